Context: an optimization exercise on an open-source flow, tuned for small area, a short achievable clock period and few clock cycles. The choices shown serve that exercise and are no tape-out recipe. RTL that was checked went through simulation tests only; none was proved equivalent to the original. Order is by start time. A run may have started before the one above it ended, and the first run may already hold edits. Some runs may be left out. An edit can pass the tests and still lose a function that they never use. The RTL of run 2 was laid out without a check of its function.

## design/flow/design.v

```verilog
package stack_cpu_pkg;
    localparam int word_width = 32;
    localparam int addr_width = 24;    
    localparam int byte_width = 8;
    localparam int stack_depth_log2_default = 3;
    typedef enum logic [7:0] {
        op_push  = 8'h01,    
        op_add   = 8'h02,
        op_sub   = 8'h03,
        op_drop  = 8'h05,
        op_print = 8'h08,    
        op_eq    = 8'h09,
        op_lt_s  = 8'h0a,
        op_lt_u  = 8'h0c,
        op_br_if = 8'h0e,    
        op_jump  = 8'h0f,    
        op_dup   = 8'h12,
        op_swap  = 8'h13,
        op_over  = 8'h14,
        op_and   = 8'h16,
        op_or    = 8'h17,
        op_xor   = 8'h18,
        op_not   = 8'h19,
        op_eqz   = 8'h35,
        op_halt  = 8'hff
    } opcode_t;
    typedef enum logic [2:0] {
        stk_hold,
        stk_push,       
        stk_pop,        
        stk_set_top,    
        stk_reduce,     
        stk_swap,
        stk_over        
    } stack_cmd_t;
    typedef enum logic [3:0] {
        alu_add,
        alu_sub,
        alu_and,
        alu_or,
        alu_xor,
        alu_not,
        alu_eq,
        alu_lt_s,
        alu_lt_u,
        alu_eqz
    } alu_op_t;
    function automatic logic has_immediate(opcode_t op);
        has_immediate = (op == 8'h01) || (op == 8'h0e) || (op == 8'h0f);    
    endfunction
endpackage
module stack_alu (
    input  stack_cpu_pkg::alu_op_t              alu_op,
    input  logic [stack_cpu_pkg::word_width-1:0] top,
    input  logic [stack_cpu_pkg::word_width-1:0] second,
    output logic [stack_cpu_pkg::word_width-1:0] result
);
    logic is_eq;
    logic is_lt_s;
    logic is_lt_u;
    assign is_eq   = (second == top);
    assign is_lt_s = ($signed(second) < $signed(top));
    assign is_lt_u = (second < top);
    always_comb begin
        result = '0;
        case (alu_op)
            stack_cpu_pkg::alu_add:  result = second + top;
            stack_cpu_pkg::alu_sub:  result = second - top;
            stack_cpu_pkg::alu_and:  result = second & top;
            stack_cpu_pkg::alu_or:   result = second | top;
            stack_cpu_pkg::alu_xor:  result = second ^ top;
            stack_cpu_pkg::alu_not:  result = ~top;    
            stack_cpu_pkg::alu_eq:   result[0] = is_eq;
            stack_cpu_pkg::alu_lt_s: result[0] = is_lt_s;
            stack_cpu_pkg::alu_lt_u: result[0] = is_lt_u;
            stack_cpu_pkg::alu_eqz:  result[0] = (top == '0);
            default: ;
        endcase
    end
endmodule
module data_stack #(
    parameter int stack_depth_log2 = stack_cpu_pkg::stack_depth_log2_default
) (
    input  logic                                clk,
    input  logic                                reset,
    input  stack_cpu_pkg::stack_cmd_t           stack_cmd,
    input  logic [stack_cpu_pkg::word_width-1:0] push_value,
    output logic [stack_cpu_pkg::word_width-1:0] top,
    output logic [stack_cpu_pkg::word_width-1:0] second
);
    localparam int entries = 2 ** stack_depth_log2;
    logic [stack_cpu_pkg::word_width-1:0] mem [entries];
    logic [stack_depth_log2-1:0]          sp;         
    logic [stack_depth_log2-1:0]          top_idx;
    logic [stack_depth_log2-1:0]          sec_idx;
    assign top_idx = sp - 1'b1;
    assign sec_idx = sp - 2'd2;
    assign top     = mem[top_idx];
    assign second  = mem[sec_idx];
    always_ff @(posedge clk) begin
        if (reset) begin
            sp <= '0;
        end else begin
            case (stack_cmd)
                stack_cpu_pkg::stk_push,
                stack_cpu_pkg::stk_over:   sp <= sp + 1'b1;
                stack_cpu_pkg::stk_pop,
                stack_cpu_pkg::stk_reduce: sp <= sp - 1'b1;
                default: ;
            endcase
        end
    end
    always_ff @(posedge clk) begin
        case (stack_cmd)
            stack_cpu_pkg::stk_push:    mem[sp] <= push_value;
            stack_cpu_pkg::stk_over:    mem[sp] <= second;
            stack_cpu_pkg::stk_set_top: mem[top_idx] <= push_value;
            stack_cpu_pkg::stk_reduce:  mem[sec_idx] <= push_value;
            stack_cpu_pkg::stk_swap: begin
                mem[top_idx] <= second;    
                mem[sec_idx] <= top;
            end
            default: ;
        endcase
    end
endmodule
module fetch_unit (
    input  logic                                clk,
    input  logic                                reset,
    input  logic                                fetch_start,
    input  logic                                pc_load,
    input  logic [stack_cpu_pkg::addr_width-1:0] pc_target,
    output logic [stack_cpu_pkg::addr_width-1:0] flash_addr,
    output logic                                flash_enable,
    input  logic [stack_cpu_pkg::byte_width-1:0] flash_data,
    input  logic                                flash_ready,
    output logic                                fetch_done,
    output stack_cpu_pkg::opcode_t              opcode,
    output logic [stack_cpu_pkg::word_width-1:0] imm
);
    typedef enum logic [1:0] {
        idle,
        wait_low,     
        wait_high     
    } fetch_state_t;
    fetch_state_t                         state;
    logic [stack_cpu_pkg::addr_width-1:0] pc;
    logic [stack_cpu_pkg::addr_width-1:0] read_addr;
    logic                                 imm_pending;    
    logic [1:0]                           byte_cnt;
    stack_cpu_pkg::opcode_t               new_opcode;
    assign read_addr  = pc_load ? pc_target : pc;
    assign new_opcode = stack_cpu_pkg::opcode_t'(flash_data);
    always_ff @(posedge clk) begin
        if (reset) begin
            state        <= idle;
            pc           <= '0;
            flash_addr   <= '0;
            flash_enable <= 1'b0;
            fetch_done   <= 1'b0;
            imm_pending  <= 1'b0;
            byte_cnt     <= '0;
        end else begin
            fetch_done <= 1'b0;
            case (state)
                idle: begin
                    if (fetch_start || imm_pending) begin
                        flash_addr   <= read_addr;
                        pc           <= read_addr;
                        flash_enable <= 1'b1;
                        state        <= wait_low;
                    end
                end
                wait_low: begin
                    if (!flash_ready) begin
                        state <= wait_high;
                    end
                end
                wait_high: begin
                    if (flash_ready) begin
                        flash_enable <= 1'b0;    
                        pc           <= pc + 1'b1;
                        state        <= idle;
                        if (!imm_pending) begin
                            opcode   <= new_opcode;
                            byte_cnt <= '0;
                            if (stack_cpu_pkg::has_immediate(new_opcode)) begin
                                imm_pending <= 1'b1;
                            end else begin
                                fetch_done <= 1'b1;
                            end
                        end else begin
                            imm[byte_cnt*stack_cpu_pkg::byte_width +: stack_cpu_pkg::byte_width]
                                <= flash_data;
                            byte_cnt <= byte_cnt + 1'b1;
                            if (byte_cnt == 2'd3) begin
                                imm_pending <= 1'b0;
                                fetch_done  <= 1'b1;
                            end
                        end
                    end
                end
                default: state <= idle;
            endcase
        end
    end
endmodule
module exec_control (
    input  logic                                clk,
    input  logic                                reset,
    input  logic                                fetch_done,
    input  stack_cpu_pkg::opcode_t              opcode,
    input  logic [stack_cpu_pkg::word_width-1:0] imm,
    input  logic [stack_cpu_pkg::word_width-1:0] top,
    input  logic [stack_cpu_pkg::word_width-1:0] alu_result,
    output logic                                fetch_start,
    output logic                                pc_load,
    output logic [stack_cpu_pkg::addr_width-1:0] pc_target,
    output stack_cpu_pkg::stack_cmd_t           stack_cmd,
    output logic [stack_cpu_pkg::word_width-1:0] push_value,
    output stack_cpu_pkg::alu_op_t              alu_op,
    output logic [stack_cpu_pkg::byte_width-1:0] uart_data,
    output logic                                uart_send,
    input  logic                                uart_busy,
    output logic                                halted
);
    typedef enum logic [1:0] {
        fetching,
        execute,
        uart_wait,
        halt
    } state_t;
    state_t state;
    logic   kick;         
    logic   exec_next;    
    logic   uart_done;
    assign exec_next = (state == execute) && (opcode != stack_cpu_pkg::op_print)
                       && (opcode != stack_cpu_pkg::op_halt);
    assign uart_done   = (state == uart_wait) && !uart_busy && !uart_send;
    assign fetch_start = kick || exec_next || uart_done;
    assign pc_target   = imm[stack_cpu_pkg::addr_width-1:0];
    always_comb begin
        stack_cmd  = stack_cpu_pkg::stk_hold;
        alu_op     = stack_cpu_pkg::alu_add;
        push_value = alu_result;
        pc_load    = 1'b0;
        if (state == execute) begin
            case (opcode)
                stack_cpu_pkg::op_push: begin
                    stack_cmd  = stack_cpu_pkg::stk_push;
                    push_value = imm;
                end
                stack_cpu_pkg::op_dup: begin
                    stack_cmd  = stack_cpu_pkg::stk_push;
                    push_value = top;
                end
                stack_cpu_pkg::op_add: stack_cmd = stack_cpu_pkg::stk_reduce;
                stack_cpu_pkg::op_sub: begin
                    stack_cmd = stack_cpu_pkg::stk_reduce;
                    alu_op    = stack_cpu_pkg::alu_sub;
                end
                stack_cpu_pkg::op_and: begin
                    stack_cmd = stack_cpu_pkg::stk_reduce;
                    alu_op    = stack_cpu_pkg::alu_and;
                end
                stack_cpu_pkg::op_or: begin
                    stack_cmd = stack_cpu_pkg::stk_reduce;
                    alu_op    = stack_cpu_pkg::alu_or;
                end
                stack_cpu_pkg::op_xor: begin
                    stack_cmd = stack_cpu_pkg::stk_reduce;
                    alu_op    = stack_cpu_pkg::alu_xor;
                end
                stack_cpu_pkg::op_eq: begin
                    stack_cmd = stack_cpu_pkg::stk_reduce;
                    alu_op    = stack_cpu_pkg::alu_eq;
                end
                stack_cpu_pkg::op_lt_s: begin
                    stack_cmd = stack_cpu_pkg::stk_reduce;
                    alu_op    = stack_cpu_pkg::alu_lt_s;
                end
                stack_cpu_pkg::op_lt_u: begin
                    stack_cmd = stack_cpu_pkg::stk_reduce;
                    alu_op    = stack_cpu_pkg::alu_lt_u;
                end
                stack_cpu_pkg::op_not: begin
                    stack_cmd = stack_cpu_pkg::stk_set_top;
                    alu_op    = stack_cpu_pkg::alu_not;
                end
                stack_cpu_pkg::op_eqz: begin
                    stack_cmd = stack_cpu_pkg::stk_set_top;
                    alu_op    = stack_cpu_pkg::alu_eqz;
                end
                stack_cpu_pkg::op_drop:  stack_cmd = stack_cpu_pkg::stk_pop;
                stack_cpu_pkg::op_print: stack_cmd = stack_cpu_pkg::stk_pop;
                stack_cpu_pkg::op_swap:  stack_cmd = stack_cpu_pkg::stk_swap;
                stack_cpu_pkg::op_over:  stack_cmd = stack_cpu_pkg::stk_over;
                stack_cpu_pkg::op_br_if: begin
                    stack_cmd = stack_cpu_pkg::stk_pop;    
                    pc_load   = (top != '0);
                end
                stack_cpu_pkg::op_jump: pc_load = 1'b1;
                default: ;    
            endcase
        end
    end
    always_ff @(posedge clk) begin
        if (reset) begin
            state     <= fetching;
            kick      <= 1'b1;
            uart_send <= 1'b0;
            halted    <= 1'b0;
        end else begin
            kick <= 1'b0;
            case (state)
                fetching: if (fetch_done) state <= execute;
                execute: begin
                    if (opcode == stack_cpu_pkg::op_print) begin
                        uart_data <= top[stack_cpu_pkg::byte_width-1:0];
                        uart_send <= 1'b1;
                        state     <= uart_wait;
                    end else if (opcode == stack_cpu_pkg::op_halt) begin
                        halted <= 1'b1;
                        state  <= halt;
                    end else begin
                        state <= fetching;
                    end
                end
                uart_wait: begin
                    if (uart_send && uart_busy) uart_send <= 1'b0;    
                    if (uart_done) state <= fetching;
                end
                halt: state <= halt;    
                default: state <= fetching;
            endcase
        end
    end
endmodule
module stack_cpu #(
    parameter int stack_depth_log2 = stack_cpu_pkg::stack_depth_log2_default
) (
    input  logic                                clk,
    input  logic                                reset,
    output logic [stack_cpu_pkg::addr_width-1:0] flash_addr,
    output logic                                flash_enable,
    input  logic [stack_cpu_pkg::byte_width-1:0] flash_data,
    input  logic                                flash_ready,
    output logic [stack_cpu_pkg::byte_width-1:0] uart_data,
    output logic                                uart_send,
    input  logic                                uart_busy,
    output logic                                halted
);
    logic                                 fetch_start;
    logic                                 fetch_done;
    logic                                 pc_load;
    logic [stack_cpu_pkg::addr_width-1:0] pc_target;
    stack_cpu_pkg::opcode_t               opcode;
    logic [stack_cpu_pkg::word_width-1:0] imm;
    stack_cpu_pkg::stack_cmd_t            stack_cmd;
    logic [stack_cpu_pkg::word_width-1:0] push_value;
    logic [stack_cpu_pkg::word_width-1:0] top;
    logic [stack_cpu_pkg::word_width-1:0] second;
    stack_cpu_pkg::alu_op_t               alu_op;
    logic [stack_cpu_pkg::word_width-1:0] alu_result;
    fetch_unit u_fetch (
        .clk          (clk),
        .reset        (reset),
        .fetch_start  (fetch_start),
        .pc_load      (pc_load),
        .pc_target    (pc_target),
        .flash_addr   (flash_addr),
        .flash_enable (flash_enable),
        .flash_data   (flash_data),
        .flash_ready  (flash_ready),
        .fetch_done   (fetch_done),
        .opcode       (opcode),
        .imm          (imm)
    );
    exec_control u_exec (
        .clk         (clk),
        .reset       (reset),
        .fetch_done  (fetch_done),
        .opcode      (opcode),
        .imm         (imm),
        .top         (top),
        .alu_result  (alu_result),
        .fetch_start (fetch_start),
        .pc_load     (pc_load),
        .pc_target   (pc_target),
        .stack_cmd   (stack_cmd),
        .push_value  (push_value),
        .alu_op      (alu_op),
        .uart_data   (uart_data),
        .uart_send   (uart_send),
        .uart_busy   (uart_busy),
        .halted      (halted)
    );
    data_stack #(
        .stack_depth_log2 (stack_depth_log2)
    ) u_stack (
        .clk        (clk),
        .reset      (reset),
        .stack_cmd  (stack_cmd),
        .push_value (push_value),
        .top        (top),
        .second     (second)
    );
    stack_alu u_alu (
        .alu_op (alu_op),
        .top    (top),
        .second (second),
        .result (alu_result)
    );
endmodule
```

## design/flow/config.mk

```make
export PLATFORM = sky130hd
export DESIGN_NAME = stack_cpu
export DESIGN_NICKNAME = stack_cpu
export VERILOG_FILES = /design/flow/design.v
export SDC_FILE = /design/flow/constraint.sdc
export NUM_CORES = 4
export LEC_CHECK = 0
export CAP_MARGIN = 20
export CORE_MARGIN = 2
export CORE_UTILIZATION = 40
export SLEW_MARGIN = 20
```

## design/flow/run.sh

```bash
#!/bin/bash
# synth_recipe.tcl (not shown) runs the flow's synth.tcl, then flattens the netlist and writes it again
# the make line also repeats each setting of config.mk as NAME=value (left out here)
make -C /OpenROAD-flow-scripts/flow DESIGN_CONFIG=/design/flow/config.mk WORK_HOME=/design/flow/orfs CLKGATE_MAP_FILE= SYNTH_SCRIPT=/design/flow/synth_recipe.tcl finish
```

## design/flow/constraint.sdc

```tcl
create_clock -name core_clock -period 8.0 [get_ports {clk}]
set_input_delay 1.6000 -clock core_clock [delete_from_list [all_inputs] [get_ports {clk}]]
set_output_delay 1.6000 -clock core_clock [all_outputs]
set_load 0.01 [all_outputs]
```

==> results of run 1 <==
[cells in the mapped netlist, drive strengths merged, types with 15 or more instances]
master	number
a2111oi	15
a211o	15
a211oi	45
a21o	22
a21oi	205
a221oi	18
a22oi	30
a311oi	20
a31oi	32
and2	34
and3	25
buf	103
clkbuf	102
dfxtp	63
edfxtp	304
ha	117
inv	142
mux2	17
mux2i	224
mux4	125
nand2	277
nand3	81
nand4	19
nor2	263
nor2b	21
nor3	64
nor4	29
o211ai	38
o21ai	206
o22ai	20
o31ai	23
[stage by stage]
stage / setup WS, ns / util (%) / hold slack (ns) / instances / cell area [um2]
after floorplan: 2.08 / - / 0.465 / 2942 / 28800
after global placement: 1.27 / 42.6 / 0.454 / 3832 / 30400
after detailed placement: 1.11 / 42.6 / 0.458 / 3832 / 30400
after CTS: 1.10 / 44.6 / 0.469 / 3911 / 31800
after global routing: 0.697 / 44.6 / 0.498 / 3913 / 31800
final: 0.823 / 44.6 / 0.463 / 3913 / 31800
[sequential cells by signal, summed over array words and instances (netlist names), 2 cells and up]
register            cells
u_fetch.byte_cnt        2
u_exec.state            2
u_stack.sp              3
u_fetch.imm            32
u_fetch.flash_addr     24
u_fetch.state           2
u_stack.mem           256
u_fetch.opcode          8
u_exec.uart_data        8
u_fetch.pc             24
[cells in the final DEF (no fill, tap or decap), types with 45 or more instances in the layout]
cell and n:
edfxtp_1 304, nand2_1 276, nor2_1 260, mux2i_1 223, a21oi_1 201, o21ai_0 173
inv_1 141, mux4_2 125, ha_1 114, buf_4 98, nand3_1 81, dfxtp_1 61
nor3_1 56, clkbuf_16 45, clkdlybuf4s50_1 45
[cells by family (layout without fill, tap and decap cells)]
kind of cell	after synthesis	count (layout)	synth area share, %
fa+ha+maj	119	119	5.23
buf+inv	350	371	5.30
simple gates	905	905	15.1
flops	367	367	36.1
mux	366	366	18.3
compound gates	824	824	19.5
xor+xnor	11	11	0.453
[layer usage]
metal	global-route usage, %	wire (um)	share of wire, %
met4	14.3	6050	4.8
met1	44.2	50400	40
met2	50.9	55100	44
met3	8.41	13400	11
met5	0	91	0.073
[worst max path at each step]
stage	end	startpoint	slack, ns	depth (start not counted)
global placement	u_stack.mem[7][0]	u_stack.sp[1]	1.27	14
global route	u_stack.mem[7][0]	u_stack.sp[1]	0.70	15
CTS	u_stack.mem[1][0]	u_stack.sp[1]	1.10	15
finish	u_stack.mem[1][0]	u_stack.sp[1]	0.82	15
detailed placement	u_stack.mem[1][0]	u_stack.sp[1]	1.11	15
floorplan	u_stack.mem[0][30]	u_stack.sp[1]	2.08	21
[final cells by class]
type,instances,area [um2],area share (%)
tap,950,1190,3.73
timing repair buffer,147,1250,3.93
inverter,145,544,1.71
multi-input combinational,2225,17000,53.5
sequential,367,10400,32.7
clock inverter,20,235,0.739
clock buffer,59,1190,3.73
[critical path, cell delays in order (launching register included)]
cell and delay, ns:
dfxtp_4 0.62, inv_1 0.22, ha_4 0.75, buf_4 0.36, mux4_2 0.32, mux2i_1 0.65, ha_1 0.44, or2_2 0.36
a21o_1 0.21, a2111oi_2 0.76, o211ai_1 0.34, a21boi_0 0.58, a2111oi_0 0.29, a21o_1 0.25, o211ai_2 0.45, o21ai_0 0.21
==> results.toml, run 1 <==
[run_status]
status = "complete, no violations"

[routing]
drt-vias-per-instance = 6.73
vias = 26300
ant_nets = 0
dr.pass1.iters = 8
remaining_drc_errors = 0
wire_per_inst_um = 31.9
routed_wl_um = 125000
drt-initial-drc-count = 3644

[clocking]
cts_sinks = 367
root_buffer = "clkbuf_16"
cts-resized-gates = 0
htreeDepth = 2
cts_buffer_depth = 3
clkTransAtPathRegs_ns = 0.06
cts_buffers = 43
tritoncts = "done"
ctsHoldBuffers = 0
cts_setup_buffers = 0
clock_latency_ns = 0.61

[grt]
grt_pass1_vias = 25300
antenna_found_initial = 7
grt_max_degree = 93
grt_usage_pct = 33.1
grt_pass1_wl_um = 180000
grt_overflow_total = 0

[logic_synthesis]
synth_top_area_share_pct = 31.7
synth_area_mm2 = 0.0288
syn-instance-count = 2942
synthTopCellsByArea = "edfxtp_1 32%, mux4_2 9.8%, mux2i_1 7.8%"
ys_ff_latch = 367
synth.distinct_cells = 114
yosys.area.top_type = "edfxtp_1"
synth_edf_count = 304
ys.flop_type = "edfxtp_1"
ys_seq_area_share_pct = 36.1
synth_nets = 3073
async_reset_ff_share_pct = 0
avgSynthCellArea_um2 = 9.77
ys.warnings.count = 4

[worst_setup_path]
r2r_end = "u_stack.mem[1][0]"
crit_type = "register to register"
crit_fanout = 39
r2r_slack_ns = 0.82
crit_path_end_kind = "register"
arrival_ns = 7.48
rr_startpoint = "u_stack.sp[1]"
r2r_cells = 15
cp-start-kind = "register"
worstPathRequired_ns = 8.31

[finish]
final_nets = 3060
layout-drive-gt1-share_pct = 13.7
antenna_cells = 0
n_fill_cell = 6864
synthToLayoutAreaGrowth_pct = 10.7

[floorplanning]
core_mm2 = 0.0714
die_area_mm2 = 0.0741
io_pins = 47
fp-row-count = 98
die_w_um = 272
die_h_um = 272
start_util_pct = 40.3

[timing]
relSlewSlack_pct = 19.0
hold_viol_final = 0
rsz0062_at_grt = "no"
tns_ns = 0
post-route-period-util_pct = 89.7
fin_skew_ns = 0.0301
slew_viol_final = 0
setup_viol = 0
fin_crit_ns = 7.18
tightestPinTransition_ns = 1.21
fmax_mhz = 139

[min_path]
min_path_cells = 2
hold_path.startpoint = "u_fetch.flash_enable"
min_to = "u_fetch.flash_enable"
hold_class = "register to register"

[place]
hpwlAfterDp_um = 90300
gp_congestion = 1.03
port_buffers = 46

[flow_run]
max-cap-violations = 0
Testbench counts, summed over its fixed seeds: cycles 526,580.
Power of run 1 is not shown: the default activity estimate is doubtful for this run.
==> run 2: changes to the inputs <==
==> design/flow/design.v (replaced) <==
package stack_cpu_pkg;
    localparam int word_width = 32;
    localparam int addr_width = 24;    
    localparam int byte_width = 8;
endpackage
module stack_alu (
    input  logic [7:0]  op,        
    input  logic [31:0] top,
    input  logic [31:0] second,
    output logic [31:0] result
);
    logic        is_sub;
    logic [32:0] sum;
    logic        lt_u;
    logic        lt_s;
    logic        eq;
    assign is_sub = (op[3:0] != 4'h2);
    assign sum    = {1'b0, second} + {1'b0, top ^ {32{is_sub}}} + {32'd0, is_sub};
    assign lt_u   = !sum[32];
    assign lt_s   = (second[31] ^ top[31]) ? second[31] : sum[31];
    assign eq     = (second == top);
    always_comb begin
        case (op)
            8'h02, 8'h03: result = sum[31:0];
            8'h09:        result = {31'd0, eq};
            8'h0a:        result = {31'd0, lt_s};
            8'h0c:        result = {31'd0, lt_u};
            8'h16:        result = second & top;
            8'h17:        result = second | top;
            8'h18:        result = second ^ top;
            8'h19:        result = ~top;
            default:      result = {31'd0, top == 32'd0};    
        endcase
    end
endmodule
module data_stack (
    input  logic        clk,
    input  logic        reset,
    input  logic        push,        
    input  logic        pop,         
    input  logic [1:0]  top_sel,     
    input  logic        sec_top,     
    input  logic [31:0] load_value,
    input  logic [7:0]  shift_byte,
    output logic [31:0] top,
    output logic [31:0] second
);
    logic [31:0] mem [6];
    logic [2:0]  p;
    logic [2:0]  pm1;
    logic [31:0] spilled;
    assign pm1 = p - 3'd1;
    always_comb begin
        case (pm1)
            3'd0: spilled = mem[0];
            3'd1: spilled = mem[1];
            3'd2: spilled = mem[2];
            3'd3: spilled = mem[3];
            3'd4, 3'd6: spilled = mem[4];
            default: spilled = mem[5];
        endcase
    end
    always_ff @(posedge clk) begin
        if (reset) p <= 3'd6;
        else if (push) p <= p + 3'd1;
        else if (pop) p <= pm1;
    end
    always_ff @(posedge clk) begin
        if (push) begin
            case (p)
                3'd0: mem[0] <= second;
                3'd1: mem[1] <= second;
                3'd2: mem[2] <= second;
                3'd3: mem[3] <= second;
                3'd4: mem[4] <= second;
                3'd5: mem[5] <= second;
                default: ;
            endcase
        end
    end
    always_ff @(posedge clk) begin
        if (push || sec_top) second <= top;
        else if (pop) second <= spilled;
    end
    always_ff @(posedge clk) begin
        case (top_sel)
            2'd1: top <= load_value;
            2'd2: top <= second;
            2'd3: top <= {shift_byte, top[31:8]};
            default: ;
        endcase
    end
endmodule
module stack_cpu (
    input  logic        clk,
    input  logic        reset,
    output logic [23:0] flash_addr,
    output logic        flash_enable,
    input  logic [7:0]  flash_data,
    input  logic        flash_ready,
    output logic [7:0]  uart_data,
    output logic        uart_send,
    input  logic        uart_busy,
    output logic        halted
);
    localparam logic [2:0] f_idle = 3'd0;    
    localparam logic [2:0] f_r1   = 3'd1;    
    localparam logic [2:0] f_r2   = 3'd2;    
    localparam logic [2:0] f_chk  = 3'd3;    
    localparam logic [2:0] f_hold = 3'd4;    
    logic [2:0]  fst;
    logic        hold_mode;
    logic        low_seen;
    logic        got;           
    logic        fail;
    logic        xv;            
    logic [7:0]  xb;
    logic        can_exec;
    logic        ex;            
    logic        slot_free;     
    logic [2:0]  imc;           
    logic        is_branch;     
    logic        taken;
    logic [15:0] target_lo;
    logic        imm_last;      
    assign imm_last  = (imc == 3'd1);
    assign slot_free = !xv || can_exec;
    assign got  = flash_ready && low_seen &&
                  ((fst == f_chk) || ((fst == f_hold) && slot_free));
    assign fail = (fst == f_chk) && !(flash_ready && low_seen);
    always_ff @(posedge clk) begin
        if (reset) begin
            fst          <= f_idle;
            flash_enable <= 1'b0;
            flash_addr   <= 24'd0;
            hold_mode    <= 1'b0;
            low_seen     <= 1'b0;
        end else if (halted) begin
            fst          <= f_idle;
            flash_enable <= 1'b0;
        end else begin
            if (got) begin
                if (is_branch && imm_last) begin
                    flash_addr <= taken ? {flash_data, target_lo} : flash_addr + 24'd2;
                end else begin
                    flash_addr <= flash_addr + 24'd1;
                end
            end
            case (fst)
                f_idle: begin
                    flash_enable <= 1'b1;
                    hold_mode    <= 1'b0;
                    low_seen     <= 1'b0;
                    fst          <= f_r1;
                end
                f_r1: fst <= f_r2;
                f_r2: begin
                    low_seen <= !flash_ready;
                    if (hold_mode || !slot_free) begin
                        fst <= f_hold;
                    end else begin
                        flash_enable <= 1'b0;
                        fst          <= f_chk;
                    end
                end
                f_chk: begin
                    flash_enable <= 1'b1;
                    hold_mode    <= fail;
                    low_seen     <= 1'b0;
                    fst          <= f_r1;
                end
                f_hold: begin
                    if (!flash_ready) low_seen <= 1'b1;
                    if (got) begin
                        flash_enable <= 1'b0;
                        fst          <= f_idle;
                    end
                end
                default: fst <= f_idle;
            endcase
        end
    end
    logic        is_op;
    assign is_op = (imc == 3'd0);
    logic        op_print;
    logic        op_halt;
    assign op_print = is_op && (xb == 8'h08);
    assign op_halt  = is_op && (xb == 8'hff);
    assign can_exec = !((op_print || op_halt) && uart_send);
    assign ex       = xv && can_exec && !halted;
    always_ff @(posedge clk) begin
        if (reset) begin
            xv <= 1'b0;
        end else begin
            if (got) xv <= 1'b1;
            else if (ex) xv <= 1'b0;
        end
        if (slot_free) xb <= flash_data;
    end
    logic        s_push;
    logic        s_pop;
    logic [1:0]  s_top;
    logic        s_swap;
    logic [31:0] top;
    logic [31:0] second;
    logic [31:0] alu_result;
    always_comb begin
        s_push = 1'b0;
        s_pop  = 1'b0;
        s_top  = 2'd0;
        s_swap = 1'b0;
        if (ex) begin
            if (!is_op) begin
                if (!is_branch) s_top = 2'd3;
            end else begin
                case (xb)
                    8'h01, 8'h12: s_push = 1'b1;                                
                    8'h14: begin s_push = 1'b1; s_top = 2'd2; end               
                    8'h02, 8'h03, 8'h09, 8'h0a, 8'h0c, 8'h16, 8'h17, 8'h18: begin
                        s_pop = 1'b1;
                        s_top = 2'd1;
                    end
                    8'h19, 8'h35: s_top = 2'd1;                                 
                    8'h05, 8'h08, 8'h0e: begin s_pop = 1'b1; s_top = 2'd2; end  
                    8'h13: begin s_swap = 1'b1; s_top = 2'd2; end               
                    default: ;
                endcase
            end
        end
    end
    always_ff @(posedge clk) begin
        if (reset) begin
            imc    <= 3'd0;
            halted <= 1'b0;
        end else if (ex) begin
            if (!is_op) begin
                imc <= imc - 3'd1;
            end else begin
                case (xb)
                    8'h01: imc <= 3'd4;
                    8'h0e, 8'h0f: imc <= 3'd3;
                    8'hff: halted <= 1'b1;
                    default: ;
                endcase
            end
        end
    end
    always_ff @(posedge clk) begin
        if (ex) begin
            if (is_op) begin
                is_branch <= (xb != 8'h01);
                taken     <= (xb == 8'h0f) || (top != 32'd0);
            end else begin
                if (imc == 3'd3) target_lo[7:0]  <= xb;
                if (imc == 3'd2) target_lo[15:8] <= xb;
            end
        end
    end
    always_ff @(posedge clk) begin
        if (reset) begin
            uart_send <= 1'b0;
        end else if (ex && op_print) begin
            uart_send <= 1'b1;
        end else if (!uart_busy) begin
            uart_send <= 1'b0;    
        end
        if (ex && op_print) uart_data <= top[7:0];
    end
    data_stack u_stack (
        .clk        (clk),
        .reset      (reset),
        .push       (s_push),
        .pop        (s_pop),
        .top_sel    (s_top),
        .sec_top    (s_swap),
        .load_value (alu_result),
        .shift_byte (xb),
        .top        (top),
        .second     (second)
    );
    stack_alu u_alu (
        .op     (xb),
        .top    (top),
        .second (second),
        .result (alu_result)
    );
endmodule
==> results.toml, run 2 <==
[routing]
drt-initial-drc-count = 1677
remaining_drc_errors = 0
dr.pass1.iters = 6
ant_nets = 0
routed_wl_um = 50700
wire_per_inst_um = 22.1
vias = 13700
drt-vias-per-instance = 5.98

[logic_synthesis]
avgSynthCellArea_um2 = 10.8
synth_area_mm2 = 0.0180
synth_top_area_share_pct = 48.4
ys_ff_latch = 334
syn-instance-count = 1664
yosysMostFrequentCell = "edfxtp_1"
ys_top_cells_by_count = "290 x edfxtp_1, 149 x a21oi_1, 137 x nand2_1"
synth_edf_count = 290
yosys.area.top_type = "edfxtp_1"
synth.distinct_cells = 83
synthTopCellsByArea = "edfxtp_1 48%, ha_1 8.2%, dfxtp_1 4.9%"
ys.warnings.count = 4
ys_seq_area_share_pct = 53.2
ys.flop_type = "edfxtp_1"
async_reset_ff_share_pct = 0
synth_nets = 1795

[clocking]
cts_buffers = 36
root_buffer = "clkbuf_16"
ctsHoldBuffers = 0
htreeDepth = 2
clock_latency_ns = 0.53
clkTransAtPathRegs_ns = 0.06
cts-resized-gates = 0
cts_buffer_depth = 3
cts_setup_buffers = 0
cts_sinks = 334
tritoncts = "done"

[floorplanning]
fp-row-count = 77
die_area_mm2 = 0.0467
die_h_um = 216
start_util_pct = 40.6
core_mm2 = 0.0443
die_w_um = 216
io_pins = 47

[worst_setup_path]
r2r_cells = 13
cp_slowest_stage_delay_ns = 0.73
rr_startpoint = "xb[0]"
crit_type = "register to register"
crit_path_end_kind = "register"
crit_fanout = 33
r2r_end = "u_stack.top[30]"
cp.buffers_inverters = 1
worstPathRequired_ns = 8.28
cp-start-kind = "register"
arrival_ns = 5.17
worstPathCellList = "or4b_2 -> buf_4 -> xnor2_1 -> fa_1 -> a21o_1 -> a221o_1 -> a22oi_2 -> o32ai_1 -> a221o_1 -> a311oi_2 -> nand4b_1 -> nand3_1 -> o21bai_1"
critical-path-top-delay-family = "compound AO/OA/AOI/OAI gates"
crit_top_cell = "a221o_1"
slowest_stage = "or4b_2"
r2r_slack_ns = 3.11

[finish]
layout_common_cells = "290 x edfxtp_1, 148 x a21oi_1, 137 x nand2_1, 126 x nor2_1, 118 x ha_1"
synthToLayoutAreaGrowth_pct = 12.4
n_fill_cell = 4060
top_regs = "u_stack.mem (192), u_stack.second (32), u_stack.top (32)"
antenna_cells = 0
largest_reg_flops = 192
final_common_cell = "edfxtp_1"
layout-drive-gt1-share_pct = 7.04
final_nets = 1808
top_register = "u_stack.mem"

[timing]
fin_skew_ns = 0.0163
tightestPinTransition_ns = 0.970
hold_viol_final = 0
fin_crit_ns = 4.89
slew_viol_final = 0
rsz0062_at_grt = "no"
post-route-period-util_pct = 61.2
relSlewSlack_pct = 35.4
fmax_mhz = 204
setup_viol = 0
tns_ns = 0

[min_path]
hold_class = "register to register"
hold_path.startpoint = "hold_mode"
min_to = "hold_mode"
min_path_cells = 2

[grt]
grt_overflow_total = 0
grt_usage_pct = 21.4
grt_pass1_vias = 13100
grt_pass1_wl_um = 78200
antenna_found_initial = 0
grt_max_degree = 66

[run_status]
status = "complete, no violations"

[place]
port_buffers = 46
gp_congestion = 0.926
hpwlAfterDp_um = 32800

[flow_run]
max-cap-violations = 0
## run 2: cells by family (layout without fill, tap and decap cells)
| group | count (synthesis) | count (layout) | synth area share (%) |
|---|---|---|---|
| compound gates | 509 | 509 | 18.8 |
| xor+xnor | 66 | 66 | 3.21 |
| fa+ha+maj | 119 | 119 | 8.31 |
| buf+inv | 181 | 221 | 4.02 |
| flops | 334 | 334 | 53.2 |
| mux | 12 | 12 | 0.688 |
| simple gates | 443 | 443 | 11.8 |
## run 2: worst max-delay path by stage
stage | start | endpoint | cells after the start
3_5_place_dp | xb[0] | u_stack.top[30] | 13
2_1_floorplan | xb[0] | u_stack.top[30] | 14
5_1_grt | xb[0] | u_stack.top[30] | 13
4_1_cts | xb[0] | u_stack.top[30] | 13
6_report | xb[0] | u_stack.top[30] | 13
3_3_place_gp | xb[0] | u_stack.top[30] | 13
## run 2: area by class of cell
type                            instances  area [um2]  area share (%)
Clock inverter                         23         244            1.21
Sequential cell                       334        9590            47.4
Timing Repair Buffer                   70         641            3.17
Multi-Input combinational cell       1149        7750            38.3
Tap cell                              592         741            3.66
Inverter                               86         323            1.60
Clock buffer                           42         945            4.67
## run 2: per-stage QoR
step	util, %	area [um2]	hold WS [ns]	setup WS (ns)	std cells
2_1_floorplan	-	18000	0.443	3.86	1664
3_3_place_gp	43.0	19000	0.462	3.27	2231
3_5_place_dp	43.0	19000	0.480	3.19	2231
4_1_cts	45.7	20200	0.489	3.16	2296
5_1_grt	45.7	20200	0.524	2.95	2296
6_report	45.7	20200	0.484	3.11	2296
## run 2: routing by layer
metal	up-vias	track usage [%]	wire length, um
met5	-	0	0
met3	79	3.19	3740
met4	0	6.42	1150
li1	6356	-	-
met2	503	33.1	22700
met1	6781	31.2	23100
## run 2: worst min-delay path, delay by kind of cell, from the launching register on
kind            cells  cell delay [ns]
compound gates      2             0.13
flops               1             0.31
Power of run 2 is not shown: the default activity estimate is doubtful for this run.
==> run 3: changes to the inputs <==
==> design/flow/design.v (replaced) <==
package stack_cpu_pkg;
    localparam int word_width = 32;
    localparam int addr_width = 24;    
    localparam int byte_width = 8;
endpackage
module stack_alu (
    input  logic [31:0] top,
    input  logic [31:0] second,
    input  logic [3:0]  ctl,         
    input  logic        sub,
    input  logic        carry_in,    
    input  logic        arith_lo,    
    input  logic        arith_hi,    
    input  logic        shift,       
    input  logic [7:0]  shift_byte,
    input  logic        flag_sel,    
    input  logic        flag,
    output logic [31:0] lut,
    output logic        carry_lo,
    output logic        lt_u,
    output logic        lt_s,
    output logic [31:0] next_top
);
    logic [31:0] tb;
    logic [17:0] add_lo;
    logic [17:0] add_hi;
    logic [16:0] sum_lo;
    logic [16:0] sum_hi;
    assign tb     = top ^ {32{sub}};
    assign add_lo = {1'b0, second[15:0], 1'b1} + {1'b0, tb[15:0], sub};
    assign add_hi = {1'b0, second[31:16], 1'b1} + {1'b0, tb[31:16], carry_in};
    assign sum_lo = add_lo[17:1];
    assign sum_hi = add_hi[17:1];
    assign carry_lo = sum_lo[16];
    assign lt_u     = !sum_hi[16];
    assign lt_s     = (second[31] ^ top[31]) ? second[31] : sum_hi[15];
    always_comb begin
        for (int i = 0; i < 32; i++) begin
            lut[i] = ctl[{second[i], top[i]}];
        end
    end
    always_comb begin
        next_top = shift ? {shift_byte, top[31:8]} : lut;
        if (arith_lo) next_top[15:0]  = sum_lo[15:0];
        if (arith_hi) next_top[31:16] = sum_hi[15:0];
        if (flag_sel) next_top[0]     = flag;
    end
endmodule
module data_stack (
    input  logic        clk,
    input  logic        reset,
    input  logic        push,        
    input  logic        pop,         
    input  logic        swap,        
    input  logic [31:0] top,
    output logic [31:0] second
);
    logic [31:0] mem [6];
    logic [2:0]  p;
    logic [2:0]  pm1;
    logic [31:0] spilled;
    assign pm1 = p - 3'd1;
    always_comb begin
        case (pm1)
            3'd0: spilled = mem[0];
            3'd1: spilled = mem[1];
            3'd2: spilled = mem[2];
            3'd3: spilled = mem[3];
            3'd4, 3'd6: spilled = mem[4];
            default: spilled = mem[5];
        endcase
    end
    always_ff @(posedge clk) begin
        if (reset) p <= 3'd6;
        else if (push) p <= p + 3'd1;
        else if (pop) p <= pm1;
    end
    always_ff @(posedge clk) begin
        for (int i = 0; i < 6; i++) begin
            if (push && p == 3'(i)) mem[i] <= second;
        end
    end
    always_ff @(posedge clk) begin
        if (push || swap) second <= top;
        else if (pop) second <= spilled;
    end
endmodule
module stack_cpu (
    input  logic        clk,
    input  logic        reset,
    output logic [23:0] flash_addr,
    output logic        flash_enable,
    input  logic [7:0]  flash_data,
    input  logic        flash_ready,
    output logic [7:0]  uart_data,
    output logic        uart_send,
    input  logic        uart_busy,
    output logic        halted
);
    localparam logic [3:0] l_hold = 4'b1010;
    localparam logic [3:0] l_sec  = 4'b1100;
    localparam logic [3:0] l_and  = 4'b1000;
    localparam logic [3:0] l_or   = 4'b1110;
    localparam logic [3:0] l_xor  = 4'b0110;
    localparam logic [3:0] l_not  = 4'b0101;
    localparam logic [3:0] l_zero = 4'b0000;
    localparam logic [2:0] f_idle = 3'd0;    
    localparam logic [2:0] f_r1   = 3'd1;    
    localparam logic [2:0] f_r2   = 3'd2;    
    localparam logic [2:0] f_chk  = 3'd3;    
    localparam logic [2:0] f_hold = 3'd4;    
    logic [2:0]  fst;
    logic        hold_mode;
    logic        low_seen;
    logic        got;           
    logic        fail;
    logic [3:0]  c_ctl;         
    logic        c_alo;         
    logic        c_ahi;         
    logic        c_sh;          
    logic        c_fsel;        
    logic [1:0]  c_fsrc;        
    logic        c_push;
    logic        c_pop;
    logic        c_swap;
    logic        c_uart;        
    logic        c_flag;        
    logic        c_taken;       
    logic        c_jump;        
    logic        c_tgt0;
    logic        c_tgt1;
    logic        c_e2;          
    logic        pp;            
    logic        hp;            
    logic [7:0]  xb;            
    logic        xb_sub;        
    logic        slot_free;     
    logic [2:0]  imc;           
    logic        is_branch;     
    logic        taken;
    logic [15:0] target_lo;
    logic        imm_last;      
    logic        is_op;
    logic [31:0] top;
    logic [31:0] second;
    logic [31:0] lut;
    logic [31:0] next_top;
    logic        zero;
    logic        carry;
    logic        carry_lo;
    logic        lt_u;
    logic        lt_s;
    logic        flagq;
    logic        flag;
    assign is_op     = (imc == 3'd0);
    assign imm_last  = (imc == 3'd1);
    assign slot_free = !c_e2 && !pp && !hp;
    assign got  = flash_ready && low_seen &&
                  ((fst == f_chk) || ((fst == f_hold) && slot_free));
    assign fail = (fst == f_chk) && !(flash_ready && low_seen);
    always_ff @(posedge clk) begin
        if (reset) begin
            fst          <= f_idle;
            flash_enable <= 1'b0;
            flash_addr   <= 24'd0;
            hold_mode    <= 1'b0;
            low_seen     <= 1'b0;
        end else if (halted) begin
            fst          <= f_idle;
            flash_enable <= 1'b0;
        end else begin
            if (got) begin
                if (is_branch && imm_last) begin
                    flash_addr <= taken ? {flash_data, target_lo} : flash_addr + 24'd2;
                end else begin
                    flash_addr <= flash_addr + 24'd1;
                end
            end
            case (fst)
                f_idle: begin
                    flash_enable <= 1'b1;
                    hold_mode    <= 1'b0;
                    low_seen     <= 1'b0;
                    fst          <= f_r1;
                end
                f_r1: fst <= f_r2;
                f_r2: begin
                    low_seen <= !flash_ready;
                    if (hold_mode || !slot_free) begin
                        fst <= f_hold;
                    end else begin
                        flash_enable <= 1'b0;
                        fst          <= f_chk;
                    end
                end
                f_chk: begin
                    flash_enable <= 1'b1;
                    hold_mode    <= fail;
                    low_seen     <= 1'b0;
                    fst          <= f_r1;
                end
                f_hold: begin
                    if (!flash_ready) low_seen <= 1'b1;
                    if (got) begin
                        flash_enable <= 1'b0;
                        fst          <= f_idle;
                    end
                end
                default: fst <= f_idle;
            endcase
        end
    end
    always_ff @(posedge clk) begin
        if (reset) begin
            imc <= 3'd0;
        end else if (got) begin
            if (!is_op) begin
                imc <= imc - 3'd1;
            end else if (flash_data == 8'h01) begin
                imc       <= 3'd4;
                is_branch <= 1'b0;
            end else if (flash_data == 8'h0e || flash_data == 8'h0f) begin
                imc       <= 3'd3;
                is_branch <= 1'b1;
            end
        end
        if (got) begin
            xb     <= flash_data;
            xb_sub <= (flash_data[3:0] != 4'h2);    
        end
    end
    always_ff @(posedge clk) begin
        c_ctl   <= l_hold;
        c_alo   <= 1'b0;
        c_ahi   <= 1'b0;
        c_sh    <= 1'b0;
        c_fsel  <= 1'b0;
        c_fsrc  <= 2'd0;
        c_push  <= 1'b0;
        c_pop   <= 1'b0;
        c_swap  <= 1'b0;
        c_uart  <= 1'b0;
        c_flag  <= 1'b0;
        c_taken <= 1'b0;
        c_jump  <= 1'b0;
        c_tgt0  <= 1'b0;
        c_tgt1  <= 1'b0;
        c_e2    <= 1'b0;
        if (reset) begin
            pp     <= 1'b0;
            hp     <= 1'b0;
            halted <= 1'b0;
        end else if (got) begin
            if (!is_op) begin
                if (!is_branch) c_sh <= 1'b1;
                if (is_branch && imc == 3'd3) c_tgt0 <= 1'b1;
                if (is_branch && imc == 3'd2) c_tgt1 <= 1'b1;
            end else begin
                case (flash_data)
                    8'h01, 8'h12: c_push <= 1'b1;                                    
                    8'h14: begin c_push <= 1'b1; c_ctl <= l_sec; end                 
                    8'h02, 8'h03, 8'h0a, 8'h0c: begin c_alo <= 1'b1; c_e2 <= 1'b1; end
                    8'h09: begin c_ctl <= l_xor; c_flag <= 1'b1; c_e2 <= 1'b1; end   
                    8'h35: begin c_flag <= 1'b1; c_e2 <= 1'b1; end                   
                    8'h0e: begin c_taken <= 1'b1; c_e2 <= 1'b1; end                  
                    8'h0f: c_jump <= 1'b1;
                    8'h16: begin c_ctl <= l_and; c_pop <= 1'b1; end
                    8'h17: begin c_ctl <= l_or;  c_pop <= 1'b1; end
                    8'h18: begin c_ctl <= l_xor; c_pop <= 1'b1; end
                    8'h19: c_ctl <= l_not;
                    8'h05: begin c_ctl <= l_sec; c_pop <= 1'b1; end                  
                    8'h13: begin c_ctl <= l_sec; c_swap <= 1'b1; end                 
                    8'h08: pp <= 1'b1;                                               
                    8'hff: hp <= 1'b1;                                               
                    default: ;
                endcase
            end
        end else if (c_e2) begin
            case (xb)
                8'h02, 8'h03: begin c_ahi <= 1'b1; c_pop <= 1'b1; end
                8'h0a: begin c_ctl <= l_zero; c_fsel <= 1'b1; c_fsrc <= 2'd1; c_pop <= 1'b1; end
                8'h0c: begin c_ctl <= l_zero; c_fsel <= 1'b1; c_fsrc <= 2'd2; c_pop <= 1'b1; end
                8'h09: begin c_ctl <= l_zero; c_fsel <= 1'b1; c_pop <= 1'b1; end
                8'h35: begin c_ctl <= l_zero; c_fsel <= 1'b1; end
                default: begin c_ctl <= l_sec; c_pop <= 1'b1; end                   
            endcase
        end else if (pp && !uart_send) begin
            c_ctl  <= l_sec;
            c_pop  <= 1'b1;
            c_uart <= 1'b1;
            pp     <= 1'b0;
        end else if (hp && !uart_send) begin
            halted <= 1'b1;
            hp     <= 1'b0;
        end
    end
    always_comb begin
        case (c_fsrc)
            2'd1: flag = lt_s;
            2'd2: flag = lt_u;
            default: flag = flagq;
        endcase
    end
    always_ff @(posedge clk) begin
        if (c_flag) flagq <= zero;
        if (c_alo) carry <= carry_lo;
        if (c_taken) taken <= !zero;
        if (c_jump) taken <= 1'b1;
        if (c_tgt0) target_lo[7:0]  <= xb;
        if (c_tgt1) target_lo[15:8] <= xb;
        top <= next_top;
    end
    always_ff @(posedge clk) begin
        if (reset) begin
            uart_send <= 1'b0;
        end else if (c_uart) begin
            uart_send <= 1'b1;
        end else if (!uart_busy) begin
            uart_send <= 1'b0;    
        end
        if (c_uart) uart_data <= top[7:0];
    end
    assign zero = (lut == 32'd0);
    stack_alu u_alu (
        .top        (top),
        .second     (second),
        .ctl        (c_ctl),
        .sub        (xb_sub),
        .carry_in   (carry),
        .arith_lo   (c_alo),
        .arith_hi   (c_ahi),
        .shift      (c_sh),
        .shift_byte (xb),
        .flag_sel   (c_fsel),
        .flag       (flag),
        .lut        (lut),
        .carry_lo   (carry_lo),
        .lt_u       (lt_u),
        .lt_s       (lt_s),
        .next_top   (next_top)
    );
    data_stack u_stack (
        .clk    (clk),
        .reset  (reset),
        .push   (c_push),
        .pop    (c_pop),
        .swap   (c_swap),
        .top    (top),
        .second (second)
    );
endmodule
--- a/design/flow/config.mk
+++ b/design/flow/config.mk
@@ -10,2 +10,3 @@
 export CORE_UTILIZATION = 40
+export SETUP_SLACK_MARGIN = 5
 export SLEW_MARGIN = 20
==> results.toml, run 3 <==
[run_status]
status = "complete, no violations"

[routing]
vias = 12800
dr.pass1.iters = 6
ant_nets = 0
routed_wl_um = 47300
drt-initial-drc-count = 1093
remaining_drc_errors = 0
drt-vias-per-instance = 5.94
wire_per_inst_um = 22.0

[grt]
antenna_found_initial = 0
grt_usage_pct = 20.5
use_met2_pct = 31.5
use_met3_pct = 4.31
grt_most_used_layer = "met2"
grt_pass1_vias = 12300
met1_usage_pct = 29.2
grt_overflow_total = 0
grt_max_degree = 65
grt_pass1_wl_um = 71800

[logic_synthesis]
ys.warnings.count = 4
synth_xor_area_share_pct = 3.26
ys_ff_latch = 353
async_reset_ff_share_pct = 0
ys_top_cells_by_count = "260 x edfxtp_1, 140 x nand2_1, 110 x o21ai_0"
synthTopCellsByArea = "edfxtp_1 45%, dfxtp_1 11%, mux4_2 4.1%"
synth_comb_area_leader = "compound AO/OA/AOI/OAI gates"
synth_mux_area_share_pct = 6.38
yosys.area.top_type = "edfxtp_1"
synthSimpleGateAreaFrac_pct = 13.1
synth_area_mm2 = 0.0175
synthAdderAreaFrac_pct = 3.70
synth_top_area_share_pct = 44.7
synth_edf_count = 260
synth_compound_area_share_pct = 15.0
ys.flop_type = "edfxtp_1"
yosysMostFrequentCell = "edfxtp_1"
syn-instance-count = 1527
ys_seq_area_share_pct = 55.4
avgSynthCellArea_um2 = 11.4
synth.distinct_cells = 83
synth_nets = 1590

[worst_setup_path]
crit_type = "input pin to register"
worstPathRequired_ns = 8.39
crit_path_end_kind = "register"
arrival_ns = 3.32
crit_fanout = 11
cp-start-kind = "input pin"

[finish]
layout_common_cells = "260 x edfxtp_1, 138 x nand2_1, 107 x o21ai_0, 75 x a21oi_1, 68 x dfxtp_1"
top_register = "u_stack.mem"
finish.utilization_pct = 46.1
final_common_cell = "edfxtp_1"
synthToLayoutAreaGrowth_pct = 13.7
largest_reg_flops = 192
top_regs = "u_stack.mem (192), top (32), u_stack.second (32)"
antenna_cells = 0
multi_input_area_mm2 = 0.00739
final_nets = 1604
seqCellArea_mm2 = 0.00973
layout-drive-gt1-share_pct = 12.8
n_fill_cell = 3914

[timing]
tns_ns = 0
post-route-period-util_pct = 36.6
hold_viol_final = 0
fmax_mhz = 341
rsz0062_at_grt = "yes"
slew_viol_final = 0
setup_viol = 0
tightestPinTransition_ns = 1.07
fin_skew_ns = 0.0230
relSlewSlack_pct = 28.9
fin_crit_ns = 2.93

[clocking]
cts_buffer_depth = 3
tritoncts = "done"
cts_buffers = 38
clock_latency_ns = 0.54
root_buffer = "clkbuf_16"
htreeDepth = 2
cts_sinks = 353
clkTransAtPathRegs_ns = 0.06

[floorplanning]
start_util_pct = 40.5
core_mm2 = 0.0431
io_pins = 47
die_h_um = 213
die_area_mm2 = 0.0453
fp-row-count = 76
die_w_um = 213

[min_path]
hold_class = "register to register"

[place]
gp_congestion = 0.867
port_buffers = 46
hpwlAfterDp_um = 28500

[flow_run]
max-cap-violations = 0
run 3: cell types whose count changed after synthesis, moves of 18 or more:
cell	delta
a21oi_1	-74
ha_1	-68
nor2_1	-63
a221oi_1	-52
inv_1	-51
dfxtp_1	+49
mux4_2	+32
edfxtp_1	-30
xnor2_1	-30
xor2_1	+29
nand4_1	+27
mux2i_1	+19
a22oi_1	-18
run 3: final cells by class:
class / count / share of cell area, %
repair buffers: 74 / 3.30
multi-input cells: 1039 / 37.2
clock inverters: 20 / 0.888
flip-flops and latches: 353 / 49.0
clock buffers: 50 / 5.22
inverters: 35 / 0.693
well taps: 585 / 3.69
run 3: final timing paths:
check                                  start            endpoint  slack, ns  cells after the start
worst max-delay path             flash_ready      flash_addr[18]       5.07                      7
worst min-delay path                  c_flag               flagq       0.44                      0
worst max register to register  u_stack.p[1]  u_stack.second[28]       5.11                      7
worst min register to register        c_flag               flagq       0.44                      0
run 3: metrics by stage:
step / instance area, um2 / hold WS (ns) / setup WS [ns] / instances
3_3_place_gp: 18400 / 0.432 / 4.12 / 2072
2_1_floorplan: 17500 / 0.407 / 5.03 / 1527
4_1_cts: 19800 / 0.437 / 4.96 / 2152
5_1_grt: 19900 / 0.442 / 5.00 / 2156
3_5_place_dp: 18400 / 0.425 / 4.00 / 2072
6_report: 19900 / 0.439 / 5.07 / 2156
run 3: critical path, stage by stage:
cell	delay, ns
clkdlybuf4s50_1	0.54
nand2_2	0.19
nor2_4	0.23
nand2_4	0.16
o311a_1	0.38
a31oi_1	0.13
a21oi_1	0.08
run 3: cells by family after synthesis:
logic type / Yosys count
simple gates: 447
mux: 70
flops: 353
xor+xnor: 65
buf+inv: 139
fa+ha+maj: 51
compound gates: 402
run 3: layer usage:
metal	wire, um	vias up	share of wire [%]
li1	-	5939	-
met3	3420	76	7.2
met2	21100	454	45
met5	0	-	0
met1	21600	6346	46
met4	1210	0	2.6
run 3: timing repair:
item	CTS	global route
hold buffers	0	0
setup endpoints to repair	95	32
gates cloned	1	3
setup buffers	9	1
gates resized for setup	88	17
endpoints found under the hold margin	0	0
pin swaps	2	1
Testbench counts for the RTL of run 3, summed over its fixed seeds: cycles 321,388.
Power of run 3 is not shown: the default activity estimate is doubtful for this run.
==> run 4: changes to the inputs <==
--- a/design/flow/design.v
+++ b/design/flow/design.v
@@ -130,3 +130,2 @@
     logic        c_tgt0;
-    logic        c_tgt1;
     logic        c_e2;          
@@ -140,3 +139,3 @@
     logic        taken;
-    logic [15:0] target_lo;
+    logic [7:0]  target_lo;     
     logic        imm_last;      
@@ -160,2 +159,16 @@
     assign fail = (fst == f_chk) && !(flash_ready && low_seen);
+    logic        skip;
+    logic        load_target;
+    logic        inc_lo;
+    logic [22:0] inc_hi;
+    logic [23:0] addr_inc;
+    assign skip        = is_branch && imm_last;
+    assign load_target = skip && taken;
+    assign inc_lo      = flash_addr[0] | skip;
+    always_comb begin
+        for (int i = 0; i < 23; i++) begin
+            inc_hi[i] = flash_addr[i + 1] ^ (inc_lo && (&(flash_addr[23:1] | ~(23'h7fffff >> (23 - i)))));
+        end
+    end
+    assign addr_inc = {inc_hi, flash_addr[0] ^ !skip};
     always_ff @(posedge clk) begin
@@ -171,9 +184,3 @@
         end else begin
-            if (got) begin
-                if (is_branch && imm_last) begin
-                    flash_addr <= taken ? {flash_data, target_lo} : flash_addr + 24'd2;
-                end else begin
-                    flash_addr <= flash_addr + 24'd1;
-                end
-            end
+            if (got) flash_addr <= (load_target) ? {flash_data, xb, target_lo} : addr_inc;
             case (fst)
@@ -246,3 +253,2 @@
         c_tgt0  <= 1'b0;
-        c_tgt1  <= 1'b0;
         c_e2    <= 1'b0;
@@ -256,3 +262,2 @@
                 if (is_branch && imc == 3'd3) c_tgt0 <= 1'b1;
-                if (is_branch && imc == 3'd2) c_tgt1 <= 1'b1;
             end else begin
@@ -308,4 +313,3 @@
         if (c_jump) taken <= 1'b1;
-        if (c_tgt0) target_lo[7:0]  <= xb;
-        if (c_tgt1) target_lo[15:8] <= xb;
+        if (c_tgt0) target_lo <= xb;
         top <= next_top;
==> results.toml, run 4 <==
[run_status]
status = "complete, no violations"

[logic_synthesis]
synth_edf_count = 252
synth_area_mm2 = 0.0162
synth_nets = 1416
syn-instance-count = 1356
ys_top_cells_by_count = "252 x edfxtp_1, 112 x nand2_1, 110 x nor2_1"
yosys.area.top_type = "edfxtp_1"
async_reset_ff_share_pct = 0
ys_ff_latch = 344
ys.warnings.count = 4
synthTopCellsByArea = "edfxtp_1 47%, dfxtp_1 11%, mux4_2 4.4%"
ys_seq_area_share_pct = 57.9
synth_top_area_share_pct = 46.6
yosysMostFrequentCell = "edfxtp_1"
ys.flop_type = "edfxtp_1"
avgSynthCellArea_um2 = 12.0
synth.distinct_cells = 73

[place]
dp.cells = 1854
hpwlAfterDp_um = 24200
gp_congestion = 0.864
dpl_cell_area_mm2 = 0.0171
port_buffers = 46

[clocking]
clkTransAtPathRegs_ns = 0.06
cts_buffers = 37
cts_buffer_depth = 3
htreeDepth = 2
root_buffer = "clkbuf_16"
tritoncts = "done"
cts_sinks = 344
clock_latency_ns = 0.53

[finish]
layout-drive-gt1-share_pct = 12.3
multi_input_area_mm2 = 0.00649
stdcell_area_mm2 = 0.0186
antenna_cells = 0
top_regs = "u_stack.mem (192), top (32), u_stack.second (32)"
finish.utilization_pct = 46.7
stdcell_count = 1940
top_register = "u_stack.mem"
synthToLayoutAreaGrowth_pct = 14.6
final_common_cell = "edfxtp_1"
final_nets = 1447
largest_reg_flops = 192
seqCellArea_mm2 = 0.00943
n_fill_cell = 3568
layout_common_cells = "252 x edfxtp_1, 112 x nand2_1, 108 x nor2_1, 80 x dfxtp_1, 68 x a21oi_1"

[routing]
dr.pass1.iters = 5
vias = 11400
routed_wl_um = 42100
ant_nets = 0
drt-vias-per-instance = 5.88
remaining_drc_errors = 0
wire_per_inst_um = 21.7
drt-initial-drc-count = 969

[worst_setup_path]
rr_startpoint = "xb_sub"
crit_fanout = 19
cp_slowest_stage_delay_ns = 0.51
r2r_end = "top[30]"
worstPathCellList = "clkdlybuf4s50_1 -> nand2_1 -> or2_4 -> or3_1 -> a21oi_1"
cp-start-kind = "input pin"
arrival_ns = 3.16
slowest_stage = "clkdlybuf4s50_1"
crit_path_end_kind = "register"
crit_type = "input pin to register"
worstPathRequired_ns = 8.22
r2r_slack_ns = 5.13
r2r_cells = 10

[timing]
setup_viol = 0
rsz0062_at_grt = "yes"
tightestPinTransition_ns = 1.09
hold_viol_final = 0
fmax_mhz = 340
relSlewSlack_pct = 27.1
fin_crit_ns = 2.94
slew_viol_final = 0
fin_skew_ns = 0.0252
tns_ns = 0
post-route-period-util_pct = 36.8

[min_path]
min_path_cells = 1
hold_path.startpoint = "c_jump"
hold_class = "register to register"
min_to = "taken"

[floorplanning]
die_h_um = 206
start_util_pct = 40.7
fp-row-count = 73
die_w_um = 206
io_pins = 47
die_area_mm2 = 0.0423
core_mm2 = 0.0399

[grt]
grt_pass1_wl_um = 65400
antenna_found_initial = 0
grt_overflow_total = 0
grt_pass1_vias = 11200
grt_max_degree = 52
grt_usage_pct = 20.1

[flow_run]
max-cap-violations = 0
[run 4: cell types whose count changed after synthesis, moves of 31 or more]
cell and change:
nand4_1 -38, a22oi_1 -54, a31oi_1 +31, a222oi_1 +32, o21ai_0 -47, nor2_1 +46
[run 4: worst max path at each step]
stage,from,to,slack (ns)
2_1_floorplan,flash_ready,imc[0],5.00
3_3_place_gp,flash_ready,flash_addr[3],3.89
3_5_place_dp,flash_ready,flash_addr[6],3.84
4_1_cts,xb_sub,top[31],5.00
5_1_grt,flash_data[0],imc[2],4.94
6_report,flash_ready,is_branch,5.06
[run 4: repair_timing]
action,4_1_cts,5_1_grt
hold buffers,0,0
setup buffers,11,4
pin swaps,5,5
resized for setup,66,20
gates cloned,4,0
setup endpoints to repair,118,32
[run 4: cell type report]
class	instances	area share, %
Clock inverter	15	0.873
Multi-Input combinational cell	896	34.9
Inverter	30	0.625
Tap cell	525	3.53
Timing Repair Buffer	77	3.94
Clock buffer	52	5.50
Sequential cell	344	50.6
Timing Repair inverter	1	0.0403
[run 4: metrics by stage]
| stage | setup slack, ns | hold slack (ns) |
|---|---|---|
| finish | 5.06 | 0.432 |
| detailed placement | 3.84 | 0.411 |
| CTS | 5.00 | 0.419 |
| global route | 4.94 | 0.453 |
| global placement | 3.89 | 0.397 |
| floorplan | 5.00 | 0.393 |
[run 4: critical path, delay by kind of cell]
| family | cells | cell delay (ns) |
|---|---|---|
| and+or+nand+nor | 3 | 0.90 |
| AOI/OAI and AO/OA | 1 | 0.15 |
| buffers and inverters | 1 | 0.51 |
[run 4: kinds of logic (layout without fill, tap and decap cells)]
kind of cell / after synthesis / count (layout) / share of synthesized area (%)
xor gates and xnor gates: 56 / 56 / 3.02
AOI/OAI and AO/OA: 350 / 350 / 14.8
buffers and inverters: 118 / 175 / 2.94
DFF: 344 / 344 / 57.9
adders and majority gates: 48 / 48 / 3.74
and+or+nand+nor: 381 / 383 / 11.5
muxes: 59 / 59 / 6.11
[run 4: layer usage]
| layer | vias up | track usage, % | wire length, um |
|---|---|---|---|
| li1 | 5321 | - | - |
| met1 | 5660 | 27.9 | 18500 |
| met2 | 355 | 32.5 | 19900 |
| met3 | 80 | 3.25 | 2570 |
| met4 | 0 | 6.14 | 1110 |
| met5 | - | 0 | 0 |
Testbench counts for the RTL of run 4, summed over its fixed seeds: cycles 321,388.
Power of run 4 is not shown: the default activity estimate is doubtful for this run.
==> run 5: changes to the inputs <==
==> design/flow/flow/run.sh (new file) <==
#!/bin/bash
set -euo pipefail
bash standard.sh SETUP_SLACK_MARGIN=5.3 finish > standard_flow.log 2>&1
==> design/flow/standard.sh (new file) <==
#!/bin/bash
# synth_recipe.tcl (not shown) runs the flow's synth.tcl, then flattens the netlist and writes it again
# the make line also repeats each setting of config.mk as NAME=value (left out here)
make -C /OpenROAD-flow-scripts/flow DESIGN_CONFIG=/design/flow/config.mk WORK_HOME=/design/flow/orfs CLKGATE_MAP_FILE= SYNTH_SCRIPT=/design/flow/synth_recipe.tcl "${@:-finish}"
--- a/design/flow/config.mk
+++ b/design/flow/config.mk
@@ -10,3 +10,2 @@
 export CORE_UTILIZATION = 40
-export SETUP_SLACK_MARGIN = 5
 export SLEW_MARGIN = 20
removed: design/flow/run.sh
==> results.toml, run 5 <==
[run_status]
status = "complete, no violations"

[place]
port_buffers = 46
gp_congestion = 0.867
hpwlAfterDp_um = 24400
place_ws_ns = 3.84

[logic_synthesis]
synth_area_mm2 = 0.0162
synthTopCellsByArea = "edfxtp_1 47%, dfxtp_1 11%, mux4_2 4.4%"
synth_nets = 1416
synth_top_area_share_pct = 46.6
ys.flop_type = "edfxtp_1"
ys_seq_area_share_pct = 57.9
syn-instance-count = 1356
yosys.area.top_type = "edfxtp_1"
async_reset_ff_share_pct = 0
ys_top_cells_by_count = "252 x edfxtp_1, 112 x nand2_1, 110 x nor2_1"
avgSynthCellArea_um2 = 12.0
yosysMostFrequentCell = "edfxtp_1"
ys.warnings.count = 4
synth.distinct_cells = 73
ys_ff_latch = 344
synth_edf_count = 252

[clocking]
cts_sinks = 344
clkTransAtPathRegs_ns = 0.06
htreeDepth = 2
cts_buffers = 37
clock_latency_ns = 0.54
root_buffer = "clkbuf_16"
cts_buffer_depth = 3
tritoncts = "done"

[routing]
vias = 11800
dr.pass1.iters = 7
ant_nets = 0
wire_per_inst_um = 21.8
drt-vias-per-instance = 5.91
remaining_drc_errors = 0
drt-initial-drc-count = 1031
routed_wl_um = 43300

[min_path]
hold_class = "register to register"

[worst_setup_path]
crit_path_end_kind = "register"
crit_fanout = 4
crit_type = "register to register"
arrival_ns = 3.24
worstPathRequired_ns = 8.41
cp-start-kind = "register"

[finish]
top_regs = "u_stack.mem (192), top (32), u_stack.second (32)"
multi_input_area_mm2 = 0.00674
antenna_cells = 0
seqCellArea_mm2 = 0.00949
largest_reg_flops = 192
final_common_cell = "edfxtp_1"
final_nets = 1496
layout_common_cells = "252 x edfxtp_1, 109 x nand2_1, 106 x nor2_1, 66 x buf_4"
n_fill_cell = 3553
synthToLayoutAreaGrowth_pct = 18.2
top_register = "u_stack.mem"
layout-drive-gt1-share_pct = 22.6

[floorplanning]
die_w_um = 206
die_h_um = 206
die_area_mm2 = 0.0423
io_pins = 47
start_util_pct = 40.7
core_mm2 = 0.0399
fp-row-count = 73

[flow_run]
max-cap-violations = 0

[grt]
grt_max_degree = 52
grt_most_used_layer = "met2"
grt_overflow_total = 0
antenna_found_initial = 0
met1_usage_pct = 27.7
grt_usage_pct = 20.0
use_met2_pct = 32.5
use_met3_pct = 3.45
grt_pass1_wl_um = 65000
grt_pass1_vias = 11300

[timing]
fmax_mhz = 354
relSlewSlack_pct = 24.1
setup_viol = 0
slew_viol_final = 0
fin_crit_ns = 2.83
post-route-period-util_pct = 35.3
hold_viol_final = 0
fin_skew_ns = 0.0230
tns_ns = 0
rsz0062_at_grt = "yes"
tightestPinTransition_ns = 1.14
fin_ws_ns = 5.17
==> run 5: cell counts after synthesis <==
No cell type changed its count.
==> run 5: cell families (layout without fill, tap and decap cells) <==
group / count (synthesis) / after routing / synth area share (%)
AND/OR/NAND/NOR: 381 / 383 / 11.5
XOR/XNOR: 56 / 56 / 3.02
AO/OA/AOI/OAI: 350 / 350 / 14.8
flip-flops: 344 / 344 / 57.9
buffers and inverters: 118 / 225 / 2.94
multiplexers: 59 / 59 / 6.11
adder cells (fa/ha/maj): 48 / 48 / 3.74
==> run 5: worst max-delay path: stages, from the launching register on <==
cell	delay, ns
edfxtp_1	0.44
buf_6	0.17
clkbuf_16	0.16
xor2_2	0.16
ha_1	0.32
a211oi_2	0.24
o21a_1	0.20
or3_4	0.16
a21oi_4	0.06
o31a_1	0.26
or3_1	0.31
a31o_2	0.23
==> run 5: per-layer routing <==
metal | wire length [um] | vias to the layer above
li1 | - | 5422
met1 | 19300 | 5913
met2 | 20700 | 360
met3 | 2620 | 62
met4 | 744 | 0
met5 | 0 | -
==> run 5: cell type report <==
cell class / instances / area share (%)
sequential: 344 / 49.4
multi-input combinational: 896 / 35.1
clock buffer: 53 / 5.51
timing repair buffer: 126 / 5.37
tap: 525 / 3.42
inverter: 30 / 0.606
clock inverter: 15 / 0.573
timing repair inverter: 1 / 0.0391
==> run 5: stage by stage <==
stage          hold slack [ns]  instance area [um2]  utilization, %  cells
3_5_place_dp             0.399                17200            43.0   1854
2_1_floorplan            0.393                16300               -   1356
3_3_place_gp             0.398                17200            43.0   1854
5_1_grt                  0.430                19200            48.1   1990
4_1_cts                  0.411                18800            47.1   1964
6_report                 0.415                19200            48.1   1990
==> run 5: repair_timing <==
item | 4_1_cts | 5_1_grt
endpoints found under the setup margin | 143 | 57
setup buffers | 38 | 23
hold buffers | 0 | 0
gates resized for setup | 239 | 70
pin swaps | 17 | 47
gates cloned | 4 | 3
==> run 5: path summary, 6_finish.rpt <==
check,slack [ns],end,from,cells past startpoint
worst max-delay path,5.17,top[30],xb_sub,11
worst min-delay path,0.41,taken,c_jump,1
worst max register to register,5.17,top[30],xb_sub,11
worst min register to register,0.41,taken,c_jump,1
Power of run 5 is not shown: the default activity estimate is doubtful for this run.
==> run 6: changes to the inputs <==
==> design/flow/design.v (replaced) <==
module stack_cpu (
    input  logic        clk,
    input  logic        reset,
    output logic [23:0] flash_addr,
    output logic        flash_enable,
    input  logic [7:0]  flash_data,
    input  logic        flash_ready,
    output logic [7:0]  uart_data,
    output logic        uart_send,
    input  logic        uart_busy,
    output logic        halted
);
    localparam logic [3:0] l_hold = 4'b1010;
    localparam logic [3:0] l_sec  = 4'b1100;
    localparam logic [3:0] l_and  = 4'b1000;
    localparam logic [3:0] l_or   = 4'b1110;
    localparam logic [3:0] l_xor  = 4'b0110;
    localparam logic [3:0] l_xnor = 4'b1001;
    localparam logic [3:0] l_not  = 4'b0101;
    localparam logic [3:0] l_zero = 4'b0000;
    localparam logic [2:0] f_idle = 3'd0;    
    localparam logic [2:0] f_r1   = 3'd1;    
    localparam logic [2:0] f_r2   = 3'd2;    
    localparam logic [2:0] f_chk  = 3'd3;    
    localparam logic [2:0] f_hold = 3'd4;    
    logic [2:0]  fst;
    logic        hold_mode;
    logic        low_seen;
    logic        got;           
    logic        fail;
    logic [3:0]  c_lo;          
    logic [3:0]  c_hi;          
    logic        c_alo;         
    logic        c_ahi;         
    logic        c_sub;         
    logic        c_fsel;        
    logic        c_fz;          
    logic        c_flt;         
    logic        c_sgn;         
    logic        c_push;        
    logic        c_pop;         
    logic        c_swap;        
    logic        c_ssh;         
    logic        c_uart;        
    logic        c_taken;       
    logic        c_jump;        
    logic        c_tgt0;        
    logic        c_e2;          
    logic        c_e2imm;       
    logic        c_e3;          
    logic        pp;            
    logic        hp;            
    logic [7:0]  xb;            
    logic        armed;         
    logic        free_next;     
    logic [2:0]  imc;           
    logic        is_branch;     
    logic        taken;
    logic [7:0]  target_lo;     
    logic        imm_last;      
    logic        is_op;
    logic [31:0] top;
    logic [31:0] second;
    logic [31:0] lut;
    logic [31:0] carries;
    logic [31:0] next_top;
    logic        zero;
    logic        carry;         
    logic        cout_lo;
    logic        cout_hi;
    logic        lt_u;
    logic        lt_s;
    logic        flagq;
    assign is_op     = (imc == 3'd0);
    assign imm_last  = (imc == 3'd1);
    assign free_next = !c_e2 && !pp && !hp;
    assign got  = flash_ready && armed;
    assign fail = (fst == f_chk) && !(flash_ready && low_seen);
    logic        skip;
    logic        load_target;
    logic        inc_lo;
    logic [22:0] inc_hi;
    logic [23:0] addr_inc;
    assign skip        = is_branch && imm_last;
    assign load_target = skip && taken;
    assign inc_lo      = flash_addr[0] | skip;
    always_comb begin
        for (int i = 0; i < 23; i++) begin
            inc_hi[i] = flash_addr[i + 1] ^ (inc_lo && (&(flash_addr[23:1] | ~(23'h7fffff >> (23 - i)))));
        end
    end
    assign addr_inc = {inc_hi, flash_addr[0] ^ !skip};
    always_ff @(posedge clk) begin
        if (reset) flash_addr <= 24'd0;
        else if (got) flash_addr <= (load_target) ? {flash_data, xb, target_lo} : addr_inc;
    end
    logic [2:0]  fst_n;
    logic        fen_n;
    logic        hold_n;
    logic        low_n;
    logic        free_n;
    always_comb begin
        fst_n  = fst;
        fen_n  = flash_enable;
        hold_n = hold_mode;
        low_n  = low_seen;
        if (reset) begin
            fst_n  = f_idle;
            fen_n  = 1'b0;
            hold_n = 1'b0;
            low_n  = 1'b0;
        end else if (halted) begin
            fst_n = f_idle;
            fen_n = 1'b0;
        end else begin
            case (fst)
                f_idle: begin
                    fen_n  = 1'b1;
                    hold_n = 1'b0;
                    low_n  = 1'b0;
                    fst_n  = f_r1;
                end
                f_r1: fst_n = f_r2;
                f_r2: begin
                    low_n = !flash_ready;
                    if (hold_mode || !free_next) begin
                        fst_n = f_hold;
                    end else begin
                        fen_n = 1'b0;
                        fst_n = f_chk;
                    end
                end
                f_chk: begin
                    fen_n  = 1'b1;
                    hold_n = fail;
                    low_n  = 1'b0;
                    fst_n  = f_r1;
                end
                f_hold: begin
                    if (!flash_ready) low_n = 1'b1;
                    if (got) begin
                        fen_n = 1'b0;
                        fst_n = f_idle;
                    end
                end
                default: fst_n = f_idle;
            endcase
        end
        free_n = reset ||
                 !((c_e2 && !c_e2imm && (xb == 8'h0a || xb == 8'h0c)) ||
                   ((pp || hp) && (c_e2 || c_e3 || uart_send)));
    end
    always_ff @(posedge clk) begin
        fst          <= fst_n;
        flash_enable <= fen_n;
        hold_mode    <= hold_n;
        low_seen     <= low_n;
        armed        <= low_n && ((fst_n == f_chk) || ((fst_n == f_hold) && free_n));
    end
    always_ff @(posedge clk) begin
        if (reset) begin
            imc <= 3'd0;
        end else if (got) begin
            if (!is_op) begin
                imc <= imc - 3'd1;
            end else if (flash_data == 8'h01) begin
                imc       <= 3'd4;
                is_branch <= 1'b0;
            end else if (flash_data == 8'h0e || flash_data == 8'h0f) begin
                imc       <= 3'd3;
                is_branch <= 1'b1;
            end
        end
        if (got) xb <= flash_data;
    end
    always_ff @(posedge clk) begin
        c_lo    <= l_hold;
        c_hi    <= l_hold;
        c_alo   <= 1'b0;
        c_ahi   <= 1'b0;
        c_sub   <= 1'b0;
        c_fsel  <= 1'b0;
        c_fz    <= 1'b0;
        c_flt   <= 1'b0;
        c_sgn   <= 1'b0;
        c_push  <= 1'b0;
        c_pop   <= 1'b0;
        c_swap  <= 1'b0;
        c_ssh   <= 1'b0;
        c_uart  <= 1'b0;
        c_taken <= 1'b0;
        c_jump  <= 1'b0;
        c_tgt0  <= 1'b0;
        c_e2    <= 1'b0;
        c_e2imm <= 1'b0;
        c_e3    <= 1'b0;
        if (reset) begin
            pp     <= 1'b0;
            hp     <= 1'b0;
            halted <= 1'b0;
        end else if (armed) begin
            if (flash_ready) begin
                if (!is_op) begin
                    if (!is_branch) begin
                        c_ssh <= 1'b1;
                        if (imm_last) begin c_e2 <= 1'b1; c_e2imm <= 1'b1; end
                    end
                    if (is_branch && imc == 3'd3) c_tgt0 <= 1'b1;
                end else begin
                    case (flash_data)
                        8'h01, 8'h12: c_push <= 1'b1;                                    
                        8'h14: begin c_push <= 1'b1; c_lo <= l_sec; c_hi <= l_sec; end  
                        8'h02: begin c_lo <= l_xor; c_alo <= 1'b1; c_e2 <= 1'b1; end
                        8'h03, 8'h0a, 8'h0c: begin
                            c_lo  <= l_xnor;
                            c_alo <= 1'b1;
                            c_sub <= 1'b1;
                            c_e2  <= 1'b1;
                        end
                        8'h09: begin c_lo <= l_xor; c_hi <= l_xor; c_fz <= 1'b1; c_e2 <= 1'b1; end
                        8'h35: begin c_fz <= 1'b1; c_e2 <= 1'b1; end                     
                        8'h0e: begin c_taken <= 1'b1; c_e2 <= 1'b1; end                  
                        8'h0f: c_jump <= 1'b1;
                        8'h16: begin c_lo <= l_and; c_hi <= l_and; c_pop <= 1'b1; end
                        8'h17: begin c_lo <= l_or;  c_hi <= l_or;  c_pop <= 1'b1; end
                        8'h18: begin c_lo <= l_xor; c_hi <= l_xor; c_pop <= 1'b1; end
                        8'h19: begin c_lo <= l_not; c_hi <= l_not; end
                        8'h05: begin c_lo <= l_sec; c_hi <= l_sec; c_pop <= 1'b1; end    
                        8'h13: begin c_lo <= l_sec; c_hi <= l_sec; c_swap <= 1'b1; end   
                        8'h08: pp <= 1'b1;                                               
                        8'hff: hp <= 1'b1;                                               
                        default: ;
                    endcase
                end
            end
        end else if (c_e2) begin
            if (c_e2imm) begin
                c_lo   <= l_sec;
                c_hi   <= l_sec;
                c_swap <= 1'b1;
            end else begin
                case (xb)
                    8'h02: begin c_hi <= l_xor; c_ahi <= 1'b1; c_pop <= 1'b1; end
                    8'h03: begin c_hi <= l_xnor; c_ahi <= 1'b1; c_pop <= 1'b1; end
                    8'h0a, 8'h0c: begin
                        c_hi  <= l_xnor;
                        c_ahi <= 1'b1;
                        c_flt <= 1'b1;
                        c_sgn <= !xb[2];
                        c_pop <= 1'b1;
                        c_e3  <= 1'b1;
                    end
                    8'h09: begin c_lo <= l_zero; c_hi <= l_zero; c_fsel <= 1'b1; c_pop <= 1'b1; end
                    8'h35: begin c_lo <= l_zero; c_hi <= l_zero; c_fsel <= 1'b1; end
                    default: begin c_lo <= l_sec; c_hi <= l_sec; c_pop <= 1'b1; end   
                endcase
            end
        end else if (c_e3) begin
            c_lo   <= l_zero;
            c_hi   <= l_zero;
            c_fsel <= 1'b1;
        end else if (pp && !uart_send) begin
            c_lo   <= l_sec;
            c_hi   <= l_sec;
            c_pop  <= 1'b1;
            c_uart <= 1'b1;
            pp     <= 1'b0;
        end else if (hp && !uart_send) begin
            halted <= 1'b1;
            hp     <= 1'b0;
        end
    end
    always_comb begin
        for (int i = 0; i < 16; i++) lut[i] = c_lo[{second[i], top[i]}];
        for (int i = 16; i < 32; i++) lut[i] = c_hi[{second[i], top[i]}];
    end
    logic [15:0] g_lo;
    logic [15:0] g_hi;
    logic [16:0] c_lo_chain;
    logic [16:0] c_hi_chain;
    always_comb begin
        for (int i = 0; i < 16; i++) begin
            g_lo[i] = c_alo && second[i] && !lut[i];
            g_hi[i] = c_ahi && second[i + 16] && !lut[i + 16];
        end
    end
    prefix_carry u_carry_lo (.g(g_lo), .p(lut[15:0]),  .cin(c_sub),          .c(c_lo_chain));
    prefix_carry u_carry_hi (.g(g_hi), .p(lut[31:16]), .cin(c_ahi && carry), .c(c_hi_chain));
    assign carries = {c_hi_chain[15:0], c_lo_chain[15:0]};
    assign cout_lo = c_lo_chain[16];
    assign cout_hi = c_hi_chain[16];
    always_comb begin
        next_top = lut ^ carries;
        if (c_fsel) next_top = {31'd0, flagq};
    end
    assign zero = (lut == 32'd0);
    assign lt_u = !cout_hi;
    assign lt_s = lut[31] ? !carries[31] : second[31];
    always_ff @(posedge clk) begin
        top <= next_top;
        if (c_fz) flagq <= zero;
        if (c_flt) flagq <= c_sgn ? lt_s : lt_u;
        if (c_alo) carry <= cout_lo;
        if (c_taken) taken <= !zero;
        if (c_jump) taken <= 1'b1;
        if (c_tgt0) target_lo <= xb;
    end
    logic [31:0] mem [6];
    logic [2:0]  p;
    logic [2:0]  pm1;
    logic [31:0] spilled;
    assign pm1 = p - 3'd1;
    always_comb begin
        case (pm1)
            3'd0: spilled = mem[0];
            3'd1: spilled = mem[1];
            3'd2: spilled = mem[2];
            3'd3: spilled = mem[3];
            3'd4, 3'd6: spilled = mem[4];
            default: spilled = mem[5];
        endcase
    end
    always_ff @(posedge clk) begin
        if (reset) p <= 3'd6;
        else if (c_push) p <= p + 3'd1;
        else if (c_pop) p <= pm1;
    end
    always_ff @(posedge clk) begin
        for (int i = 0; i < 6; i++) begin
            if (c_push && p == 3'(i)) mem[i] <= second;
        end
    end
    always_ff @(posedge clk) begin
        if (c_push || c_swap) second <= top;
        else if (c_pop) second <= spilled;
        else if (c_ssh) second <= {xb, second[31:8]};
    end
    always_ff @(posedge clk) begin
        if (reset) begin
            uart_send <= 1'b0;
        end else if (c_uart) begin
            uart_send <= 1'b1;
        end else if (!uart_busy) begin
            uart_send <= 1'b0;    
        end
        if (c_uart) uart_data <= top[7:0];
    end
endmodule
module prefix_carry (
    input  logic [15:0] g,
    input  logic [15:0] p,
    input  logic        cin,
    output logic [16:0] c
);
    logic [15:0] gg [5];
    logic [15:0] pp [5];
    always_comb begin
        gg[0] = g;
        pp[0] = p;
        gg[0][0] = g[0] | (p[0] & cin);
        for (int l = 0; l < 4; l++) begin
            for (int i = 0; i < 16; i++) begin
                if ((i >> l) & 1) begin
                    gg[l + 1][i] = gg[l][i] | (pp[l][i] & gg[l][((i >> l) << l) - 1]);
                    pp[l + 1][i] = pp[l][i] & pp[l][((i >> l) << l) - 1];
                end else begin
                    gg[l + 1][i] = gg[l][i];
                    pp[l + 1][i] = pp[l][i];
                end
            end
        end
        c = {gg[4], cin};
    end
endmodule
--- a/design/flow/config.mk
+++ b/design/flow/config.mk
@@ -10,2 +10,4 @@
 export CORE_UTILIZATION = 40
+export CTS_CLUSTER_DIAMETER = 150
+export CTS_CLUSTER_SIZE = 25
 export SLEW_MARGIN = 20
==> results.toml, run 6 <==
[grt]
grt_usage_pct = 20.1
grt_overflow_total = 0
grt_max_degree = 57
grt_pass1_vias = 11200
antenna_found_initial = 0
grt_pass1_wl_um = 65500

[timing]
fin_skew_ns = 0.0355
tns_ns = 0
tightestPinTransition_ns = 1.04
post-route-period-util_pct = 34.4
rsz0062_at_grt = "yes"
setup_viol = 0
fmax_mhz = 364
fin_crit_ns = 2.75
hold_viol_final = 0
relSlewSlack_pct = 30.8
slew_viol_final = 0

[min_path]
hold_class = "register to register"
min_path_cells = 1

[clocking]
clkTransAtPathRegs_ns = 0.09
tritoncts = "done"
htreeDepth = 1
cts_sinks = 350
ctsHoldBuffers = 0
root_buffer = "clkbuf_16"
cts_buffer_depth = 3
cts_buffers = 17
clock_latency_ns = 0.54

[logic_synthesis]
synth_top_area_share_pct = 46.4
synth_area_mm2 = 0.0163
avgSynthCellArea_um2 = 11.7
ys_top_cells_by_count = "251 x edfxtp_1, 133 x nor2_1, 99 x dfxtp_1"
synthTopCellsByArea = "edfxtp_1 46%, dfxtp_1 12%, mux4_2 4.3%"
ys_ff_latch = 350
synth.distinct_cells = 82
ys_seq_area_share_pct = 58.6
synthSimpleGateAreaFrac_pct = 13.6
synth_edf_count = 251
syn-instance-count = 1387
yosysMostFrequentCell = "edfxtp_1"
ys.flop_type = "edfxtp_1"
yosys.area.top_type = "edfxtp_1"
synth_nets = 1412
ys.warnings.count = 5
synth_comb_area_leader = "compound AO/OA/AOI/OAI gates"
synthAdderAreaFrac_pct = 1.00
synth_compound_area_share_pct = 15.7
synth_xor_area_share_pct = 1.51
synth_mux_area_share_pct = 6.55
async_reset_ff_share_pct = 0

[worst_setup_path]
r2r_slack_ns = 5.36
slowest_stage = "or4b_4"
arrival_ns = 3.16
crit_path_end_kind = "register"
crit_fanout = 8
crit_top_cell = "a21oi_2"
worstPathCellList = "buf_8 -> or4b_4 -> nor2_4 -> nand2_2 -> a21oi_2 -> a21oi_2 -> and3_4 -> nor4_4 -> nor2_1"
worstPathRequired_ns = 8.41
crit_type = "input pin to register"
cp-start-kind = "input pin"
cp_slowest_stage_delay_ns = 0.55
r2r_cells = 13

[finish]
synthToLayoutAreaGrowth_pct = 12.8
layout-drive-gt1-share_pct = 20.3
final_common_cell = "edfxtp_1"
antenna_cells = 0
stdcell_count = 1960
n_fill_cell = 3636
top_register = "mem"
top_regs = "mem (192), second (32), top (32)"
final_nets = 1449
layout_common_cells = "251 x edfxtp_1, 127 x nor2_1, 94 x nand2_1, 73 x a21oi_1, 63 x o21ai_0"
finish.utilization_pct = 45.9
largest_reg_flops = 192

[floorplanning]
die_area_mm2 = 0.0423
core_mm2 = 0.0399
fp-row-count = 73
die_h_um = 206
io_pins = 47
start_util_pct = 40.7
die_w_um = 206

[routing]
wire_per_inst_um = 22.5
dr.pass1.iters = 6
ant_nets = 0
remaining_drc_errors = 0
routed_wl_um = 44200
drt-vias-per-instance = 5.98
drt-initial-drc-count = 1174
vias = 11700

[flow_run]
max-cap-violations = 0

[place]
port_buffers = 46
hpwlAfterDp_um = 25100
gp_congestion = 0.853
dp.cells = 1876

[run_status]
status = "complete, no violations"
## run 6: cell types whose count changed after synthesis, moves of 17 or more
| cell | previous run | this run |
|---|---|---|
| a221oi_1 | 32 | 9 |
| nor2_1 | 110 | 133 |
| nand2b_1 | 9 | 43 |
| o211ai_1 | 3 | 24 |
| a22oi_1 | 10 | 50 |
| xor2_1 | 41 | 12 |
| ha_1 | 47 | 13 |
| nand3_1 | 25 | 45 |
| buf_2 | 4 | 21 |
## run 6: per-layer routing
metal / global-route usage (%) / wire (um) / vias up / share of wire (%)
met5: 0 / 0 / - / 0
met4: 4.80 / 903 / 0 / 2.0
met3: 1.74 / 2240 / 49 / 5.1
met2: 34.6 / 21900 / 357 / 50
met1: 27.5 / 19200 / 5926 / 43
li1: - / - / 5388 / -
## run 6: worst paths after layout
check | end | startpoint
min | taken | c_jump
max | c_lo[3] | flash_data[7]
min reg2reg | taken | c_jump
max reg2reg | flash_addr[23] | imc[1]
## run 6: kinds of logic (layout without fill, tap and decap cells)
| family | count (synthesis) | after routing |
|---|---|---|
| AND/OR/NAND/NOR | 443 | 445 |
| AO/OA/AOI/OAI | 369 | 369 |
| flip-flops | 350 | 350 |
| buffers and inverters | 118 | 164 |
| multiplexers | 66 | 66 |
| XOR/XNOR | 28 | 28 |
| adder cells (fa/ha/maj) | 13 | 13 |
## run 6: worst max-delay path: cells and delay by family
family,cells,cell delay (ns)
AOI/OAI and AO/OA,2,0.23
buffers and inverters,1,0.12
and+or+nand+nor,6,1.20
## run 6: area by class of cell
cell class / count / area, um2 / area share, %
clock buffer: 29 / 470 / 2.57
tap: 525 / 657 / 3.58
sequential: 350 / 9590 / 52.3
multi-input combinational: 921 / 6560 / 35.8
inverter: 22 / 82.6 / 0.450
timing repair buffer: 112 / 965 / 5.26
clock inverter: 1 / 8.76 / 0.0478
## run 6: repair_timing
item | in CTS | in global routing
gates resized for setup | 254 | 69
pin swaps | 12 | 11
setup endpoints to repair | 137 | 70
setup buffers | 29 | 19
cloned | 2 | 4
## run 6: stage by stage
step           hold WS (ns)  worst slack (ns)  instance area [um2]
2_1_floorplan         0.385              4.97                16300
3_3_place_gp          0.398              3.98                17100
3_5_place_dp          0.401              3.91                17100
4_1_cts               0.417              5.06                17900
5_1_grt               0.434              5.20                18300
6_report              0.417              5.25                18300
Testbench counts for the RTL of run 6, summed over its fixed seeds: cycles 321,388.
Power of run 6 is not shown: the default activity estimate is doubtful for this run.
==> run 7: changes to the inputs <==
==> design/flow/run.sh (new file) <==
#!/bin/bash
# synth_recipe.tcl (not shown) runs the flow's synth.tcl, then flattens the netlist and writes it again
# the make line also repeats each setting of config.mk as NAME=value (left out here)
make -C /OpenROAD-flow-scripts/flow DESIGN_CONFIG=/design/flow/config.mk WORK_HOME=/design/flow/orfs CLKGATE_MAP_FILE= SYNTH_SCRIPT=/design/flow/synth_recipe.tcl finish
--- a/design/flow/config.mk
+++ b/design/flow/config.mk
@@ -12,2 +12,3 @@
 export CTS_CLUSTER_SIZE = 25
+export SETUP_SLACK_MARGIN = 5
 export SLEW_MARGIN = 20
removed: design/flow/flow/run.sh
removed: design/flow/standard.sh
==> results.toml, run 7 <==
[logic_synthesis]
ys_top_cells_by_count = "251 x edfxtp_1, 133 x nor2_1, 99 x dfxtp_1"
synth_edf_count = 251
ys_ff_latch = 350
synth.distinct_cells = 82
yosysMostFrequentCell = "edfxtp_1"
ys.flop_type = "edfxtp_1"
avgSynthCellArea_um2 = 11.7
synthTopCellsByArea = "edfxtp_1 46%, dfxtp_1 12%, mux4_2 4.3%"
ys_seq_area_share_pct = 58.6
ys.warnings.count = 5
yosys.area.top_type = "edfxtp_1"
synth_top_area_share_pct = 46.4
async_reset_ff_share_pct = 0
syn-instance-count = 1387
synth_area_mm2 = 0.0163
synth_nets = 1412

[timing]
slew_viol_final = 0
post-route-period-util_pct = 36.9
fin_crit_ns = 2.95
rsz0062_at_grt = "yes"
setup_viol = 0
relSlewSlack_pct = 26.8
hold_viol_final = 0
tns_ns = 0
fin_skew_ns = 0.0291
fmax_mhz = 339
tightestPinTransition_ns = 1.10

[finish]
largest_reg_flops = 192
final_nets = 1403
layout_common_cells = "251 x edfxtp_1, 130 x nor2_1, 96 x nand2_1, 78 x dfxtp_1, 75 x a21oi_1"
multi_input_area_mm2 = 0.00634
synthToLayoutAreaGrowth_pct = 8.92
antenna_cells = 0
finish.utilization_pct = 44.3
seqCellArea_mm2 = 0.00956
final_common_cell = "edfxtp_1"
n_fill_cell = 3682
layout-drive-gt1-share_pct = 11.5
top_register = "mem"
top_regs = "mem (192), second (32), top (32)"

[flow_run]
max-cap-violations = 0

[worst_setup_path]
cp-start-kind = "input pin"
crit_path_end_kind = "register"
cp.buffers_inverters = 1
crit_fanout = 9
worstPathRequired_ns = 8.39
r2r_slack_ns = 5.18
critical-path-top-delay-family = "simple AND/OR/NAND/NOR gates"
arrival_ns = 3.34
crit_type = "input pin to register"
slowest_stage = "or4b_4"
cp_slowest_stage_delay_ns = 0.56
worstPathCellList = "clkdlybuf4s15_2 -> or4b_4 -> nor2_2 -> nand2_1 -> a21oi_2 -> a21oi_1 -> and3_1 -> nor4_2 -> nor2_1"

[floorplanning]
io_pins = 47
start_util_pct = 40.7
die_w_um = 206
fp-row-count = 73
die_area_mm2 = 0.0423
core_mm2 = 0.0399
die_h_um = 206

[routing]
remaining_drc_errors = 0
drt-vias-per-instance = 5.92
drt-initial-drc-count = 1139
routed_wl_um = 41800
vias = 11300
ant_nets = 0
dr.pass1.iters = 7
wire_per_inst_um = 21.8

[clocking]
cts_buffers = 17
tritoncts = "done"
cts_sinks = 350
ctsHoldBuffers = 0
root_buffer = "clkbuf_16"
htreeDepth = 1
clkTransAtPathRegs_ns = 0.09
cts_buffer_depth = 3
clock_latency_ns = 0.53

[place]
port_buffers = 46
gp_congestion = 0.839
hpwlAfterDp_um = 24400

[grt]
grt_pass1_vias = 10900
grt_usage_pct = 19.5
grt_overflow_total = 0
antenna_found_initial = 0
grt_pass1_wl_um = 64000
grt_max_degree = 59

[min_path]
hold_class = "register to register"

[run_status]
status = "complete, no violations"
-- run 7: cell types whose count changed in the layout (fill, tap and decap cells not counted), moves of 7 or more --
cell           change
buf_4             -37
dlygate4sd2_1     +35
buf_2             -32
dfxtp_1           +20
dfxtp_2           -15
buf_12             -7
-- run 7: stage by stage --
stage | setup slack, ns | instance area (um2) | instances | hold WS [ns]
after floorplan | 4.95 | 16300 | 1387 | 0.385
after global placement | 3.98 | 17100 | 1876 | 0.394
after detailed placement | 3.97 | 17100 | 1876 | 0.401
after CTS | 5.00 | 17600 | 1909 | 0.416
after global routing | 4.89 | 17700 | 1914 | 0.444
final | 5.05 | 17700 | 1914 | 0.413
-- run 7: cell families (layout without fill, tap and decap cells) --
family	count (synthesis)	in the layout	share of synthesized area, %
multiplexers	66	66	6.55
flip-flops	350	350	58.6
XOR/XNOR	28	28	1.51
AND/OR/NAND/NOR	443	444	13.6
AO/OA/AOI/OAI	369	369	15.7
adder cells (fa/ha/maj)	13	13	1.00
buffers and inverters	118	119	3.05
-- run 7: final timing paths --
check / startpoint / end / cells after the start
hold / removal: c_jump / taken / 1
setup / recovery: flash_data[5] / c_lo[3] / 9
setup reg to reg: imc[0] / flash_addr[23] / 12
hold reg to reg: c_jump / taken / 1
-- run 7: final cells by class --
class | count | share of cell area, %
Sequential cell | 350 | 54.0
Multi-Input combinational cell | 920 | 35.8
Tap cell | 525 | 3.71
Timing Repair Buffer | 67 | 3.31
Clock buffer | 29 | 2.66
Inverter | 22 | 0.466
Clock inverter | 1 | 0.0495
-- run 7: per-layer routing --
layer / vias up / routed length, um / GRT usage (%)
met2: 326 / 20500 / 33.1
li1: 5285 / - / -
met5: - / 0 / 0
met1: 5693 / 18600 / 27.4
met3: 32 / 2270 / 1.87
met4: 0 / 430 / 3.88
-- run 7: what timing repair did --
action | in CTS | in global routing
pin swaps | 3 | 3
endpoints found under the setup margin | 122 | 55
gates cloned | 1 | 2
gates resized for setup | 87 | 28
setup buffers | 2 | 3
Power of run 7 is not shown: the default activity estimate is doubtful for this run.
==> run 8: changes to the inputs <==
==> design/flow/flow/run.sh (new file) <==
#!/bin/bash
set -euo pipefail
bash standard.sh SETUP_SLACK_MARGIN=5.3 "BUFFER_PORTS_ARGS=-buffer_cell sky130_fd_sc_hd__buf_2" finish > standard_flow.log 2>&1
==> design/flow/standard.sh (new file) <==
#!/bin/bash
# synth_recipe.tcl (not shown) runs the flow's synth.tcl, then flattens the netlist and writes it again
# the make line also repeats each setting of config.mk as NAME=value (left out here)
make -C /OpenROAD-flow-scripts/flow DESIGN_CONFIG=/design/flow/config.mk WORK_HOME=/design/flow/orfs CLKGATE_MAP_FILE= SYNTH_SCRIPT=/design/flow/synth_recipe.tcl "${@:-finish}"
--- a/design/flow/config.mk
+++ b/design/flow/config.mk
@@ -12,3 +12,2 @@
 export CTS_CLUSTER_SIZE = 25
-export SETUP_SLACK_MARGIN = 5
 export SLEW_MARGIN = 20
removed: design/flow/run.sh
==> results.toml, run 8 <==
[timing]
fin_skew_ns = 0.0261
tightestPinTransition_ns = 1.04
post-route-period-util_pct = 34.1
slew_viol_final = 0
fmax_mhz = 366
tns_ns = 0
rsz0062_at_grt = "yes"
holdWs_ns = 0.421
setup_viol = 0
fin_crit_ns = 2.73
hold_viol_final = 0
relSlewSlack_pct = 30.5

[logic_synthesis]
ys_seq_area_share_pct = 58.6
synth_compound_area_share_pct = 15.7
synth.distinct_cells = 82
synthAdderAreaFrac_pct = 1.00
synth_edf_count = 251
synth_xor_area_share_pct = 1.51
yosys.area.top_type = "edfxtp_1"
synthSimpleGateAreaFrac_pct = 13.6
synth_area_mm2 = 0.0163
ys.flop_type = "edfxtp_1"
synth_mux_area_share_pct = 6.55
yosysMostFrequentCell = "edfxtp_1"
ys.warnings.count = 5
syn-instance-count = 1387
ys_top_cells_by_count = "251 x edfxtp_1, 133 x nor2_1, 99 x dfxtp_1"
async_reset_ff_share_pct = 0
synth_nets = 1412
avgSynthCellArea_um2 = 11.7
synth_comb_area_leader = "compound AO/OA/AOI/OAI gates"
synthTopCellsByArea = "edfxtp_1 46%, dfxtp_1 12%, mux4_2 4.3%"
synth_top_area_share_pct = 46.4
ys_ff_latch = 350

[floorplanning]
core_mm2 = 0.0399
die_h_um = 206
die_area_mm2 = 0.0423
fp-row-count = 73
io_pins = 47
die_w_um = 206
start_util_pct = 40.7

[worst_setup_path]
crit_end = "c_lo[3]"
crit_path_end_kind = "register"
crit_fanout = 6
r2r_slack_ns = 5.38
slowest_stage = "or4b_4"
worstPathCellList = "buf_12 -> or4b_4 -> nor2_4 -> nand2_2 -> a21oi_2 -> a21oi_2 -> and3_4 -> nor4_2 -> nor2_1"
cp-start-kind = "input pin"
crit_top_cell = "a21oi_2"
crit_type = "input pin to register"
arrival_ns = 3.15
cp_slowest_stage_delay_ns = 0.58
worstPathRequired_ns = 8.42
r2r_end = "second[25]"
r2r_cells = 9
rr_startpoint = "p[0]"
cp-startpoint = "flash_data[7]"

[routing]
drt-vias-per-instance = 5.91
dr.pass1.iters = 7
remaining_drc_errors = 0
ant_nets = 0
wire_per_inst_um = 22.1
routed_wl_um = 42800
vias = 11500
drt-initial-drc-count = 1093

[clocking]
ctsHoldBuffers = 0
htreeDepth = 1
cts_sinks = 350
cts_buffer_depth = 3
tritoncts = "done"
cts_buffers = 17
clkTransAtPathRegs_ns = 0.10
clock_latency_ns = 0.54
root_buffer = "clkbuf_16"

[grt]
grt_pass1_wl_um = 64900
grt_max_degree = 69
grt_usage_pct = 19.7
grt_pass1_vias = 11000
antenna_found_initial = 0
grt_overflow_total = 0

[place]
gp_congestion = 0.826
port_buffers = 46
hpwlAfterDp_um = 24800

[finish]
top_register = "mem"
final_common_cell = "edfxtp_1"
largest_reg_flops = 192
finish.utilization_pct = 45.1
synthToLayoutAreaGrowth_pct = 10.8
final_nets = 1428
seqCellArea_mm2 = 0.00957
layout-drive-gt1-share_pct = 18.0
top_regs = "mem (192), second (32), top (32)"
multi_input_area_mm2 = 0.00646
n_fill_cell = 3643
layout_common_cells = "251 x edfxtp_1, 129 x nor2_1, 95 x nand2_1, 73 x a21oi_1, 67 x dfxtp_1"
antenna_cells = 0

[min_path]
hold_path.startpoint = "c_jump"
hold_class = "register to register"

[flow_run]
max-cap-violations = 0

[run_status]
status = "complete, no violations"
-- run 8: cell types whose count changed in the layout (fill, tap and decap cells not counted), moves of 3 or more --
cell and change:
and4_4 +3, buf_4 +18, o21ai_2 +3, dfxtp_2 +9, a221oi_2 +4, a221oi_1 -4
o21ai_0 -5, buf_2 +38, dfxtp_1 -11, dlygate4sd2_1 -35, clkbuf_2 -5, buf_12 +6
-- run 8: layout make-up --
class                      count  share of cell area (%)
sequential                   350                    53.2
multi-input combinational    920                    35.9
timing repair buffer          92                    4.24
clock inverter                 1                  0.0486
clock buffer                  28                    2.59
tap                          525                    3.65
inverter                      22                   0.458
-- run 8: cells by family after synthesis --
family,count (synthesis)
AOI/OAI and AO/OA,369
xor gates and xnor gates,28
adders and majority gates,13
buffers and inverters,118
DFF,350
muxes,66
and+or+nand+nor,443
-- run 8: worst min-delay path by stage --
| stage | cells after the start | end | slack (ns) |
|---|---|---|---|
| 6_report | 1 | taken | 0.42 |
| 5_1_grt | 1 | taken | 0.44 |
| 4_1_cts | 1 | taken | 0.43 |
| 3_5_place_dp | 1 | taken | 0.41 |
| 3_3_place_gp | 1 | taken | 0.39 |
| 2_1_floorplan | 1 | taken | 0.39 |
-- run 8: per-layer routing --
layer | GRT usage, % | share of wire, %
met1 | 28.0 | 44
met2 | 33.1 | 48
met3 | 2.09 | 6.5
met4 | 3.37 | 1.5
met5 | 0 | 0
-- run 8: worst max-delay path: cells and delay by family --
kind,cells,cell delay [ns]
buffers and inverters,1,0.10
AND/OR/NAND/NOR,6,1.23
AO/OA/AOI/OAI,2,0.21
-- run 8: through the flow --
| step | instance area [um2] | setup WS (ns) | cells |
|---|---|---|---|
| 6_report | 18000 | 5.27 | 1938 |
| 5_1_grt | 18000 | 5.21 | 1938 |
| 4_1_cts | 17600 | 5.28 | 1916 |
| 3_5_place_dp | 16900 | 4.54 | 1877 |
| 3_3_place_gp | 16900 | 4.65 | 1877 |
| 2_1_floorplan | 16300 | 4.97 | 1387 |
-- run 8: repair_timing --
item / 4_1_cts / 5_1_grt
cloned: 2 / 3
setup buffers: 8 / 19
endpoints found under the hold margin: 0 / 0
pin swaps: 8 / 18
resized for setup: 58 / 58
setup endpoints to repair: 71 / 62
Power of run 8 is not shown: the default activity estimate is doubtful for this run.
==> run 9: changes to the inputs <==
--- a/design/flow/design.v
+++ b/design/flow/design.v
@@ -308,20 +308,11 @@
     logic [31:0] mem [6];
-    logic [2:0]  p;
-    logic [2:0]  pm1;
-    logic [31:0] spilled;
-    assign pm1 = p - 3'd1;
-    always_comb begin
-        case (pm1)
-            3'd0: spilled = mem[0];
-            3'd1: spilled = mem[1];
-            3'd2: spilled = mem[2];
-            3'd3: spilled = mem[3];
-            3'd4, 3'd6: spilled = mem[4];
-            default: spilled = mem[5];
-        endcase
-    end
+    logic [7:0]  ptr;
+    logic [5:0]  rsel;
+    logic        tsel;
+    logic        hsel;
+    logic [31:0] second_d;
     always_ff @(posedge clk) begin
-        if (reset) p <= 3'd6;
-        else if (c_push) p <= p + 3'd1;
-        else if (c_pop) p <= pm1;
+        if (reset) ptr <= 8'b0100_0000;    
+        else if (c_push) ptr <= {ptr[6:0], ptr[7]};
+        else if (c_pop) ptr <= {ptr[0], ptr[7:1]};
     end
@@ -329,9 +320,14 @@
         for (int i = 0; i < 6; i++) begin
-            if (c_push && p == 3'(i)) mem[i] <= second;
+            if (c_push && ptr[i]) mem[i] <= second;
         end
     end
+    assign tsel = c_push || c_swap;
+    assign hsel = !(c_push || c_swap || c_pop || c_ssh);
+    always_comb begin
+        for (int i = 0; i < 6; i++) rsel[i] = c_pop && ptr[i + 1];
+        second_d = ({32{tsel}} & top) | ({32{c_ssh}} & {xb, second[31:8]}) | ({32{hsel}} & second);
+        for (int i = 0; i < 6; i++) second_d = second_d | ({32{rsel[i]}} & mem[i]);
+    end
     always_ff @(posedge clk) begin
-        if (c_push || c_swap) second <= top;
-        else if (c_pop) second <= spilled;
-        else if (c_ssh) second <= {xb, second[31:8]};
+        second <= second_d;
     end
==> results.toml, run 9 <==
[flow_run]
max-cap-violations = 0

[timing]
hold_viol_final = 0
fmax_mhz = 374
fin_crit_ns = 2.68
rsz0062_at_grt = "yes"
fin_skew_ns = 0.0400
tns_ns = 0
tightestPinTransition_ns = 1.12
relSlewSlack_pct = 25.1
setup_viol = 0
post-route-period-util_pct = 33.5
slew_viol_final = 0

[clocking]
root_buffer = "clkbuf_16"
cts_buffers = 18
clkTransAtPathRegs_ns = 0.11
htreeDepth = 1
cts_buffer_depth = 3
tritoncts = "done"
cts_sinks = 355
clock_latency_ns = 0.53

[worst_setup_path]
worstPathCellList = "buf_2"
cp.buffers_inverters = 1
cp_slowest_stage_delay_ns = 0.39
rr_startpoint = "top[8]"
worstPathRequired_ns = 6.40
r2r_cells = 5
cp-startpoint = "uart_data[7]"
crit_path_end_kind = "primary output"
critical-path-top-delay-family = "flip-flops"
crit_fanout = 1
cp.depth = 1
arrival_ns = 1.08
cp-start-kind = "register"
crit_type = "register to primary output"
slowest_stage = "edfxtp_1"

[finish]
synthToLayoutAreaGrowth_pct = 9.43
layout-drive-gt1-share_pct = 16.6
final_common_cell = "edfxtp_1"
seqCellArea_mm2 = 0.00936
n_fill_cell = 3690
multi_input_area_mm2 = 0.00629
final_nets = 1375
largest_reg_flops = 192
top_register = "mem"
layout_common_cells = "219 x edfxtp_1, 112 x nand2_1, 109 x nor2_1, 108 x dfxtp_1, 66 x a22o_1"
top_regs = "mem (192), second (32), top (32)"
antenna_cells = 0

[routing]
drt-vias-per-instance = 5.94
remaining_drc_errors = 0
drt-initial-drc-count = 1080
ant_nets = 0
dr.pass1.iters = 5
wire_per_inst_um = 21.5
routed_wl_um = 40700
vias = 11200

[place]
port_buffers = 46
gp_congestion = 0.869
hpwlAfterDp_um = 23300

[floorplanning]
io_pins = 47
die_area_mm2 = 0.0414
start_util_pct = 40.3
fp-row-count = 73
die_w_um = 203
die_h_um = 203
core_mm2 = 0.0395

[min_path]
hold_class = "register to register"
min_path_cells = 1
hold_path.startpoint = "c_jump"

[logic_synthesis]
ys.flop_type = "edfxtp_1"
synth_nets = 1369
ys_seq_area_share_pct = 58.4
ys_ff_latch = 355
synth_top_area_share_pct = 41.3
ys.warnings.count = 5
avgSynthCellArea_um2 = 11.8
synthTopCellsByArea = "edfxtp_1 41%, dfxtp_1 17%, mux4_2 4.4%"
synth_mux_area_share_pct = 6.76
synth.distinct_cells = 81
ys_top_cells_by_count = "219 x edfxtp_1, 136 x dfxtp_1, 115 x nand2_1"
syn-instance-count = 1351
synthAdderAreaFrac_pct = 0.472
synth_compound_area_share_pct = 16.6
async_reset_ff_share_pct = 0
synthSimpleGateAreaFrac_pct = 13.1
yosysMostFrequentCell = "edfxtp_1"
synth_area_mm2 = 0.0159
synth_comb_area_leader = "compound AO/OA/AOI/OAI gates"
synth_edf_count = 219
yosys.area.top_type = "edfxtp_1"
synth_xor_area_share_pct = 1.71

[grt]
grt_max_degree = 56
grt_pass1_wl_um = 62800
antenna_found_initial = 0
grt_pass1_vias = 10600
grt_overflow_total = 0
grt_usage_pct = 19.3

[run_status]
status = "complete, no violations"
run 9: metal layers:
metal	wire (um)	track usage (%)	vias up	share of wire (%)
met5	0	0	-	0
met1	18600	27.6	5717	46
met4	848	4.72	0	2.1
li1	-	-	5190	-
met2	19500	31.6	283	48
met3	1720	2.03	55	4.2
run 9: logic make-up (layout without fill, tap and decap cells):
| group | Yosys count | in the layout |
|---|---|---|
| xor gates and xnor gates | 31 | 31 |
| buffers and inverters | 112 | 130 |
| AOI/OAI and AO/OA | 359 | 359 |
| adders and majority gates | 6 | 6 |
| DFF | 355 | 355 |
| and+or+nand+nor | 421 | 421 |
| muxes | 67 | 67 |
run 9: stage by stage:
step / utilization [%] / worst slack [ns] / cells / hold WS (ns) / area [um2]
final: 44.1 / 5.32 / 1894 / 0.409 / 17400
after global placement: 42.0 / 4.36 / 1844 / 0.406 / 16600
after global routing: 44.1 / 5.29 / 1894 / 0.414 / 17400
after floorplan: - / 4.92 / 1351 / 0.390 / 16000
after detailed placement: 42.0 / 4.30 / 1844 / 0.409 / 16600
after CTS: 43.6 / 5.30 / 1881 / 0.409 / 17200
run 9: final cells by class:
cell class,instances,share of cell area (%)
well taps,525,3.77
repair buffers,80,2.84
clock inverters,1,0.115
inverters,18,0.424
flip-flops and latches,355,53.7
multi-input cells,884,36.1
clock buffers,31,2.99
run 9: repair_timing:
action	CTS	global route
setup buffers	5	13
hold buffers	0	0
gates resized for setup	28	40
pin swaps	3	9
setup endpoints to repair	66	52
run 9: final timing paths:
path,slack [ns],to
setup / recovery,5.32,uart_data[7]
hold / removal,0.41,taken
setup reg to reg,5.42,taken
hold reg to reg,0.41,taken
Testbench counts for the RTL of run 9, summed over its fixed seeds: cycles 321,388.
Power of run 9 is not shown: the default activity estimate is doubtful for this run.
==> run 10: changes to the inputs <==
==> design/flow/flow/run.sh (replaced) <==
#!/bin/bash
set -euo pipefail
bash standard.sh SETUP_SLACK_MARGIN=5.15 "BUFFER_PORTS_ARGS=-buffer_cell sky130_fd_sc_hd__buf_2" finish > standard_flow.log 2>&1
==> results.toml, run 10 <==
[run_status]
status = "complete, no violations"

[logic_synthesis]
ys_seq_area_share_pct = 58.4
synth_nets = 1369
ys_top_cells_by_count = "219 x edfxtp_1, 136 x dfxtp_1, 115 x nand2_1"
synth.distinct_cells = 81
synth_top_area_share_pct = 41.3
yosysMostFrequentCell = "edfxtp_1"
synth_edf_count = 219
ys.flop_type = "edfxtp_1"
ys_ff_latch = 355
ys.warnings.count = 5
synthTopCellsByArea = "edfxtp_1 41%, dfxtp_1 17%, mux4_2 4.4%"
yosys.area.top_type = "edfxtp_1"
async_reset_ff_share_pct = 0
synth_area_mm2 = 0.0159
avgSynthCellArea_um2 = 11.8
syn-instance-count = 1351

[timing]
fin_ws_ns = 5.13
tns_ns = 0
rsz0062_at_grt = "yes"
hold_viol_final = 0
slew_viol_final = 0
fmax_mhz = 348
post-route-period-util_pct = 35.9
relSlewSlack_pct = 27.5
fin_crit_ns = 2.87
fin_skew_ns = 0.0316
setup_viol = 0
tightestPinTransition_ns = 1.09

[grt]
grt_max_degree = 56
grt_most_used_layer = "met2"
grt_usage_pct = 19.3
antenna_found_initial = 1
use_met3_pct = 2.09
use_met2_pct = 32.5
grt_pass1_vias = 10700
grt_overflow_total = 0
met1_usage_pct = 26.6
grt_pass1_wl_um = 62700

[worst_setup_path]
rr_startpoint = "imc[1]"
cp.buffers_inverters = 1
cp-start-kind = "input pin"
cp-startpoint = "flash_data[7]"
slowest_stage = "nor3_1"
crit_fanout = 9
crit_type = "input pin to register"
arrival_ns = 3.27
crit_end = "c_lo[1]"
critical-path-top-delay-family = "simple AND/OR/NAND/NOR gates"
r2r_end = "flash_addr[22]"
r2r_slack_ns = 5.29
cp.depth = 8
worstPathCellList = "buf_2 -> nor2_1 -> nand3b_1 -> nor3_1 -> a221oi_1 -> o21ai_1 -> nand2_1 -> o311ai_0"
crit_path_end_kind = "register"
r2r_cells = 13
worstPathRequired_ns = 8.40
cp_slowest_stage_delay_ns = 0.45

[place]
hpwlAfterDp_um = 23300
port_buffers = 46
gp_congestion = 0.861
place_ws_ns = 4.32

[clocking]
root_buffer = "clkbuf_16"
tritoncts = "done"
cts_buffer_depth = 3
clock_latency_ns = 0.53
htreeDepth = 1
clkTransAtPathRegs_ns = 0.10
ctsHoldBuffers = 0
cts_sinks = 355
cts_buffers = 18

[floorplanning]
start_util_pct = 40.3
die_h_um = 203
die_area_mm2 = 0.0414
core_mm2 = 0.0395
fp-row-count = 73
io_pins = 47
die_w_um = 203

[finish]
layout-drive-gt1-share_pct = 13.8
antenna_cells = 0
largest_reg_flops = 192
layout_common_cells = "219 x edfxtp_1, 123 x dfxtp_1, 112 x nand2_1, 110 x nor2_1, 66 x a22o_1"
final_nets = 1358
synthToLayoutAreaGrowth_pct = 7.96
top_regs = "mem (192), second (32), top (32)"
final_common_cell = "edfxtp_1"
top_register = "mem"

[routing]
routed_wl_um = 40300
drt-vias-per-instance = 5.93
dr.pass1.iters = 5
vias = 11100
drt-initial-drc-count = 971
ant_nets = 0
wire_per_inst_um = 21.5
remaining_drc_errors = 0

[min_path]
hold_class = "register to register"
min_path_cells = 1

[flow_run]
max-cap-violations = 0
-- run 10: cell families after synthesis --
family                     synth area share [%]
AOI/OAI and AO/OA                          16.6
and+or+nand+nor                            13.1
xor gates and xnor gates                   1.71
adders and majority gates                 0.472
DFF                                        58.4
muxes                                      6.76
buffers and inverters                      2.92
-- run 10: metrics by stage --
step           hold slack, ns  instances  area (um2)  util [%]
2_1_floorplan           0.390       1351       16000         -
3_3_place_gp            0.401       1842       16500      41.9
3_5_place_dp            0.398       1842       16500      41.9
4_1_cts                 0.401       1874       17100      43.4
5_1_grt                 0.439       1877       17200      43.5
6_report                0.414       1877       17200      43.5
-- run 10: cell type report --
| type | count | area [um2] |
|---|---|---|
| clock inverters | 2 | 36.3 |
| flip-flops and latches | 355 | 9320 |
| repair buffers | 63 | 367 |
| clock buffers | 30 | 495 |
| fillers | 3668 | 22300 |
| well taps | 525 | 657 |
| multi-input cells | 884 | 6240 |
| inverters | 18 | 67.6 |
-- run 10: routing by layer --
metal,up-vias,part of all wire (%)
met3,58,4.8
met5,-,0
met2,298,48
li1,5162,-
met1,5613,45
met4,0,2.1
-- run 10: how the worst min path moves through the flow --
stage,start,to
5_1_grt,c_jump,taken
4_1_cts,c_jump,taken
3_3_place_gp,c_jump,taken
2_1_floorplan,c_jump,taken
3_5_place_dp,c_jump,taken
6_report,c_jump,taken
-- run 10: timing repair --
item                                    CTS  global route
pin swaps                                 1             4
gates resized for setup                  11            19
setup buffers                             0             3
endpoints found under the setup margin   42            32
Power of run 10 is not shown: the default activity estimate is doubtful for this run.
==> run 11: changes to the inputs <==
==> design/flow/flow/run.sh (replaced) <==
#!/bin/bash
set -euo pipefail
bash standard.sh SETUP_SLACK_MARGIN=5.4 "BUFFER_PORTS_ARGS=-buffer_cell sky130_fd_sc_hd__buf_2" finish > standard_flow.log 2>&1
==> results.toml, run 11 <==
[logic_synthesis]
synth_edf_count = 219
synth_area_mm2 = 0.0159
syn-instance-count = 1351
ys.warnings.count = 5
avgSynthCellArea_um2 = 11.8
ys_seq_area_share_pct = 58.4
ys.flop_type = "edfxtp_1"
synthTopCellsByArea = "edfxtp_1 41%, dfxtp_1 17%, mux4_2 4.4%"
yosysMostFrequentCell = "edfxtp_1"
yosys.area.top_type = "edfxtp_1"
ys_top_cells_by_count = "219 x edfxtp_1, 136 x dfxtp_1, 115 x nand2_1"
ys_ff_latch = 355
synth_top_area_share_pct = 41.3
synth_nets = 1369
synth.distinct_cells = 81
async_reset_ff_share_pct = 0

[clocking]
ctsHoldBuffers = 0
cts_buffer_depth = 3
root_buffer = "clkbuf_16"
clock_latency_ns = 0.54
htreeDepth = 1
tritoncts = "done"
cts_buffers = 18
clkTransAtPathRegs_ns = 0.10
cts_sinks = 355

[floorplanning]
die_h_um = 203
die_w_um = 203
io_pins = 47
die_area_mm2 = 0.0414
start_util_pct = 40.3
fp-row-count = 73
core_mm2 = 0.0395

[flow_run]
max-cap-violations = 0

[run_status]
status = "complete, no violations"

[worst_setup_path]
crit_fanout = 1
cp_slowest_stage_delay_ns = 0.37
worstPathRequired_ns = 6.40
cp.buffers_inverters = 1
worstPathCellList = "buf_2"
slowest_stage = "edfxtp_1"
critical-path-top-delay-family = "flip-flops"
arrival_ns = 1.05
cp-start-kind = "register"
crit_type = "register to primary output"
crit_path_end_kind = "primary output"

[timing]
fin_crit_ns = 2.65
fin_skew_ns = 0.0277
slew_viol_final = 0
hold_viol_final = 0
fmax_mhz = 378
post-route-period-util_pct = 33.1
tightestPinTransition_ns = 1.11
rsz0062_at_grt = "yes"
setup_viol = 0
tns_ns = 0
relSlewSlack_pct = 25.9

[place]
port_buffers = 46
gp_congestion = 0.846
hpwlAfterDp_um = 23800

[routing]
vias = 11400
dr.pass1.iters = 7
drt-initial-drc-count = 1119
wire_per_inst_um = 21.9
ant_nets = 0
routed_wl_um = 42100
drt-vias-per-instance = 5.94
remaining_drc_errors = 0

[grt]
antenna_found_initial = 0
grt_usage_pct = 20.0
grt_overflow_total = 0
grt_max_degree = 56
grt_pass1_vias = 11000
grt_pass1_wl_um = 64900

[finish]
layout_common_cells = "219 x edfxtp_1, 111 x nand2_1, 108 x nor2_1, 97 x dfxtp_1, 66 x a22o_1"
layout-drive-gt1-share_pct = 19.7
final_common_cell = "edfxtp_1"
synthToLayoutAreaGrowth_pct = 12.4
largest_reg_flops = 192
top_register = "mem"
final_nets = 1405
antenna_cells = 0
finish.utilization_pct = 45.3
top_regs = "mem (192), second (32), top (32)"

[min_path]
hold_class = "register to register"
run 11: cell counts after synthesis:
Identical to the previous run, type by type.
run 11: cell type report:
cell class	count	area (um2)
Fill cell	3656	21600
Sequential cell	355	9380
Multi-Input combinational cell	885	6350
Timing Repair Buffer	108	882
Tap cell	525	657
Clock buffer	31	520
Inverter	18	72.6
Clock inverter	1	20.0
Timing Repair inverter	1	5.00
run 11: final timing paths:
kind / start / to / slack, ns / depth (start not counted)
max: uart_data[2] / uart_data[2] / 5.35 / 1
min: c_jump / taken / 0.43 / 1
max reg2reg: imc[1] / flash_addr[22] / 5.49 / 13
min reg2reg: c_jump / taken / 0.43 / 1
run 11: metrics by stage:
step           worst slack (ns)  hold WS (ns)  std cells  cell area (um2)
6_report                   5.35         0.426       1924            17900
3_3_place_gp               4.57         0.393       1844            16600
3_5_place_dp               4.54         0.407       1844            16600
5_1_grt                    5.31         0.447       1924            17900
4_1_cts                    5.34         0.431       1906            17600
2_1_floorplan              4.92         0.390       1351            16000
run 11: kinds of logic after synthesis:
family	count (synthesis)	synth area share, %
and+or+nand+nor	421	13.1
buffers and inverters	112	2.92
DFF	355	58.4
xor gates and xnor gates	31	1.71
adders and majority gates	6	0.472
AOI/OAI and AO/OA	359	16.6
muxes	67	6.76
run 11: per-layer routing:
metal / part of all wire [%] / vias up / GRT usage, % / wire (um)
met5: 0 / - / 0 / 0
met4: 1.5 / 0 / 4.90 / 648
met3: 4.4 / 46 / 1.71 / 1850
met2: 49 / 331 / 34.0 / 20700
met1: 45 / 5799 / 27.7 / 18900
li1: - / 5250 / - / -
run 11: repair_timing:
item / 4_1_cts / 5_1_grt
pin swaps: 4 / 14
cloned: 1 / 1
endpoints found under the hold margin: 0 / 0
resized for setup: 78 / 45
endpoints found under the setup margin: 92 / 76
setup buffers: 29 / 17
Power of run 11 is not shown: the default activity estimate is doubtful for this run.
==> run 12: changes to the inputs <==
--- a/design/flow/design.v
+++ b/design/flow/design.v
@@ -55,2 +55,4 @@
     logic        free_next;     
+    logic        xv;            
+    logic        dec_now;       
     logic [2:0]  imc;           
@@ -75,6 +77,9 @@
     assign imm_last  = (imc == 3'd1);
-    assign free_next = !c_e2 && !pp && !hp;
+    logic        uart_free;
+    assign uart_free = !uart_send && !c_uart;
+    assign dec_now   = xv && !c_e2 && !c_e3 && !pp && !hp && !halted;
+    assign free_next = !xv || dec_now;
     assign got  = flash_ready && armed;
     assign fail = (fst == f_chk) && !(flash_ready && low_seen);
-    logic        skip;
+    logic        skip;          
     logic        load_target;
@@ -83,3 +88,2 @@
     logic [23:0] addr_inc;
-    assign skip        = is_branch && imm_last;
     assign load_target = skip && taken;
@@ -148,5 +152,3 @@
         end
-        free_n = reset ||
-                 !((c_e2 && !c_e2imm && (xb == 8'h0a || xb == 8'h0c)) ||
-                   ((pp || hp) && (c_e2 || c_e3 || uart_send)));
+        free_n = reset || !xv || dec_now;
     end
@@ -161,12 +163,20 @@
         if (reset) begin
-            imc <= 3'd0;
-        end else if (got) begin
-            if (!is_op) begin
-                imc <= imc - 3'd1;
-            end else if (flash_data == 8'h01) begin
-                imc       <= 3'd4;
-                is_branch <= 1'b0;
-            end else if (flash_data == 8'h0e || flash_data == 8'h0f) begin
-                imc       <= 3'd3;
-                is_branch <= 1'b1;
+            imc  <= 3'd0;
+            skip <= 1'b0;
+            xv   <= 1'b0;
+        end else begin
+            if (got) xv <= 1'b1;
+            else if (dec_now) xv <= 1'b0;
+            if (dec_now) begin
+                skip <= 1'b0;
+                if (!is_op) begin
+                    imc  <= imc - 3'd1;
+                    skip <= is_branch && (imc == 3'd2);
+                end else if (xb == 8'h01) begin
+                    imc       <= 3'd4;
+                    is_branch <= 1'b0;
+                end else if (xb == 8'h0e || xb == 8'h0f) begin
+                    imc       <= 3'd3;
+                    is_branch <= 1'b1;
+                end
             end
@@ -200,37 +210,2 @@
             halted <= 1'b0;
-        end else if (armed) begin
-            if (flash_ready) begin
-                if (!is_op) begin
-                    if (!is_branch) begin
-                        c_ssh <= 1'b1;
-                        if (imm_last) begin c_e2 <= 1'b1; c_e2imm <= 1'b1; end
-                    end
-                    if (is_branch && imc == 3'd3) c_tgt0 <= 1'b1;
-                end else begin
-                    case (flash_data)
-                        8'h01, 8'h12: c_push <= 1'b1;                                    
-                        8'h14: begin c_push <= 1'b1; c_lo <= l_sec; c_hi <= l_sec; end  
-                        8'h02: begin c_lo <= l_xor; c_alo <= 1'b1; c_e2 <= 1'b1; end
-                        8'h03, 8'h0a, 8'h0c: begin
-                            c_lo  <= l_xnor;
-                            c_alo <= 1'b1;
-                            c_sub <= 1'b1;
-                            c_e2  <= 1'b1;
-                        end
-                        8'h09: begin c_lo <= l_xor; c_hi <= l_xor; c_fz <= 1'b1; c_e2 <= 1'b1; end
-                        8'h35: begin c_fz <= 1'b1; c_e2 <= 1'b1; end                     
-                        8'h0e: begin c_taken <= 1'b1; c_e2 <= 1'b1; end                  
-                        8'h0f: c_jump <= 1'b1;
-                        8'h16: begin c_lo <= l_and; c_hi <= l_and; c_pop <= 1'b1; end
-                        8'h17: begin c_lo <= l_or;  c_hi <= l_or;  c_pop <= 1'b1; end
-                        8'h18: begin c_lo <= l_xor; c_hi <= l_xor; c_pop <= 1'b1; end
-                        8'h19: begin c_lo <= l_not; c_hi <= l_not; end
-                        8'h05: begin c_lo <= l_sec; c_hi <= l_sec; c_pop <= 1'b1; end    
-                        8'h13: begin c_lo <= l_sec; c_hi <= l_sec; c_swap <= 1'b1; end   
-                        8'h08: pp <= 1'b1;                                               
-                        8'hff: hp <= 1'b1;                                               
-                        default: ;
-                    endcase
-                end
-            end
         end else if (c_e2) begin
@@ -261,3 +236,3 @@
             c_fsel <= 1'b1;
-        end else if (pp && !uart_send) begin
+        end else if (pp && uart_free) begin
             c_lo   <= l_sec;
@@ -267,5 +242,44 @@
             pp     <= 1'b0;
-        end else if (hp && !uart_send) begin
+        end else if (hp && uart_free) begin
             halted <= 1'b1;
             hp     <= 1'b0;
+        end else if (dec_now) begin
+            if (!is_op) begin
+                if (!is_branch) begin
+                    c_ssh <= 1'b1;
+                    if (imm_last) begin c_e2 <= 1'b1; c_e2imm <= 1'b1; end
+                end
+                if (is_branch && imc == 3'd3) c_tgt0 <= 1'b1;
+            end else begin
+                case (xb)
+                    8'h01, 8'h12: c_push <= 1'b1;                                    
+                    8'h14: begin c_push <= 1'b1; c_lo <= l_sec; c_hi <= l_sec; end  
+                    8'h02: begin c_lo <= l_xor; c_alo <= 1'b1; c_e2 <= 1'b1; end
+                    8'h03, 8'h0a, 8'h0c: begin
+                        c_lo  <= l_xnor;
+                        c_alo <= 1'b1;
+                        c_sub <= 1'b1;
+                        c_e2  <= 1'b1;
+                    end
+                    8'h09: begin c_lo <= l_xor; c_hi <= l_xor; c_fz <= 1'b1; c_e2 <= 1'b1; end
+                    8'h35: begin c_fz <= 1'b1; c_e2 <= 1'b1; end                     
+                    8'h0e: begin c_taken <= 1'b1; c_e2 <= 1'b1; end                  
+                    8'h0f: c_jump <= 1'b1;
+                    8'h16: begin c_lo <= l_and; c_hi <= l_and; c_pop <= 1'b1; end
+                    8'h17: begin c_lo <= l_or;  c_hi <= l_or;  c_pop <= 1'b1; end
+                    8'h18: begin c_lo <= l_xor; c_hi <= l_xor; c_pop <= 1'b1; end
+                    8'h19: begin c_lo <= l_not; c_hi <= l_not; end
+                    8'h05: begin c_lo <= l_sec; c_hi <= l_sec; c_pop <= 1'b1; end    
+                    8'h13: begin c_lo <= l_sec; c_hi <= l_sec; c_swap <= 1'b1; end   
+                    8'h08: begin                                                     
+                        if (!uart_free) pp <= 1'b1;
+                        else begin c_lo <= l_sec; c_hi <= l_sec; c_pop <= 1'b1; c_uart <= 1'b1; end
+                    end
+                    8'hff: begin                                                     
+                        if (!uart_free) hp <= 1'b1;
+                        else halted <= 1'b1;
+                    end
+                    default: ;
+                endcase
+            end
         end
==> design/flow/flow/run.sh (replaced) <==
#!/bin/bash
set -euo pipefail
bash standard.sh SETUP_SLACK_MARGIN=5.3 "BUFFER_PORTS_ARGS=-buffer_cell sky130_fd_sc_hd__buf_2" finish > standard_flow.log 2>&1
==> results.toml, run 12 <==
[clocking]
root_buffer = "clkbuf_16"
clkTransAtPathRegs_ns = 0.10
cts_buffer_depth = 3
clock_latency_ns = 0.54
cts_sinks = 357
tritoncts = "done"
ctsHoldBuffers = 0
cts_buffers = 18
htreeDepth = 1

[timing]
hold_viol_final = 0
slew_viol_final = 0
fin_skew_ns = 0.0268
fin_crit_ns = 2.66
tns_ns = 0
tightestPinTransition_ns = 1.08
relSlewSlack_pct = 27.9
setup_viol = 0
post-route-period-util_pct = 33.2
rsz0062_at_grt = "yes"
fmax_mhz = 376

[grt]
grt_max_degree = 62
grt_usage_pct = 18.8
grt_pass1_wl_um = 61200
grt_overflow_total = 0
antenna_found_initial = 0
grt_pass1_vias = 10600

[floorplanning]
die_area_mm2 = 0.0412
io_pins = 47
core_mm2 = 0.0389
fp-row-count = 72
die_w_um = 203
die_h_um = 203
start_util_pct = 40.7

[routing]
routed_wl_um = 39600
ant_nets = 0
met3_length_um = 1770
drt-vias-per-instance = 5.82
wl_met1_um = 17900
vias = 11000
dr.pass1.iters = 7
dr_wl_met2_um = 19200
dr.max_layer_used = "met4"
drt-initial-drc-count = 916
wire_per_inst_um = 20.9
remaining_drc_errors = 0

[finish]
synthToLayoutAreaGrowth_pct = 8.96
layout_common_cells = "219 x edfxtp_1, 141 x nor2_1, 111 x nand2_1, 106 x dfxtp_1, 76 x a21oi_1"
final_common_cell = "edfxtp_1"
top_register = "mem"
antenna_cells = 0
layout-drive-gt1-share_pct = 14.5
n_fill_cell = 3610
largest_reg_flops = 192
final_nets = 1383
top_regs = "mem (192), second (32), top (32)"
stdcell_area_mm2 = 0.0173

[logic_synthesis]
ys_top_cells_by_count = "219 x edfxtp_1, 141 x nor2_1, 138 x dfxtp_1"
synth.distinct_cells = 78
synth_nets = 1379
synth_xor_area_share_pct = 1.49
ys.warnings.count = 5
synthTopCellsByArea = "edfxtp_1 41%, dfxtp_1 17%, a22o_1 3.7%"
synth_compound_area_share_pct = 16.2
synth_comb_area_leader = "compound AO/OA/AOI/OAI gates"
syn-instance-count = 1360
ys_ff_latch = 357
async_reset_ff_share_pct = 0
synth_mux_area_share_pct = 6.73
synth_edf_count = 219
synth_top_area_share_pct = 41.5
synthAdderAreaFrac_pct = 0.553
synth_area_mm2 = 0.0159
avgSynthCellArea_um2 = 11.7
ys_seq_area_share_pct = 58.9
synthSimpleGateAreaFrac_pct = 13.5
yosys.area.top_type = "edfxtp_1"
ys.flop_type = "edfxtp_1"
yosysMostFrequentCell = "edfxtp_1"

[worst_setup_path]
worstPathRequired_ns = 6.40
r2r_cells = 8
slowest_stage = "edfxtp_1"
cp_slowest_stage_delay_ns = 0.38
arrival_ns = 1.06
r2r_end = "flagq"
critical-path-top-delay-family = "flip-flops"
crit_type = "register to primary output"
cp-start-kind = "register"
worstPathCellList = "buf_2"
crit_path_end_kind = "primary output"
r2r_slack_ns = 5.36
rr_startpoint = "second[22]"
crit_fanout = 1
cp.buffers_inverters = 1

[place]
port_buffers = 46
hpwlAfterDp_um = 23200
dpl_cell_area_mm2 = 0.0165
gp_congestion = 0.918

[flow_run]
max-cap-violations = 0

[min_path]
hold_path.startpoint = "c_jump"
hold_class = "register to register"
min_path_cells = 1
min_to = "taken"

[run_status]
status = "complete, no violations"
==> run 12: cell types whose count changed in the layout (fill, tap and decap cells not counted), moves of 5 or more <==
| cell | before | now |
|---|---|---|
| a21oi_1 | 61 | 76 |
| buf_4 | 62 | 20 |
| mux4_2 | 31 | 23 |
| a21oi_2 | 5 | 0 |
| dfxtp_2 | 26 | 21 |
| dfxtp_1 | 97 | 106 |
| buf_2 | 15 | 46 |
| a22oi_1 | 11 | 17 |
| a211oi_1 | 19 | 13 |
| buf_6 | 29 | 1 |
| xor2_1 | 18 | 10 |
| mux4_1 | 0 | 5 |
| nor2_1 | 108 | 141 |
| o21ai_1 | 7 | 1 |
==> run 12: metrics by stage <==
stage	hold WS, ns	setup WS [ns]	util [%]	std cells
after global routing	0.448	5.24	44.4	1894
after CTS	0.435	5.27	43.9	1882
final	0.430	5.34	44.4	1894
after floorplan	0.385	5.25	-	1360
after detailed placement	0.412	4.62	42.4	1850
after global placement	0.404	4.69	42.4	1850
==> run 12: final cells by class <==
| type | count | area, um2 | area share [%] |
|---|---|---|---|
| inverter | 19 | 71.3 | 0.413 |
| timing repair buffer | 71 | 449 | 2.60 |
| multi-input combinational | 897 | 6160 | 35.7 |
| clock inverter | 2 | 36.3 | 0.210 |
| tap | 518 | 648 | 3.75 |
| clock buffer | 30 | 495 | 2.87 |
| sequential | 357 | 9410 | 54.5 |
==> run 12: cell families after synthesis <==
group                      Yosys count
AOI/OAI and AO/OA                  352
xor gates and xnor gates            27
adders and majority gates            7
buffers and inverters              106
DFF                                357
muxes                               68
and+or+nand+nor                    443
==> run 12: worst max path at each step <==
| stage | from | cells past startpoint | endpoint |
|---|---|---|---|
| 2_1_floorplan | reset | 4 | is_branch |
| 3_3_place_gp | reset | 6 | c_e2 |
| 3_5_place_dp | reset | 6 | c_e2 |
| 4_1_cts | halted | 1 | halted |
| 5_1_grt | second[22] | 8 | flagq |
| 6_report | uart_data[0] | 1 | uart_data[0] |
==> run 12: repair_timing <==
action / CTS / global route
setup endpoints to repair: 42 / 31
pin swaps: 0 / 4
endpoints found under the hold margin: 0 / 0
setup buffers: 0 / 12
gates cloned: 0 / 0
resized for setup: 23 / 35
==> run 12: layer usage <==
layer / global-route usage (%) / vias up
li1: - / 5187
met1: 26.2 / 5522
met2: 31.9 / 267
met3: 1.65 / 44
met4: 4.17 / 0
met5: 0 / -
Testbench counts for the RTL of run 12, summed over its fixed seeds: cycles 320,946.
Power of run 12 is not shown: the default activity estimate is doubtful for this run.
==> run 13: changes to the inputs <==
==> design/flow/flow/run.sh (replaced) <==
#!/bin/bash
set -euo pipefail
bash standard.sh SETUP_SLACK_MARGIN=5.4 "BUFFER_PORTS_ARGS=-buffer_cell sky130_fd_sc_hd__buf_2" finish > standard_flow.log 2>&1
==> results.toml, run 13 <==
[worst_setup_path]
worstPathCellList = "nand2b_4 -> a221o_1 -> a41oi_2 -> o21ai_2 -> a31o_2 -> a22o_4 -> a31oi_4 -> a21o_1 -> mux2_1"
arrival_ns = 3.09
cp-start-kind = "register"
cp_slowest_stage_delay_ns = 0.52
cp.buffers_inverters = 0
r2r_cells = 9
critical-path-top-delay-family = "compound AO/OA/AOI/OAI gates"
slowest_stage = "edfxtp_1"
crit_fanout = 5
cp.depth = 9
r2r_slack_ns = 5.33
crit_type = "register to register"
crit_path_end_kind = "register"
worstPathRequired_ns = 8.42

[routing]
drt-vias-per-instance = 5.83
ant_nets = 0
vias = 11300
drt-initial-drc-count = 1105
remaining_drc_errors = 0
dr.pass1.iters = 5
routed_wl_um = 40600
wire_per_inst_um = 21.0

[finish]
largest_reg_flops = 192
layout-drive-gt1-share_pct = 18.6
top_regs = "mem (192), second (32), top (32)"
seqCellArea_mm2 = 0.00943
n_fill_cell = 3573
synthToLayoutAreaGrowth_pct = 12.4
final_nets = 1423
layout_common_cells = "219 x edfxtp_1, 140 x nor2_1, 111 x nand2_1, 93 x dfxtp_1, 76 x a21oi_1"
final_common_cell = "edfxtp_1"
multi_input_area_mm2 = 0.00623
top_register = "mem"

[logic_synthesis]
synth_area_mm2 = 0.0159
ys_ff_latch = 357
ys.warnings.count = 5
syn-instance-count = 1360
synth_edf_count = 219
async_reset_ff_share_pct = 0
avgSynthCellArea_um2 = 11.7
synth.distinct_cells = 78
ys.flop_type = "edfxtp_1"
synth_top_area_share_pct = 41.5
yosys.area.top_type = "edfxtp_1"
ys_seq_area_share_pct = 58.9
synthTopCellsByArea = "edfxtp_1 41%, dfxtp_1 17%, a22o_1 3.7%"
ys_top_cells_by_count = "219 x edfxtp_1, 141 x nor2_1, 138 x dfxtp_1"
synth_nets = 1379
yosysMostFrequentCell = "edfxtp_1"

[floorplanning]
start_util_pct = 40.7
fp-row-count = 72
die_area_mm2 = 0.0412
die_h_um = 203
core_mm2 = 0.0389
die_w_um = 203
io_pins = 47

[timing]
fin_skew_ns = 0.0338
post-route-period-util_pct = 33.4
relSlewSlack_pct = 25.5
rsz0062_at_grt = "yes"
fmax_mhz = 375
holdWs_ns = 0.414
hold_viol_final = 0
tns_ns = 0
setup_viol = 0
tightestPinTransition_ns = 1.12
slew_viol_final = 0
fin_crit_ns = 2.67

[clocking]
clock_latency_ns = 0.55
ctsHoldBuffers = 0
cts_buffers = 18
clkTransAtPathRegs_ns = 0.10
cts_buffer_depth = 3
cts_sinks = 357
htreeDepth = 1
root_buffer = "clkbuf_16"
tritoncts = "done"

[grt]
grt_max_degree = 62
grt_pass1_wl_um = 61800
grt_usage_pct = 19.1
grt_overflow_total = 0
grt_pass1_vias = 10600
antenna_found_initial = 0

[min_path]
hold_class = "register to register"
min_path_cells = 1

[place]
gp_congestion = 0.874
port_buffers = 46
hpwlAfterDp_um = 23300

[flow_run]
max-cap-violations = 0

[run_status]
status = "complete, no violations"
-- run 13: cell counts after synthesis --
Identical to the previous run, type by type.
-- run 13: stage by stage --
| stage | setup slack (ns) | instance area, um2 | std cells | utilization (%) |
|---|---|---|---|---|
| floorplan | 5.29 | 15900 | 1360 | - |
| global route | 5.25 | 17800 | 1934 | 45.8 |
| finish | 5.33 | 17800 | 1935 | 45.8 |
| CTS | 5.29 | 17400 | 1905 | 44.7 |
| detailed placement | 4.48 | 16500 | 1851 | 42.4 |
| global placement | 4.54 | 16500 | 1851 | 42.4 |
-- run 13: area by class of cell --
| class | count | area share, % |
|---|---|---|
| timing repair buffer | 111 | 5.07 |
| inverter | 19 | 0.414 |
| clock buffer | 30 | 2.78 |
| clock inverter | 2 | 0.204 |
| antenna | 1 | 0.0140 |
| multi-input combinational | 897 | 35.0 |
| sequential | 357 | 52.9 |
| tap | 518 | 3.64 |
-- run 13: repair_timing --
action	in CTS	in global routing
setup buffers	22	29
gates resized for setup	74	41
gates cloned	0	0
pin swaps	1	4
setup endpoints to repair	82	62
endpoints found under the hold margin	0	0
-- run 13: cell families (layout without fill, tap and decap cells) --
family | count (synthesis) | after routing | synth area share (%)
AO/OA/AOI/OAI | 352 | 352 | 16.2
XOR/XNOR | 27 | 27 | 1.49
adder cells (fa/ha/maj) | 7 | 7 | 0.553
buffers and inverters | 106 | 162 | 2.63
flip-flops | 357 | 357 | 58.9
multiplexers | 68 | 68 | 6.73
other | 0 | 1 | 0
AND/OR/NAND/NOR | 443 | 443 | 13.5
-- run 13: path summary, 6_finish.rpt --
path	from	end
worst max-delay path	carry	top[29]
worst min-delay path	c_jump	taken
worst max register to register	carry	top[29]
worst min register to register	c_jump	taken
-- run 13: per-layer routing --
| layer | global-route usage, % | vias to the layer above | routed length [um] |
|---|---|---|---|
| li1 | - | 5275 | - |
| met1 | 27.0 | 5621 | 18400 |
| met2 | 31.5 | 339 | 19300 |
| met3 | 2.10 | 45 | 2220 |
| met4 | 4.43 | 0 | 650 |
| met5 | 0 | - | 0 |
Power of run 13 is not shown: the default activity estimate is doubtful for this run.
==> run 14: changes to the inputs <==
==> design/flow/run.sh (new file) <==
#!/bin/bash
# synth_recipe.tcl (not shown) runs the flow's synth.tcl, then flattens the netlist and writes it again
# the make line also repeats each setting of config.mk as NAME=value (left out here)
make -C /OpenROAD-flow-scripts/flow DESIGN_CONFIG=/design/flow/config.mk WORK_HOME=/design/flow/orfs CLKGATE_MAP_FILE= SYNTH_SCRIPT=/design/flow/synth_recipe.tcl finish
--- a/design/flow/config.mk
+++ b/design/flow/config.mk
@@ -12,2 +12,3 @@
 export CTS_CLUSTER_SIZE = 25
+export SETUP_SLACK_MARGIN = 5
 export SLEW_MARGIN = 20
removed: design/flow/flow/run.sh
removed: design/flow/standard.sh
==> results.toml, run 14 <==
[floorplanning]
start_util_pct = 40.7
die_h_um = 203
fp-row-count = 72
io_pins = 47
die_w_um = 203
die_area_mm2 = 0.0412
core_mm2 = 0.0389

[worst_setup_path]
critical-path-top-delay-family = "flip-flops"
cp-start-kind = "register"
crit_path_end_kind = "primary output"
crit_type = "register to primary output"
slowest_stage = "edfxtp_1"
arrival_ns = 1.23
crit_fanout = 1
worstPathCellList = "dlygate4sd2_1"
cp.buffers_inverters = 1
rr_startpoint = "c_hi[3]"
cp-startpoint = "uart_data[4]"
cp_slowest_stage_delay_ns = 0.39
worstPathRequired_ns = 6.40

[clocking]
clock_latency_ns = 0.54
root_buffer = "clkbuf_16"
tritoncts = "done"
clkTransAtPathRegs_ns = 0.10
cts_buffers = 18
cts_setup_buffers = 0
htreeDepth = 1
cts_sinks = 357
cts_buffer_depth = 3

[logic_synthesis]
yosysMostFrequentCell = "edfxtp_1"
synth.distinct_cells = 78
synthTopCellsByArea = "edfxtp_1 41%, dfxtp_1 17%, a22o_1 3.7%"
yosys.area.top_type = "edfxtp_1"
avgSynthCellArea_um2 = 11.7
synth_nets = 1379
ys.warnings.count = 5
synth_edf_count = 219
ys_top_cells_by_count = "219 x edfxtp_1, 141 x nor2_1, 138 x dfxtp_1"
ys_ff_latch = 357
synth_area_mm2 = 0.0159
syn-instance-count = 1360
ys_seq_area_share_pct = 58.9
async_reset_ff_share_pct = 0
ys.flop_type = "edfxtp_1"
synth_top_area_share_pct = 41.5

[finish]
top_regs = "mem (192), second (32), top (32)"
top_register = "mem"
n_fill_cell = 3655
synthToLayoutAreaGrowth_pct = 9.06
largest_reg_flops = 192
final_common_cell = "edfxtp_1"
layout-drive-gt1-share_pct = 9.22
layout_common_cells = "219 x edfxtp_1, 141 x nor2_1, 118 x dfxtp_1, 111 x nand2_1, 76 x a21oi_1"
final_nets = 1374
antenna_cells = 0

[routing]
routed_wl_um = 39100
vias = 11100
drt-vias-per-instance = 5.86
dr.pass1.iters = 5
drt-initial-drc-count = 942
wire_per_inst_um = 20.7
ant_nets = 0
remaining_drc_errors = 0

[timing]
setup_viol = 0
tightestPinTransition_ns = 1.10
fmax_mhz = 354
tns_ns = 0
relSlewSlack_pct = 26.9
rsz0062_at_grt = "no"
post-route-period-util_pct = 35.4
fin_crit_ns = 2.83
hold_viol_final = 0
slew_viol_final = 0
fin_skew_ns = 0.0386

[run_status]
status = "complete, no violations"

[grt]
grt_pass1_vias = 10700
grt_usage_pct = 18.9
grt_max_degree = 62
antenna_found_initial = 1
grt_overflow_total = 0
grt_pass1_wl_um = 61800

[min_path]
hold_path.startpoint = "c_jump"
hold_class = "register to register"

[place]
port_buffers = 46
hpwlAfterDp_um = 23200
gp_congestion = 0.911

[flow_run]
max-cap-violations = 0
## run 14: cell counts after synthesis
No cell type changed its count.
## run 14: cell families (layout without fill, tap and decap cells)
group                      Yosys count  after routing  synth area share, %
xor gates and xnor gates            27             27                 1.49
adders and majority gates            7              7                0.553
muxes                               68             68                 6.73
buffers and inverters              106            113                 2.63
AOI/OAI and AO/OA                  352            352                 16.2
and+or+nand+nor                    443            443                 13.5
DFF                                357            357                 58.9
## run 14: layout make-up
| cell class | count | area, um2 | share of cell area (%) |
|---|---|---|---|
| clock buffer | 30 | 495 | 2.87 |
| clock inverter | 2 | 36.3 | 0.210 |
| inverter | 19 | 71.3 | 0.413 |
| multi-input combinational | 897 | 6130 | 35.4 |
| sequential | 357 | 9370 | 54.2 |
| tap | 518 | 648 | 3.75 |
| timing repair buffer | 62 | 539 | 3.12 |
## run 14: metal layers
layer | wire length [um] | vias to the layer above | track usage, %
li1 | - | 5183 | -
met1 | 17800 | 5543 | 27.0
met2 | 18700 | 292 | 31.7
met3 | 2060 | 35 | 1.59
met4 | 583 | 0 | 3.75
met5 | 0 | - | 0
## run 14: final timing paths
check            endpoint  slack [ns]  cells after the start
max          uart_data[4]        5.17                      1
min                 taken        0.42                      1
max reg2reg       top[29]        5.20                      9
min reg2reg         taken        0.42                      1
## run 14: metrics by stage
step                      cells  cell area, um2  hold slack, ns  util, %  worst slack (ns)
after global routing       1885           17300           0.443     44.4              5.00
after floorplan            1360           15900           0.385        -              5.23
after CTS                  1885           17300           0.421     44.4              4.86
final                      1885           17300           0.418     44.4              5.17
after detailed placement   1853           16700           0.395     43.0              4.27
after global placement     1853           16700           0.394     43.0              4.33
## run 14: what timing repair did
action	CTS	global route
gates resized for setup	52	9
setup endpoints to repair	59	22
hold buffers	0	0
Power of run 14 is not shown: the default activity estimate is doubtful for this run.
==> run 15: changes to the inputs <==
==> design/flow/flow/run.sh (new file) <==
#!/bin/bash
set -euo pipefail
bash standard.sh SETUP_SLACK_MARGIN=5.35 "BUFFER_PORTS_ARGS=-buffer_cell sky130_fd_sc_hd__buf_2" finish > standard_flow.log 2>&1
==> design/flow/standard.sh (new file) <==
#!/bin/bash
# synth_recipe.tcl (not shown) runs the flow's synth.tcl, then flattens the netlist and writes it again
# the make line also repeats each setting of config.mk as NAME=value (left out here)
make -C /OpenROAD-flow-scripts/flow DESIGN_CONFIG=/design/flow/config.mk WORK_HOME=/design/flow/orfs CLKGATE_MAP_FILE= SYNTH_SCRIPT=/design/flow/synth_recipe.tcl "${@:-finish}"
--- a/design/flow/config.mk
+++ b/design/flow/config.mk
@@ -12,3 +12,2 @@
 export CTS_CLUSTER_SIZE = 25
-export SETUP_SLACK_MARGIN = 5
 export SLEW_MARGIN = 20
removed: design/flow/run.sh
==> results.toml, run 15 <==
[run_status]
status = "complete, no violations"

[flow_run]
max-cap-violations = 0

[routing]
vias = 11400
dr.pass1.iters = 7
routed_wl_um = 41100
remaining_drc_errors = 0
drt-vias-per-instance = 5.91
wire_per_inst_um = 21.3
drt-initial-drc-count = 1001
ant_nets = 0

[logic_synthesis]
avgSynthCellArea_um2 = 11.7
synth.distinct_cells = 78
yosysMostFrequentCell = "edfxtp_1"
ys_ff_latch = 357
synth_area_mm2 = 0.0159
synth_top_area_share_pct = 41.5
synth_edf_count = 219
synthTopCellsByArea = "edfxtp_1 41%, dfxtp_1 17%, a22o_1 3.7%"
syn-instance-count = 1360
ys_seq_area_share_pct = 58.9
async_reset_ff_share_pct = 0
ys.flop_type = "edfxtp_1"
yosys.area.top_type = "edfxtp_1"
ys_top_cells_by_count = "219 x edfxtp_1, 141 x nor2_1, 138 x dfxtp_1"
ys.warnings.count = 5
synth_nets = 1379

[finish]
top_register = "mem"
multi_input_area_mm2 = 0.00622
synthToLayoutAreaGrowth_pct = 11.9
seqCellArea_mm2 = 0.00944
top_regs = "mem (192), second (32), top (32)"
layout-drive-gt1-share_pct = 17.6
n_fill_cell = 3604
finish.utilization_pct = 45.6
largest_reg_flops = 192
final_common_cell = "edfxtp_1"
final_nets = 1418
antenna_cells = 0
layout_common_cells = "219 x edfxtp_1, 140 x nor2_1, 111 x nand2_1, 99 x dfxtp_1, 76 x a21oi_1"

[worst_setup_path]
r2r_slack_ns = 5.31
crit_fanout = 10
arrival_ns = 3.11
worstPathRequired_ns = 8.42
rr_startpoint = "c_hi[3]"
cp_slowest_stage_delay_ns = 0.57
slowest_stage = "mux4_2"
r2r_cells = 9
worstPathCellList = "buf_12 -> mux4_2 -> a41oi_4 -> o21ai_2 -> a31o_4 -> a22o_4 -> a31oi_4 -> a21o_1 -> mux2_4"
cp-startpoint = "c_hi[3]"
crit_path_end_kind = "register"
critical-path-top-delay-family = "compound AO/OA/AOI/OAI gates"
r2r_end = "top[29]"
crit_type = "register to register"
cp-start-kind = "register"
cp.buffers_inverters = 1

[floorplanning]
io_pins = 47
die_w_um = 203
die_h_um = 203
die_area_mm2 = 0.0412
core_mm2 = 0.0389
start_util_pct = 40.7
fp-row-count = 72

[timing]
fin_skew_ns = 0.0425
slew_viol_final = 0
fin_crit_ns = 2.69
post-route-period-util_pct = 33.6
fin_ws_ns = 5.31
hold_viol_final = 0
relSlewSlack_pct = 26.2
rsz0062_at_grt = "yes"
setup_viol = 0
tns_ns = 0
fmax_mhz = 372
tightestPinTransition_ns = 1.11

[clocking]
htreeDepth = 1
root_buffer = "clkbuf_16"
cts_buffer_depth = 3
tritoncts = "done"
clock_latency_ns = 0.54
cts_buffers = 18
ctsHoldBuffers = 0
cts_sinks = 357
clkTransAtPathRegs_ns = 0.10

[grt]
grt_pass1_wl_um = 62600
grt_pass1_vias = 10700
antenna_found_initial = 0
grt_overflow_total = 0
grt_max_degree = 62
grt_usage_pct = 19.3

[min_path]
hold_path.startpoint = "c_jump"
min_to = "taken"
min_path_cells = 1
hold_class = "register to register"

[place]
hpwlAfterDp_um = 23400
gp_congestion = 0.858
place_ws_ns = 4.63
port_buffers = 46
## run 15: cell counts after synthesis
No cell type changed its count.
## run 15: kinds of logic after synthesis
| logic type | Yosys count | share of synthesized area [%] |
|---|---|---|
| AND/OR/NAND/NOR | 443 | 13.5 |
| flip-flops | 357 | 58.9 |
| AO/OA/AOI/OAI | 352 | 16.2 |
| buffers and inverters | 106 | 2.63 |
| multiplexers | 68 | 6.73 |
| XOR/XNOR | 27 | 1.49 |
| adder cells (fa/ha/maj) | 7 | 0.553 |
## run 15: stage by stage
step                      cells  hold WS [ns]  cell area (um2)
final                      1929         0.443            17700
after global routing       1929         0.449            17700
after global placement     1854         0.419            16500
after floorplan            1360         0.385            15900
after detailed placement   1854         0.421            16500
after CTS                  1894         0.446            17200
## run 15: worst reg2reg max path, cell delays in order, from the launching register on
cell and delay, ns:
dfxtp_4 0.36, buf_12 0.13, mux4_2 0.57, a41oi_4 0.32
o21ai_2 0.11, a31o_4 0.24, a22o_4 0.24, a31oi_4 0.17
a21o_1 0.15, mux2_4 0.29
## run 15: layout make-up
cell class	instances	share of cell area [%]
Timing Repair Buffer	106	4.72
Clock inverter	2	0.204
Inverter	19	0.402
Tap cell	518	3.65
Multi-Input combinational cell	897	35.0
Sequential cell	357	53.2
Clock buffer	30	2.79
## run 15: timing repair
item | in CTS | in global routing
endpoints found under the setup margin | 91 | 70
gates resized for setup | 49 | 57
gates cloned | 0 | 2
pin swaps | 3 | 11
setup buffers | 8 | 33
## run 15: how the worst max path moves through the flow
stage                      endpoint  slack (ns)  depth (start not counted)
after global placement         c_e2        4.69                          6
after global routing        top[29]        5.23                          9
after CTS                    halted        5.28                          1
final                       top[29]        5.31                          9
after floorplan           is_branch        5.25                          4
after detailed placement       c_e2        4.63                          6
## run 15: routing by layer
metal | part of all wire, % | global-route usage (%) | up-vias
met1 | 46 | 27.6 | 5740
met3 | 5.1 | 2.09 | 63
li1 | - | - | 5261
met2 | 47 | 31.4 | 342
met4 | 2.5 | 5.11 | 0
met5 | 0 | 0 | -
Power of run 15 is not shown: the default activity estimate is doubtful for this run.
==> run 16: changes to the inputs <==
--- a/design/flow/design.v
+++ b/design/flow/design.v
@@ -216,6 +216,6 @@
             end else begin
-                case (xb)
-                    8'h02: begin c_hi <= l_xor; c_ahi <= 1'b1; c_pop <= 1'b1; end
-                    8'h03: begin c_hi <= l_xnor; c_ahi <= 1'b1; c_pop <= 1'b1; end
-                    8'h0a, 8'h0c: begin
+                case (xb[3:0])    
+                    4'h2: begin c_hi <= l_xor; c_ahi <= 1'b1; c_pop <= 1'b1; end
+                    4'h3: begin c_hi <= l_xnor; c_ahi <= 1'b1; c_pop <= 1'b1; end
+                    4'ha, 4'hc: begin
                         c_hi  <= l_xnor;
@@ -227,4 +227,4 @@
                     end
-                    8'h09: begin c_lo <= l_zero; c_hi <= l_zero; c_fsel <= 1'b1; c_pop <= 1'b1; end
-                    8'h35: begin c_lo <= l_zero; c_hi <= l_zero; c_fsel <= 1'b1; end
+                    4'h9: begin c_lo <= l_zero; c_hi <= l_zero; c_fsel <= 1'b1; c_pop <= 1'b1; end
+                    4'h5: begin c_lo <= l_zero; c_hi <= l_zero; c_fsel <= 1'b1; end
                     default: begin c_lo <= l_sec; c_hi <= l_sec; c_pop <= 1'b1; end   
@@ -322,3 +322,3 @@
     logic [31:0] mem [6];
-    logic [7:0]  ptr;
+    logic [2:0]  p;
     logic [5:0]  rsel;
@@ -328,5 +328,5 @@
     always_ff @(posedge clk) begin
-        if (reset) ptr <= 8'b0100_0000;    
-        else if (c_push) ptr <= {ptr[6:0], ptr[7]};
-        else if (c_pop) ptr <= {ptr[0], ptr[7:1]};
+        if (reset) p <= 3'd6;    
+        else if (c_push) p <= p + 3'd1;
+        else if (c_pop) p <= p - 3'd1;
     end
@@ -334,3 +334,3 @@
         for (int i = 0; i < 6; i++) begin
-            if (c_push && ptr[i]) mem[i] <= second;
+            if (c_push && p == 3'(i)) mem[i] <= second;
         end
@@ -340,3 +340,3 @@
     always_comb begin
-        for (int i = 0; i < 6; i++) rsel[i] = c_pop && ptr[i + 1];
+        for (int i = 0; i < 6; i++) rsel[i] = c_pop && (p == 3'(i + 1));
         second_d = ({32{tsel}} & top) | ({32{c_ssh}} & {xb, second[31:8]}) | ({32{hsel}} & second);
==> design/flow/flow/run.sh (replaced) <==
#!/bin/bash
set -euo pipefail
bash standard.sh SETUP_SLACK_MARGIN=5.3 "BUFFER_PORTS_ARGS=-buffer_cell sky130_fd_sc_hd__buf_2" finish > standard_flow.log 2>&1
==> results.toml, run 16 <==
[finish]
final_nets = 1355
largest_reg_flops = 192
top_register = "mem"
final_common_cell = "edfxtp_1"
synthToLayoutAreaGrowth_pct = 10.6
finish.utilization_pct = 44.5
antenna_cells = 0
layout_common_cells = "219 x edfxtp_1, 102 x nor2_1, 92 x dfxtp_1, 76 x nand2_1, 63 x a21oi_1"
top_regs = "mem (192), second (32), top (32)"
n_fill_cell = 3559
layout-drive-gt1-share_pct = 16.0

[logic_synthesis]
ys_ff_latch = 352
synthAdderAreaFrac_pct = 1.05
synth_area_mm2 = 0.0155
synth_edf_count = 219
synth_top_area_share_pct = 42.5
synthSimpleGateAreaFrac_pct = 11.9
yosysMostFrequentCell = "edfxtp_1"
async_reset_ff_share_pct = 0
ys_top_cells_by_count = "219 x edfxtp_1, 133 x dfxtp_1, 102 x nor2_1"
synth_nets = 1335
yosys.area.top_type = "edfxtp_1"
synth.distinct_cells = 65
syn-instance-count = 1310
synth_comb_area_leader = "compound AO/OA/AOI/OAI gates"
synthTopCellsByArea = "edfxtp_1 42%, dfxtp_1 17%, mux4_2 3.2%"
ys.warnings.count = 5
synth_mux_area_share_pct = 6.48
ys.flop_type = "edfxtp_1"
avgSynthCellArea_um2 = 11.8
synth_xor_area_share_pct = 1.58
synth_compound_area_share_pct = 16.5
ys_seq_area_share_pct = 59.7

[timing]
tightestPinTransition_ns = 1.14
post-route-period-util_pct = 33.8
fin_crit_ns = 2.71
fmax_mhz = 369
fin_skew_ns = 0.0313
setup_viol = 0
slew_viol_final = 0
tns_ns = 0
holdWs_ns = 0.426
relSlewSlack_pct = 23.9
hold_viol_final = 0
rsz0062_at_grt = "yes"

[grt]
grt_max_degree = 56
grt_pass1_vias = 10500
grt_usage_pct = 19.1
antenna_found_initial = 0
grt_overflow_total = 0
grt_pass1_wl_um = 61600

[place]
gp_congestion = 0.861
hpwlAfterDp_um = 23400
port_buffers = 46

[floorplanning]
die_h_um = 201
start_util_pct = 40.3
die_w_um = 201
core_mm2 = 0.0385
die_area_mm2 = 0.0403
io_pins = 47
fp-row-count = 72

[clocking]
clkTransAtPathRegs_ns = 0.10
cts_buffers = 18
tritoncts = "done"
htreeDepth = 1
cts_sinks = 352
root_buffer = "clkbuf_16"
clock_latency_ns = 0.53
cts_buffer_depth = 3

[routing]
wire_per_inst_um = 21.3
drt-vias-per-instance = 5.95
vias = 11100
dr.pass1.iters = 7
remaining_drc_errors = 0
routed_wl_um = 39600
drt-initial-drc-count = 1017
ant_nets = 0

[run_status]
status = "complete, no violations"

[min_path]
hold_class = "register to register"

[worst_setup_path]
crit_type = "register to register"
worstPathRequired_ns = 8.48
crit_path_end_kind = "register"
arrival_ns = 3.18
crit_fanout = 9
cp-start-kind = "register"

[flow_run]
max-cap-violations = 0
## run 16: kinds of logic after synthesis
family | after synthesis
AO/OA/AOI/OAI | 356
multiplexers | 71
adder cells (fa/ha/maj) | 13
flip-flops | 352
XOR/XNOR | 28
buffers and inverters | 115
AND/OR/NAND/NOR | 375
## run 16: critical path, stage by stage (launching register included)
cell and delay, ns:
dfxtp_4 0.40, mux4_2 0.52, and2_4 0.17, a221o_1 0.33, a22o_1 0.26, a21o_1 0.22
a31o_1 0.22, or4_1 0.47, nand3_1 0.08
## run 16: final cells by class
class	instances	area (um2)	area share (%)
multi-input combinational	843	5880	34.3
clock inverter	1	30.0	0.175
sequential	352	9340	54.5
tap	518	648	3.78
inverter	22	86.3	0.504
clock buffer	31	520	3.04
timing repair buffer	93	624	3.65
## run 16: repair_timing
| action | CTS | global route |
|---|---|---|
| pin swaps | 1 | 7 |
| hold buffers | 0 | 0 |
| resized for setup | 47 | 31 |
| setup buffers | 7 | 27 |
| hold endpoints to repair | 0 | 0 |
| endpoints found under the setup margin | 62 | 31 |
## run 16: per-stage QoR
stage	cells	instance area, um2	setup WS [ns]
after floorplan	1310	15500	5.30
after global placement	1794	16100	4.40
final	1860	17100	5.29
after global routing	1860	17100	5.15
after detailed placement	1794	16100	4.33
after CTS	1833	16800	5.23
## run 16: path summary, 6_finish.rpt
kind | from | endpoint | slack, ns | cells after the start
worst min-delay path | c_jump | taken | 0.43 | 1
worst max-delay path | c_lo[2] | top[15] | 5.29 | 8
worst min register to register | c_jump | taken | 0.43 | 1
worst max register to register | c_lo[2] | top[15] | 5.29 | 8
## run 16: metal layers
layer	wire length (um)	track usage (%)	share of wire (%)
met1	17900	27.8	45
met2	18400	31.1	46
met3	2510	1.85	6.3
met4	769	4.37	1.9
met5	0	0	0
Testbench counts for the RTL of run 16, summed over its fixed seeds: cycles 320,946.
Power of run 16 is not shown: the default activity estimate is doubtful for this run.
==> run 17: changes to the inputs <==
--- a/design/flow/design.v
+++ b/design/flow/design.v
@@ -68,3 +68,2 @@
     logic [31:0] next_top;
-    logic        zero;
     logic        carry;         
@@ -74,3 +73,4 @@
     logic        lt_s;
-    logic        flagq;
+    logic        zlo;           
+    logic        zhi;           
     assign is_op     = (imc == 3'd0);
@@ -229,3 +229,3 @@
                     4'h5: begin c_lo <= l_zero; c_hi <= l_zero; c_fsel <= 1'b1; end
-                    default: begin c_lo <= l_sec; c_hi <= l_sec; c_pop <= 1'b1; end   
+                    default: begin c_lo <= l_sec; c_hi <= l_sec; c_pop <= 1'b1; c_taken <= 1'b1; end  
                 endcase
@@ -265,3 +265,3 @@
                     8'h35: begin c_fz <= 1'b1; c_e2 <= 1'b1; end                     
-                    8'h0e: begin c_taken <= 1'b1; c_e2 <= 1'b1; end                  
+                    8'h0e: begin c_fz <= 1'b1; c_e2 <= 1'b1; end                     
                     8'h0f: c_jump <= 1'b1;
@@ -307,5 +307,4 @@
         next_top = lut ^ carries;
-        if (c_fsel) next_top = {31'd0, flagq};
+        if (c_fsel) next_top = {31'd0, zlo && zhi};
     end
-    assign zero = (lut == 32'd0);
     assign lt_u = !cout_hi;
@@ -314,6 +313,12 @@
         top <= next_top;
-        if (c_fz) flagq <= zero;
-        if (c_flt) flagq <= c_sgn ? lt_s : lt_u;
+        if (c_fz) begin
+            zlo <= (lut[15:0] == 16'd0);
+            zhi <= (lut[31:16] == 16'd0);
+        end
+        if (c_flt) begin
+            zlo <= c_sgn ? lt_s : lt_u;
+            zhi <= 1'b1;
+        end
         if (c_alo) carry <= cout_lo;
-        if (c_taken) taken <= !zero;
+        if (c_taken) taken <= !(zlo && zhi);
         if (c_jump) taken <= 1'b1;
==> results.toml, run 17 <==
[logic_synthesis]
yosys.area.top_type = "edfxtp_1"
syn-instance-count = 1352
synth_edf_count = 219
ys.flop_type = "edfxtp_1"
synth_top_area_share_pct = 42.1
yosysMostFrequentCell = "edfxtp_1"
ys_seq_area_share_pct = 59.3
ys_ff_latch = 353
synth_nets = 1377
synthTopCellsByArea = "edfxtp_1 42%, dfxtp_1 17%, mux2i_1 2.8%"
ys.warnings.count = 5
avgSynthCellArea_um2 = 11.5
synth.distinct_cells = 71
async_reset_ff_share_pct = 0
ys_top_cells_by_count = "219 x edfxtp_1, 134 x dfxtp_1, 108 x nor2_1"
synth_area_mm2 = 0.0156

[timing]
setup_viol = 0
fmax_mhz = 374
relSlewSlack_pct = 25.8
fin_skew_ns = 0.0296
rsz0062_at_grt = "yes"
hold_viol_final = 0
fin_crit_ns = 2.68
fin_ws_ns = 5.32
tns_ns = 0
tightestPinTransition_ns = 1.11
slew_viol_final = 0
post-route-period-util_pct = 33.4

[routing]
drt-vias-per-instance = 5.96
dr.pass1.iters = 6
drt-initial-drc-count = 1207
wire_per_inst_um = 21.1
routed_wl_um = 40000
vias = 11300
remaining_drc_errors = 0
ant_nets = 0

[worst_setup_path]
crit_path_end_kind = "primary output"
worstPathCellList = "buf_2"
cp-start-kind = "register"
crit_fanout = 6
cp_slowest_stage_delay_ns = 0.40
worstPathRequired_ns = 6.40
critical-path-top-delay-family = "flip-flops"
cp.buffers_inverters = 1
r2r_end = "top[13]"
rr_startpoint = "c_lo[2]"
slowest_stage = "dfxtp_2"
r2r_slack_ns = 5.41
r2r_cells = 8
crit_type = "register to primary output"
arrival_ns = 1.08

[floorplanning]
die_area_mm2 = 0.0406
io_pins = 47
die_w_um = 202
die_h_um = 202
fp-row-count = 72
start_util_pct = 40.5
core_mm2 = 0.0386

[finish]
multi_input_area_mm2 = 0.00599
top_register = "mem"
n_fill_cell = 3661
layout_common_cells = "219 x edfxtp_1, 107 x nor2_1, 98 x dfxtp_1, 88 x nand2_1, 72 x nand3_1"
stdcell_count = 1895
final_common_cell = "edfxtp_1"
antenna_cells = 0
finish.utilization_pct = 44.5
largest_reg_flops = 192
final_nets = 1390
top_regs = "mem (192), second (32), top (32)"
seqCellArea_mm2 = 0.00934
synthToLayoutAreaGrowth_pct = 9.85
layout-drive-gt1-share_pct = 14.1

[grt]
grt_usage_pct = 19.4
use_met2_pct = 32.1
grt_overflow_total = 0
grt_most_used_layer = "met2"
grt_pass1_vias = 10800
grt_max_degree = 58
grt_pass1_wl_um = 63000
met1_usage_pct = 27.7
antenna_found_initial = 0
use_met3_pct = 2.27

[clocking]
cts_buffers = 18
cts_buffer_depth = 3
clkTransAtPathRegs_ns = 0.10
tritoncts = "done"
htreeDepth = 1
root_buffer = "clkbuf_16"
clock_latency_ns = 0.53
ctsHoldBuffers = 0
cts_sinks = 353

[place]
port_buffers = 46
dp.cells = 1841
place_ws_ns = 4.84
hpwlAfterDp_um = 24000
gp_congestion = 0.888

[min_path]
min_to = "taken"
min_path_cells = 1
hold_class = "register to register"
hold_path.startpoint = "c_jump"

[run_status]
status = "complete, no violations"

[flow_run]
max-cap-violations = 0
==> run 17: cell types whose count changed after synthesis, sizes merged, moves of 10 or more <==
cell	change
nand3	+18
clkbuf	-15
o21ai	+11
nand2	+11
buf	+10
==> run 17: per-stage QoR <==
step                      area, um2  hold WS (ns)
final                         17100         0.427
after global routing          17100         0.446
after CTS                     16900         0.431
after detailed placement      16300         0.406
after global placement        16300         0.398
after floorplan               15600         0.386
==> run 17: cell type report <==
class                   count  area share (%)
repair buffers             81            3.02
inverters                  24           0.547
clock inverters             1           0.175
multi-input cells         887            34.9
well taps                 518            3.78
flip-flops and latches    353            54.5
clock buffers              31            3.04
==> run 17: cell families after synthesis <==
group,Yosys count,synth area share (%)
AOI/OAI and AO/OA,364,16.8
xor gates and xnor gates,23,1.29
adders and majority gates,13,1.04
buffers and inverters,112,2.77
DFF,353,59.3
muxes,68,5.60
and+or+nand+nor,419,13.2
==> run 17: worst reg2reg max path: stages, from the launching register on <==
cell and delay [ns]:
dfxtp_4 0.45, mux4_2 0.56, and2_4 0.19, a221o_1 0.35, nor2b_4 0.14, a211oi_4 0.28
o21ai_1 0.16, o21a_1 0.19, nor3_1 0.17
==> run 17: what timing repair did <==
| action | 4_1_cts | 5_1_grt |
|---|---|---|
| setup buffers | 1 | 20 |
| setup endpoints to repair | 34 | 35 |
| pin swaps | 0 | 4 |
| resized for setup | 44 | 23 |
==> run 17: layer usage <==
metal | vias up | share of wire, %
met5 | - | 0
met1 | 5632 | 45
met2 | 351 | 47
li1 | 5260 | -
met3 | 44 | 6.3
met4 | 0 | 1.9
==> run 17: how the worst max path moves through the flow <==
stage	end	depth (start not counted)	start	slack, ns
final	flash_addr[14]	1	flash_addr[14]	5.32
after global routing	flash_addr[14]	10	skip	5.19
after CTS	flash_addr[23]	10	skip	5.29
after detailed placement	flash_addr[17]	8	flash_ready	4.84
after global placement	flash_addr[11]	8	flash_ready	4.85
after floorplan	xb[0]	3	flash_ready	5.41
Testbench counts for the RTL of run 17, summed over its fixed seeds: cycles 320,946.
Power of run 17 is not shown: the default activity estimate is doubtful for this run.
==> run 18: changes to the inputs <==
==> design/flow/flow/run.sh (replaced) <==
#!/bin/bash
set -euo pipefail
bash standard.sh SETUP_SLACK_MARGIN=5.35 "BUFFER_PORTS_ARGS=-buffer_cell sky130_fd_sc_hd__buf_2" finish > standard_flow.log 2>&1
==> results.toml, run 18 <==
[worst_setup_path]
crit_end = "flash_addr[8]"
slowest_stage = "dfxtp_4"
cp-start-kind = "register"
crit_type = "register to primary output"
critical-path-top-delay-family = "flip-flops"
crit_fanout = 5
r2r_slack_ns = 5.43
crit_path_end_kind = "primary output"
r2r_end = "carry"
r2r_cells = 8
arrival_ns = 1.04
worstPathCellList = "buf_6"
cp_slowest_stage_delay_ns = 0.40
rr_startpoint = "second[0]"
cp.depth = 1
worstPathRequired_ns = 6.40
cp-startpoint = "flash_addr[8]"
cp.buffers_inverters = 1

[floorplanning]
io_pins = 47
die_w_um = 202
core_mm2 = 0.0386
die_area_mm2 = 0.0406
die_h_um = 202
fp-row-count = 72
start_util_pct = 40.5

[clocking]
clock_latency_ns = 0.53
htreeDepth = 1
cts_sinks = 353
tritoncts = "done"
root_buffer = "clkbuf_16"
ctsHoldBuffers = 0
clkTransAtPathRegs_ns = 0.10
cts_buffer_depth = 3
cts_buffers = 18

[routing]
drt-vias-per-instance = 5.93
wire_per_inst_um = 21.1
vias = 11400
drt-initial-drc-count = 1254
dr.pass1.iters = 6
remaining_drc_errors = 0
routed_wl_um = 40700
ant_nets = 0

[logic_synthesis]
synth.distinct_cells = 71
ys.warnings.count = 5
synth_area_mm2 = 0.0156
ys_top_cells_by_count = "219 x edfxtp_1, 134 x dfxtp_1, 108 x nor2_1"
syn-instance-count = 1352
avgSynthCellArea_um2 = 11.5
yosys.area.top_type = "edfxtp_1"
synth_edf_count = 219
synth_nets = 1377
async_reset_ff_share_pct = 0
synth_top_area_share_pct = 42.1
ys_ff_latch = 353
ys.flop_type = "edfxtp_1"
ys_seq_area_share_pct = 59.3
yosysMostFrequentCell = "edfxtp_1"
synthTopCellsByArea = "edfxtp_1 42%, dfxtp_1 17%, mux2i_1 2.8%"

[timing]
fin_crit_ns = 2.64
fin_skew_ns = 0.0283
holdWs_ns = 0.425
tns_ns = 0
post-route-period-util_pct = 33.0
fmax_mhz = 379
hold_viol_final = 0
slew_viol_final = 0
relSlewSlack_pct = 27.3
tightestPinTransition_ns = 1.09
setup_viol = 0
rsz0062_at_grt = "yes"

[finish]
layout-drive-gt1-share_pct = 16.6
final_nets = 1421
antenna_cells = 0
layout_common_cells = "219 x edfxtp_1, 107 x nor2_1, 92 x dfxtp_1, 88 x nand2_1, 72 x nand3_1"
multi_input_area_mm2 = 0.00600
final_common_cell = "edfxtp_1"
stdcell_count = 1926
top_register = "mem"
n_fill_cell = 3633
finish.utilization_pct = 45.3
synthToLayoutAreaGrowth_pct = 12.0
top_regs = "mem (192), second (32), top (32)"
seqCellArea_mm2 = 0.00937
largest_reg_flops = 192

[grt]
grt_max_degree = 58
grt_overflow_total = 0
grt_pass1_vias = 10800
antenna_found_initial = 0
grt_pass1_wl_um = 63300
grt_usage_pct = 19.5

[place]
hpwlAfterDp_um = 24000
dp.cells = 1841
gp_congestion = 0.888
port_buffers = 46

[min_path]
hold_path.startpoint = "c_jump"
hold_class = "register to register"

[flow_run]
max-cap-violations = 0

[run_status]
status = "complete, no violations"
==> run 18: changes by cell type in the layout (fill, tap and decap cells not counted), sizes merged <==
cell and change:
buf +30, clkbuf +1
==> run 18: cell families (layout without fill, tap and decap cells) <==
group / Yosys count / in the layout / synth area share (%)
AND/OR/NAND/NOR: 419 / 419 / 13.2
AO/OA/AOI/OAI: 364 / 364 / 16.8
flip-flops: 353 / 353 / 59.3
buffers and inverters: 112 / 168 / 2.77
multiplexers: 68 / 68 / 5.60
XOR/XNOR: 23 / 23 / 1.29
adder cells (fa/ha/maj): 13 / 13 / 1.04
==> run 18: layout make-up <==
class | instances | area share (%)
flip-flops and latches | 353 | 53.6
clock inverters | 1 | 0.172
well taps | 518 | 3.71
repair buffers | 112 | 4.64
clock buffers | 31 | 2.98
inverters | 24 | 0.537
multi-input cells | 887 | 34.3
==> run 18: metal layers <==
| layer | track usage [%] | wire length, um | vias to the layer above |
|---|---|---|---|
| met5 | 0 | 0 | - |
| met4 | 3.99 | 760 | 0 |
| met3 | 2.25 | 2530 | 46 |
| met2 | 32.2 | 19000 | 372 |
| met1 | 27.8 | 18400 | 5687 |
| li1 | - | - | 5313 |
==> run 18: repair_timing <==
item                                    in CTS  in global routing
setup buffers                               13                 39
cloned                                       0                  0
endpoints found under the setup margin      44                 50
pin swaps                                    0                  4
endpoints found under the hold margin        0                  0
gates resized for setup                     50                 41
==> run 18: worst min-delay path by stage <==
stage	cells past startpoint	end	slack (ns)
final	1	taken	0.43
after global routing	1	taken	0.44
after CTS	1	taken	0.43
after detailed placement	1	taken	0.41
after global placement	1	taken	0.40
after floorplan	1	taken	0.39
==> run 18: per-stage QoR <==
stage	setup slack, ns	area, um2
after global routing	5.27	17500
after CTS	5.29	17000
after global placement	4.85	16300
after floorplan	5.41	15600
after detailed placement	4.84	16300
final	5.36	17500
Power of run 18 is not shown: the default activity estimate is doubtful for this run.
==> run 19: changes to the inputs <==
==> design/flow/flow/run.sh (replaced) <==
#!/bin/bash
set -euo pipefail
bash standard.sh SETUP_SLACK_MARGIN=5.25 "BUFFER_PORTS_ARGS=-buffer_cell sky130_fd_sc_hd__buf_2" finish > standard_flow.log 2>&1
==> results.toml, run 19 <==
[floorplanning]
die_w_um = 202
fp-row-count = 72
start_util_pct = 40.5
core_mm2 = 0.0386
die_h_um = 202
die_area_mm2 = 0.0406
io_pins = 47

[logic_synthesis]
yosysMostFrequentCell = "edfxtp_1"
synth_nets = 1377
synth.distinct_cells = 71
syn-instance-count = 1352
avgSynthCellArea_um2 = 11.5
async_reset_ff_share_pct = 0
yosys.area.top_type = "edfxtp_1"
synth_edf_count = 219
synthTopCellsByArea = "edfxtp_1 42%, dfxtp_1 17%, mux2i_1 2.8%"
ys_top_cells_by_count = "219 x edfxtp_1, 134 x dfxtp_1, 108 x nor2_1"
synth_area_mm2 = 0.0156
synth_top_area_share_pct = 42.1
ys.flop_type = "edfxtp_1"
ys_ff_latch = 353
ys.warnings.count = 5
ys_seq_area_share_pct = 59.3

[finish]
synthToLayoutAreaGrowth_pct = 8.97
layout_common_cells = "219 x edfxtp_1, 108 x nor2_1, 106 x dfxtp_1, 88 x nand2_1, 72 x nand3_1"
top_register = "mem"
antenna_cells = 0
largest_reg_flops = 192
top_regs = "mem (192), second (32), top (32)"
n_fill_cell = 3680
final_nets = 1378
layout-drive-gt1-share_pct = 12.7
final_common_cell = "edfxtp_1"

[run_status]
status = "complete, no violations"

[timing]
slew_viol_final = 0
hold_viol_final = 0
rsz0062_at_grt = "yes"
tightestPinTransition_ns = 1.11
fmax_mhz = 369
setup_viol = 0
relSlewSlack_pct = 26.3
post-route-period-util_pct = 33.8
fin_skew_ns = 0.0275
tns_ns = 0
fin_crit_ns = 2.71

[worst_setup_path]
worstPathCellList = "buf_2"
cp_slowest_stage_delay_ns = 0.42
arrival_ns = 1.11
crit_type = "register to primary output"
critical-path-top-delay-family = "flip-flops"
cp.buffers_inverters = 1
crit_path_end_kind = "primary output"
slowest_stage = "dfxtp_2"
cp-start-kind = "register"
worstPathRequired_ns = 6.40
crit_fanout = 8

[grt]
grt_pass1_vias = 10800
grt_max_degree = 58
grt_pass1_wl_um = 62900
antenna_found_initial = 0
grt_usage_pct = 19.4
grt_overflow_total = 0

[clocking]
root_buffer = "clkbuf_16"
cts_buffers = 18
cts_buffer_depth = 3
cts_sinks = 353
clkTransAtPathRegs_ns = 0.10
tritoncts = "done"
clock_latency_ns = 0.53
htreeDepth = 1

[flow_run]
max-cap-violations = 0

[routing]
ant_nets = 0
drt-initial-drc-count = 1321
wire_per_inst_um = 21.2
remaining_drc_errors = 0
vias = 11200
routed_wl_um = 40000
drt-vias-per-instance = 5.96
dr.pass1.iters = 6

[place]
gp_congestion = 0.888
hpwlAfterDp_um = 24000
port_buffers = 46

[min_path]
hold_class = "register to register"
==> run 19: cell counts after synthesis <==
No cell type changed its count.
==> run 19: final timing paths <==
| check | endpoint | start | slack, ns | cells past startpoint |
|---|---|---|---|---|
| max | flash_addr[11] | flash_addr[11] | 5.29 | 1 |
| min reg2reg | taken | c_jump | 0.42 | 1 |
| max reg2reg | top[13] | top[5] | 5.40 | 8 |
| min | taken | c_jump | 0.42 | 1 |
==> run 19: routing by layer <==
layer	vias up	track usage [%]	share of wire [%]
li1	5244	-	-
met1	5592	27.6	45
met2	343	32.0	47
met3	44	2.28	6.0
met4	0	4.07	1.9
met5	-	0	0
==> run 19: area by class of cell <==
type	instances	area, um2	share of cell area (%)
Clock buffer	31	520	3.06
Clock inverter	1	30.0	0.177
Inverter	24	93.8	0.552
Multi-Input combinational cell	887	5980	35.2
Sequential cell	353	9310	54.8
Tap cell	518	648	3.81
Timing Repair Buffer	69	415	2.44
==> run 19: logic make-up (layout without fill, tap and decap cells) <==
logic type               Yosys count  after routing  share of synthesized area, %
AO/OA/AOI/OAI                    364            364                          16.8
XOR/XNOR                          23             23                          1.29
adder cells (fa/ha/maj)           13             13                          1.04
buffers and inverters            112            125                          2.77
flip-flops                       353            353                          59.3
multiplexers                      68             68                          5.60
AND/OR/NAND/NOR                  419            419                          13.2
==> run 19: repair_timing <==
| action | 4_1_cts | 5_1_grt |
|---|---|---|
| endpoints found under the setup margin | 23 | 27 |
| hold buffers | 0 | 0 |
| resized for setup | 23 | 24 |
| setup buffers | 0 | 9 |
| pin swaps | 0 | 4 |
==> run 19: per-stage QoR <==
stage / hold WS [ns] / area [um2] / setup WS [ns] / util [%] / cells
floorplan: 0.386 / 15600 / 5.41 / - / 1352
global placement: 0.398 / 16300 / 4.85 / 42.2 / 1841
detailed placement: 0.406 / 16300 / 4.84 / 42.2 / 1841
CTS: 0.431 / 16800 / 5.22 / 43.7 / 1873
global route: 0.446 / 17000 / 5.20 / 44.1 / 1883
finish: 0.425 / 17000 / 5.29 / 44.1 / 1883
Power of run 19 is not shown: the default activity estimate is doubtful for this run.

==> port drivers added, routing unchanged <==
Ports are ideal in the flow. The routed layouts listed here were re-timed in OpenROAD.
Step 1 assumes that a clkbuf_16 drives the clock port and a buf_2 every other input.
Step 2 moves the port delays by t, midway between the first and last clock arrival at a register: inputs arrive t later, outputs are due t later. That takes back most of the time a late clock gives input paths.
Three values: ideal ports, drivers, drivers and shift; two values: the first two.
| run | t (ns) | setup WS [ns] | hold slack, ns | worst setup path after step 2 | slew at the worst register clock pin (ns) |
|---|---|---|---|---|---|
| run 1 | 0.657 | 0.823 / 0.823 / 0.823 | 0.463 / 0.463 / 0.463 | register to register | 0.07 / 0.07 |
| run 2 | 0.586 | 3.106 / 3.106 / 3.106 | 0.484 / 0.484 / 0.484 | register to register | 0.07 / 0.07 |
| run 3 | 0.583 | 5.071 / 5.093 / 4.521 | 0.439 / 0.439 / 0.439 | input to register | 0.06 / 0.06 |
| run 4 | 0.570 | 5.060 / 5.080 / 4.511 | 0.432 / 0.432 / 0.432 | input to register | 0.06 / 0.06 |
| run 5 | 0.577 | 5.172 / 5.172 / 4.852 | 0.415 / 0.415 / 0.415 | input to register | 0.06 / 0.06 |
| run 6 | 0.578 | 5.251 / 5.256 / 4.678 | 0.417 / 0.417 / 0.417 | input to register | 0.11 / 0.11 |
| run 7 | 0.567 | 5.051 / 5.079 / 4.512 | 0.413 / 0.413 / 0.413 | input to register | 0.11 / 0.11 |
| run 8 | 0.582 | 5.270 / 5.242 / 4.695 | 0.421 / 0.421 / 0.421 | input to register | 0.11 / 0.11 |
| run 9 | 0.568 | 5.323 / 5.270 / 4.799 | 0.409 / 0.409 / 0.409 | input to register | 0.11 / 0.11 |
| run 10 | 0.570 | 5.130 / 5.161 / 4.591 | 0.414 / 0.414 / 0.414 | input to register | 0.11 / 0.11 |
| run 11 | 0.575 | 5.354 / 5.302 / 4.863 | 0.426 / 0.426 / 0.426 | input to register | 0.11 / 0.11 |
| run 12 | 0.575 | 5.342 / 5.289 / 4.876 | 0.430 / 0.430 / 0.430 | input to register | 0.11 / 0.11 |
| run 13 | 0.578 | 5.332 / 5.280 / 4.968 | 0.414 / 0.414 / 0.414 | input to register | 0.11 / 0.11 |
| run 14 | 0.577 | 5.172 / 5.117 / 4.670 | 0.418 / 0.418 / 0.418 | input to register | 0.11 / 0.11 |
| run 15 | 0.576 | 5.310 / 5.285 / 4.881 | 0.443 / 0.443 / 0.443 | input to register | 0.11 / 0.11 |
| run 16 | 0.565 | 5.294 / 5.290 / 4.912 | 0.426 / 0.426 / 0.426 | input to register | 0.11 / 0.11 |
| run 17 | 0.565 | 5.324 / 5.276 / 4.939 | 0.427 / 0.427 / 0.427 | input to register | 0.10 / 0.10 |
| run 18 | 0.567 | 5.363 / 5.314 / 4.924 | 0.425 / 0.425 / 0.425 | input to register | 0.11 / 0.11 |
| run 19 | 0.564 | 5.293 / 5.245 / 4.928 | 0.425 / 0.425 / 0.425 | input to register | 0.11 / 0.11 |
After both steps setup and hold are still met in every run listed. For run 8, which loses most, drivers alone change the setup slack by -0.028 ns; drivers and shift together by -0.575 ns.
